Background: an optimization exercise with open tools, aiming at small area and a short achievable clock period. Do not read the settings as production practice.
Where RTL was checked, it was by simulation tests only, not by an equivalence proof against the original.
Order is by start time. A run may have started before the one above it ended, and the first run may already hold edits.
The series may have gaps, and a smaller design here may also do less where the tests do not look.
The RTL of runs 2 and 3 was laid out without a check of its function.
Power and IR drop assume default switching activity.

===== flow/design.v =====
module branch_target_unit #(
  parameter int XLEN    = 32,
  parameter int ENTRIES = 32,
  localparam int IDX_W  = $clog2(ENTRIES),
  localparam int TAG_W  = XLEN - IDX_W - 2
) (
  input  logic            clk,
  input  logic            rst,
  input  logic            flush_all,
  input  logic [XLEN-1:0] pc_f,
  output logic            pred_taken_f,
  output logic [XLEN-1:0] pred_target_f,
  input  logic            update_e,
  input  logic [XLEN-1:0] pc_e,
  input  logic [XLEN-1:0] imm_ext_e,
  input  logic [XLEN-1:0] rs1_e,
  input  logic            is_jalr_e,
  input  logic            taken_e,
  input  logic            pred_taken_e,
  input  logic [XLEN-1:0] pred_target_e,
  output logic [XLEN-1:0] pc_target_e,
  output logic            mispredict_e
);
  logic             valid [ENTRIES];
  logic [TAG_W-1:0] tags  [ENTRIES];
  logic [XLEN-1:0]  tgts  [ENTRIES];
  logic [1:0]       ctrs  [ENTRIES];
  logic [IDX_W-1:0] idx_f, idx_e;
  logic [TAG_W-1:0] tag_f, tag_e;
  logic             hit_f, hit_e;
  logic [XLEN-1:0]  sum_e;
  logic             unused_lsbs;
  assign idx_f = pc_f[IDX_W+1:2];
  assign tag_f = pc_f[XLEN-1:IDX_W+2];
  assign idx_e = pc_e[IDX_W+1:2];
  assign tag_e = pc_e[XLEN-1:IDX_W+2];
  assign unused_lsbs = ^{pc_f[1:0], pc_e[1:0]};
  assign hit_f = valid[idx_f] && (tags[idx_f] == tag_f);
  assign hit_e = valid[idx_e] && (tags[idx_e] == tag_e);
  assign pred_taken_f  = hit_f && ctrs[idx_f][1];
  assign pred_target_f = hit_f ? tgts[idx_f] : '0;
  assign sum_e = (is_jalr_e ? rs1_e : pc_e) + imm_ext_e;
  assign pc_target_e = is_jalr_e ? {sum_e[XLEN-1:1], 1'b0} : sum_e;
  always_comb begin
    mispredict_e = 1'b0;
    if (update_e) begin
      mispredict_e = (taken_e != pred_taken_e) ||
                     (taken_e && pred_taken_e &&
                      (pc_target_e != pred_target_e));
    end
  end
  always_ff @(posedge clk or posedge rst) begin
    if (rst) begin
      for (int i = 0; i < ENTRIES; i++) begin
        valid[i] <= 1'b0;
        tags[i]  <= '0;
        tgts[i]  <= '0;
        ctrs[i]  <= 2'b01;
      end
    end else begin
      if (update_e) begin
        if (hit_e) begin
          if (taken_e) begin
            if (ctrs[idx_e] != 2'b11) ctrs[idx_e] <= ctrs[idx_e] + 2'd1;
            tgts[idx_e] <= pc_target_e;
          end else if (ctrs[idx_e] != 2'b00) begin
            ctrs[idx_e] <= ctrs[idx_e] - 2'd1;
          end
        end else if (taken_e) begin
          valid[idx_e] <= 1'b1;
          tags[idx_e]  <= tag_e;
          tgts[idx_e]  <= pc_target_e;
          ctrs[idx_e]  <= 2'b10;
        end
      end
      if (flush_all) begin
        for (int i = 0; i < ENTRIES; i++) valid[i] <= 1'b0;
      end
    end
  end
endmodule

===== flow/run.sh =====
#!/bin/bash
# synth_recipe.tcl (not shown) runs the flow's synth.tcl, then flattens the netlist and writes it again
# the make line also repeats each setting of config.mk as NAME=value (left out here)
make -C /OpenROAD-flow-scripts/flow DESIGN_CONFIG=/design/flow/config.mk WORK_HOME=/design/flow/orfs CLKGATE_MAP_FILE= SYNTH_SCRIPT=/design/flow/synth_recipe.tcl finish

===== flow/config.mk =====
export PLATFORM = sky130hd
export DESIGN_NAME = branch_target_unit
export DESIGN_NICKNAME = branch_target_unit
export VERILOG_FILES = /design/flow/design.v
export SDC_FILE = /design/flow/constraint.sdc
export NUM_CORES = 4
export LEC_CHECK = 0
export CAP_MARGIN = 20
export CORE_MARGIN = 2
export CORE_UTILIZATION = 40
export SETUP_SLACK_MARGIN = 0.4
export SLEW_MARGIN = 20

===== flow/constraint.sdc =====
create_clock -name core_clock -period 9.0 [get_ports {clk}]
set_input_delay 1.8000 -clock core_clock [delete_from_list [all_inputs] [get_ports {clk}]]
set_output_delay 1.8000 -clock core_clock [all_outputs]
set_load 0.01 [all_outputs]

==> notes.md, run 1 <==
The flow ran to the end and the layout has no timing, DRC or antenna violations. The average size of a mapped cell is 10.4 um^2, and the top-area cell type share of the netlist area is 0.518. The worst setup path category is in -> out. The worst clock skew is 0.0935 ns. Share of synthesized flip-flops with an asynchronous set or reset: 1.00. In the routed design, unresolved DRC markers number 0. The worst hold endpoint was tgts[28][15]. TritonCTS built the clock tree. The tools report the portion of the post-synthesis area used by sequential elements as 0.528.

The switching fraction of total power is 0.300. The number of levels the H-tree was split into was 4; the global-route usage over all layers was 0.394. The combinational power share was 0.149; the violation count after the first detailed-routing iteration was 14100.

The startpoint type of the worst setup path was an input port. For the number of buffers inserted by hold repair at cts, the log shows 0. Sorting the synthesized cells by area gives the leading types as sky130_fd_sc_hd__dfrtp_1 (52%), sky130_fd_sc_hd__mux2_2 (11%), sky130_fd_sc_hd__a22oi_1 (8.1%), sky130_fd_sc_hd__nand2_1 (5.6%), sky130_fd_sc_hd__o21ai_0 (5.6%).

Top cell type by total area after synthesis: sky130_fd_sc_hd__dfrtp_1. For this run, the post-layout net count is 9152. The area growth from synthesis to layout is 18.1%.

Setup repair after global routing could not meet its margin everywhere. The library cell used most frequently in the layout, excluding fill and tap cells, is sky130_fd_sc_hd__dfrtp_1. The critical path required time is 7.20 ns, and the total CTS buffers is 204.

Clock root buffer: sky130_fd_sc_hd__clkbuf_16. The remaining number of nets flagged by the antenna check after routing came out at 0. The global route total overflow came out at 0. Entering global routing, the biggest net connects 176 pins. The first detailed-routing pass took 10 iterations. Internal portion of total power: 0.0162 W. Deepest clock path buffer count: 3. Share of power burned in registers: 0.474.

Number of setup violations in the final report: 0. The placed wire-length estimate is 285000 um. The synthesized design contains 1920 register bits. In this run the critical register-to-register path is launched from tags[7][3]. The tools report the worst reg2reg path endpoint as tags[31][0]. The total count of max-transition violations in the final report was 0; the die footprint was 232000 um^2. The first-pass GRT wire length is 636000 um, and the maximum ir drop on the vdd rail is 0.235 mV. In this run the cell area of the synthesized design comes to 91100 um^2.

For the via count, the log shows 83000. The die width is 481 um, and the post-route minimum period is 8.84 ns. Leaving out fill and tap cells, the most frequent cells in the layout are sky130_fd_sc_hd__dfrtp_1 (1888), sky130_fd_sc_hd__nand2_1 (1333), sky130_fd_sc_hd__o21ai_0 (1006), sky130_fd_sc_hd__a22oi_1 (981), sky130_fd_sc_hd__mux2_2 (906). For the total nets after synthesis, the log shows 8990. Buffers placed on the I/O ports in this run total 230. The minimum hold slack was 0.480 ns; the signal arrival time at the worst endpoint was 7.04 ns. The tools report the source-to-sink clock delay at the later pin of the worst-skew pair as 0.91 ns. The start point of the critical path was pc_f[5]. After detailed routing, the average wire length per cell comes to 38.6 um. The run gives 91 as the number of library cell types mapped by synthesis. The run gives 227000 um^2 as the area of the core region. Yosys mapped a number of flops with a built-in enable equal to 0.

Counting cells, the worst reg-to-reg path comes to 12. The initial core utilization is 0.401. The worst hold path passes through 2 cells. Most frequently used flop master after synthesis: sky130_fd_sc_hd__dfrtp_1. The ratio of cells with drive above 1 in the final layout is 0.227, and the number of sinks handled by clock tree synthesis is 1920. The tools report the via count of the first global-routing pass as 77700. Measured along the y axis, the die boundary spans 481 um. Row generation in the floorplan step produced 175 rows. Summed over all cells, the static leakage comes to 50.0 nW.

The min-delay analysis places its worst path in the category reg -> reg. The number of vias per cell after detailed routing was 6.83. For the cell count after synthesis, the log shows 8790. After clock tree synthesis, the clock-pin slew on the worst setup and hold paths is 0.06 ns.

Timing would allow up to 0.113 GHz. The logs give 0 for the max capacitance violation total and 4.04 ns for the register-to-register setup slack. The startpoint of the worst hold path was tgts[28][15]. 233 I/O pins were placed.

The run gives 1.03 as the global placement routability congestion. The analysis attributes to net switching a power of 0.00697 W. The clock network fraction of total power came out at 0.378. For the pin with the worst max-slew slack, the measured transition is 1.36 ns.

For the Yosys warning count, the log shows 5. The finished layout holds 12200 standard cells, fillers aside. The instance count after placement with tap cells included was 11700. For the normalized max-slew margin, the log shows 0.0912. The worst setup path is captured at an output pin. For this design the ratio of total power to cell area is 216 nW/um^2. Along the worst path, the maximum fanout reaches 22. The final layout contains routed wiring with a total length of 469000 um. The final clock period utilization by the worst path works out to 0.982.

The initial antenna violation count came out at 38. The final-report hold violation count came out at 0.
## worst max-delay path, cell delays in order
cell	delay, ns
sky130_fd_sc_hd__clkdlybuf4s50_1	0.45
sky130_fd_sc_hd__buf_12	0.17
sky130_fd_sc_hd__or3_4	0.47
sky130_fd_sc_hd__nor2_4	0.21
sky130_fd_sc_hd__buf_12	0.31
sky130_fd_sc_hd__buf_4	0.60
sky130_fd_sc_hd__a22oi_1	0.15
sky130_fd_sc_hd__nand2_1	0.11
sky130_fd_sc_hd__nor3_1	0.06
sky130_fd_sc_hd__a21oi_1	0.17
sky130_fd_sc_hd__buf_4	0.17
sky130_fd_sc_hd__xnor2_1	0.14
sky130_fd_sc_hd__nand3_1	0.21
sky130_fd_sc_hd__nor4_2	0.19
sky130_fd_sc_hd__buf_4	0.16
sky130_fd_sc_hd__nand4_1	0.16
sky130_fd_sc_hd__buf_6	0.22
sky130_fd_sc_hd__clkbuf_16	0.21
sky130_fd_sc_hd__a211oi_2	0.25
sky130_fd_sc_hd__buf_4	0.19
sky130_fd_sc_hd__clkdlybuf4s50_1	0.56
## cells in the mapped netlist (11+ instances only)
master	number
sky130_fd_sc_hd__buf_2	96
sky130_fd_sc_hd__nand2_1	1367
sky130_fd_sc_hd__xnor2_1	49
sky130_fd_sc_hd__nand3b_1	11
sky130_fd_sc_hd__mux2i_1	18
sky130_fd_sc_hd__a21o_1	14
sky130_fd_sc_hd__dfrtp_1	1888
sky130_fd_sc_hd__a21oi_1	136
sky130_fd_sc_hd__o32ai_1	22
sky130_fd_sc_hd__or2_2	11
sky130_fd_sc_hd__inv_1	81
sky130_fd_sc_hd__nand3_1	163
sky130_fd_sc_hd__ha_1	32
sky130_fd_sc_hd__a2111oi_0	57
sky130_fd_sc_hd__nand4_1	155
sky130_fd_sc_hd__xor2_1	50
sky130_fd_sc_hd__buf_1	81
sky130_fd_sc_hd__mux2_2	906
sky130_fd_sc_hd__a221oi_1	50
sky130_fd_sc_hd__a211oi_1	42
sky130_fd_sc_hd__a22o_1	44
sky130_fd_sc_hd__a222oi_1	14
sky130_fd_sc_hd__dfstp_2	32
sky130_fd_sc_hd__buf_6	16
sky130_fd_sc_hd__nor3_1	86
sky130_fd_sc_hd__and3_1	221
sky130_fd_sc_hd__a22oi_1	982
sky130_fd_sc_hd__o21ai_0	1011
sky130_fd_sc_hd__or3_1	37
sky130_fd_sc_hd__nand2b_1	18
sky130_fd_sc_hd__mux2_1	48
sky130_fd_sc_hd__nor2_1	164
sky130_fd_sc_hd__nor4_1	62
sky130_fd_sc_hd__clkbuf_1	631
## worst max-delay path by stage
stage                       endpoint  slack, ns
finish              pred_target_f[5]       0.16
global route        pred_target_f[5]       0.15
CTS                 pred_target_f[7]       0.36
detailed placement  pred_target_f[7]      -0.13
global placement    pred_target_f[7]      -0.20
floorplan                 ctrs[0][1]     -19.42
## flip-flops by register name, indices dropped and copies added (netlist names)
register  count
tgts       1024
tags        800
ctrs         64
valid        32
## kinds of logic after synthesis
group	share of synthesized area
flip-flops	0.528
AND/OR/NAND/NOR	0.119
XOR/XNOR	0.0110
buffers and inverters	0.0405
AO/OA/AOI/OAI	0.177
adder cells (fa/ha/maj)	0.00461
multiplexers	0.120
## timing repair
item	in CTS	in global routing
setup buffers	55	6
endpoints found under the setup margin	35	36
pin swaps	19	3
gates resized for setup	31	57
hold endpoints to repair	0	0
cloned	0	3
## through the flow
step	setup WS, ns	instance area (um^2)	power [W]	utilization	TNS [ns]
6_report	0.160	108000	0.0232	0.474	0
5_1_grt	0.148	108000	0.0240	0.474	0
4_1_cts	0.361	107000	0.0231	0.472	0
3_5_place_dp	-0.130	99600	0.0144	0.439	-1.14
3_3_place_gp	-0.195	99600	0.0142	0.439	-2.12
2_1_floorplan	-19.42	91100	0.0129	-	-
## power by group through the flow
stage	clock, W	sequential, W	combinational [W]
6_report	0.00877	0.0110	0.00345
5_1_grt	0.00915	0.0111	0.00370
4_1_cts	0.00878	0.0109	0.00336
3_5_place_dp	0	0.0111	0.00333
3_3_place_gp	0	0.0110	0.00323
2_1_floorplan	0	0.0108	0.00204
## cell type report
| class | instances | area, um^2 |
|---|---|---|
| Fill cell | 20900 | 119000 |
| Sequential cell | 1920 | 48100 |
| Multi-Input combinational cell | 5957 | 40700 |
| Timing Repair Buffer | 788 | 7780 |
| Clock buffer | 312 | 6070 |
| Tap cell | 3009 | 3760 |
| Clock inverter | 60 | 858 |
| Inverter | 81 | 315 |
| Antenna cell | 34 | 85.1 |
## metal layers
layer,GRT usage,routed length (um),up-vias
met5,0.00539,335,-
met4,0.255,37600,34
met3,0.139,61800,1986
met2,0.556,193000,6775
met1,0.510,177000,41900
li1,-,-,32400
==> run 2: changes to the inputs <==
==> flow/design.v (replaced) <==
module branch_target_unit #(
  parameter int XLEN    = 32,
  parameter int ENTRIES = 32,
  localparam int IDX_W  = $clog2(ENTRIES),
  localparam int TAG_W  = XLEN - IDX_W - 2
) (
  input  logic            clk,
  input  logic            rst,
  input  logic            flush_all,
  input  logic [XLEN-1:0] pc_f,
  output logic            pred_taken_f,
  output logic [XLEN-1:0] pred_target_f,
  input  logic            update_e,
  input  logic [XLEN-1:0] pc_e,
  input  logic [XLEN-1:0] imm_ext_e,
  input  logic [XLEN-1:0] rs1_e,
  input  logic            is_jalr_e,
  input  logic            taken_e,
  input  logic            pred_taken_e,
  input  logic [XLEN-1:0] pred_target_e,
  output logic [XLEN-1:0] pc_target_e,
  output logic            mispredict_e
);
  logic [ENTRIES-1:0] valid;
  logic [TAG_W-1:0]   tags [ENTRIES];
  logic [XLEN-1:0]    tgts [ENTRIES];
  logic [1:0]         ctrs [ENTRIES];
  logic [IDX_W-1:0]   idx_f, idx_e;
  logic [TAG_W-1:0]   tag_f, tag_e;
  logic [ENTRIES-1:0] sel_f, sel_e;
  assign idx_f = pc_f[IDX_W+1:2];
  assign tag_f = pc_f[XLEN-1:IDX_W+2];
  assign idx_e = pc_e[IDX_W+1:2];
  assign tag_e = pc_e[XLEN-1:IDX_W+2];
  always_comb begin
    for (int i = 0; i < ENTRIES; i++) begin
      sel_f[i] = (idx_f == i[IDX_W-1:0]);
      sel_e[i] = (idx_e == i[IDX_W-1:0]);
    end
  end
  logic             rv_f, rv_e;
  logic [TAG_W-1:0] rtag_f, rtag_e;
  logic [XLEN-1:0]  rtgt_f;
  logic             rc1_f;
  logic [1:0]       rctr_e;
  always_comb begin
    rv_f = 1'b0; rtag_f = '0; rtgt_f = '0; rc1_f = 1'b0;
    rv_e = 1'b0; rtag_e = '0; rctr_e = '0;
    for (int i = 0; i < ENTRIES; i++) begin
      rv_f   |= sel_f[i] & valid[i];
      rtag_f |= {TAG_W{sel_f[i]}} & tags[i];
      rtgt_f |= {XLEN{sel_f[i]}} & tgts[i];
      rc1_f  |= sel_f[i] & ctrs[i][1];
      rv_e   |= sel_e[i] & valid[i];
      rtag_e |= {TAG_W{sel_e[i]}} & tags[i];
      rctr_e |= {2{sel_e[i]}} & ctrs[i];
    end
  end
  logic hit_f, hit_e;
  assign hit_f = rv_f & (rtag_f == tag_f);
  assign hit_e = rv_e & (rtag_e == tag_e);
  assign pred_taken_f  = hit_f & rc1_f;
  assign pred_target_f = {XLEN{hit_f}} & rtgt_f;
  logic [XLEN-1:0] base_e, sum_e;
  assign base_e      = is_jalr_e ? rs1_e : pc_e;
  assign sum_e       = base_e + imm_ext_e;
  assign pc_target_e = {sum_e[XLEN-1:1], sum_e[0] & ~is_jalr_e};
  logic [XLEN-1:0] need_c, gen_c;
  logic            tgt_eq;
  always_comb begin
    for (int i = 0; i < XLEN; i++) begin
      need_c[i] = base_e[i] ^ imm_ext_e[i] ^ pred_target_e[i];
      gen_c[i]  = (base_e[i] & imm_ext_e[i]) |
                  (need_c[i] & (base_e[i] | imm_ext_e[i]));
    end
  end
  logic eq0;
  assign eq0 = is_jalr_e ? ~pred_target_e[0] : ~need_c[0];
  always_comb begin
    tgt_eq = eq0 & (need_c[1] == (base_e[0] & imm_ext_e[0]));
    for (int i = 2; i < XLEN; i++)
      tgt_eq &= (need_c[i] == gen_c[i-1]);
  end
  assign mispredict_e = update_e &
                        ((taken_e ^ pred_taken_e) | (taken_e & pred_taken_e & ~tgt_eq));
  logic       wr_t;
  logic [1:0] ctr_new;
  assign wr_t = update_e & taken_e;
  always_comb begin
    if (!hit_e)       ctr_new = taken_e ? 2'b10 : rctr_e;
    else if (taken_e) ctr_new = (rctr_e == 2'b11) ? 2'b11 : rctr_e + 2'd1;
    else              ctr_new = (rctr_e == 2'b00) ? 2'b00 : rctr_e - 2'd1;
  end
  always_ff @(posedge clk or posedge rst) begin
    if (rst) begin
      valid <= '0;
    end else begin
      for (int i = 0; i < ENTRIES; i++)
        if (flush_all)             valid[i] <= 1'b0;
        else if (wr_t && sel_e[i]) valid[i] <= 1'b1;
    end
  end
  always_ff @(posedge clk) begin
    for (int i = 0; i < ENTRIES; i++) begin
      if (wr_t && sel_e[i]) begin
        tags[i] <= tag_e;
        tgts[i] <= pc_target_e;
      end
      if (update_e && sel_e[i]) ctrs[i] <= ctr_new;
    end
  end
endmodule
==> notes.md, run 2 <==
The flow ran to the end and the layout has no timing, DRC or antenna violations. The tools report the via count of the first global-routing pass as 57400. For the worst setup path, the data required time is 7.20 ns. For the violation count after the first detailed-routing iteration, the log shows 13900. The initialized floorplan defines 163 standard-cell rows. After global routing the overflow that remains totals 0.

The total count of max-transition violations in the final report is 0. The tools report the number of buffers inserted by hold repair at cts as 0. Sorting the synthesized cells by area gives the leading types as sky130_fd_sc_hd__edfxtp_1 (71%), sky130_fd_sc_hd__a22oi_1 (8.8%), sky130_fd_sc_hd__nand3_1 (2.1%), sky130_fd_sc_hd__nand4_1 (1.7%), sky130_fd_sc_hd__a22o_1 (1.4%). Once placement finished, the instance area stood at 88400 um^2. The tightest min-delay check is of the reg -> reg type. The tools report the initial core utilization as 0.403. The total CTS buffers is 192, and the synthesis-to-layout area growth is 20.3%. Input and output buffers added on the ports amount to 230.

The synthesized design contains 1888 enable-type register cells. A synthesized cell averages 15.3 um^2. Maximum ir drop on the vdd rail: 0.219 mV.

For this run, the leading register cell type out of synthesis is sky130_fd_sc_hd__edfxtp_1. The portion of the post-synthesis area used by sequential elements was 0.724. The register containing the most flip-flops in the final layout was tgts. The HPWL after detailed placement is 232000 um. The normalized max-slew margin is 0.124. The top-area cell type share of the netlist area was 0.714; the share of synthesized flip-flops with an asynchronous set or reset was 0.0167.

The share of the core filled with cells in the final layout came out at 0.485. During I/O placement, the number of pins put on the boundary was 233. TritonCTS built the clock tree.

For this block, the routed nets add up to 390000 um of wire. The global-route usage over all layers came out at 0.374. The max capacitance violation total is 0.

The synthesized netlist occupies a cell area of 79400 um^2. The tightest hold path in the finished design has a slack of 0.526 ns. Fill cells in the final layout number 16800. The total iterations of the first detailed-routing run came out at 10.

Setup violations remaining at the end of the flow were counted as 0. Counting I/O delays and the setup requirement, the final critical path takes 8.74 ns. The critical path is of the in -> out type. Setup repair after global routing could not meet its margin everywhere. The floorplan step set the die height to 450 um. The H-tree generated during clock tree synthesis spans 4 levels. After synthesis the netlist holds a flip-flop and latch count of 1920.

In the final layout, the registers with the most flip-flops are tgts x1024, tags x800, ctrs x64. For this run, the post-layout net count is 6067. The tools report the kind of end point of the critical path as an output pin.

In the routed design, unresolved DRC markers number 0. Once layout is done, the placed cells without fillers occupy 95600 um^2. The tools report the sum of internal, switching and leakage power as 0.0202 W.

Among all cell types in the netlist, the one instantiated most often is sky130_fd_sc_hd__edfxtp_1. At the pin with the least slew margin, the transition time is 1.31 ns. The root buffer cell chosen for the clock tree is sky130_fd_sc_hd__clkbuf_16. Clock tree synthesis found a total of 1920 sinks. The total nets after synthesis came out at 5453. The Yosys step of the flow raised 4 warnings.

The power density over the cells is 212 nW/um^2, and the number of flip-flops under the largest register name is 1024. The core region is 197000 um^2. The run gives 0 as the remaining number of nets flagged by the antenna check after routing. Leaving out fill and tap cells, the most frequent cell in the layout is sky130_fd_sc_hd__edfxtp_1. In the layout the commonest cells are sky130_fd_sc_hd__edfxtp_1 (1888), sky130_fd_sc_hd__a22oi_1 (928), sky130_fd_sc_hd__buf_4 (472), sky130_fd_sc_hd__nand3_1 (330), sky130_fd_sc_hd__nand4_1 (222).

The leakage power figure is 31.9 nW, and the via count is 61900. After synthesis, the netlist uses 77 different library cells. STA puts the critical path data arrival time at 6.94 ns.

The source-to-sink clock delay at the later pin of the worst-skew pair came out at 0.88 ns. Counting along the longest clock path gives a buffer depth of 3. The count of cells in the finished layout, fillers not included, comes to 8622.

Clock-pin slew of the registers on the worst-case setup and hold paths: 0.06 ns. Routability-driven placement finished with a final weighted congestion of 1.00. The final-report hold violation count was 0.

The die is 450 um wide. Derived from the worst setup path, the maximum achievable clock frequency is 0.114 GHz. For the initial antenna violation count, the log shows 32.

The startpoint type of the worst setup path was an input port. Of all nets on the critical path, the largest fanout is 18. The cell count after synthesis was 5193. The wire length per cell is 45.2 um. The die covers 202000 um^2.

Entering global routing, the biggest net connects 50 pins. The final clock period utilization by the worst path came out at 0.971. The clock arrives with 0.0575 ns of skew. After detailed routing, the number of vias per cell comes to 7.18. Including well taps, the total number of placed cells is 8169.

The run gives 511000 um as the first-pass GRT wire length. The largest total area in the synthesized netlist belongs to sky130_fd_sc_hd__edfxtp_1. The ratio of cells with drive above 1 in the final layout works out to 0.174. After synthesis, the most frequently instantiated cells are sky130_fd_sc_hd__edfxtp_1 (1888), sky130_fd_sc_hd__a22oi_1 (928), sky130_fd_sc_hd__nand3_1 (331), sky130_fd_sc_hd__nand4_1 (222), sky130_fd_sc_hd__clkbuf_1 (220).
run 2: cell count changes after synthesis, sizes merged, moves of 80 or more:
| cell | previous run | this run |
|---|---|---|
| a22o | 44 | 124 |
| clkbuf | 632 | 220 |
| dfrtp | 1888 | 32 |
| edfxtp | 0 | 1888 |
| mux2 | 954 | 3 |
| nand2 | 1368 | 77 |
| nand3 | 166 | 331 |
| o21ai | 1011 | 23 |
run 2: through the flow:
step	worst slack [ns]	TNS, ns
floorplan	1.26	0
global placement	-0.236	-5.58
detailed placement	-0.304	-6.68
CTS	0.401	0
global route	0.344	0
finish	0.262	0
run 2: critical path, stage by stage:
cell,delay (ns)
sky130_fd_sc_hd__clkbuf_4,0.20
sky130_fd_sc_hd__buf_6,0.20
sky130_fd_sc_hd__or3_4,0.47
sky130_fd_sc_hd__nor2_4,0.51
sky130_fd_sc_hd__buf_4,0.42
sky130_fd_sc_hd__a22oi_1,0.15
sky130_fd_sc_hd__nand4_1,0.16
sky130_fd_sc_hd__nor4_4,0.08
sky130_fd_sc_hd__buf_4,0.14
sky130_fd_sc_hd__xor2_1,0.13
sky130_fd_sc_hd__nand4_1,0.62
sky130_fd_sc_hd__buf_4,0.38
sky130_fd_sc_hd__or4_4,0.49
sky130_fd_sc_hd__buf_12,0.25
sky130_fd_sc_hd__a21oi_2,0.18
sky130_fd_sc_hd__buf_4,0.17
sky130_fd_sc_hd__clkdlybuf4s50_1,0.55
run 2: worst paths after layout:
path,slack [ns],depth (start not counted),to,startpoint
hold / removal,0.53,2,valid[11],valid[11]
min in group asynchronous,1.35,3,valid[17],rst
max in group asynchronous,7.29,3,valid[19],rst
setup reg to reg,4.18,9,ctrs[27][0],tags[27][9]
setup / recovery,0.26,17,pred_taken_f,pc_f[6]
hold reg to reg,0.53,2,valid[11],valid[11]
run 2: final cells by class:
class	instances	area [um^2]	area share
Clock inverter	112	1060	0.0111
Inverter	101	379	0.00397
Timing Repair Buffer	764	7030	0.0736
Antenna cell	19	47.5	0.000498
Multi-Input combinational cell	2828	21200	0.222
Tap cell	2640	3300	0.0346
Clock buffer	238	5030	0.0526
Sequential cell	1920	57500	0.602
run 2: repair_timing:
item                                    4_1_cts  5_1_grt
endpoints found under the setup margin       33       38
cloned                                        6        1
resized for setup                            45       26
setup buffers                                65       12
pin swaps                                    29        9
run 2: layer usage:
metal  vias up  wire length, um  track usage
met5         -               87            0
met4        16            35600        0.271
met3      1667            62800        0.142
met2      6603           161000        0.530
met1     30900           130000        0.467
li1      22700                -            -
run 2: power by group:
part	leakage [nW]	switching [W]	total (W)	internal [W]
sequential	17.4	0.0000274	0.0102	0.0102
clock	2.96	0.00358	0.00791	0.00433
combinational	11.4	0.00147	0.00207	0.000599
run 2: cells by family (layout without fill, tap and decap cells):
kind of cell,count (synthesis),after routing,share of synthesized area
XOR/XNOR,92,92,0.0101
buffers and inverters,448,1215,0.0236
flip-flops,1920,1920,0.724
multiplexers,49,49,0.00622
adder cells (fa/ha/maj),95,95,0.0178
AND/OR/NAND/NOR,1223,1226,0.0853
other,0,19,0
AO/OA/AOI/OAI,1366,1366,0.133
==> run 3: changes to the inputs <==
--- a/flow/design.v
+++ b/flow/design.v
@@ -64,5 +64,23 @@
   logic [XLEN-1:0] base_e, sum_e;
   assign base_e      = is_jalr_e ? rs1_e : pc_e;
-  assign sum_e       = base_e + imm_ext_e;
+  localparam int LVLS = $clog2(XLEN);
+  logic [XLEN-1:0] pg [LVLS+1];
+  logic [XLEN-1:0] pp [LVLS+1];
+  always_comb begin
+    pg[0] = base_e & imm_ext_e;
+    pp[0] = base_e ^ imm_ext_e;
+    for (int k = 0; k < LVLS; k++) begin
+      for (int i = 0; i < XLEN; i++) begin
+        if (i >= (1 << k)) begin
+          pg[k+1][i] = pg[k][i] | (pp[k][i] & pg[k][i-(1<<k)]);
+          pp[k+1][i] = pp[k][i] & pp[k][i-(1<<k)];
+        end else begin
+          pg[k+1][i] = pg[k][i];
+          pp[k+1][i] = pp[k][i];
+        end
+      end
+    end
+  end
+  assign sum_e = pp[0] ^ {pg[LVLS][XLEN-2:0], 1'b0};
   assign pc_target_e = {sum_e[XLEN-1:1], sum_e[0] & ~is_jalr_e};
   logic [XLEN-1:0] need_c, gen_c;
--- a/flow/config.mk
+++ b/flow/config.mk
@@ -9,4 +9,4 @@
 export CORE_MARGIN = 2
 export CORE_UTILIZATION = 40
-export SETUP_SLACK_MARGIN = 0.4
+export SETUP_SLACK_MARGIN = 3.0
 export SLEW_MARGIN = 20
==> notes.md, run 3 <==
The ratio of cells with drive above 1 in the final layout was 0.235. The area of the core region was 197000 um^2. The buffering stage count on the worst path with inverters included came out at 9. The vertical die dimension came out at 449 um.

The via count of the first global-routing pass was 57700; the wire length per cell was 44.7 um. The tools report the clock root buffer as sky130_fd_sc_hd__clkbuf_16. The number of vias per cell after detailed routing was 7.19. After layout, the minimum clock period comes to 7.51 ns. The largest stage delay on the critical path was 0.47 ns; the maximum ir drop on the vdd rail was 0.227 mV.

The clock net in this run drives a total of 1920 sinks. The wire length reported by the detailed router was 394000 um. The tools report the fmax as 0.133 GHz.

The run finished with no timing, DRC or antenna violations. The path class of the tightest hold or removal check is reg -> reg. For the number of library cell types mapped by synthesis, the log shows 84.

More flip-flops sit in one register than any other, and that register is tgts. The initial antenna violation count was 27. Most frequently used flop master after synthesis: sky130_fd_sc_hd__edfxtp_1. The tools report the setup TNS as 0 ns.

The signal on the critical path passes through buf_12, buf_16, or3b_4, nor2_4, buf_12, buf_6, a22oi_1, nand4_1, nor2_1, nand2_1, xor2_1, nor4_2, nand4_4, buf_12, buf_16, buf_8, buf_4, a21oi_4, buf_6. Summed over all cells, the static leakage comes to 34.3 nW. The logs give 223000 um for the placed wire-length estimate and 7.20 ns for the critical path required time.

The tools report the initial core utilization as 0.402. The routed layout has 63300 vias. In this run the register-to-register setup slack is 4.78 ns.

The count of port buffers added during placement was 230; the final-report hold violation count was 0. For this design the ratio of total power to cell area is 206 nW/um^2. Yosys mapped a number of flops with a built-in enable equal to 1888.

The top-area cell type share of the netlist area works out to 0.714. The kind of end point of the critical path is an output pin. At the end of routability-driven placement, the weighted congestion stood at 1.01. In the final layout, the multi-input gates occupy 23400 um^2. Setup repair after global routing could not meet its margin everywhere. The sum of internal, switching and leakage power was 0.0206 W; the number of synthesized register bits was 1920. In the synthesized netlist, the number of instances is 5209.

The total count of max-transition violations in the final report is 0, and the violation count after the first detailed-routing iteration is 14500. On the critical path the largest part of the delay comes from buffers and inverters. For the deepest clock path buffer count, the log shows 3. Before antenna repair, the detailed router went through 7 iterations. The largest registers in the layout are tgts x1024, tags x800, ctrs x64. By instance count, the cell type seen most on the critical path is sky130_fd_sc_hd__buf_12. The run gives 0.508 as the share of the core filled with cells in the final layout. The remaining design rule violation count was 0. The logs give 233 for the number of top-level pins and 79400 um^2 for the total standard cell area after synthesis.

The final clock period utilization by the worst path is 0.835, and the normalized max-slew margin is 0.139. Buffers inserted to repair hold after CTS numbered 0. Data on the critical path arrives at its endpoint at 5.71 ns. From synthesis to final layout, the design area changed by 26.3%.

Max-cap violations in this run came to 0. Summed over all layers, the global routing overflow is 0. In the post-synthesis netlist, the cell with the most instances is sky130_fd_sc_hd__edfxtp_1. TritonCTS built the clock tree.

The register with the most flip-flops in the layout has 1024 of them. The die width is 449 um, and the number of standard-cell rows in the floorplan is 163. The die footprint was 202000 um^2. Hold is met by 0.539 ns. For the worst clock skew, the log shows 0.0464 ns.

The logs give 6 for the Yosys warning count and 57500 um^2 for the sequential cell area. Buffers inserted during clock tree synthesis total 187. CTS built an H-tree with a depth of 4. Ranked by total cell area, the synthesized netlist is headed by sky130_fd_sc_hd__edfxtp_1 (71%), sky130_fd_sc_hd__a22oi_1 (11%), sky130_fd_sc_hd__and3_1 (1.4%), sky130_fd_sc_hd__nand4_1 (1.4%), sky130_fd_sc_hd__nand2_1 (1.2%). By count the netlist is led by sky130_fd_sc_hd__edfxtp_1 (1888), sky130_fd_sc_hd__a22oi_1 (1191), sky130_fd_sc_hd__nand2_1 (256), sky130_fd_sc_hd__and3_1 (181), sky130_fd_sc_hd__clkbuf_1 (180).

Entering global routing, the biggest net connects 52 pins. The critical path is of the in -> out type. On the critical path, the stage with the largest delay is an instance of sky130_fd_sc_hd__or3b_4. The portion of the post-synthesis area used by sequential elements is 0.724, and the share of synthesized flip-flops with an asynchronous set or reset is 0.0167.

Of all nets on the critical path, the largest fanout is 32. The final-stage net count is 6236, and the average size of a mapped cell is 15.2 um^2. In this run the remaining antenna-violating nets after routing total 0. The largest total area in the synthesized netlist belongs to sky130_fd_sc_hd__edfxtp_1. STA classifies the critical path startpoint as an input port. The first global-routing pass estimated 515000 um of wire. At the pin with the least slew margin, the transition time is 1.29 ns. The clock-pin slew of the registers on the worst-case setup and hold paths was 0.06 ns; the number of setup violations in the final report was 0. Counting every net in the synthesized netlist gives 5469. Most common library cell in the layout ignoring fill and taps: sky130_fd_sc_hd__edfxtp_1. The logs give 0.377 for the global-route usage over all layers and 16200 for the number of inserted filler cells in the final layout. The later pin in the worst-skew pair is clocked with a latency of 0.89 ns.

Leaving out fill and tap cells, the most frequent cells in the layout are sky130_fd_sc_hd__edfxtp_1 (1888), sky130_fd_sc_hd__a22oi_1 (1180), sky130_fd_sc_hd__buf_4 (458), sky130_fd_sc_hd__nand2_1 (246), sky130_fd_sc_hd__clkbuf_16 (191).
run 3: cell types whose count changed in the layout (fill, tap and decap cells not counted), sizes merged, moves of 18 or more:
| cell | change |
|---|---|
| a2111oi | +18 |
| a221oi | -92 |
| a22o | -91 |
| a22oi | +263 |
| and3 | +25 |
| buf | +203 |
| clkdlybuf4s50 | -96 |
| dlygate4sd2 | +19 |
| nand2 | +180 |
| nand3 | -243 |
| nand4 | -43 |
| nor3 | +37 |
run 3: repair_timing:
| action | in CTS | in global routing |
|---|---|---|
| setup endpoints to repair | 130 | 128 |
| cloned | 13 | 3 |
| gates resized for setup | 689 | 180 |
| endpoints found under the hold margin | 0 | 0 |
| pin swaps | 124 | 108 |
| setup buffers | 197 | 70 |
run 3: per-stage QoR:
| step | instance area [um^2] | std cells | setup WS (ns) |
|---|---|---|---|
| floorplan | 80600 | 5209 | 1.95 |
| global placement | 88700 | 8140 | 0.125 |
| detailed placement | 88700 | 8142 | 0.0972 |
| CTS | 98700 | 8699 | 1.63 |
| global route | 100000 | 8776 | 1.58 |
| finish | 100000 | 8804 | 1.49 |
run 3: final timing paths:
path                             start                 to  cells after the start
setup / recovery               pc_f[6]  pred_target_f[20]                     19
hold / removal               valid[10]          valid[10]                      2
setup reg to reg           tags[22][9]        ctrs[16][0]                     10
hold reg to reg              valid[10]          valid[10]                      2
max in group asynchronous          rst           valid[7]                      3
min in group asynchronous          rst           valid[0]                      3
run 3: worst register-to-register path, delay by kind of cell (launching register included):
family	cells	cell delay [ns]
mux	1	0.39
buf+inv	1	0.18
compound gates	2	1.04
simple gates	6	1.90
flops	1	0.40
run 3: per-layer routing:
layer	share of wire	up-vias	track usage	wire, um
met3	0.16	1904	0.155	64800
met5	0.0010	-	0.00687	412
met2	0.40	6995	0.515	158000
met4	0.098	20	0.285	38700
li1	-	22900	-	-
met1	0.34	31500	0.473	132000
run 3: cell type report:
class                      instances  share of cell area
antenna                           30            0.000749
clock buffer                     235              0.0490
clock inverter                   112              0.0109
inverter                         109             0.00418
multi-input combinational       2850               0.233
sequential                      1920               0.573
tap                             2640              0.0329
timing repair buffer             908              0.0957
run 3: cells by family (layout without fill, tap and decap cells):
| logic type | after synthesis | count (layout) | share of synthesized area |
|---|---|---|---|
| buf+inv | 439 | 1364 | 0.0232 |
| xor+xnor | 98 | 98 | 0.0108 |
| fa+ha+maj | 94 | 94 | 0.0177 |
| simple gates | 1148 | 1148 | 0.0773 |
| mux | 39 | 39 | 0.00497 |
| flops | 1920 | 1920 | 0.724 |
| compound gates | 1471 | 1471 | 0.142 |
| other cells | 0 | 30 | 0 |
run 3: power by group:
part	internal, W	switching [W]	total (W)
clock network	0.00432	0.00358	0.00790
logic	0.000852	0.00162	0.00247
registers	0.0102	0.0000280	0.0102
==> run 4: changes to the inputs <==
--- a/flow/design.v
+++ b/flow/design.v
@@ -40,14 +40,17 @@
   end
   logic             rv_f, rv_e;
-  logic [TAG_W-1:0] rtag_f, rtag_e;
+  logic [TAG_W-1:0] rtag_e;
   logic [XLEN-1:0]  rtgt_f;
   logic             rc1_f;
   logic [1:0]       rctr_e;
+  logic [ENTRIES-1:0] match_f;
   always_comb begin
-    rv_f = 1'b0; rtag_f = '0; rtgt_f = '0; rc1_f = 1'b0;
+    for (int i = 0; i < ENTRIES; i++) match_f[i] = (tags[i] == tag_f);
+  end
+  always_comb begin
+    rv_f = 1'b0; rtgt_f = '0; rc1_f = 1'b0;
     rv_e = 1'b0; rtag_e = '0; rctr_e = '0;
     for (int i = 0; i < ENTRIES; i++) begin
-      rv_f   |= sel_f[i] & valid[i];
-      rtag_f |= {TAG_W{sel_f[i]}} & tags[i];
+      rv_f   |= sel_f[i] & valid[i] & match_f[i];
       rtgt_f |= {XLEN{sel_f[i]}} & tgts[i];
       rc1_f  |= sel_f[i] & ctrs[i][1];
@@ -58,5 +61,5 @@
   end
   logic hit_f, hit_e;
-  assign hit_f = rv_f & (rtag_f == tag_f);
+  assign hit_f = rv_f;
   assign hit_e = rv_e & (rtag_e == tag_e);
   assign pred_taken_f  = hit_f & rc1_f;
==> notes.md, run 4 <==
The number of cells on the worst reg-to-reg path is 12, and the total iterations of the first detailed-routing run is 8. The run gives 0 as the max capacitance violation total. The cell with the most instances after synthesis is sky130_fd_sc_hd__edfxtp_1.

The number of levels the H-tree was split into was 4; the post-route minimum period was 7.02 ns. The run finished with no timing, DRC or antenna violations. Entering global routing, the biggest net connects 49 pins. After synthesis the netlist holds a flip-flop and latch count of 1920. The largest registers in the layout are tgts x1024, tags x800, ctrs x64. After the last flow step, the layout net total stands at 6511. The area growth from synthesis to layout is 27.1%. Worst setup path category: in -> out. The worst hold path passes through 2 cells.

The power density over the cells is 208 nW/um^2. The commonest cells after synthesis are sky130_fd_sc_hd__edfxtp_1 (1888), sky130_fd_sc_hd__xor2_1 (624), sky130_fd_sc_hd__a22oi_1 (615), sky130_fd_sc_hd__xnor2_1 (259), sky130_fd_sc_hd__nand4_1 (227). The path with the worst hold slack has its endpoint at valid[6]. The worst register-to-register path ends at ctrs[20][1].

Routability-driven placement finished with a final weighted congestion of 1.08. Timing would allow up to 0.143 GHz. The clock-pin slew of the registers on the worst-case setup and hold paths is 0.06 ns. Top cell type by total area after synthesis: sky130_fd_sc_hd__edfxtp_1. After synthesis, the cell types taking the most area are sky130_fd_sc_hd__edfxtp_1 (68%), sky130_fd_sc_hd__xor2_1 (6.6%), sky130_fd_sc_hd__a22oi_1 (5.6%), sky130_fd_sc_hd__xnor2_1 (2.7%), sky130_fd_sc_hd__nand4_1 (1.7%). Number of vias per cell after detailed routing: 6.95. The routed layout has 63500 vias.

The multiplexer area fraction after synthesis was 0.00467. The number of inserted filler cells in the final layout was 17300; the number of enable flip-flop cells after synthesis was 1888. The vertical die dimension was 460 um; the first-pass GRT wire length was 616000 um. The total standard cell area after synthesis was 83000 um^2. The ratio of cells with drive above 1 in the final layout came out at 0.251. The share of synthesized flip-flops with an asynchronous set or reset was 0.0167.

Most frequently used flop master after synthesis: sky130_fd_sc_hd__edfxtp_1. For the final-report hold violation count, the log shows 0. The critical path goes through buf_16, buf_12, buf_4, xnor2_2, nand4_1, nor3_2, buf_4, nand4_1, nand4_1, buf_12, nor4_4, buf_12, buf_16, buf_16, buf_6, nor2_4, buf_6.

For the portion of the post-synthesis area used by sequential elements, the log shows 0.692. The worst register-to-register path begins at tags[24][20]. Once detail routing completed, the nets flagged for antenna violations numbered 0. STA puts the critical path data arrival time at 5.22 ns. For the normalized max-slew margin, the log shows 0.131. The largest stage delay on the critical path works out to 0.58 ns. The family with the most delay on the worst path was buffers and inverters. Synthesis produced a netlist with a net count of 5746.

Total count of max-transition violations in the final report: 0. The run gives 0.90 ns as the source-to-sink clock delay at the later pin of the worst-skew pair. Type of the tightest min-delay check: reg -> reg. Setup violations remaining at the end of the flow were counted as 0. TritonCTS built the clock tree.

Final clock period utilization by the worst path: 0.780. In the synthesized netlist, the number of instances is 5486. The detailed router finished its first iteration with 12500 violations. The library cells used most frequently in the layout, excluding fill and tap cells, are sky130_fd_sc_hd__edfxtp_1 (1888), sky130_fd_sc_hd__a22oi_1 (614), sky130_fd_sc_hd__xor2_1 (526), sky130_fd_sc_hd__buf_4 (486), sky130_fd_sc_hd__nand4_1 (227). The initial core utilization was 0.402. The compound-gate portion of the synthesized area is 0.0954, and the die footprint is 211000 um^2.

The largest family of logic cells by synthesized area is compound AO/OA/AOI/OAI gates. Summed over all cells, the static leakage comes to 35.8 nW. The basic-gate share of the synthesized area counting and, or, nand and nor cells works out to 0.0751. The peak fanout along the critical path is 8, and the global-route usage over all layers is 0.455. The run gives 325000 um as the placed wire-length estimate. The via count of the first global-routing pass was 57500.

The register with the most flip-flops in the layout has 1024 of them. Dividing the detail-routed wire length by the instance count gives 53.4 um. A synthesized cell averages 15.1 um^2. The critical path required time is 7.20 ns. Clock root buffer: sky130_fd_sc_hd__clkbuf_16. Across the VDD grid, the largest voltage drop is 0.208 mV. The initial antenna violation count was 36. The tools report the register-to-register setup slack as 4.57 ns. The most common library cell in the layout ignoring fill and taps is sky130_fd_sc_hd__edfxtp_1. The startpoint identified for the worst hold timing path is valid[6]. The synthesized-area fraction occupied by xor and xnor cells came out at 0.0931.

The die is 460 um wide. The tools report the number of library cell types mapped by synthesis as 74. Kind of end point of the critical path: an output pin.

The number of clock buffers added by TritonCTS is 204. For the number of buffers inserted by hold repair at cts, the log shows 0. The largest individual stage delay along the critical path comes from the cell sky130_fd_sc_hd__nand4_1.

Setup repair after global routing could not meet its margin everywhere. The count of port buffers added during placement was 230; the global route total overflow was 0. During synthesis, Yosys emitted a total of 6 warnings. The top-area cell type share of the netlist area works out to 0.683. During I/O placement, the number of pins put on the boundary was 233. For this run, design rule violations remaining after detail routing come to 0. The tools report the deepest clock path buffer count as 3.

Startpoint type of the worst setup path: an input port. The worst clock skew is 0.0539 ns, and the sum of internal, switching and leakage power is 0.0219 W. The buffering stage count on the worst path with inverters included was 10; the area of the core region was 207000 um^2.

tgts holds more flip-flops than any other register. The number of sinks handled by clock tree synthesis is 1920, and the area share of fa/ha/maj cells after synthesis is 0.0171. At the pin with the least slew margin, the transition time is 1.29 ns.

The initialized floorplan defines 167 standard-cell rows. The final layout contains routed wiring with a total length of 489000 um. The setup TNS came out at 0 ns.
==> run 4: changes by cell type after synthesis, moves of 17 or more <==
cell	before	now
sky130_fd_sc_hd__a22oi_1	1191	615
sky130_fd_sc_hd__xor2_1	54	624
sky130_fd_sc_hd__xnor2_1	44	259
sky130_fd_sc_hd__nand2_1	256	75
sky130_fd_sc_hd__nor4_1	50	190
sky130_fd_sc_hd__a221oi_1	27	125
sky130_fd_sc_hd__a22o_1	33	128
sky130_fd_sc_hd__buf_1	65	15
sky130_fd_sc_hd__nand4_1	178	227
sky130_fd_sc_hd__clkbuf_1	180	218
sky130_fd_sc_hd__a21oi_2	30	0
sky130_fd_sc_hd__nor3_1	96	66
sky130_fd_sc_hd__nand3_1	88	105
==> run 4: final cells by class <==
class / count / area (um^2) / share of cell area
clock inverters: 130 / 1360 / 0.0129
repair buffers: 882 / 9140 / 0.0866
well taps: 2704 / 3380 / 0.0321
multi-input cells: 3140 / 28300 / 0.268
inverters: 103 / 392 / 0.00371
diodes: 20 / 50.0 / 0.000474
clock buffers: 251 / 5370 / 0.0509
flip-flops and latches: 1920 / 57500 / 0.545
==> run 4: kinds of logic after synthesis <==
family / after synthesis
compound gates: 1012
xor+xnor: 883
fa+ha+maj: 95
buf+inv: 431
flops: 1920
mux: 38
simple gates: 1107
==> run 4: worst max path at each step <==
stage                          from                 to  cells past startpoint
after floorplan             pc_e[4]    pc_target_e[29]                     15
final                      pc_f[22]   pred_target_f[8]                     17
after detailed placement    pc_e[6]    pc_target_e[29]                     13
after global routing      is_jalr_e    pc_target_e[30]                     18
after global placement      pc_e[3]        ctrs[16][1]                     17
after CTS                  pc_f[22]  pred_target_f[23]                     15
==> run 4: through the flow <==
| stage | cell area, um^2 | setup WS (ns) | hold WS [ns] | utilization | std cells |
|---|---|---|---|---|---|
| floorplan | 83700 | 2.57 | 0.482 | - | 5486 |
| global placement | 91800 | 0.766 | 0.510 | 0.444 | 8501 |
| detailed placement | 91800 | 0.781 | 0.524 | 0.444 | 8503 |
| CTS | 105000 | 2.24 | 0.537 | 0.506 | 9086 |
| global route | 105000 | 2.05 | 0.565 | 0.510 | 9135 |
| finish | 106000 | 1.98 | 0.538 | 0.511 | 9150 |
==> run 4: routing by layer <==
layer  share of wire  up-vias  global-route usage
li1                -    23200                   -
met1            0.36    33100               0.580
met2            0.43     5965               0.667
met3            0.12     1257               0.115
met4           0.097       10               0.343
met5         0.00015        -                   0
==> run 4: where the power goes <==
part	switching (W)	internal, W
sequential	0.0000382	0.0102
clock	0.00380	0.00483
combinational	0.00199	0.00101
==> run 4: worst min-delay path: cells and delay by family (launching register included) <==
family           cells  cell delay, ns
and+or+nand+nor      2            0.13
DFF                  1            0.37
==> run 4: timing repair <==
action                     in CTS  in global routing
setup endpoints to repair     129                127
pin swaps                     155                 60
gates resized for setup       995                112
setup buffers                 175                 42
cloned                         27                  2
==> run 5: changes to the inputs <==
--- a/flow/config.mk
+++ b/flow/config.mk
@@ -9,4 +9,5 @@
 export CORE_MARGIN = 2
 export CORE_UTILIZATION = 40
-export SETUP_SLACK_MARGIN = 3.0
+export CTS_BUF_LIST = sky130_fd_sc_hd__clkbuf_8
+export SETUP_SLACK_MARGIN = 2.0
 export SLEW_MARGIN = 20
==> notes.md, run 5 <==
The number of vias per cell after detailed routing is 6.91, and the share of power burned in registers is 0.508. Setup repair after global routing could not meet its margin everywhere. Clock tree synthesis found a total of 1920 sinks. The critical path goes through buf_8, xor2_1, nor4_1, nand3_1, nor3_2, a41oi_2, o311ai_1, buf_4, nor4_4, buf_12, buf_16, nor2_1, clkdlybuf4s50_1. By instance count, the leading cell after synthesis is sky130_fd_sc_hd__edfxtp_1. The via count of the first global-routing pass is 57300, and the final clock period utilization by the worst path is 0.795.

The type of the tightest min-delay check is reg -> reg. The run gives 0.486 as the share of the core filled with cells in the final layout. For this run, the leading register cell type out of synthesis is sky130_fd_sc_hd__edfxtp_1. The slew of the pin with the lowest slew margin was 1.32 ns; the total standard cell area after synthesis was 83000 um^2. The share of synthesized flip-flops with an asynchronous set or reset was 0.0167. After routing, the total negative slack on setup checks comes to 0 ns. The worst flop-to-flop path startpoint was tags[18][9]. For the global placement routability congestion, the log shows 1.11. The number of flip-flops under the largest register name was 1024; the pin count of the biggest net entering global routing was 41. The die width was 460 um; the number of cells on the worst reg-to-reg path was 10. The analysis attributes to cell leakage a power of 34.3 nW. Switching fraction of total power: 0.277. For this design the total switching power over the nets is 0.00560 W. Number of library cell types mapped by synthesis: 74. The combinational power share was 0.125. After clock tree synthesis, the clock-pin slew on the worst setup and hold paths is 0.06 ns. The logs give 0 for the number of setup violations in the final report and 0 for the max capacitance violation total. After detailed routing, the average wire length per cell comes to 50.5 um. Following the worst setup path forward leads to its endpoint at pred_target_f[28]. After filler insertion, the fill cell instance count of the layout stands at 17800.

The total nets after synthesis is 5746, and the worst setup slack before clock tree synthesis is 0.331 ns. The critical path required time came out at 7.20 ns. Clock root buffer: sky130_fd_sc_hd__clkbuf_8. 233 I/O pins were placed.

The die covers 211000 um^2. Critical path's slowest cell: sky130_fd_sc_hd__xor2_1. The top cell type by total area after synthesis is sky130_fd_sc_hd__edfxtp_1.

The multi-input gate area in the final layout is 26900 um^2, and the peak fanout along the critical path is 17. For the number of standard-cell rows in the floorplan, the log shows 167. Leaving out fill and tap cells, the most frequent cell in the layout is sky130_fd_sc_hd__edfxtp_1. STA puts the critical path data arrival time at 5.36 ns. The area of the core region is 207000 um^2, and the final-stage net count is 6454. The remaining design rule violation count was 0.

Kind of end point of the critical path: an output pin. The total overflow left after global routing is 0. The initial core utilization came out at 0.402. Clock latency on the worst-skew pair, taken at its later pin, is 1.12 ns. By startpoint and endpoint, the worst setup path is classified as in -> out. On the final layout, the worst clock skew is 0.0980 ns. The logs give 4.53 ns for the register-to-register setup slack and 0.140 GHz for the fmax. The final-report hold violation count was 0; the post-route minimum period was 7.16 ns. The remaining number of nets flagged by the antenna check after routing is 0. In this run, synthesis produced a sequential element count of 1920.

The initial antenna violation count is 52. The first routing iteration left 12500 violations. The slack of the critical path is 1.84 ns. The run finished with no timing, DRC or antenna violations.

TritonCTS built the clock tree. The top-area cell type share of the netlist area works out to 0.683. The most critical setup path has its startpoint at pc_f[9].

Synthesis produced a netlist whose cell count is 5486. The worst reg2reg path endpoint is ctrs[20][1]. The run gives 57500 um^2 as the sequential cell area. The clock passes through at most 4 buffers. The tools report the via count as 63200.

The top cell types in the final layout, fill and taps aside, are sky130_fd_sc_hd__edfxtp_1 (1888), sky130_fd_sc_hd__a22oi_1 (615), sky130_fd_sc_hd__xor2_1 (538), sky130_fd_sc_hd__buf_4 (406), sky130_fd_sc_hd__clkbuf_8 (348). The average size of a mapped cell is 15.1 um^2. The total count of max-transition violations in the final report came out at 0.

The internal portion of total power came out at 0.0146 W. Ranked by flip-flop count, first place goes to tgts. Power spread over the standard cell area amounts to 201 nW/um^2. During placement, the flow inserted port buffers numbering 230.

The first global-routing pass estimated 586000 um of wire. For the normalized max-slew margin, the log shows 0.122. The area growth from synthesis to layout is 21.0%. The first detailed-routing pass took 8 iterations. The startpoint type of the worst setup path was an input port. By count the netlist is led by sky130_fd_sc_hd__edfxtp_1 (1888), sky130_fd_sc_hd__xor2_1 (624), sky130_fd_sc_hd__a22oi_1 (615), sky130_fd_sc_hd__xnor2_1 (259), sky130_fd_sc_hd__nand4_1 (227).

The ratio of cells with drive above 1 in the final layout was 0.206. The portion of the post-synthesis area used by sequential elements was 0.692; the maximum ir drop on the vdd rail was 0.207 mV. The run gives 304000 um as the placed wire-length estimate.

From bottom edge to top edge, the die measures 460 um. The final layout contains routed wiring with a total length of 462000 um. On the worst path, the slowest cell contributes a delay of 0.86 ns. Buffers inserted during clock tree synthesis total 342. After synthesis, the cell types taking the most area are sky130_fd_sc_hd__edfxtp_1 (68%), sky130_fd_sc_hd__xor2_1 (6.6%), sky130_fd_sc_hd__a22oi_1 (5.6%), sky130_fd_sc_hd__xnor2_1 (2.7%), sky130_fd_sc_hd__nand4_1 (1.7%). The number of buffers inserted by hold repair at cts is 0.

The number of levels the H-tree was split into came out at 5. In the final layout, the registers with the most flip-flops are tgts x1024, tags x800, ctrs x64. The global-route usage over all layers was 0.429; the clock network fraction of total power was 0.367. The number of enable flip-flop cells after synthesis came out at 1888. The run gives 6 as the Yosys warning count.
-- run 5: metal layers --
layer | share of wire | track usage | up-vias
li1 | - | - | 23100
met1 | 0.35 | 0.535 | 32300
met4 | 0.094 | 0.318 | 16
met5 | 0.00023 | 0 | -
met2 | 0.42 | 0.617 | 6264
met3 | 0.14 | 0.144 | 1479
-- run 5: worst min-delay path by stage --
stage	cells past startpoint	to	startpoint
after floorplan	2	valid[19]	valid[19]
after global placement	2	valid[9]	valid[9]
after detailed placement	2	valid[1]	valid[1]
after CTS	2	valid[1]	valid[1]
after global routing	2	valid[0]	valid[0]
final	2	valid[13]	valid[13]
-- run 5: critical path: cells and delay by family --
kind / cells / cell delay, ns
AOI/OAI and AO/OA: 2 / 0.49
buffers and inverters: 5 / 1.25
and+or+nand+nor: 5 / 0.84
xor gates and xnor gates: 1 / 0.86
-- run 5: kinds of logic (layout without fill, tap and decap cells) --
| family | count (synthesis) | after routing | synth area share |
|---|---|---|---|
| flops | 1920 | 1920 | 0.692 |
| simple gates | 1107 | 1107 | 0.0751 |
| compound gates | 1012 | 1012 | 0.0954 |
| xor+xnor | 883 | 883 | 0.0931 |
| buf+inv | 431 | 1364 | 0.0221 |
| fa+ha+maj | 95 | 95 | 0.0171 |
| mux | 38 | 38 | 0.00467 |
| other cells | 0 | 28 | 0 |
-- run 5: cell type report --
cell class / instances / area share
clock inverter: 221 / 0.00998
clock buffer: 348 / 0.0477
multi-input combinational: 3135 / 0.268
tap: 2704 / 0.0337
sequential: 1920 / 0.572
inverter: 103 / 0.00385
timing repair buffer: 692 / 0.0641
antenna: 28 / 0.000697
-- run 5: power groups by stage --
| stage | clock, W | sequential [W] | combinational (W) |
|---|---|---|---|
| final | 0.00743 | 0.0103 | 0.00253 |
| after global routing | 0.00777 | 0.0103 | 0.00254 |
| after CTS | 0.00738 | 0.0103 | 0.00237 |
| after detailed placement | 0 | 0.0104 | 0.00217 |
| after global placement | 0 | 0.0104 | 0.00216 |
| after floorplan | 0 | 0.0105 | 0.000879 |
-- run 5: through the flow --
| step | std cells | hold slack [ns] | area (um^2) | total power [W] |
|---|---|---|---|---|
| 6_report | 9151 | 0.550 | 101000 | 0.0202 |
| 5_1_grt | 9130 | 0.571 | 100000 | 0.0206 |
| 4_1_cts | 9113 | 0.540 | 99600 | 0.0200 |
| 3_5_place_dp | 8492 | 0.526 | 91200 | 0.0126 |
| 3_3_place_gp | 8492 | 0.510 | 91200 | 0.0126 |
| 2_1_floorplan | 5486 | 0.482 | 83100 | 0.0113 |
-- run 5: what timing repair did --
item                                    4_1_cts  5_1_grt
cloned                                        4        0
endpoints found under the setup margin       59       56
resized for setup                           431      124
setup buffers                                48       10
pin swaps                                    54       39
==> run 6: changes to the inputs <==
==> flow/flow/run.sh (new file) <==
#!/bin/bash
# The standard layout with two changes:
#  - the input and output ports are buffered with buf_4 instead of the
#    delay-line buffer (clkdlybuf4s50_1) that buffer_ports picks on its own;
#    every port still gets its own buffer.
#  - clock tree synthesis inserts no dummy loads (the arguments are otherwise
#    those ORFS builds from config.mk's CTS settings).
set -euo pipefail
export BUFFER_PORTS_ARGS="-buffer_cell sky130_fd_sc_hd__buf_4"
export CTS_ARGS="-sink_clustering_enable -repair_clock_nets -sink_clustering_size 20 -sink_clustering_max_diameter 60 -buf_list sky130_fd_sc_hd__clkbuf_16 -dont_use_dummy_load"
bash standard.sh finish > standard_flow.log 2>&1
==> flow/standard.sh (new file) <==
#!/bin/bash
# synth_recipe.tcl (not shown) runs the flow's synth.tcl, then flattens the netlist and writes it again
# the make line also repeats each setting of config.mk as NAME=value (left out here)
make -C /OpenROAD-flow-scripts/flow DESIGN_CONFIG=/design/flow/config.mk WORK_HOME=/design/flow/orfs CLKGATE_MAP_FILE= SYNTH_SCRIPT=/design/flow/synth_recipe.tcl "${@:-finish}"
--- a/flow/config.mk
+++ b/flow/config.mk
@@ -6,8 +6,10 @@
 export NUM_CORES = 4
 export LEC_CHECK = 0
-export CAP_MARGIN = 20
+export CAP_MARGIN = 40
 export CORE_MARGIN = 2
 export CORE_UTILIZATION = 40
-export CTS_BUF_LIST = sky130_fd_sc_hd__clkbuf_8
+export CTS_BUF_LIST = sky130_fd_sc_hd__clkbuf_16
+export CTS_CLUSTER_DIAMETER = 60
+export CTS_CLUSTER_SIZE = 20
 export SETUP_SLACK_MARGIN = 2.0
-export SLEW_MARGIN = 20
+export SLEW_MARGIN = 30
removed: flow/run.sh
==> notes.md, run 6 <==
For the leakage power figure, the log shows 32.0 nW. The critical path's slowest cell is sky130_fd_sc_hd__nor4_1. The detail route stage leaves a number of antenna-violating nets equal to 0. The most critical setup path has its startpoint at pc_f[24].

Post-route minimum period: 7.30 ns. The most used flip-flop cell after synthesis is sky130_fd_sc_hd__edfxtp_1. Setup slack on the worst reg-to-reg path comes out at 3.82 ns. The initial antenna violation count came out at 42.

The critical path required time was 7.20 ns; the number of levels the H-tree was split into was 4. The tools report the worst flop-to-flop path startpoint as tags[17][20]. Summed over all failing endpoints, the final setup total negative slack is 0 ns. After layout, the design draws a total of 0.0188 W. First-pass GRT wire length: 589000 um. The total count of max-transition violations in the final report is 0. The number of top-level pins is 233, and the number of enable flip-flop cells after synthesis is 1888.

In the final layout, the registers with the most flip-flops are tgts x1024, tags x800, ctrs x64. In this run the most used layer during global routing was met2. TritonCTS built the clock tree. By instance count, the leading cell after synthesis is sky130_fd_sc_hd__edfxtp_1. Before CTS, the worst setup slack after placement is 0.750 ns. The worst hold path begins at valid[13]. The peak fanout along the critical path is 33.

In the routed design, unresolved DRC markers number 0. For the worst clock skew, the log shows 0.0804 ns. For the die footprint, the log shows 211000 um^2.

End point of the critical path: pred_target_f[26]. The tightest min-delay check is of the reg -> reg type. The path length in cells of the critical path is 11, and the number of flip-flops under the largest register name is 1024. The via count was 61600; the violation count after the first detailed-routing iteration was 12300. The clock drives 1920 sinks. The register containing the most flip-flops in the final layout is tgts. The tools report the fmax as 0.137 GHz.

The number of synthesized register bits was 1920. The initial core utilization was 0.402. The most numerous cell type found on the critical path is sky130_fd_sc_hd__nor4_1. For the area of the core region, the log shows 207000 um^2.

Buffers inserted during clock tree synthesis total 156. The number of setup violations in the final report was 0. Number of library cell types mapped by synthesis: 74.

The number of buffers and inverters on the critical path is 3. Met2 global-route usage: 0.633. The signal on the critical path passes through buf_6, xor2_1, nor4_1, nand3_2, nor3_1, nor4_1, nand4_1, nor4_4, buf_12, nor2_2, buf_4. In the post-synthesis netlist, the biggest area contributors are sky130_fd_sc_hd__edfxtp_1 (68%), sky130_fd_sc_hd__xor2_1 (6.6%), sky130_fd_sc_hd__a22oi_1 (5.6%), sky130_fd_sc_hd__xnor2_1 (2.7%), sky130_fd_sc_hd__nand4_1 (1.7%).

Vertical die dimension: 460 um. The clock root buffer is sky130_fd_sc_hd__clkbuf_16. The number of vias per cell after detailed routing is 7.10.

The total standard cell area after synthesis came out at 83000 um^2. From left edge to right edge, the die measures 460 um. Leaving out fill and tap cells, the most frequent cells in the layout are sky130_fd_sc_hd__edfxtp_1 (1888), sky130_fd_sc_hd__a22oi_1 (615), sky130_fd_sc_hd__xor2_1 (593), sky130_fd_sc_hd__buf_4 (533), sky130_fd_sc_hd__xnor2_1 (234). The worst setup path is of the in -> out kind. The logs give 0.432 for the global-route usage over all layers and 5746 for the total nets after synthesis. The deepest clock path buffer count is 3, and the placed wire-length estimate is 316000 um. Pin count of the biggest net entering global routing: 36.

Sorting the synthesized cells by how often they occur yields sky130_fd_sc_hd__edfxtp_1 (1888), sky130_fd_sc_hd__xor2_1 (624), sky130_fd_sc_hd__a22oi_1 (615), sky130_fd_sc_hd__xnor2_1 (259), sky130_fd_sc_hd__nand4_1 (227). The ratio of cells with drive above 1 in the final layout works out to 0.179. Setup repair after global routing could not meet its margin everywhere.

For the pin with the worst max-slew slack, the measured transition is 1.31 ns. The number of standard-cell rows in the floorplan was 167; the Yosys warning count was 6. Compared with the post-synthesis result, the final layout area differs by 15.9%. Dividing the detail-routed wire length by the instance count gives 53.7 um.

Routability-driven placement finished with a final weighted congestion of 1.10. The worst register-to-register path has a depth of 10. The final clock period utilization by the worst path works out to 0.811. The met1 usage is 0.549. STA classifies the critical path endpoint as an output pin.

The portion of the post-synthesis area used by sequential elements is 0.692, and the average size of a mapped cell is 15.1 um^2. STA classifies the critical path startpoint as an input port. The logs give 0.127 for the met3 capacity usage during global routing and 6 for the total iterations of the first detailed-routing run. The minimum hold slack was 0.542 ns; the maximum ir drop on the vdd rail was 0.214 mV. The power density over the cells is 196 nW/um^2.

The non-filler instance count after layout was 8671. Leaving out fill and tap cells, the most frequent cell in the layout is sky130_fd_sc_hd__edfxtp_1. The worst path meets setup with 1.70 ns of slack. After clock tree synthesis, the clock-pin slew on the worst setup and hold paths is 0.05 ns. The via count of the first global-routing pass was 55300. Source-to-sink clock delay at the later pin of the worst-skew pair: 0.86 ns. Broken down by cell family, the worst path's largest delay share belongs to simple AND/OR/NAND/NOR gates.

The flow ran to the end and the layout has no timing, DRC or antenna violations. The share of synthesized flip-flops with an asynchronous set or reset came out at 0.0167. The cell count after synthesis was 5486; the count of port buffers added during placement was 230. The top cell type by total area after synthesis is sky130_fd_sc_hd__edfxtp_1.

The top-area cell type share of the netlist area was 0.683; the final-report hold violation count was 0. Max-cap violations in this run came to 0. Final-stage net count: 6203.

The endpoint identified for the worst register-to-register timing path is ctrs[18][1]. STA puts the critical path data arrival time at 5.50 ns. The wire length reported by the detailed router was 466000 um; the normalized max-slew margin was 0.125. On the worst path, the slowest cell contributes a delay of 0.71 ns. The run gives 0 as the global route total overflow.

The instance count after placement with tap cells included was 8451.
==> run 6: cell count changes in the layout (fill, tap and decap cells not counted), moves of 55 or more <==
cell                              previous run  this run
sky130_fd_sc_hd__xor2_1                    538       593
sky130_fd_sc_hd__clkdlybuf4s50_1           124         0
sky130_fd_sc_hd__clkinv_1                   94         0
sky130_fd_sc_hd__clkbuf_16                   0       156
sky130_fd_sc_hd__clkbuf_8                  348         2
sky130_fd_sc_hd__buf_4                     406       533
sky130_fd_sc_hd__inv_1                     188       103
==> run 6: cell type report <==
class	instances	area (um^2)
Antenna cell	26	65.1
Timing Repair Buffer	627	5460
Clock buffer	156	3900
Fill cell	18000	110000
Sequential cell	1920	57500
Tap cell	2704	3380
Multi-Input combinational cell	3135	25500
Inverter	103	387
==> run 6: stage by stage <==
step / util / cell area (um^2)
detailed placement: 0.440 / 91000
global placement: 0.436 / 90100
CTS: 0.463 / 95600
floorplan: - / 83100
finish: 0.466 / 96200
global route: 0.465 / 96100
==> run 6: cell families (layout without fill, tap and decap cells) <==
| kind of cell | Yosys count | count (layout) | share of synthesized area |
|---|---|---|---|
| adder cells (fa/ha/maj) | 95 | 95 | 0.0171 |
| AO/OA/AOI/OAI | 1012 | 1012 | 0.0954 |
| XOR/XNOR | 883 | 883 | 0.0931 |
| AND/OR/NAND/NOR | 1107 | 1107 | 0.0751 |
| buffers and inverters | 431 | 886 | 0.0221 |
| flip-flops | 1920 | 1920 | 0.692 |
| multiplexers | 38 | 38 | 0.00467 |
| other | 0 | 26 | 0 |
==> run 6: worst min-delay path by stage <==
stage                     slack [ns]  cells past startpoint         to
after floorplan                 0.48                      2  valid[19]
after global placement          0.51                      2  valid[13]
after detailed placement        0.52                      2  valid[13]
after CTS                       0.53                      2  valid[13]
after global routing            0.56                      2  valid[13]
final                           0.54                      2  valid[13]
==> run 6: metal layers <==
layer  vias to the layer above  part of all wire
met1                     32000              0.36
met3                      1256              0.13
li1                      22500                 -
met4                        22             0.088
met2                      5825              0.43
met5                         -           0.00034
==> run 6: power breakdown <==
part / total (W) / switching [W] / internal, W
Combinational: 0.00235 / 0.00173 / 0.000616
Clock: 0.00622 / 0.00317 / 0.00305
Sequential: 0.0103 / 0.0000382 / 0.0102
Total: 0.0188 / 0.00494 / 0.0139
==> run 6: timing repair <==
action	CTS	global route
hold buffers	0	0
endpoints found under the setup margin	53	41
setup buffers	9	18
resized for setup	120	38
pin swaps	19	10
==> run 6: worst register-to-register path: cells and delay by family (launching register included) <==
family / cells / cell delay, ns
adders and majority gates: 1 / 0.58
and+or+nand+nor: 4 / 1.79
DFF: 1 / 0.45
buffers and inverters: 2 / 0.50
AOI/OAI and AO/OA: 3 / 1.47
==> run 7: changes to the inputs <==
==> flow/run.sh (new file) <==
#!/bin/bash
# synth_recipe.tcl (not shown) runs the flow's synth.tcl, then flattens the netlist and writes it again
# the make line also repeats each setting of config.mk as NAME=value (left out here)
make -C /OpenROAD-flow-scripts/flow DESIGN_CONFIG=/design/flow/config.mk WORK_HOME=/design/flow/orfs CLKGATE_MAP_FILE= SYNTH_SCRIPT=/design/flow/synth_recipe.tcl finish
--- a/flow/config.mk
+++ b/flow/config.mk
@@ -13,3 +13,3 @@
 export CTS_CLUSTER_SIZE = 20
 export SETUP_SLACK_MARGIN = 2.0
-export SLEW_MARGIN = 30
+export SLEW_MARGIN = 40
removed: flow/flow/run.sh
removed: flow/standard.sh
==> notes.md, run 7 <==
Sorting the synthesized cells by how often they occur yields sky130_fd_sc_hd__edfxtp_1 (1888), sky130_fd_sc_hd__xor2_1 (624), sky130_fd_sc_hd__a22oi_1 (615), sky130_fd_sc_hd__xnor2_1 (259), sky130_fd_sc_hd__nand4_1 (227). For the normalized max-slew margin, the log shows 0.306. The via count of the first global-routing pass was 56100; the number of enable flip-flop cells after synthesis was 1888.

The type of the tightest min-delay check is reg -> reg. The wire length per cell is 51.3 um. Counting every sink on the clock net gives 1920. The tools report the clock root buffer as sky130_fd_sc_hd__clkbuf_16. After floorplanning, the core was divided into 167 placement rows. Leaving out fill and tap cells, the most frequent cell in the layout is sky130_fd_sc_hd__edfxtp_1. Counting instances, the worst hold path has a depth of 2. The instance count after placement with tap cells included was 8520; the non-filler instance count after layout was 8898.

Die width: 460 um. The logs give 0.424 for the global-route usage over all layers and 4 for the number of levels the H-tree was split into. The minimum hold slack is 0.543 ns, and the violation count after the first detailed-routing iteration is 12600.

Portion of the post-synthesis area used by sequential elements: 0.692. The region available for standard cell placement spans 207000 um^2. The run gives 50 as the initial antenna violation count.

The synthesized netlist occupies a cell area of 83000 um^2. The final clock period utilization by the worst path is 0.791, and the fmax is 0.141 GHz. Source-to-sink clock delay at the later pin of the worst-skew pair: 0.88 ns.

When the netlist entered floorplanning its net count stood at 5746. For the leakage power figure, the log shows 33.7 nW. Pin placement for this block handled 233 I/O pins. In the routed design, unresolved DRC markers number 0.

The flow ran to the end and the layout has no timing, DRC or antenna violations. Of all nets on the critical path, the largest fanout is 17. By startpoint and endpoint, the worst setup path is classified as in -> out. The largest registers in the layout are tgts x1024, tags x800, ctrs x64. Compared with the post-synthesis result, the final layout area differs by 20.7%.

Counting flops per register, the top entry is tgts. The tools report the total count of max-transition violations in the final report as 0. The share of synthesized flip-flops with an asynchronous set or reset works out to 0.0167. The startpoint type of the worst setup path is an input port. The logs give 151 for the total CTS buffers and 579000 um for the first-pass GRT wire length. sky130_fd_sc_hd__edfxtp_1 is the most common cell in the netlist. TritonCTS built the clock tree.

The detail route stage leaves a number of antenna-violating nets equal to 0. Slew of the pin with the lowest slew margin: 1.03 ns. The ratio of cells with drive above 1 in the final layout came out at 0.198.

Entering global routing, the biggest net connects 37 pins. For this run, the post-layout net count is 6317. Each instance of the synthesized netlist takes up on average 15.1 um^2. The die footprint was 211000 um^2. After detailed placement, the total cell area comes to 92000 um^2. Leaving out fill and tap cells, the most frequent cells in the layout are sky130_fd_sc_hd__edfxtp_1 (1888), sky130_fd_sc_hd__a22oi_1 (615), sky130_fd_sc_hd__xor2_1 (542), sky130_fd_sc_hd__buf_4 (433), sky130_fd_sc_hd__nand4_1 (227). The number of synthesized register bits is 1920.

Overall power consumption after layout is estimated at 0.0200 W. The most frequently used flop master after synthesis was sky130_fd_sc_hd__edfxtp_1. The final cell area excluding filler cells was 100000 um^2; the placed wire-length estimate was 310000 um. The number of buffers inserted by hold repair at cts was 0. The tools report the signal arrival time at the worst endpoint as 5.32 ns. The cell count after synthesis was 5486. The worst path needs 7.12 ns of the cycle, external delays included. Following the worst setup path forward leads to its endpoint at pred_target_f[17]. Setup TNS: 0 ns. The top-area cell type share of the netlist area is 0.683. The worst flop-to-flop path startpoint is tags[18][9].

The routed layout has 61800 vias. Synthesis instantiated 74 different standard cells from the library. The tool flagged a number of max-cap violations equal to 0. The logs give 456000 um for the wire length reported by the detailed router and 8 for the total iterations of the first detailed-routing run. In this run the worst setup path begins at pc_f[29].

The vertical die dimension is 460 um. The number of cells on the worst reg-to-reg path was 10; the critical path required time was 7.20 ns. Setup repair after global routing could not meet its margin everywhere.

Setup violations remaining at the end of the flow were counted as 0. The worst setup path is captured at an output pin. The setup check on the worst reg-to-reg path leaves a slack of 4.53 ns.

The maximum ir drop on the vdd rail came out at 0.215 mV. The worst register-to-register path ends at ctrs[0][1]. The register with the most flip-flops in the layout has 1024 of them.

The largest total area in the synthesized netlist belongs to sky130_fd_sc_hd__edfxtp_1. The number of vias per cell after detailed routing was 6.95; the clock-pin slew of the registers on the worst-case setup and hold paths was 0.07 ns. At the end of routability-driven placement, the weighted congestion stood at 1.11. The count of port buffers added during placement was 230.

Summed over all layers, the global routing overflow is 0. By area the synthesized netlist is led by sky130_fd_sc_hd__edfxtp_1 (68%), sky130_fd_sc_hd__xor2_1 (6.6%), sky130_fd_sc_hd__a22oi_1 (5.6%), sky130_fd_sc_hd__xnor2_1 (2.7%), sky130_fd_sc_hd__nand4_1 (1.7%). The worst clock skew came out at 0.0321 ns. The deepest clock path buffer count is 3. Yosys warning count: 6. Power density over the cells: 199 nW/um^2. The initial core utilization was 0.402; the final-report hold violation count was 0.
[run 7: cell count changes in the layout (fill, tap and decap cells not counted), sizes merged, moves of 6 or more]
cell           delta
clkinvlp         +12
bufinv           +13
dlymetal6s2s      +6
dlygate4sd2      +39
clkdlybuf4s50   +130
buf              -56
clkinv           +43
inv              +44
[run 7: critical path: stages]
cell,delay (ns)
sky130_fd_sc_hd__buf_6,0.16
sky130_fd_sc_hd__buf_16,0.19
sky130_fd_sc_hd__xnor2_4,0.37
sky130_fd_sc_hd__nand4_1,0.37
sky130_fd_sc_hd__nor3_4,0.29
sky130_fd_sc_hd__nand4_1,0.38
sky130_fd_sc_hd__nand4_1,0.57
sky130_fd_sc_hd__nor4_4,0.11
sky130_fd_sc_hd__buf_12,0.16
sky130_fd_sc_hd__buf_16,0.17
sky130_fd_sc_hd__nor2_1,0.12
sky130_fd_sc_hd__clkdlybuf4s50_1,0.54
[run 7: final cells by class]
class | instances | area (um^2)
diodes | 25 | 62.6
clock buffers | 153 | 3830
clock inverters | 112 | 1260
fillers | 17700 | 106000
inverters | 103 | 387
multi-input cells | 3135 | 26700
flip-flops and latches | 1920 | 57500
well taps | 2704 | 3380
repair buffers | 746 | 7110
[run 7: logic make-up (layout without fill, tap and decap cells)]
kind of cell,after synthesis,after routing,synth area share
flip-flops,1920,1920,0.692
adder cells (fa/ha/maj),95,95,0.0171
XOR/XNOR,883,883,0.0931
AND/OR/NAND/NOR,1107,1107,0.0751
buffers and inverters,431,1114,0.0221
multiplexers,38,38,0.00467
other,0,25,0
AO/OA/AOI/OAI,1012,1012,0.0954
[run 7: metal layers]
layer	wire length [um]	global-route usage	vias to the layer above
li1	-	-	22800
met1	159000	0.528	31900
met5	127	0	-
met2	193000	0.618	5836
met4	42600	0.311	18
met3	61400	0.136	1302
[run 7: timing repair]
action,in CTS,in global routing
pin swaps,63,29
resized for setup,386,69
endpoints found under the setup margin,58,53
gates cloned,1,2
setup buffers,57,23
[run 7: how the worst min path moves through the flow]
| stage | start | endpoint | slack (ns) |
|---|---|---|---|
| 4_1_cts | valid[13] | valid[13] | 0.54 |
| 5_1_grt | valid[13] | valid[13] | 0.57 |
| 2_1_floorplan | valid[19] | valid[19] | 0.48 |
| 6_report | valid[13] | valid[13] | 0.54 |
| 3_3_place_gp | valid[9] | valid[9] | 0.51 |
| 3_5_place_dp | valid[13] | valid[13] | 0.53 |
[run 7: stage by stage]
| step | setup slack [ns] | util |
|---|---|---|
| after floorplan | 1.96 | - |
| after global placement | 0.327 | 0.441 |
| after detailed placement | 0.320 | 0.445 |
| after CTS | 1.93 | 0.481 |
| after global routing | 1.82 | 0.485 |
| final | 1.88 | 0.485 |
[run 7: power breakdown]
group          total (W)  internal [W]  switching, W  leakage, nW
clock            0.00720       0.00359       0.00362         2.50
sequential        0.0102        0.0102     0.0000363         17.4
combinational    0.00254      0.000753       0.00179         13.8
==> run 8: changes to the inputs <==
==> flow/flow/run.sh (new file) <==
#!/bin/bash
# The standard layout with two changes:
#  - the input and output ports are buffered with buf_4 instead of the
#    delay-line buffer (clkdlybuf4s50_1) that buffer_ports picks on its own;
#    every port still gets its own buffer.
#  - clock tree synthesis inserts no dummy loads (the arguments are otherwise
#    those ORFS builds from config.mk's CTS settings).
set -euo pipefail
export BUFFER_PORTS_ARGS="-buffer_cell sky130_fd_sc_hd__buf_4"
export CTS_ARGS="-sink_clustering_enable -repair_clock_nets -sink_clustering_size 20 -sink_clustering_max_diameter 60 -buf_list sky130_fd_sc_hd__clkbuf_16 -dont_use_dummy_load"
bash standard.sh finish > standard_flow.log 2>&1
==> flow/standard.sh (new file) <==
#!/bin/bash
# synth_recipe.tcl (not shown) runs the flow's synth.tcl, then flattens the netlist and writes it again
# the make line also repeats each setting of config.mk as NAME=value (left out here)
make -C /OpenROAD-flow-scripts/flow DESIGN_CONFIG=/design/flow/config.mk WORK_HOME=/design/flow/orfs CLKGATE_MAP_FILE= SYNTH_SCRIPT=/design/flow/synth_recipe.tcl "${@:-finish}"
--- a/flow/config.mk
+++ b/flow/config.mk
@@ -12,4 +12,4 @@
 export CTS_CLUSTER_DIAMETER = 60
 export CTS_CLUSTER_SIZE = 20
-export SETUP_SLACK_MARGIN = 2.0
-export SLEW_MARGIN = 40
+export SETUP_SLACK_MARGIN = 2.3
+export SLEW_MARGIN = 30
removed: flow/run.sh
==> notes.md, run 8 <==
The top-area cell type share of the netlist area came out at 0.683. The first global-routing pass estimated 577000 um of wire. Internal power comes to 0.0139 W.

The tool flagged a number of max-cap violations equal to 0. Yosys mapped a number of flops with a built-in enable equal to 1888. The register with the most flip-flops in the final layout is tgts. The tools report the normalized max-slew margin as 0.294. Setup violations remaining at the end of the flow were counted as 0.

The cell sitting at the root of the clock tree is a sky130_fd_sc_hd__clkbuf_16. In this run the mean area of a mapped cell was 15.1 um^2. For the global-route usage over all layers, the log shows 0.421.

Synthesis inferred 1920 register bits. For this run, the top clock speed supported by timing is 0.146 GHz. The critical path required time was 7.20 ns; the wire length reported by the detailed router was 454000 um. The clock-pin slew of the registers on the worst-case setup and hold paths works out to 0.05 ns. In the synthesized netlist the dominant register cell turns out to be sky130_fd_sc_hd__edfxtp_1. The run finished with no timing, DRC or antenna violations. Startpoint type of the worst setup path: an input port. The top cell types in the final layout, fill and taps aside, are sky130_fd_sc_hd__edfxtp_1 (1888), sky130_fd_sc_hd__a22oi_1 (615), sky130_fd_sc_hd__xor2_1 (577), sky130_fd_sc_hd__buf_4 (509), sky130_fd_sc_hd__xnor2_1 (232). The deepest clock path buffer count came out at 3. The via count of the first global-routing pass was 55900. The largest stage delay on the critical path is 0.81 ns, and the source-to-sink clock delay at the later pin of the worst-skew pair is 0.87 ns. The completed layout was analyzed and its total power is 0.0189 W.

The count of port buffers added during placement came out at 230. The number of flip-flops under the largest register name is 1024, and the die width is 460 um. The combinational power share is 0.129.

The total iterations of the first detailed-routing run is 7, and the remaining design rule violation count is 0. Pin placement for this block handled 233 I/O pins. Setup repair after global routing could not meet its margin everywhere. The total area inside the core boundary comes to 207000 um^2. The share of power burned in registers was 0.544; the switching fraction of total power was 0.263.

Hold repair after CTS inserted 0 buffers. Counting I/O delays and the setup requirement, the final critical path takes 6.85 ns. The instance count after placement with tap cells included is 8424. The most common cell in the synthesized netlist is sky130_fd_sc_hd__edfxtp_1. The die covers 211000 um^2. The initial antenna violation count was 53. At the pin with the least slew margin, the transition time is 1.05 ns. The most common library cell in the layout ignoring fill and taps is sky130_fd_sc_hd__edfxtp_1. The largest total area in the synthesized netlist belongs to sky130_fd_sc_hd__edfxtp_1.

The logs give 6 for the Yosys warning count and 0 for the total count of max-transition violations in the final report. The tightest min-delay check is of the reg -> reg type. Walking the worst path, the cells encountered are clkbuf_8, xnor2_1, nand4_1, nor3_1, nand4_1, nand4_1, nor4_4, buf_12, nor2_1, buf_4. The tools report the setup TNS as 0 ns. The analysis attributes to cell leakage a power of 32.2 nW.

The total nets after synthesis came out at 5746. On the final layout, the worst clock skew is 0.0734 ns. The run gives 0.00495 W as the reported net switching power.

After floorplanning, the core was divided into 167 placement rows. The final-stage net count came out at 6200. Sorting the synthesized cells by area gives the leading types as sky130_fd_sc_hd__edfxtp_1 (68%), sky130_fd_sc_hd__xor2_1 (6.6%), sky130_fd_sc_hd__a22oi_1 (5.6%), sky130_fd_sc_hd__xnor2_1 (2.7%), sky130_fd_sc_hd__nand4_1 (1.7%).

The synthesis-to-layout area growth was 17.1%. In this run the power density over the cells is 194 nW/um^2. Sorting the synthesized cells by how often they occur yields sky130_fd_sc_hd__edfxtp_1 (1888), sky130_fd_sc_hd__xor2_1 (624), sky130_fd_sc_hd__a22oi_1 (615), sky130_fd_sc_hd__xnor2_1 (259), sky130_fd_sc_hd__nand4_1 (227). The maximum ir drop on the vdd rail is 0.209 mV. The worst setup path category was in -> out. In this run, CTS created clock tree buffers numbering 154. Counting every instance in the synthesized netlist gives 5486. The clock network fraction of total power is 0.327. The H-tree was split into 4 levels.

The share of synthesized flip-flops with an asynchronous set or reset came out at 0.0167. The largest registers in the layout are tgts x1024, tags x800, ctrs x64. After detailed routing, the average wire length per cell comes to 52.3 um. For this block, the via count after detailed routing is 62400.

The logs give 1920 for the number of sinks handled by clock tree synthesis and 74 for the number of library cell types mapped by synthesis. The HPWL after detailed placement is 307000 um. The final-report hold violation count was 0; the violation count after the first detailed-routing iteration was 12900. TritonCTS built the clock tree. For the remaining number of nets flagged by the antenna check after routing, the log shows 0. After the flow finishes, the layout carries non-filler instances totaling 8682. At the worst endpoint, the arrival time is 5.05 ns.

From bottom edge to top edge, the die measures 460 um. Routability-driven placement finished with a final weighted congestion of 1.11. Number of vias per cell after detailed routing: 7.18. Initial core utilization: 0.402. Entering global routing, the biggest net connects 41 pins. The kind of end point of the critical path is an output pin.

For the global route total overflow, the log shows 0. The final clock period utilization by the worst path came out at 0.762. The critical path's slowest cell is sky130_fd_sc_hd__xnor2_1. The tools report the portion of the post-synthesis area used by sequential elements as 0.692. In this run the worst path has a maximum fanout of 33. The cell area that synthesis handed to floorplanning was 83000 um^2. The ratio of cells with drive above 1 in the final layout was 0.192. The register-to-register setup slack is 3.98 ns. The cell repeated most along the worst path was sky130_fd_sc_hd__nand4_1.
run 8: cell counts after synthesis:
Identical to the previous run, type by type.
run 8: repair_timing:
item	4_1_cts	5_1_grt
gates cloned	3	1
resized for setup	201	91
pin swaps	41	30
setup endpoints to repair	90	85
setup buffers	38	8
run 8: worst max-delay path: cells and delay by family:
kind	cells	cell delay [ns]
simple gates	6	1.59
xor+xnor	1	0.81
buf+inv	3	0.66
run 8: kinds of logic after synthesis:
| group | synth area share |
|---|---|
| xor+xnor | 0.0931 |
| simple gates | 0.0751 |
| mux | 0.00467 |
| fa+ha+maj | 0.0171 |
| buf+inv | 0.0221 |
| compound gates | 0.0954 |
| flops | 0.692 |
run 8: power groups by stage:
stage	clock network [W]	registers (W)	logic, W
after floorplan	0	0.0105	0.000891
after global placement	0	0.0104	0.00209
after detailed placement	0	0.0105	0.00214
after CTS	0.00613	0.0103	0.00228
after global routing	0.00642	0.0103	0.00245
final	0.00618	0.0103	0.00244
run 8: cell type report:
class,instances,area [um^2]
tap,2704,3380
clock buffer,154,3850
fill,17900,109000
timing repair buffer,626,5820
antenna,40,100
sequential,1920,57500
inverter,103,387
multi-input combinational,3135,26200
run 8: per-stage QoR:
stage / worst slack [ns] / hold slack (ns) / util / instance area, um^2
floorplan: 2.03 / 0.482 / - / 83200
CTS: 2.30 / 0.537 / 0.467 / 96400
detailed placement: 0.796 / 0.525 / 0.440 / 91000
finish: 2.15 / 0.536 / 0.471 / 97300
global placement: 0.764 / 0.517 / 0.435 / 89800
global route: 2.21 / 0.583 / 0.470 / 97200
run 8: layer usage:
| metal | share of wire | up-vias | global-route usage | wire [um] |
|---|---|---|---|---|
| met1 | 0.35 | 32200 | 0.528 | 159000 |
| met5 | 0.00069 | - | 0 | 313 |
| met2 | 0.42 | 6284 | 0.610 | 192000 |
| li1 | - | 22500 | - | - |
| met3 | 0.13 | 1434 | 0.136 | 61000 |
| met4 | 0.091 | 18 | 0.303 | 41500 |
run 8: worst paths after layout:
| path | start | to | cells past startpoint |
|---|---|---|---|
| worst max-delay path | pc_f[31] | pred_target_f[17] | 10 |
| worst min-delay path | valid[29] | valid[29] | 2 |
| worst max register to register | tags[15][24] | ctrs[15][1] | 9 |
| worst min register to register | valid[29] | valid[29] | 2 |
| max in group asynchronous | rst | valid[19] | 3 |
| min in group asynchronous | rst | valid[3] | 3 |
==> run 9: changes to the inputs <==
--- a/flow/config.mk
+++ b/flow/config.mk
@@ -8,8 +8,9 @@
 export CAP_MARGIN = 40
 export CORE_MARGIN = 2
-export CORE_UTILIZATION = 40
+export CORE_UTILIZATION = 55
 export CTS_BUF_LIST = sky130_fd_sc_hd__clkbuf_16
 export CTS_CLUSTER_DIAMETER = 60
 export CTS_CLUSTER_SIZE = 20
-export SETUP_SLACK_MARGIN = 2.3
+export PLACE_DENSITY = 0.68
+export SETUP_SLACK_MARGIN = 2.0
 export SLEW_MARGIN = 30
==> notes.md, run 9 <==
The run finished with no timing, DRC or antenna violations. The area of the core region was 150000 um^2; the peak fanout along the critical path was 33. The run gives 0 as the max capacitance violation total. Overall power consumption after layout is estimated at 0.0185 W. The violation count after the first detailed-routing iteration was 14200.

The run gives 549000 um as the first-pass GRT wire length. In the final layout, the registers with the most flip-flops are tgts x1024, tags x800, ctrs x64. The number of levels the H-tree was split into is 4. Across the VDD grid, the largest voltage drop is 0.211 mV. For the pin with the worst max-slew slack, the measured transition is 1.15 ns.

The ratio of cells with drive above 1 in the final layout works out to 0.164. Counting the fill cells in the layout gives 11200. STA classifies the critical path endpoint as an output pin.

The portion of the post-synthesis area used by sequential elements came out at 0.692. For the worst flop-to-flop path, the logic depth is 9. The run gives 73 as the initial antenna violation count.

The startpoint type of the worst setup path was an input port. The type of the tightest min-delay check is reg -> reg. The most congested layer reported by global routing was met2. Largest stage delay on the critical path: 0.90 ns.

For the internal portion of total power, the log shows 0.0138 W. The clock reaches the later pin of the worst-skew pair after 0.82 ns. Initial core utilization: 0.554.

For this design, the sink count on the clock tree is 1920. The slack of the critical path was 1.69 ns. The run gives 0.137 GHz as the fmax. The cell sitting at the root of the clock tree is a sky130_fd_sc_hd__clkbuf_16. Entering global routing, the biggest net connects 59 pins.

Share of synthesized flip-flops with an asynchronous set or reset: 0.0167. TritonCTS built the clock tree. Leakage power figure: 31.7 nW.

The tools report the worst clock skew as 0.0698 ns. Clock network fraction of total power: 0.324. The run gives 0.122 as the combinational power share. Once detailed placement completed, the half-perimeter wirelength came to 274000 um. The remaining number of nets flagged by the antenna check after routing is 0, and the reported net switching power is 0.00475 W. The tools report the global-route usage over all layers as 0.555.

Summing all non-filler instances in the final layout gives an area of 94800 um^2. Compared with the post-synthesis result, the final layout area differs by 14.2%. After detailed routing, the number of vias per cell comes to 7.99. The register containing the most flip-flops in the final layout is tgts.

The run gives 154000 um^2 as the die footprint. The die width was 393 um; the switching fraction of total power was 0.257. In this run, synthesis produced a sequential element count of 1920.

The first detailed-routing pass ran for 11 iterations. Data on the critical path is required at its endpoint by 7.20 ns. Via count: 63400. Share of the core filled with cells in the final layout: 0.632. The worst setup path category was in -> out. The top-area cell type share of the netlist area was 0.683. In this run the cell area measured after placement is 89500 um^2. The tools report the total CTS buffers as 150. The most frequently used flop master after synthesis was sky130_fd_sc_hd__edfxtp_1.

Ranked by total cell area, the synthesized netlist is headed by sky130_fd_sc_hd__edfxtp_1 (68%), sky130_fd_sc_hd__xor2_1 (6.6%), sky130_fd_sc_hd__a22oi_1 (5.6%), sky130_fd_sc_hd__xnor2_1 (2.7%), sky130_fd_sc_hd__nand4_1 (1.7%). The count of cells along the worst hold path came out at 2. Dividing the detail-routed wire length by the instance count gives 53.7 um. Setup repair after global routing could not meet its margin everywhere.

The critical path goes through buf_6, xnor2_2, nand4_1, nor3_2, nand4_1, nand4_1, nor4_2, buf_12, nor2_1, buf_4. The tools report the normalized max-slew margin as 0.225. At the end of routability-driven placement, the weighted congestion stood at 1.21. For the cell count after synthesis, the log shows 5486. For the setup TNS, the log shows 0 ns.

The met2 global-route usage was 0.755. The register with the most flip-flops in the layout has 1024 of them. The remaining design rule violation count was 0. Subtracting the final worst setup slack from the clock period gives 7.31 ns. The final-report hold violation count is 0. Number of top-level pins: 233. Leaving out fill and tap cells, the most frequent cell in the layout is sky130_fd_sc_hd__edfxtp_1.

The top cell types in the final layout, fill and taps aside, are sky130_fd_sc_hd__edfxtp_1 (1888), sky130_fd_sc_hd__a22oi_1 (614), sky130_fd_sc_hd__xor2_1 (600), sky130_fd_sc_hd__buf_4 (444), sky130_fd_sc_hd__nand4_1 (227). For the worst setup slack before clock tree synthesis, the log shows 0.942 ns. For this design, the CTS-stage hold fixing added 0 buffers. The final clock period utilization by the worst path is 0.812, and the total nets after synthesis is 5746.

Port buffering added 230 buffers. The via count of the first global-routing pass was 55700. The total count of max-transition violations in the final report is 0, and the signal arrival time at the worst endpoint is 5.51 ns. After the last flow step, the layout net total stands at 6122.

The commonest cells after synthesis are sky130_fd_sc_hd__edfxtp_1 (1888), sky130_fd_sc_hd__xor2_1 (624), sky130_fd_sc_hd__a22oi_1 (615), sky130_fd_sc_hd__xnor2_1 (259), sky130_fd_sc_hd__nand4_1 (227). The largest total area in the synthesized netlist belongs to sky130_fd_sc_hd__edfxtp_1. Among all stages on the critical path, the largest delay is contributed by sky130_fd_sc_hd__nand4_1.

The Yosys warning count was 6; the vertical die dimension was 393 um. The met1 usage was 0.639. For the share of power burned in registers, the log shows 0.554. Wires add up to 426000 um. The number of enable flip-flop cells after synthesis is 1888.

Among all cell types in the netlist, the one instantiated most often is sky130_fd_sc_hd__edfxtp_1. In this run the power density over the cells is 195 nW/um^2. The initialized floorplan defines 142 standard-cell rows. After global routing the overflow that remains totals 0. The total standard cell area after synthesis was 83000 um^2.

The run gives 0.305 as the met3 capacity usage during global routing. After clock tree synthesis, the clock-pin slew on the worst setup and hold paths is 0.07 ns. A synthesized cell averages 15.1 um^2. In this run the deepest clock path goes through 3 buffers. The number of library cell types mapped by synthesis was 74. Setup violations remaining at the end of the flow were counted as 0.

Among the stages of the critical path, the cell type that occurs most often is sky130_fd_sc_hd__nand4_1.
## run 9: cell types whose count changed in the layout (fill, tap and decap cells not counted), moves of 9 or more
cell	change
sky130_fd_sc_hd__xnor2_2	+10
sky130_fd_sc_hd__a21oi_1	+9
sky130_fd_sc_hd__xor2_1	+23
sky130_fd_sc_hd__ha_4	-9
sky130_fd_sc_hd__xor2_2	-22
sky130_fd_sc_hd__nor4_1	+31
sky130_fd_sc_hd__ha_1	+16
sky130_fd_sc_hd__nor4_2	-19
sky130_fd_sc_hd__nor4_4	-12
sky130_fd_sc_hd__buf_4	-65
sky130_fd_sc_hd__diode_2	+14
## run 9: path summary, 6_finish.rpt
kind                                 start                 to  slack [ns]
worst max-delay path              pc_f[13]  pred_target_f[23]        1.69
worst min-delay path              valid[0]           valid[0]        0.54
worst max register to register  tags[0][5]        ctrs[22][1]        4.16
worst min register to register    valid[0]           valid[0]        0.54
max in group asynchronous              rst          valid[22]        7.57
min in group asynchronous              rst          valid[27]        1.08
## run 9: repair_timing
item                                    CTS  global route
setup buffers                             9             3
pin swaps                                 9            12
resized for setup                        46            62
endpoints found under the setup margin   51            47
gates cloned                              0             2
hold endpoints to repair                  0             0
## run 9: stage by stage
step,cells,hold slack [ns]
after detailed placement,7683,0.520
after global placement,7631,0.510
final,7930,0.541
after global routing,7886,0.551
after CTS,7842,0.536
after floorplan,5486,0.482
## run 9: cells by family (layout without fill, tap and decap cells)
family,after synthesis,after routing,synth area share
flip-flops,1920,1920,0.692
AND/OR/NAND/NOR,1107,1107,0.0751
AO/OA/AOI/OAI,1012,1012,0.0954
XOR/XNOR,883,883,0.0931
buffers and inverters,431,805,0.0221
adder cells (fa/ha/maj),95,95,0.0171
multiplexers,38,38,0.00467
other,0,54,0
## run 9: layout make-up
cell class | instances | area [um^2] | share of cell area
clock buffer | 150 | 3750 | 0.0396
antenna | 54 | 135 | 0.00143
tap | 2016 | 2520 | 0.0266
multi-input combinational | 3135 | 25300 | 0.267
inverter | 103 | 387 | 0.00408
timing repair buffer | 552 | 5160 | 0.0544
sequential | 1920 | 57500 | 0.606
## run 9: worst max-delay path: cells and delay by family
kind          cells  cell delay (ns)
buf+inv           3             0.58
simple gates      6             2.31
xor+xnor          1             0.64
## run 9: routing by layer
layer	routed length, um	vias up
met4	45800	52
met3	74800	2051
met2	173000	7600
met1	131000	31400
met5	855	-
li1	-	22300
## run 9: power by group through the flow
stage | Combinational [W] | Clock, W | Sequential [W]
2_1_floorplan | 0.000879 | 0 | 0.0105
3_3_place_gp | 0.00195 | 0 | 0.0104
3_5_place_dp | 0.00199 | 0 | 0.0104
4_1_cts | 0.00204 | 0.00589 | 0.0103
5_1_grt | 0.00226 | 0.00619 | 0.0103
6_report | 0.00226 | 0.00599 | 0.0103
==> run 10: changes to the inputs <==
--- a/flow/config.mk
+++ b/flow/config.mk
@@ -8,9 +8,8 @@
 export CAP_MARGIN = 40
 export CORE_MARGIN = 2
-export CORE_UTILIZATION = 55
+export CORE_UTILIZATION = 40
 export CTS_BUF_LIST = sky130_fd_sc_hd__clkbuf_16
 export CTS_CLUSTER_DIAMETER = 60
 export CTS_CLUSTER_SIZE = 20
-export PLACE_DENSITY = 0.68
-export SETUP_SLACK_MARGIN = 2.0
+export SETUP_SLACK_MARGIN = 2.6
 export SLEW_MARGIN = 30
==> notes.md, run 10 <==
Once detail routing completed, the nets flagged for antenna violations numbered 0. Across the VDD grid, the largest voltage drop is 0.201 mV. The logs give 0.405 for the global-route usage over all layers and 3 for the deepest clock path buffer count. For this run, the slowest stage of the critical path takes 0.67 ns. The buffering stage count on the worst path with inverters included is 4, and the wire length reported by the detailed router is 443000 um. The synthesized design spends more area on one cell type than any other, namely sky130_fd_sc_hd__edfxtp_1.

Counting every net in the synthesized netlist gives 5746. For the via count of the first global-routing pass, the log shows 55900. For this run, the detailed router's first-pass iteration total came to 7. For this design the static power due to leakage is 32.7 nW. The largest registers in the layout are tgts x1024, tags x800, ctrs x64. For this run, design rule violations remaining after detail routing come to 0. The violation count after the first detailed-routing iteration is 14100, and the pin count of the biggest net entering global routing is 55. The average size of a mapped cell was 15.1 um^2; the number of levels the H-tree was split into was 4. The area of the core region came out at 207000 um^2. In this run, synthesis produced a sequential element count of 1920. The slowest stage of the critical path is the sky130_fd_sc_hd__nand4_1 cell. The initial antenna violation count is 51. TritonCTS built the clock tree. For this run, the leading register cell type out of synthesis is sky130_fd_sc_hd__edfxtp_1. After synthesis, the cell types taking the most area are sky130_fd_sc_hd__edfxtp_1 (68%), sky130_fd_sc_hd__xor2_1 (6.6%), sky130_fd_sc_hd__a22oi_1 (5.6%), sky130_fd_sc_hd__xnor2_1 (2.7%), sky130_fd_sc_hd__nand4_1 (1.7%). The number of buffers inserted by hold repair at cts is 0. After filler insertion, the fill cell instance count of the layout stands at 17700. In the post-route analysis, the smallest setup slack over all paths is 2.26 ns.

The run gives 0.479 as the share of the core filled with cells in the final layout. Setup repair after global routing could not meet its margin everywhere. The register containing the most flip-flops in the final layout was tgts. The family with the most delay on the worst path is simple AND/OR/NAND/NOR gates. Relative to the synthesized area, the layout overhead comes to 19.3%.

The tools report the normalized max-slew margin as 0.284. The root buffer cell chosen for the clock tree is sky130_fd_sc_hd__clkbuf_16. The top cell types in the final layout, fill and taps aside, are sky130_fd_sc_hd__edfxtp_1 (1888), sky130_fd_sc_hd__a22oi_1 (615), sky130_fd_sc_hd__xor2_1 (537), sky130_fd_sc_hd__buf_4 (486), sky130_fd_sc_hd__xnor2_1 (228).

At the pin with the least slew margin, the transition time is 1.07 ns. The power density over the cells is 190 nW/um^2. The cell count after synthesis was 5486; the instance count after placement with tap cells included was 8376. The tools report the final-report hold violation count as 0.

The detailed router placed 62800 vias in this run. The tools report the signal arrival time at the worst endpoint as 4.94 ns. Sorting the synthesized cells by how often they occur yields sky130_fd_sc_hd__edfxtp_1 (1888), sky130_fd_sc_hd__xor2_1 (624), sky130_fd_sc_hd__a22oi_1 (615), sky130_fd_sc_hd__xnor2_1 (259), sky130_fd_sc_hd__nand4_1 (227).

The placed wire-length estimate was 286000 um. The number of enable flip-flop cells after synthesis came out at 1888. Buffers inserted during clock tree synthesis total 145. Routability-driven placement finished with a final weighted congestion of 1.17. Number of standard-cell rows in the floorplan: 167.

The top-area cell type share of the netlist area works out to 0.683. After clock tree synthesis, the clock-pin slew on the worst setup and hold paths is 0.06 ns. The most common library cell in the layout ignoring fill and taps was sky130_fd_sc_hd__edfxtp_1. The number of sinks handled by clock tree synthesis is 1920, and the Yosys warning count is 6. The total standard cell area after synthesis was 83000 um^2; the number of library cell types mapped by synthesis was 74. The kind of end point of the critical path is an output pin.

The run finished with no timing, DRC or antenna violations. The register with the most flip-flops in the layout has 1024 of them. The share of synthesized flip-flops with an asynchronous set or reset works out to 0.0167. Among all cell types in the netlist, the one instantiated most often is sky130_fd_sc_hd__edfxtp_1. In this run the worst path has a maximum fanout of 32. The critical path goes through buf_12, xnor2_2, nand4_1, nor3_2, nand4_1, nand4_1, nor4_4, buf_12, clkbuf_16, nor2_4, buf_6.

Total count of max-transition violations in the final report: 0. Post-route minimum period: 6.74 ns. The most numerous cell type found on the critical path is sky130_fd_sc_hd__nand4_1. The portion of the post-synthesis area used by sequential elements is 0.692.

For this run, the top clock speed supported by timing is 0.148 GHz. The first global-routing pass estimated 559000 um of wire. The critical path required time was 7.20 ns; the ratio of cells with drive above 1 in the final layout was 0.211. For the final-stage net count, the log shows 6211.

The worst setup path is launched from an input port. The number of vias per cell after detailed routing came out at 7.23. The worst clock skew was 0.0981 ns. The worst setup path category is in -> out.

In this run the vertical extent of the chip is 460 um. The tools report the max capacitance violation total as 0. Type of the tightest min-delay check: reg -> reg.

The non-filler instance count after layout was 8679; the setup TNS was 0 ns. For this design the top-level I/O count stands at 233. The count of port buffers added during placement is 230.

The global route total overflow was 0; the die footprint was 211000 um^2. The later pin in the worst-skew pair is clocked with a latency of 0.85 ns. Timing analysis after detailed placement gives a worst setup slack of 0.957 ns.

Wire length per cell: 51.1 um. Setup violations remaining at the end of the flow were counted as 0. The run gives 0.402 as the initial core utilization.

Final clock period utilization by the worst path: 0.749. The die width works out to 460 um.
-- run 10: changes by cell type in the layout (fill, tap and decap cells not counted), moves of 26 or more --
cell / change
sky130_fd_sc_hd__nor2_1: -34
sky130_fd_sc_hd__nor4_2: +36
sky130_fd_sc_hd__xor2_1: -63
sky130_fd_sc_hd__xor2_2: +44
sky130_fd_sc_hd__buf_12: +26
sky130_fd_sc_hd__diode_2: -28
sky130_fd_sc_hd__buf_4: +42
sky130_fd_sc_hd__nor4_1: -51
-- run 10: final cells by class --
type / instances / area, um^2 / area share
Timing Repair Buffer: 645 / 6690 / 0.0676
Multi-Input combinational cell: 3136 / 27400 / 0.277
Tap cell: 2704 / 3380 / 0.0342
Sequential cell: 1920 / 57500 / 0.580
Clock buffer: 145 / 3630 / 0.0366
Inverter: 103 / 387 / 0.00390
Antenna cell: 26 / 65.1 / 0.000657
-- run 10: logic make-up after synthesis --
family / count (synthesis) / synth area share
AOI/OAI and AO/OA: 1012 / 0.0954
xor gates and xnor gates: 883 / 0.0931
adders and majority gates: 95 / 0.0171
buffers and inverters: 431 / 0.0221
DFF: 1920 / 0.692
muxes: 38 / 0.00467
and+or+nand+nor: 1107 / 0.0751
-- run 10: tightest hold or removal path: stages (launching register included) --
cell and delay, ns:
sky130_fd_sc_hd__dfrtp_1 0.37, sky130_fd_sc_hd__nor2_1 0.05, sky130_fd_sc_hd__nor2_1 0.07
-- run 10: report_power, final --
group	internal (W)	leakage [nW]	switching (W)
Clock	0.00284	1.79	0.00309
Sequential	0.0102	17.4	0.0000403
Combinational	0.000796	13.5	0.00182
-- run 10: repair_timing --
item,CTS,global route
setup buffers,67,35
setup endpoints to repair,58,56
cloned,12,11
pin swaps,69,73
resized for setup,375,199
-- run 10: through the flow --
step           hold slack, ns  total power, W  cell area [um^2]
3_5_place_dp            0.521          0.0125             90500
3_3_place_gp            0.509          0.0125             89600
5_1_grt                 0.571          0.0190             99000
2_1_floorplan           0.482          0.0114             83400
6_report                0.535          0.0188             99000
4_1_cts                 0.532          0.0184             97300
-- run 10: final timing paths --
kind | startpoint | to | slack, ns | cells after the start
max in group asynchronous | rst | valid[19] | 7.53 | 3
worst min-delay path | valid[9] | valid[9] | 0.54 | 2
min in group asynchronous | rst | valid[14] | 1.11 | 3
worst max-delay path | pc_f[13] | pred_target_f[1] | 2.26 | 11
worst min register to register | valid[9] | valid[9] | 0.54 | 2
worst max register to register | tags[30][9] | ctrs[20][1] | 3.90 | 10
-- run 10: per-layer routing --
layer,up-vias,part of all wire,track usage
li1,22400,-,-
met4,28,0.090,0.275
met2,6585,0.41,0.573
met1,32000,0.34,0.499
met5,-,0.0010,0.0142
met3,1682,0.16,0.174
==> run 11: changes to the inputs <==
--- a/flow/config.mk
+++ b/flow/config.mk
@@ -6,5 +6,5 @@
 export NUM_CORES = 4
 export LEC_CHECK = 0
-export CAP_MARGIN = 40
+export CAP_MARGIN = 60
 export CORE_MARGIN = 2
 export CORE_UTILIZATION = 40
@@ -12,4 +12,4 @@
 export CTS_CLUSTER_DIAMETER = 60
 export CTS_CLUSTER_SIZE = 20
-export SETUP_SLACK_MARGIN = 2.6
-export SLEW_MARGIN = 30
+export SETUP_SLACK_MARGIN = 2.3
+export SLEW_MARGIN = 60
==> notes.md, run 11 <==
Among all flip-flop cells after synthesis, the most frequent one is sky130_fd_sc_hd__edfxtp_1. Averaged over all synthesized cells, the footprint is 15.1 um^2. The number of flip-flops under the largest register name came out at 1024.

The worst setup path is captured at an output pin. The final-report hold violation count is 0. The fmax was 0.147 GHz. Leaving out fill and tap cells, the most frequent cell in the layout is sky130_fd_sc_hd__edfxtp_1. The run gives 2.19 ns as the slack of the critical path. The tools report the portion of the post-synthesis area used by sequential elements as 0.692.

Summing all multi-input logic gate instances after layout gives 27600 um^2. Once layout is complete, the cells apart from fillers number 8780. The worst path in the final design needs a cycle of 6.81 ns, including I/O delays and setup. The share of the core filled with cells in the final layout was 0.487.

The signal arrival time at the worst endpoint was 5.01 ns. The critical path goes through buf_12, xor2_1, nor4_1, nand3_1, nor3_1, nor4_2, nand4_1, nor4_4, buf_12, buf_16, nor2_1, buf_4. The peak fanout along the critical path was 32; the max capacitance violation total was 0. Summed over all nets, the half-perimeter wirelength after detailed placement is 317000 um. Setup repair after global routing could not meet its margin everywhere. For this run, the detailed router's first-pass iteration total came to 7.

For the deepest clock path buffer count, the log shows 3. Global-route usage over all layers: 0.422. TritonCTS built the clock tree. The routed layout has 62100 vias. The area of placed instances is 94000 um^2. The clock reaches the later pin of the worst-skew pair after 0.88 ns. The initialized floorplan defines 167 standard-cell rows. Summing all flip-flop and latch instances after layout gives 57500 um^2. From synthesis to final layout, the design area changed by 21.2%. For the initial antenna violation count, the log shows 37. Top-area cell type share of the netlist area: 0.683.

The die is 460 um tall. After filler insertion, the fill cell instance count of the layout stands at 17600. For the total count of max-transition violations in the final report, the log shows 0. Dividing the detail-routed via count by the number of cells gives 7.08. The analysis attributes to net switching a power of 0.00495 W. Among all cell types in the netlist, the one instantiated most often is sky130_fd_sc_hd__edfxtp_1. The clock network fraction of total power is 0.324. The Yosys step of the flow raised 6 warnings. The worst setup path category was in -> out. The largest individual stage delay along the critical path comes from the cell sky130_fd_sc_hd__xor2_1.

The tools report the clock root buffer as sky130_fd_sc_hd__clkbuf_16. The largest registers in the layout are tgts x1024, tags x800, ctrs x64. The switching fraction of total power was 0.261.

The H-tree generated during clock tree synthesis spans 4 levels. The most numerous cell type found on the critical path is sky130_fd_sc_hd__buf_12. After the last flow step, the layout net total stands at 6318. Summed over all cells, the static leakage comes to 33.5 nW. Type of the tightest min-delay check: reg -> reg. The largest stage delay on the critical path came out at 0.66 ns. At the pin with the least slew margin, the transition time is 0.777 ns. The combinational power share was 0.134; the wire length reported by the detailed router was 455000 um. Ranked by total cell area, the synthesized netlist is headed by sky130_fd_sc_hd__edfxtp_1 (68%), sky130_fd_sc_hd__xor2_1 (6.6%), sky130_fd_sc_hd__a22oi_1 (5.6%), sky130_fd_sc_hd__xnor2_1 (2.7%), sky130_fd_sc_hd__nand4_1 (1.7%). The die is 460 um wide. Grouping stages by cell kind, the critical path spends the most delay in simple AND/OR/NAND/NOR gates. For this block, the initial DRC count from the detailed router was 12100. The core region is 207000 um^2. The tools report the normalized max-slew margin as 0.482. The register with the most flip-flops in the final layout is tgts. After clock tree synthesis, the clock-pin slew on the worst setup and hold paths is 0.06 ns. Dividing total power by cell area gives a power density of 188 nW/um^2. In the synthesized netlist, the number of instances is 5486. The final clock period utilization by the worst path was 0.757; the remaining design rule violation count was 0. For this run the aggregate overflow at the end of global routing stands at 0. The wire length per cell is 51.8 um, and the buffering stage count on the worst path with inverters included is 4. The number of enable flip-flop cells after synthesis was 1888.

The netlist uses 74 different library cells. The tools report the number of top-level pins as 233. Global placement routability congestion: 1.11. Buffers placed on the I/O ports in this run total 230. The run finished with no timing, DRC or antenna violations. The final cell area excluding filler cells is 101000 um^2, and the maximum ir drop on the vdd rail is 0.210 mV. The clock drives 1920 sinks.

The count of nets left with antenna violations once routing finished came out at 0. The share of power burned in registers was 0.542; the first-pass GRT wire length was 579000 um. STA puts the critical path data required time at 7.20 ns. The logs give 0.0570 ns for the worst clock skew and 211000 um^2 for the die footprint. At the placement stage, the worst setup path has a slack of 0.843 ns.

Entering global routing, the biggest net connects 39 pins. By count the netlist is led by sky130_fd_sc_hd__edfxtp_1 (1888), sky130_fd_sc_hd__xor2_1 (624), sky130_fd_sc_hd__a22oi_1 (615), sky130_fd_sc_hd__xnor2_1 (259), sky130_fd_sc_hd__nand4_1 (227). The initial core utilization came out at 0.402.

The largest total area in the synthesized netlist belongs to sky130_fd_sc_hd__edfxtp_1. In this run, post-CTS hold repair placed 0 buffers. The total CTS buffers was 154; the ratio of cells with drive above 1 in the final layout was 0.232. The internal portion of the total power is 0.0140 W. Adding up every negative setup slack in the final design gives 0 ns. The share of synthesized flip-flops with an asynchronous set or reset is 0.0167. Counting tap cells, the placed design contains a total of 8539 instances.

The synthesized netlist occupies a cell area of 83000 um^2. STA classifies the critical path startpoint as an input port. Number of synthesized register bits: 1920.

When the netlist entered floorplanning its net count stood at 5746. The number of setup violations in the final report came out at 0. The tools report the via count of the first global-routing pass as 56300.

The library cells used most frequently in the layout, excluding fill and tap cells, are sky130_fd_sc_hd__edfxtp_1 (1888), sky130_fd_sc_hd__a22oi_1 (608), sky130_fd_sc_hd__xor2_1 (528), sky130_fd_sc_hd__buf_4 (455), sky130_fd_sc_hd__nand4_1 (227).
[run 11: cell counts after synthesis]
No cell type changed its count.
[run 11: cell type report]
class / count / share of cell area
diodes: 20 / 0.000497
clock buffers: 154 / 0.0383
inverters: 103 / 0.00384
multi-input cells: 3135 / 0.275
flip-flops and latches: 1920 / 0.572
well taps: 2704 / 0.0336
repair buffers: 744 / 0.0775
[run 11: worst register-to-register path, stage by stage (launching register included)]
cell and delay [ns]:
sky130_fd_sc_hd__edfxtp_1 0.59, sky130_fd_sc_hd__and3_1 0.27, sky130_fd_sc_hd__a2111oi_2 0.56, sky130_fd_sc_hd__nand3_1 0.43, sky130_fd_sc_hd__nor4_1 0.53, sky130_fd_sc_hd__xnor2_1 0.15, sky130_fd_sc_hd__a2111oi_1 0.31, sky130_fd_sc_hd__buf_4 0.21
sky130_fd_sc_hd__and3_1 0.54, sky130_fd_sc_hd__nand3_1 0.21, sky130_fd_sc_hd__maj3_4 0.53
[run 11: cells by family after synthesis]
family,count (synthesis),share of synthesized area
flip-flops,1920,0.692
AND/OR/NAND/NOR,1107,0.0751
AO/OA/AOI/OAI,1012,0.0954
XOR/XNOR,883,0.0931
buffers and inverters,431,0.0221
adder cells (fa/ha/maj),95,0.0171
multiplexers,38,0.00467
[run 11: power by group through the flow]
| stage | sequential (W) | clock [W] | combinational (W) |
|---|---|---|---|
| 2_1_floorplan | 0.0105 | 0 | 0.000891 |
| 3_3_place_gp | 0.0104 | 0 | 0.00209 |
| 3_5_place_dp | 0.0105 | 0 | 0.00223 |
| 4_1_cts | 0.0103 | 0.00611 | 0.00236 |
| 5_1_grt | 0.0103 | 0.00640 | 0.00256 |
| 6_report | 0.0103 | 0.00614 | 0.00253 |
[run 11: per-stage QoR]
| stage | power [W] | hold WS [ns] |
|---|---|---|
| floorplan | 0.0113 | 0.482 |
| global placement | 0.0125 | 0.517 |
| detailed placement | 0.0127 | 0.519 |
| CTS | 0.0187 | 0.532 |
| global route | 0.0192 | 0.584 |
| finish | 0.0189 | 0.535 |
[run 11: worst paths after layout]
path,to,start,depth (start not counted),slack [ns]
setup / recovery,pred_target_f[12],pc_f[15],12,2.19
hold / removal,valid[0],valid[0],2,0.53
setup reg to reg,ctrs[23][1],tags[0][5],10,4.34
hold reg to reg,valid[0],valid[0],2,0.53
max in group asynchronous,valid[17],rst,3,7.56
min in group asynchronous,valid[3],rst,3,1.08
[run 11: timing repair]
item	CTS	global route
pin swaps	30	46
setup endpoints to repair	57	41
resized for setup	174	139
cloned	3	4
setup buffers	30	22
[run 11: metal layers]
metal | GRT usage | share of wire
met1 | 0.530 | 0.35
met2 | 0.610 | 0.42
met3 | 0.134 | 0.14
met4 | 0.310 | 0.092
met5 | 0.000918 | 0.00031
==> run 12: changes to the inputs <==
--- a/flow/design.v
+++ b/flow/design.v
@@ -39,5 +39,6 @@
     end
   end
-  logic             rv_f, rv_e;
+  logic [ENTRIES-1:0] hsel_f;
+  logic             rv_e;
   logic [TAG_W-1:0] rtag_e;
   logic [XLEN-1:0]  rtgt_f;
@@ -49,10 +50,10 @@
   end
   always_comb begin
-    rv_f = 1'b0; rtgt_f = '0; rc1_f = 1'b0;
+    rtgt_f = '0; rc1_f = 1'b0;
     rv_e = 1'b0; rtag_e = '0; rctr_e = '0;
     for (int i = 0; i < ENTRIES; i++) begin
-      rv_f   |= sel_f[i] & valid[i] & match_f[i];
-      rtgt_f |= {XLEN{sel_f[i]}} & tgts[i];
-      rc1_f  |= sel_f[i] & ctrs[i][1];
+      hsel_f[i] = sel_f[i] & valid[i] & match_f[i];
+      rtgt_f |= {XLEN{hsel_f[i]}} & tgts[i];
+      rc1_f  |= hsel_f[i] & ctrs[i][1];
       rv_e   |= sel_e[i] & valid[i];
       rtag_e |= {TAG_W{sel_e[i]}} & tags[i];
@@ -60,9 +61,8 @@
     end
   end
-  logic hit_f, hit_e;
-  assign hit_f = rv_f;
+  logic hit_e;
   assign hit_e = rv_e & (rtag_e == tag_e);
-  assign pred_taken_f  = hit_f & rc1_f;
-  assign pred_target_f = {XLEN{hit_f}} & rtgt_f;
+  assign pred_taken_f  = rc1_f;
+  assign pred_target_f = rtgt_f;
   logic [XLEN-1:0] base_e, sum_e;
   assign base_e      = is_jalr_e ? rs1_e : pc_e;
--- a/flow/config.mk
+++ b/flow/config.mk
@@ -6,5 +6,5 @@
 export NUM_CORES = 4
 export LEC_CHECK = 0
-export CAP_MARGIN = 60
+export CAP_MARGIN = 40
 export CORE_MARGIN = 2
 export CORE_UTILIZATION = 40
@@ -13,3 +13,3 @@
 export CTS_CLUSTER_SIZE = 20
 export SETUP_SLACK_MARGIN = 2.3
-export SLEW_MARGIN = 60
+export SLEW_MARGIN = 30
==> notes.md, run 12 <==
After floorplanning, the core was sized to cover 207000 um^2. In this run, synthesis produced a sequential element count of 1920. The clock-pin slew of the registers on the worst-case setup and hold paths is 0.07 ns, and the worst clock skew is 0.0852 ns. The top cell types in the final layout, fill and taps aside, are sky130_fd_sc_hd__edfxtp_1 (1888), sky130_fd_sc_hd__a22oi_1 (535), sky130_fd_sc_hd__xor2_1 (504), sky130_fd_sc_hd__buf_4 (473), sky130_fd_sc_hd__xnor2_1 (233). During I/O placement, the number of pins put on the boundary was 233.

STA classifies the critical path startpoint as an input port. The die covers 211000 um^2. A synthesized cell averages 15.3 um^2. The run gives 579000 um as the first-pass GRT wire length. Prior to clock tree synthesis, the placed netlist has a worst setup slack of 0.815 ns. The portion of the post-synthesis area used by sequential elements came out at 0.693.

The worst setup path is captured at an output pin. The number of enable flip-flop cells after synthesis works out to 1888. The final-report hold violation count came out at 0. The register with the most flip-flops in the layout has 1024 of them.

Most frequently used flop master after synthesis: sky130_fd_sc_hd__edfxtp_1. The number of nets in the synthesized netlist is 5684. For this run the aggregate overflow at the end of global routing stands at 0. Max capacitance violation total: 0. Setup repair after global routing could not meet its margin everywhere. Entering global routing, the biggest net connects 59 pins.

The count of nets left with antenna violations once routing finished came out at 0. The cell with the most instances after synthesis was sky130_fd_sc_hd__edfxtp_1. The tools report the signal arrival time at the worst endpoint as 5.13 ns. The die is 459 um tall. For this design the ratio of total power to cell area is 187 nW/um^2. The initial antenna violation count was 36. The run gives 7 as the total iterations of the first detailed-routing run. For this run, design rule violations remaining after detail routing come to 0. In the post-route analysis, the smallest setup slack over all paths is 2.07 ns. The run finished with no timing, DRC or antenna violations.

The top-area cell type share of the netlist area is 0.684. The non-filler instance count after layout is 8660. Share of synthesized flip-flops with an asynchronous set or reset: 0.0167. Summed over all cells, the static leakage comes to 33.7 nW. VDD sags by at most 0.215 mV.

The tools report the placed wire-length estimate as 291000 um. Measured along the x axis, the die boundary spans 459 um. At the worst endpoint, the required time is 7.20 ns. The wire length per cell was 53.6 um.

Leaving out fill and tap cells, the most frequent cell in the layout is sky130_fd_sc_hd__edfxtp_1. TritonCTS created 155 clock buffers. Final clock period utilization by the worst path: 0.770.

After routing the design area is 100000 um^2. The register with the most flip-flops in the final layout is tgts. At the pin with the least slew margin, the transition time is 1.08 ns.

The logs give 3 for the deepest clock path buffer count and 91000 um^2 for the area of placed instances. The setup path with the least slack is of type in -> out. The number of different library cells used by synthesis comes to 78. For the number of standard-cell rows in the floorplan, the log shows 167. The first routing iteration left 13800 violations. The biggest area contributor in the post-synthesis netlist is sky130_fd_sc_hd__edfxtp_1. TritonCTS built the clock tree. The ratio of cells with drive above 1 in the final layout is 0.224, and the wire length reported by the detailed router is 464000 um. The worst register-to-register path has a depth of 10. The count of cells along the worst hold path is 2. In the synthesized netlist, the cells that appear most often are sky130_fd_sc_hd__edfxtp_1 (1888), sky130_fd_sc_hd__xor2_1 (587), sky130_fd_sc_hd__a22oi_1 (545), sky130_fd_sc_hd__xnor2_1 (294), sky130_fd_sc_hd__nand3_1 (242). The fmax is 0.144 GHz, and the number of sinks handled by clock tree synthesis is 1920.

The clock root buffer is sky130_fd_sc_hd__clkbuf_16. The run gives 0.425 as the global-route usage over all layers. The min-delay analysis places its worst path in the category reg -> reg. After synthesis, the cell types taking the most area are sky130_fd_sc_hd__edfxtp_1 (68%), sky130_fd_sc_hd__xor2_1 (6.2%), sky130_fd_sc_hd__a22oi_1 (4.9%), sky130_fd_sc_hd__xnor2_1 (3.1%), sky130_fd_sc_hd__a22o_1 (1.8%).

In this run the worst path has a maximum fanout of 6. The via count of the first global-routing pass is 55600, and the number of buffers inserted by hold repair at cts is 0. The normalized max-slew margin was 0.262; the number of vias per cell after detailed routing was 7.19.

The initial core utilization came out at 0.401. The synthesis-to-layout area growth was 20.7%. During synthesis, Yosys emitted a total of 6 warnings.

At the later pin of the worst-skew pair, clock insertion delay measures 0.84 ns. After synthesis the cells add up to 82900 um^2. The routed layout has 62300 vias.

The logs give 5424 for the cell count after synthesis and 1.10 for the global placement routability congestion. After layout, the minimum clock period comes to 6.93 ns. For this run, the post-layout net count is 6195.

The number of levels the H-tree was split into was 4; the total count of max-transition violations in the final report was 0. The largest registers in the layout are tgts x1024, tags x800, ctrs x64. Including well taps, the total number of placed cells is 8351. The count of port buffers added during placement was 230; the setup TNS was 0 ns. Setup violations remaining at the end of the flow were counted as 0.
==> run 12: final timing paths <==
kind                              from               to  slack (ns)
setup / recovery             is_jalr_e  pc_target_e[31]        2.07
hold / removal               valid[22]        valid[22]        0.54
setup reg to reg           tags[9][24]      ctrs[11][0]        3.92
hold reg to reg              valid[22]        valid[22]        0.54
max in group asynchronous          rst        valid[26]        7.36
min in group asynchronous          rst         valid[4]        1.18
==> run 12: power by group <==
| group | switching (W) | total, W | internal [W] |
|---|---|---|---|
| clock network | 0.00316 | 0.00619 | 0.00303 |
| logic | 0.00164 | 0.00232 | 0.000674 |
| registers | 0.0000379 | 0.0103 | 0.0102 |
| total | 0.00485 | 0.0188 | 0.0139 |
==> run 12: area by class of cell <==
type | count | area, um^2
Clock buffer | 155 | 3880
Fill cell | 17500 | 107000
Antenna cell | 23 | 57.6
Tap cell | 2704 | 3380
Sequential cell | 1920 | 57500
Multi-Input combinational cell | 3074 | 27400
Timing Repair Buffer | 680 | 7450
Inverter | 104 | 390
==> run 12: cell families after synthesis <==
family / after synthesis / synth area share
flops: 1920 / 0.693
buf+inv: 430 / 0.0229
xor+xnor: 881 / 0.0930
fa+ha+maj: 95 / 0.0171
compound gates: 1022 / 0.0978
mux: 33 / 0.00401
simple gates: 1043 / 0.0719
==> run 12: stage by stage <==
stage                     power, W  hold slack (ns)  utilization
after floorplan             0.0113            0.480            -
after detailed placement    0.0124            0.518        0.441
after global routing        0.0190            0.568        0.484
final                       0.0188            0.540        0.484
after global placement      0.0124            0.508        0.437
after CTS                   0.0185            0.533        0.475
==> run 12: timing repair <==
item                       CTS  global route
pin swaps                   66            97
setup endpoints to repair   55           112
setup buffers               48            44
resized for setup          376           198
cloned                      18            13
==> run 12: routing by layer <==
layer	vias to the layer above	GRT usage	part of all wire
met5	-	0	0.00065
met4	14	0.319	0.097
met3	1547	0.153	0.15
met2	6455	0.598	0.41
met1	31900	0.537	0.34
li1	22300	-	-
==> run 12: critical path, cell delays in order <==
cell,delay (ns)
sky130_fd_sc_hd__buf_16,0.13
sky130_fd_sc_hd__mux2i_4,0.34
sky130_fd_sc_hd__ha_4,0.27
sky130_fd_sc_hd__o21ai_1,0.20
sky130_fd_sc_hd__o211ai_1,0.18
sky130_fd_sc_hd__a21oi_2,0.28
sky130_fd_sc_hd__a21oi_2,0.12
sky130_fd_sc_hd__o41ai_4,0.24
sky130_fd_sc_hd__o211ai_1,0.21
sky130_fd_sc_hd__a21oi_4,0.19
sky130_fd_sc_hd__buf_12,0.14
sky130_fd_sc_hd__nor3_4,0.05
sky130_fd_sc_hd__o41ai_4,0.46
sky130_fd_sc_hd__xnor2_4,0.22
sky130_fd_sc_hd__buf_12,0.18
sky130_fd_sc_hd__buf_6,0.10
==> run 13: changes to the inputs <==
--- a/flow/design.v
+++ b/flow/design.v
@@ -39,6 +39,5 @@
     end
   end
-  logic [ENTRIES-1:0] hsel_f;
-  logic             rv_e;
+  logic             rv_f, rv_e;
   logic [TAG_W-1:0] rtag_e;
   logic [XLEN-1:0]  rtgt_f;
@@ -50,10 +49,10 @@
   end
   always_comb begin
-    rtgt_f = '0; rc1_f = 1'b0;
+    rv_f = 1'b0; rtgt_f = '0; rc1_f = 1'b0;
     rv_e = 1'b0; rtag_e = '0; rctr_e = '0;
     for (int i = 0; i < ENTRIES; i++) begin
-      hsel_f[i] = sel_f[i] & valid[i] & match_f[i];
-      rtgt_f |= {XLEN{hsel_f[i]}} & tgts[i];
-      rc1_f  |= hsel_f[i] & ctrs[i][1];
+      rv_f   |= sel_f[i] & valid[i] & match_f[i];
+      rtgt_f |= {XLEN{sel_f[i]}} & tgts[i];
+      rc1_f  |= sel_f[i] & ctrs[i][1];
       rv_e   |= sel_e[i] & valid[i];
       rtag_e |= {TAG_W{sel_e[i]}} & tags[i];
@@ -61,8 +60,9 @@
     end
   end
-  logic hit_e;
+  logic hit_f, hit_e;
+  assign hit_f = rv_f;
   assign hit_e = rv_e & (rtag_e == tag_e);
-  assign pred_taken_f  = rc1_f;
-  assign pred_target_f = rtgt_f;
+  assign pred_taken_f  = hit_f & rc1_f;
+  assign pred_target_f = {XLEN{hit_f}} & rtgt_f;
   logic [XLEN-1:0] base_e, sum_e;
   assign base_e      = is_jalr_e ? rs1_e : pc_e;
--- a/flow/flow/run.sh
+++ b/flow/flow/run.sh
@@ -8,4 +8,4 @@
 set -euo pipefail
 export BUFFER_PORTS_ARGS="-buffer_cell sky130_fd_sc_hd__buf_4"
-export CTS_ARGS="-sink_clustering_enable -repair_clock_nets -sink_clustering_size 20 -sink_clustering_max_diameter 60 -buf_list sky130_fd_sc_hd__clkbuf_16 -dont_use_dummy_load"
+export CTS_ARGS="-sink_clustering_enable -repair_clock_nets -sink_clustering_size 30 -sink_clustering_max_diameter 80 -buf_list sky130_fd_sc_hd__clkbuf_16 -dont_use_dummy_load"
 bash standard.sh finish > standard_flow.log 2>&1
--- a/flow/config.mk
+++ b/flow/config.mk
@@ -10,6 +10,6 @@
 export CORE_UTILIZATION = 40
 export CTS_BUF_LIST = sky130_fd_sc_hd__clkbuf_16
-export CTS_CLUSTER_DIAMETER = 60
-export CTS_CLUSTER_SIZE = 20
-export SETUP_SLACK_MARGIN = 2.3
+export CTS_CLUSTER_DIAMETER = 80
+export CTS_CLUSTER_SIZE = 30
+export SETUP_SLACK_MARGIN = 2.45
 export SLEW_MARGIN = 30
==> notes.md, run 13 <==
Clock-pin slew of the registers on the worst-case setup and hold paths: 0.09 ns. The average size of a mapped cell came out at 15.1 um^2. The share of synthesized flip-flops with an asynchronous set or reset was 0.0167.

The largest single stage delay on the critical path is 0.89 ns. The via count came out at 62000. Data arrives at the worst endpoint at 5.19 ns.

At the pin with the least slew margin, the transition time is 1.12 ns. The flow ran to the end and the layout has no timing, DRC or antenna violations. The die width was 460 um; the number of standard-cell rows in the floorplan was 167.

The tools report the source-to-sink clock delay at the later pin of the worst-skew pair as 0.83 ns. Setup repair after global routing could not meet its margin everywhere. Routability-driven placement finished with a final weighted congestion of 1.11. The tools report the fmax as 0.143 GHz.

In the synthesized netlist, the cells that appear most often are sky130_fd_sc_hd__edfxtp_1 (1888), sky130_fd_sc_hd__xor2_1 (624), sky130_fd_sc_hd__a22oi_1 (615), sky130_fd_sc_hd__xnor2_1 (259), sky130_fd_sc_hd__nand4_1 (227). Dividing the detail-routed via count by the number of cells gives 7.11. Top-area cell type share of the netlist area: 0.683. The run gives 74 as the number of library cell types mapped by synthesis. The logs give 1920 for the number of sinks handled by clock tree synthesis and 0.0178 W for the sum of internal, switching and leakage power.

The share of the core filled with cells in the final layout was 0.476; the portion of the post-synthesis area used by sequential elements was 0.692. The run gives 0.402 as the initial core utilization. The area of the core region was 207000 um^2. The via count of the first global-routing pass is 55100, and the synthesis-to-layout area growth is 18.4%.

The total CTS buffers came out at 102. The number of synthesized register bits was 1920; the critical path required time was 7.20 ns. Synthesis produced a netlist with a net count of 5746. The logs give 0 for the total count of max-transition violations in the final report and 0 for the remaining number of nets flagged by the antenna check after routing. The global route total overflow is 0, and the cell count after synthesis is 5486.

The most frequently used flop master after synthesis is sky130_fd_sc_hd__edfxtp_1. The global-route usage over all layers was 0.416; the leakage power figure was 32.5 nW. After detailed routing, the average wire length per cell comes to 52.2 um.

The critical path's slowest cell was sky130_fd_sc_hd__nor4_1. The die covers 211000 um^2. In the final layout, the registers with the most flip-flops are tgts x1024, tags x800, ctrs x64. The run gives 0 ns as the setup TNS. The number of flip-flops under the largest register name was 1024. The peak fanout along the critical path works out to 28. The number of enable flip-flop cells after synthesis is 1888, and the post-route minimum period is 6.99 ns. The normalized max-slew margin is 0.252. STA classifies the critical path startpoint as an input port. The first TritonRoute pass finished after 6 iterations. For this design the top-level I/O count stands at 233.

Summed over all nets, the half-perimeter wirelength after detailed placement is 304000 um. The worst-case IR drop observed on VDD is 0.169 mV. The final-report hold violation count was 0. Register containing the most flip-flops in the final layout: tgts. The number of setup violations in the final report was 0. In this run, the number of DRC markers left after iteration 0 of detailed routing was 13100. Clock root buffer: sky130_fd_sc_hd__clkbuf_16.

TritonCTS built the clock tree. Prior to clock tree synthesis, the placed netlist has a worst setup slack of 0.855 ns. The tightest min-delay check is of the reg -> reg type. The power density over the cells is 181 nW/um^2. First-pass GRT wire length: 570000 um.

In the post-route analysis, the smallest setup slack over all paths is 2.01 ns. The minimum hold slack was 0.554 ns; the ratio of cells with drive above 1 in the final layout was 0.214. Most common library cell in the layout ignoring fill and taps: sky130_fd_sc_hd__edfxtp_1. The run gives 0 as the max capacitance violation total. In this run, post-CTS hold repair placed 0 buffers. The total standard cell area after synthesis was 83000 um^2; the count of port buffers added during placement was 230. The final clock period utilization by the worst path came out at 0.777. Entering global routing, the biggest net connects 46 pins. Ranked by total cell area, the synthesized netlist is headed by sky130_fd_sc_hd__edfxtp_1 (68%), sky130_fd_sc_hd__xor2_1 (6.6%), sky130_fd_sc_hd__a22oi_1 (5.6%), sky130_fd_sc_hd__xnor2_1 (2.7%), sky130_fd_sc_hd__nand4_1 (1.7%). The floorplan step set the die height to 460 um. Top cell type by total area after synthesis: sky130_fd_sc_hd__edfxtp_1.

In the layout the commonest cells are sky130_fd_sc_hd__edfxtp_1 (1888), sky130_fd_sc_hd__a22oi_1 (613), sky130_fd_sc_hd__xor2_1 (545), sky130_fd_sc_hd__buf_4 (532), sky130_fd_sc_hd__nand4_1 (227). Traced cell by cell, the critical path runs through buf_16, xor2_1, nor4_1, nand3_1, nor3_1, nor4_2, nand4_1, nor4_4, buf_12, clkbuf_16, nor2_2, buf_4. In the routed design, unresolved DRC markers number 0. The deepest clock path buffer count was 3; the Yosys warning count was 6.

The most common cell in the synthesized netlist is sky130_fd_sc_hd__edfxtp_1. The kind of end point of the critical path is an output pin. The worst setup path category is in -> out.

The wire length reported by the detailed router is 455000 um. The logs give 3 for the number of levels the H-tree was split into and 44 for the initial antenna violation count. Across the routed clock network, the largest skew measured is 0.104 ns. In the final design database the tool counted 6247 nets.
-- run 13: cell type report --
cell class	count	area, um^2
clock buffer	102	2550
inverter	103	387
antenna	26	65.1
tap	2704	3380
sequential	1920	57500
timing repair buffer	725	7430
fill	17800	108000
multi-input combinational	3135	27000
-- run 13: repair_timing --
action / 4_1_cts / 5_1_grt
gates cloned: 4 / 14
setup buffers: 51 / 89
pin swaps: 54 / 86
resized for setup: 263 / 314
endpoints found under the setup margin: 58 / 86
-- run 13: path summary, 6_finish.rpt --
kind                            slack [ns]         from  cells past startpoint                end
worst min-delay path                  0.55     valid[0]                      2           valid[0]
worst min register to register        0.55     valid[0]                      2           valid[0]
min in group asynchronous             1.14          rst                      3           valid[5]
worst max-delay path                  2.01     pc_f[31]                     12  pred_target_f[16]
max in group asynchronous             7.47          rst                      3          valid[20]
worst max register to register        3.90  tags[23][3]                     11        ctrs[17][1]
-- run 13: metal layers --
layer	vias to the layer above	track usage	routed length [um]
li1	22500	-	-
met1	32000	0.524	157000
met2	6103	0.602	191000
met3	1345	0.136	65100
met4	14	0.297	41700
met5	-	0	98
-- run 13: per-stage QoR --
| stage | instances | cell area (um^2) |
|---|---|---|
| floorplan | 5486 | 83200 |
| global placement | 8367 | 89900 |
| detailed placement | 8421 | 90900 |
| CTS | 8578 | 95400 |
| global route | 8694 | 98300 |
| finish | 8715 | 98300 |
-- run 13: worst max-delay path: cells and delay by family --
| family | cells | cell delay, ns |
|---|---|---|
| xor+xnor | 1 | 0.21 |
| simple gates | 7 | 2.35 |
| buf+inv | 4 | 0.74 |
-- run 13: logic make-up (layout without fill, tap and decap cells) --
logic type,count (synthesis),after routing,synth area share
DFF,1920,1920,0.692
and+or+nand+nor,1107,1107,0.0751
AOI/OAI and AO/OA,1012,1012,0.0954
xor gates and xnor gates,883,883,0.0931
buffers and inverters,431,930,0.0221
adders and majority gates,95,95,0.0171
muxes,38,38,0.00467
other,0,26,0
-- run 13: where the power goes --
part           internal [W]  switching, W  leakage (nW)  total [W]
Sequential           0.0102     0.0000395          17.4     0.0103
Combinational      0.000820       0.00181          13.9    0.00263
Clock               0.00201       0.00292          1.26    0.00493
Total                0.0130       0.00477          32.5     0.0178
==> run 14: changes to the inputs <==
--- a/flow/flow/run.sh
+++ b/flow/flow/run.sh
@@ -8,4 +8,4 @@
 set -euo pipefail
 export BUFFER_PORTS_ARGS="-buffer_cell sky130_fd_sc_hd__buf_4"
-export CTS_ARGS="-sink_clustering_enable -repair_clock_nets -sink_clustering_size 30 -sink_clustering_max_diameter 80 -buf_list sky130_fd_sc_hd__clkbuf_16 -dont_use_dummy_load"
+export CTS_ARGS="-sink_clustering_enable -repair_clock_nets -sink_clustering_size 20 -sink_clustering_max_diameter 60 -buf_list sky130_fd_sc_hd__clkbuf_16 -dont_use_dummy_load"
 bash standard.sh finish > standard_flow.log 2>&1
--- a/flow/config.mk
+++ b/flow/config.mk
@@ -10,6 +10,6 @@
 export CORE_UTILIZATION = 40
 export CTS_BUF_LIST = sky130_fd_sc_hd__clkbuf_16
-export CTS_CLUSTER_DIAMETER = 80
-export CTS_CLUSTER_SIZE = 30
+export CTS_CLUSTER_DIAMETER = 60
+export CTS_CLUSTER_SIZE = 20
 export SETUP_SLACK_MARGIN = 2.45
 export SLEW_MARGIN = 30
==> notes.md, run 14 <==
The run finished with no timing, DRC or antenna violations. Number of synthesized register bits: 1920. The number of levels the H-tree was split into was 4.

Counting every sink on the clock net gives 1920. For this run, the post-layout net count is 6282. Across the VDD grid, the largest voltage drop is 0.203 mV. The power density over the cells was 191 nW/um^2; the multi-input gate area in the final layout was 26800 um^2.

The tools report the leakage power figure as 33.0 nW. In this run the clock root is driven by a sky130_fd_sc_hd__clkbuf_16. For the initial antenna violation count, the log shows 44.

For the remaining number of nets flagged by the antenna check after routing, the log shows 0. The region available for standard cell placement spans 207000 um^2. The first detailed-routing pass took 8 iterations.

The vertical die dimension came out at 460 um. The number of enable flip-flop cells after synthesis works out to 1888. The startpoint type of the worst setup path was an input port.

Count of port buffers added during placement: 230. The max capacitance violation total was 0. The die width was 460 um. For the setup TNS, the log shows 0 ns. Routability-driven placement finished with a final weighted congestion of 1.11.

The pin count of the biggest net entering global routing came out at 46. After detailed routing, the total wire length is 456000 um. The final clock period utilization by the worst path was 0.773; the deepest clock path buffer count was 3. The final route contains 62300 vias.

When the netlist entered floorplanning its net count stood at 5746. The fmax is 0.144 GHz. The worst clock skew is 0.100 ns, and the instance count after placement with tap cells included is 8421. After the first detailed-routing iteration, the DRC count stood at 13200. Counting the buffers created by CTS gives 153.

The top cell type by total area after synthesis is sky130_fd_sc_hd__edfxtp_1. The run gives 0 as the total count of max-transition violations in the final report. The library cell used most frequently in the layout, excluding fill and tap cells, is sky130_fd_sc_hd__edfxtp_1. The top-area cell type share of the netlist area is 0.683, and the remaining design rule violation count is 0. The completed layout was analyzed and its total power is 0.0190 W. The number of top-level pins came out at 233. By area the synthesized netlist is led by sky130_fd_sc_hd__edfxtp_1 (68%), sky130_fd_sc_hd__xor2_1 (6.6%), sky130_fd_sc_hd__a22oi_1 (5.6%), sky130_fd_sc_hd__xnor2_1 (2.7%), sky130_fd_sc_hd__nand4_1 (1.7%). For the placed wire-length estimate, the log shows 304000 um.

Global route total overflow: 0. After clock tree synthesis, the clock-pin slew on the worst setup and hold paths is 0.05 ns. The sequential cell area was 57500 um^2.

Source-to-sink clock delay at the later pin of the worst-skew pair: 0.87 ns. The share of the core filled with cells in the final layout was 0.480. Counting instances in the post-synthesis netlist gives the leading cell types as sky130_fd_sc_hd__edfxtp_1 (1888), sky130_fd_sc_hd__xor2_1 (624), sky130_fd_sc_hd__a22oi_1 (615), sky130_fd_sc_hd__xnor2_1 (259), sky130_fd_sc_hd__nand4_1 (227). Dividing the detail-routed via count by the number of cells gives 7.11.

Counting the fill cells in the layout gives 17700. The initial core utilization was 0.402. The cell count after synthesis is 5486.

At the worst endpoint, the arrival time is 5.16 ns. TritonCTS built the clock tree. Type of the tightest min-delay check: reg -> reg. The register with the most flip-flops in the layout has 1024 of them. The number of setup violations in the final report was 0; the number of library cell types mapped by synthesis was 74. The register containing the most flip-flops in the final layout is tgts. Leaving out fill and tap cells, the most frequent cells in the layout are sky130_fd_sc_hd__edfxtp_1 (1888), sky130_fd_sc_hd__a22oi_1 (613), sky130_fd_sc_hd__xor2_1 (559), sky130_fd_sc_hd__buf_4 (514), sky130_fd_sc_hd__nand4_1 (227).

The run gives 0 as the final-report hold violation count. Most frequently used flop master after synthesis: sky130_fd_sc_hd__edfxtp_1. The worst setup path is captured at an output pin. For the portion of the post-synthesis area used by sequential elements, the log shows 0.692. Setup repair after global routing could not meet its margin everywhere. For the total standard cell area after synthesis, the log shows 83000 um^2. The ratio of cells with drive above 1 in the final layout is 0.215, and the synthesis-to-layout area growth is 19.5%.

The average size of a mapped cell is 15.1 um^2, and the Yosys warning count is 6. Yosys instantiated no cell more often than sky130_fd_sc_hd__edfxtp_1. In the final layout, the registers with the most flip-flops are tgts x1024, tags x800, ctrs x64. Subtracting the final worst setup slack from the clock period gives 6.96 ns. The peak fanout along the critical path is 17. By startpoint and endpoint, the worst setup path is classified as in -> out. The via count of the first global-routing pass came out at 55500. For the pin with the worst max-slew slack, the measured transition is 1.15 ns. The logs give 0.231 for the normalized max-slew margin and 211000 um^2 for the die footprint. Dividing the detail-routed wire length by the instance count gives 52.1 um. The floorplan has 167 rows.

The first-pass GRT wire length was 573000 um; the non-filler instance count after layout was 8756. The logs give 0.418 for the global-route usage over all layers and 7.20 ns for the critical path required time. Share of synthesized flip-flops with an asynchronous set or reset: 0.0167.
## run 14: cell counts after synthesis
No cell type changed its count.
## run 14: per-stage QoR
stage	hold slack [ns]	instance area, um^2	worst slack [ns]
after floorplan	0.482	83200	2.19
after global placement	0.526	89900	1.00
after detailed placement	0.536	90900	0.855
after CTS	0.549	96700	2.26
after global routing	0.584	99200	2.17
final	0.540	99200	2.04
## run 14: cell families (layout without fill, tap and decap cells)
family          Yosys count  in the layout  synth area share
mux                      38             38           0.00467
compound gates         1012           1012            0.0954
other cells               0             32                 0
xor+xnor                883            883            0.0931
flops                  1920           1920             0.692
buf+inv                 431            965            0.0221
simple gates           1107           1107            0.0751
fa+ha+maj                95             95            0.0171
## run 14: layer usage
| layer | wire (um) | vias up | GRT usage |
|---|---|---|---|
| met5 | 96 | - | 0.00138 |
| met1 | 157000 | 32100 | 0.524 |
| met4 | 41000 | 14 | 0.292 |
| met3 | 65700 | 1391 | 0.143 |
| li1 | - | 22600 | - |
| met2 | 192000 | 6212 | 0.606 |
## run 14: final timing paths
path | start | to | slack [ns] | depth (start not counted)
worst max register to register | tags[23][3] | ctrs[0][1] | 3.94 | 11
max in group asynchronous | rst | valid[8] | 7.54 | 3
worst min register to register | valid[0] | valid[0] | 0.54 | 2
worst min-delay path | valid[0] | valid[0] | 0.54 | 2
min in group asynchronous | rst | valid[14] | 1.09 | 3
worst max-delay path | pc_f[16] | pred_target_f[8] | 2.04 | 13
## run 14: critical path, stage by stage
cell                        delay, ns
sky130_fd_sc_hd__buf_8           0.22
sky130_fd_sc_hd__buf_4           0.31
sky130_fd_sc_hd__xnor2_1         0.19
sky130_fd_sc_hd__nand4_1         0.51
sky130_fd_sc_hd__nor3_4          0.66
sky130_fd_sc_hd__a41oi_1         0.26
sky130_fd_sc_hd__o311ai_1        0.19
sky130_fd_sc_hd__buf_4           0.22
sky130_fd_sc_hd__nor4_4          0.05
sky130_fd_sc_hd__buf_12          0.19
sky130_fd_sc_hd__clkbuf_16       0.21
sky130_fd_sc_hd__nor2_1          0.14
sky130_fd_sc_hd__buf_4           0.13
## run 14: where the power goes
group | switching (W) | leakage (nW) | internal, W
combinational | 0.00181 | 13.7 | 0.000810
sequential | 0.0000394 | 17.4 | 0.0102
clock | 0.00313 | 1.89 | 0.00299
## run 14: timing repair
item	CTS	global route
endpoints found under the hold margin	0	0
cloned	4	15
resized for setup	264	290
hold buffers	0	0
endpoints found under the setup margin	58	66
setup buffers	50	68
pin swaps	54	89
## run 14: final cells by class
| cell class | count | share of cell area |
|---|---|---|
| Inverter | 103 | 0.00390 |
| Clock buffer | 153 | 0.0386 |
| Multi-Input combinational cell | 3135 | 0.271 |
| Timing Repair Buffer | 709 | 0.0727 |
| Sequential cell | 1920 | 0.579 |
| Antenna cell | 32 | 0.000807 |
| Tap cell | 2704 | 0.0341 |

[afterwards: timing with drivers on the ports]
In the flow no input, the clock included, has a driving cell. The finished layouts below were timed again as built, in two steps. Step 1 sets driving cells, clkbuf_16 on the clock port and buf_2 on the other inputs (assumed; they add their load-dependent delay and slew). Step 2 also shifts input and output timing later by t, the mid clock arrival at the registers, as if the neighbouring blocks saw the same clock. Slacks: ideal / step 1 / step 2; pairs: ideal / step 1.
run | shift t [ns] | setup WS [ns] | clock arrival spread, ns
run 1 | 0.965 | 0.160 / 0.136 / 0.136 | 0.102 / 0.102
run 2 | 0.939 | 0.262 / 0.222 / -0.135 | 0.058 / 0.058
run 3 | 0.959 | 1.486 / 1.361 / 1.361 | 0.049 / 0.048
run 4 | 0.968 | 1.984 / 1.807 / 1.807 | 0.058 / 0.058
run 5 | 1.159 | 1.843 / 1.757 / 1.135 | 0.098 / 0.098
run 6 | 0.917 | 1.702 / 1.664 / 1.120 | 0.095 / 0.095
run 7 | 0.962 | 1.885 / 1.827 / 1.283 | 0.049 / 0.048
run 8 | 0.926 | 2.146 / 2.099 / 1.379 | 0.084 / 0.084
run 9 | 0.893 | 1.695 / 1.592 / 1.259 | 0.105 / 0.106
run 10 | 0.895 | 2.260 / 2.176 / 1.473 | 0.102 / 0.101
run 11 | 0.925 | 2.188 / 1.995 / 1.612 | 0.086 / 0.086
run 12 | 0.905 | 2.069 / 1.820 / 1.319 | 0.106 / 0.106
run 13 | 0.879 | 2.005 / 1.806 / 1.431 | 0.128 / 0.129
run 14 | 0.914 | 2.044 / 1.833 / 1.400 | 0.105 / 0.105
With both steps, setup timing fails in run 2, where it was met with ideal ports. For run 10, which loses most, drivers alone change the setup slack by -0.084 ns; drivers and shift together by -0.787 ns.
